This is an optimization exercise on Yosys and OpenROAD, whose aim is small area and a short achievable clock period, not a production implementation.
Where RTL was checked, it was by simulation tests only, not by an equivalence proof against the original.
Runs are listed by start time; runs that overlapped did not see each other's results, and the first one shown may already differ from the original design.
Some runs may be left out. An edit can pass the tests and still lose a function that they never use.
The RTL of runs 2 to 5 was laid out without a check of its function.
Power figures rest on the tool's default switching activity, not on a simulated workload.

**flow/run.sh**
```bash
#!/bin/bash
# synth_recipe.tcl (not shown) runs the flow's synth.tcl, then flattens the netlist and writes it again
# the make line also repeats each setting of config.mk as NAME=value (left out here)
make -C /OpenROAD-flow-scripts/flow DESIGN_CONFIG=/design/flow/config.mk WORK_HOME=/design/flow/orfs CLKGATE_MAP_FILE= SYNTH_SCRIPT=/design/flow/synth_recipe.tcl finish
```
**flow/config.mk**
```make
export PLATFORM = sky130hd
export DESIGN_NAME = primitive_group_builder
export DESIGN_NICKNAME = primitive_group_builder
export VERILOG_FILES = /design/flow/design.v
export SDC_FILE = /design/flow/constraint.sdc
export NUM_CORES = 4
export LEC_CHECK = 0
export CAP_MARGIN = 20
export CORE_MARGIN = 2
export CORE_UTILIZATION = 40
export SLEW_MARGIN = 20
```
**flow/constraint.sdc**
```tcl
create_clock -name core_clock -period 12.5 [get_ports {i_clk}]
set_input_delay 2.5000 -clock core_clock [delete_from_list [all_inputs] [get_ports {i_clk}]]
set_output_delay 2.5000 -clock core_clock [all_outputs]
set_load 0.01 [all_outputs]
```
**flow/design.v**
```verilog
package pgb_pkg;
    localparam int QUEUE_DEPTH = 4;
endpackage
module pgb_front (
    input  logic        i_clk,
    input  logic        i_rst_n,
    input  logic        i_accept,
    input  logic [31:0] i_vertex_a,
    input  logic [31:0] i_vertex_b,
    input  logic [31:0] i_vertex_c,
    input  logic [15:0] i_material,
    input  logic        i_last_triangle,
    output logic        o_closing,
    output logic [31:0] o_sv,
    output logic [31:0] o_ge,
    output logic [16:0] o_cnt,
    output logic [31:0] o_sv1,
    output logic [31:0] o_ge1,
    output logic [16:0] o_cnt1,
    output logic [31:0] o_max1
);
    logic [15:0] r_mat;
    logic [31:0] r_sv, r_ge, r_max;
    logic [16:0] r_cnt;
    logic        ab, ac, bc;
    logic [31:0] tmin, tmax, tinc;
    logic        closing, tmax_ones, ge_hit;
    assign closing = (i_material != r_mat);
    assign ab = i_vertex_a < i_vertex_b;
    assign ac = i_vertex_a < i_vertex_c;
    assign bc = i_vertex_b < i_vertex_c;
    assign tmin = (ab && ac)   ? i_vertex_a : (bc ? i_vertex_b : i_vertex_c);
    assign tmax = (!ab && !ac) ? i_vertex_a : (bc ? i_vertex_c : i_vertex_b);
    assign tinc = tmax + 32'd1;
    assign tmax_ones = &tmax;
    assign ge_hit = (tmax >= r_ge) && !tmax_ones;
    assign o_closing = closing;
    assign o_sv   = r_sv;
    assign o_ge   = r_ge;
    assign o_cnt  = r_cnt;
    assign o_sv1  = (closing || tmin < r_sv) ? tmin : r_sv;
    assign o_ge1  = closing ? (tmax_ones ? i_vertex_a : tinc)
                            : (ge_hit ? tinc : r_ge);
    assign o_cnt1 = closing ? 17'd1 : r_cnt + 17'd1;
    assign o_max1 = (tmax > r_max) ? tmax : r_max;
    always_ff @(posedge i_clk) begin
        if (!i_rst_n) begin
            r_mat <= '0;
            r_sv  <= '0;
            r_ge  <= '0;
            r_cnt <= '0;
            r_max <= '0;
        end else if (i_accept) begin
            if (i_last_triangle) begin
                r_mat <= '0;
                r_sv  <= '0;
                r_ge  <= '0;
                r_cnt <= '0;
                r_max <= '0;
            end else begin
                r_mat <= i_material;
                r_sv  <= o_sv1;
                r_ge  <= o_ge1;
                r_cnt <= o_cnt1;
                r_max <= o_max1;
            end
        end
    end
endmodule
module pgb_queue (
    input  logic        i_clk,
    input  logic        i_rst_n,
    input  logic        i_push,
    input  logic        i_pop,
    input  logic        i_has_closed,
    input  logic        i_has_final,
    input  logic [31:0] i_asv,
    input  logic [31:0] i_age,
    input  logic [16:0] i_cnt,
    input  logic [31:0] i_bsv,
    input  logic [31:0] i_bge,
    input  logic [31:0] i_bmax,
    output logic        o_full,
    output logic        o_empty,
    output logic        o_has_closed,
    output logic        o_has_final,
    output logic [31:0] o_asv,
    output logic [31:0] o_age,
    output logic [16:0] o_cnt,
    output logic [31:0] o_bsv,
    output logic [31:0] o_bge,
    output logic [31:0] o_bmax
);
    localparam int W = 2 + 32 + 32 + 17 + 32 + 32 + 32;
    logic [W-1:0] r_mem [0:3];
    logic [2:0]   r_wptr, r_rptr;
    logic [W-1:0] head;
    assign o_full  = (r_wptr[1:0] == r_rptr[1:0]) && (r_wptr[2] != r_rptr[2]);
    assign o_empty = (r_wptr == r_rptr);
    assign head    = r_mem[r_rptr[1:0]];
    assign {o_has_closed, o_has_final, o_asv, o_age, o_cnt, o_bsv, o_bge, o_bmax} = head;
    always_ff @(posedge i_clk) begin
        if (!i_rst_n) begin
            r_wptr <= '0;
            r_rptr <= '0;
        end else begin
            if (i_push) r_wptr <= r_wptr + 3'd1;
            if (i_pop)  r_rptr <= r_rptr + 3'd1;
        end
    end
    always_ff @(posedge i_clk) begin
        if (i_push) begin
            r_mem[r_wptr[1:0]] <= {i_has_closed, i_has_final, i_asv, i_age, i_cnt,
                                   i_bsv, i_bge, i_bmax};
        end
    end
endmodule
module pgb_back (
    input  logic        i_clk,
    input  logic        i_rst_n,
    input  logic        i_empty,
    input  logic        i_has_closed,
    input  logic        i_has_final,
    input  logic [31:0] i_asv,
    input  logic [31:0] i_age,
    input  logic [16:0] i_cnt,
    input  logic [31:0] i_bsv,
    input  logic [31:0] i_bge,
    input  logic [31:0] i_bmax,
    input  logic        i_stall,
    output logic        o_pop,
    output logic        o_valid,
    output logic [31:0] o_group_start_index,
    output logic [31:0] o_group_start_vertex,
    output logic [31:0] o_group_vertex_span,
    output logic [31:0] o_group_triangles,
    output logic [31:0] o_group_number,
    output logic        o_final_record,
    output logic        o_wide_indices,
    output logic [31:0] o_largest_index,
    output logic [31:0] o_index_total
);
    logic        r_second;
    logic [17:0] r_acc;
    logic [16:0] r_grp;
    logic        take, fin_view, two_recs;
    logic [16:0] cnt;
    logic [31:0] sv, ge;
    logic [17:0] cnt3;
    assign o_valid  = !i_empty;
    assign take     = o_valid && !i_stall;
    assign two_recs = i_has_closed && i_has_final;
    assign fin_view = r_second || !i_has_closed;
    assign o_pop    = take && (r_second || !two_recs);
    assign cnt  = r_second ? 17'd1 : i_cnt;
    assign cnt3 = {1'b0, cnt} + {cnt, 1'b0};
    assign sv   = fin_view ? i_bsv : i_asv;
    assign ge   = fin_view ? i_bge : i_age;
    assign o_group_start_index  = {14'd0, r_acc};
    assign o_group_start_vertex = sv;
    assign o_group_vertex_span  = ge - sv;
    assign o_group_triangles    = {15'd0, cnt};
    assign o_group_number       = {15'd0, r_grp};
    assign o_final_record       = fin_view;
    assign o_wide_indices       = fin_view && (|i_bmax[31:16]);
    assign o_largest_index      = fin_view ? i_bmax : 32'd0;
    assign o_index_total        = fin_view ? {14'd0, r_acc + cnt3} : 32'd0;
    always_ff @(posedge i_clk) begin
        if (!i_rst_n) begin
            r_second <= 1'b0;
            r_acc    <= '0;
            r_grp    <= '0;
        end else if (take) begin
            r_second <= two_recs && !r_second;
            if (fin_view) begin
                r_acc <= '0;
                r_grp <= '0;
            end else begin
                r_acc <= r_acc + cnt3;
                r_grp <= r_grp + 17'd1;
            end
        end
    end
endmodule
module primitive_group_builder (
    input  logic        i_clk,
    input  logic        i_rst_n,
    input  logic        i_valid,
    output logic        o_stall,
    input  logic [31:0] i_vertex_a,
    input  logic [31:0] i_vertex_b,
    input  logic [31:0] i_vertex_c,
    input  logic [15:0] i_material,
    input  logic        i_last_triangle,
    output logic        o_valid,
    input  logic        i_stall,
    output logic [31:0] o_group_start_index,
    output logic [31:0] o_group_start_vertex,
    output logic [31:0] o_group_vertex_span,
    output logic [31:0] o_group_triangles,
    output logic [31:0] o_group_number,
    output logic        o_final_record,
    output logic        o_wide_indices,
    output logic [31:0] o_largest_index,
    output logic [31:0] o_index_total
);
    logic        full, empty, accept, push, pop, closing;
    logic [31:0] f_sv, f_ge, f_sv1, f_ge1, f_max1;
    logic [16:0] f_cnt, f_cnt1;
    logic        h_hc, h_hf;
    logic [31:0] h_asv, h_age, h_bsv, h_bge, h_bmax;
    logic [16:0] h_cnt;
    assign accept  = i_valid && !full;
    assign push    = accept && (closing || i_last_triangle);
    assign o_stall = full;
    pgb_front u_front (
        .i_clk           (i_clk),
        .i_rst_n         (i_rst_n),
        .i_accept        (accept),
        .i_vertex_a      (i_vertex_a),
        .i_vertex_b      (i_vertex_b),
        .i_vertex_c      (i_vertex_c),
        .i_material      (i_material),
        .i_last_triangle (i_last_triangle),
        .o_closing       (closing),
        .o_sv            (f_sv),
        .o_ge            (f_ge),
        .o_cnt           (f_cnt),
        .o_sv1           (f_sv1),
        .o_ge1           (f_ge1),
        .o_cnt1          (f_cnt1),
        .o_max1          (f_max1)
    );
    pgb_queue u_queue (
        .i_clk        (i_clk),
        .i_rst_n      (i_rst_n),
        .i_push       (push),
        .i_pop        (pop),
        .i_has_closed (closing),
        .i_has_final  (i_last_triangle),
        .i_asv        (f_sv),
        .i_age        (f_ge),
        .i_cnt        (closing ? f_cnt : f_cnt1),
        .i_bsv        (f_sv1),
        .i_bge        (f_ge1),
        .i_bmax       (f_max1),
        .o_full       (full),
        .o_empty      (empty),
        .o_has_closed (h_hc),
        .o_has_final  (h_hf),
        .o_asv        (h_asv),
        .o_age        (h_age),
        .o_cnt        (h_cnt),
        .o_bsv        (h_bsv),
        .o_bge        (h_bge),
        .o_bmax       (h_bmax)
    );
    pgb_back u_back (
        .i_clk                (i_clk),
        .i_rst_n              (i_rst_n),
        .i_empty              (empty),
        .i_has_closed         (h_hc),
        .i_has_final          (h_hf),
        .i_asv                (h_asv),
        .i_age                (h_age),
        .i_cnt                (h_cnt),
        .i_bsv                (h_bsv),
        .i_bge                (h_bge),
        .i_bmax               (h_bmax),
        .i_stall              (i_stall),
        .o_pop                (pop),
        .o_valid              (o_valid),
        .o_group_start_index  (o_group_start_index),
        .o_group_start_vertex (o_group_start_vertex),
        .o_group_vertex_span  (o_group_vertex_span),
        .o_group_triangles    (o_group_triangles),
        .o_group_number       (o_group_number),
        .o_final_record       (o_final_record),
        .o_wide_indices       (o_wide_indices),
        .o_largest_index      (o_largest_index),
        .o_index_total        (o_index_total)
    );
endmodule
```
==> results by group, run 1 <==
Run status
  • Run status: complete, no violations

Floorplanning
  • Die width: ~340 µm
  • Die area: 117200 µm²
  • Die H: 342.4 µm
  • Core Box Area: ~110000 µm²
  • I/O Pins: 345
  • Site row count: 124
  • Initial Utilization: 40.21%

Setup path
  • Slowest stage delay, CP: 0.86 ns
  • Worst path slowest cell: dfxtp_4
  • Worst Path Required: 10.00 ns
  • Kind of critical path: register to output port
  • Crit end category: output port
  • CP Cell Sequence: nor2b_1, a211oi_1, a211oi_2, buf_4, inv_6, buf_12, mux4_2, mux2i_1, ha_1, a21o_1, a21o_1, a21o_1, a21oi_1, o31ai_1, a22oi_1, a211oi_1, o32a_1, a41o_1, a21oi_1, xor2_1, clkdlybuf4s50_1
  • Worst Path Max Fanout: ~90
  • Worst Path Arrival: slightly below 8 ns
  • Startpoint Class: register
  • Crit path buffers/inverters: 4
  • Crit path top cell by count: a21o_1
  • CP delay by family, top: compound AO/OA/AOI/OAI gates

Clock tree
  • CTS H-Tree Depth: 3
  • Clk pin slew, worst setup/hold paths: roughly 0.06 ns
  • # clock sinks: roughly 890
  • Root Driver: clkbuf_16
  • Inserted Clock Buffers: 91
  • CTS Buffer Depth: 3
  • Hold_buf cts: 0
  • CTS tree: built
  • Post-CTS Setup Bufs: 0
  • # resized after CTS: 0
  • Clk Latency, worst-skew pair: 0.67 ns

Flow run
  • Max Cap Viol: 0

Detailed routing
  • First drt pass iteration count: 5
  • Vias per inst: around 5.5
  • Drt total wl: 124900 µm
  • Drt drc: 0
  • Vias: 29932
  • Iter 0 DRT Violations: approximately 2600
  • Detail Route Antenna Nets: 0
  • Wire per inst: around 23 µm

STA
  • F_max: 95.88 MHz
  • Final slew viol count: 0
  • Final Setup Violations: 0
  • Final hold violations: 0
  • Relative slew slack: approximately a quarter
  • Tmin final: 10.43 ns
  • Setup ws final: 2.070 ns
  • RSZ-0062 raised after global routing: no
  • Worst Clk Skew: 0.04000 ns
  • Hold_ws: 0.4670 ns
  • Slew @ Worst Pin: 1.114 ns
  • Period utilization: 83.44%
  • Total negative slack: 0 ns

Synth
  • Mapped Area: 45790 µm²
  • Library cells used by synthesis: 94
  • Count leader, synth: edfxtp_1
  • Post-synth EDFFs: 716
  • Area contributors post-synth: edfxtp_1 (47%), mux4_2 (8.7%), dfxtp_1 (7.6%)
  • Proportion of netlist area held by the largest area contributor: 46.95%
  • Register area share after synthesis: 54.52%
  • Mapped Cells: 3548
  • Asr flop ratio synth: 0%
  • Post-synth top cells: edfxtp_1 (716), ha_1 (245), nor2_1 (227)
  • Yosys Warn Count: 3
  • #FFs+latches synth: 889
  • Synth area leader: edfxtp_1
  • Top_reg_cell synth: edfxtp_1
  • Syn_area_per_cell: 12.91 µm²

Placed design
  • GP Congestion: between 0.9 and 1
  • Sum of net half-perimeters after detailed placement: 88950 µm
  • Placement Setup Slack: ~2.3 ns
  • Port buffer count: around 290

GRT
  • Global routing usage on met2: 32.03%
  • Met1 usage: 30.15%
  • Most Crowded Layer GR: met2
  • Largest net degree at the start of global routing: 144
  • Tot GR Track Use: 20.98%
  • Antenna violations before repair: 4
  • First-pass GRT wire length: 184800 µm
  • Vias in the first global route: 28556
  • Overflow after GRT: 0
  • Met3 GRT Util: ~3.8%

Power and ir drop
  • Power density cells: 174.8 nW/µm²
  • Total Power: 9299 µW
  • Maximum VDD drop: 0.1512 mV
  • Leak: 0.01933 µW

Hold path
  • Min-Delay Path Class: register to register

Cells and area
  • Final Util: 46.71%
  • Synthesis-to-finish area growth: 16.16%
  • Share of cells above drive strength 1: approximately an eighth
  • Nets: 4205
area by class of cell:
class / count / area [µm²]
clock inverters: 37 / 346.6
repair buffers: 337 / 3341
clock buffers: 130 / 2566
multi-input cells: 2278 / 19210
diodes: 2 / 5.005
fillers: 10089 / 60690
flip-flops and latches: 889 / 24970
inverters: 228 / 862.1
well taps: 1512 / 1892
routing by layer:
metal,wire [µm],share of wire [%]
met1,56140,45
met2,56420,45
met3,8617,6.9
met4,3738,3.0
met5,13,0.010
registers in the layout, indices dropped and copies added (netlist names), named ones only:
register         cells
u_front.r_mat       16
u_front.r_ge        32
u_queue.r_wptr       3
u_back.r_second      1
u_queue.r_mem      716
u_queue.r_rptr       3
u_front.r_sv        32
u_back.r_grp        17
u_back.r_acc        18
u_front.r_max       32
u_front.r_cnt       17
cell families (layout without fill, tap and decap cells):
group                      count (synthesis)  after routing  synth area share, %
AOI/OAI and AO/OA                        656            656                9.383
xor gates and xnor gates                 117            117                2.238
adders and majority gates                263            263                7.481
buffers and inverters                    438            732                4.262
DFF                                      889            889                54.52
muxes                                    395            395                13.76
other                                      1             60             0.008189
and+or+nand+nor                          789            789                8.350
worst paths after layout:
kind	from	endpoint	slack, ns	depth (start not counted)
min	u_front.r_mat[15]	u_front.r_mat[15]	0.47	2
max	register	o_group_vertex_span[31]	2.07	21
max reg2reg	register	u_back.r_acc[17]	7.34	17
min reg2reg	u_front.r_mat[15]	u_front.r_mat[15]	0.47	2
cells in the final DEF (no fill, tap or decap), types with 93 or more instances in the layout:
cell type        count
a21oi_1            179
clkdlybuf4s50_1    286
clkbuf_16           93
mux2i_1            122
mux4_2             177
ha_1               245
mux2_2              93
nor2_1             225
dfxtp_1            171
inv_1              224
edfxtp_1           716
o21ai_0            132
nand2_1            204
report_power, final:
group / internal [µW] / switching (µW)
clock: 1520 / 1120
sequential: 3460 / 98.6
combinational: 1400 / 1700
total: 6380 / 2920
metrics by stage:
| step | area (µm²) | instances |
|---|---|---|
| floorplan | 46010 | 3605 |
| global placement | 50230 | 5243 |
| detailed placement | 50250 | 5243 |
| CTS | 53160 | 5410 |
| global route | 53190 | 5413 |
| finish | 53190 | 5413 |
worst register-to-register path, cell delays in order, from the launching register on:
cell and delay (ns):
dfxtp_4 0.86, mux2i_1 0.23, a211o_1 0.38, fa_1 0.52, inv_1 0.04, ha_1 0.22
fa_1 0.41, a21o_1 0.18, a21oi_1 0.22, nor2b_1 0.08, o21a_1 0.21, o311a_1 0.33
a2111oi_0 0.41, a211oi_1 0.18, a211o_1 0.29, a21oi_1 0.18, xnor2_1 0.17, o21ai_0 0.13
==> inputs of run 2 (changes only) <==
==> flow/design.v (replaced) <==
package pgb_pkg;
    localparam int QUEUE_DEPTH = 4;
    function automatic logic lt32(input logic [31:0] x, input logic [31:0] y);
        logic [31:0] l, e;
        l = ~x & y;
        e = ~(x ^ y);
        for (int w = 1; w < 32; w = w * 2) begin
            for (int i = 0; i < 32; i = i + 2 * w) begin
                l[i] = l[i+w] | (e[i+w] & l[i]);
                e[i] = e[i+w] & e[i];
            end
        end
        lt32 = l[0];
    endfunction
    function automatic logic [31:0] sub32(input logic [31:0] x, input logic [31:0] y);
        logic [31:0] p, g, pp, gg;
        logic [31:0] cin;
        p = x ^ ~y;
        g = x & ~y;
        pp = p;
        gg = g;
        for (int w = 1; w < 32; w = w * 2) begin
            for (int i = 31; i >= w; i = i - 1) begin
                gg[i] = gg[i] | (pp[i] & gg[i-w]);
                pp[i] = pp[i] & pp[i-w];
            end
        end
        cin[0] = 1'b1;
        for (int i = 1; i < 32; i = i + 1) begin
            cin[i] = gg[i-1] | pp[i-1];
        end
        sub32 = p ^ cin;
    endfunction
endpackage
module pgb_front (
    input  logic        i_clk,
    input  logic        i_rst_n,
    input  logic        i_accept,
    input  logic [31:0] i_vertex_a,
    input  logic [31:0] i_vertex_b,
    input  logic [31:0] i_vertex_c,
    input  logic [15:0] i_material,
    input  logic        i_last_triangle,
    output logic        o_closing,
    output logic [31:0] o_sv,
    output logic [31:0] o_span,
    output logic [16:0] o_cnt,
    output logic [31:0] o_sv1,
    output logic [31:0] o_ge1,
    output logic [16:0] o_cnt1,
    output logic [31:0] o_max1,
    output logic        o_wide1
);
    logic [15:0] r_mat;
    logic [31:0] r_sv, r_ge, r_max;
    logic [16:0] r_cnt;
    logic [31:0] a, b, c;
    logic        closing;
    logic        ab, ac, bc;
    logic        a_sv, b_sv, c_sv;      
    logic        a_ge, b_ge, c_ge;      
    logic        a_mx, b_mx, c_mx;      
    logic        a_one, b_one, c_one;   
    logic        mn_a, mn_b, mn_c;      
    logic        mx_a, mx_b, mx_c;      
    logic        t_sv, t_ge, t_mx, t_one;
    logic        use_inc;
    logic [31:0] tmin, tmax, tinc;
    assign a = i_vertex_a;
    assign b = i_vertex_b;
    assign c = i_vertex_c;
    assign closing = (i_material != r_mat);
    assign ab   = pgb_pkg::lt32(a, b);
    assign ac   = pgb_pkg::lt32(a, c);
    assign bc   = pgb_pkg::lt32(b, c);
    assign a_sv = pgb_pkg::lt32(a, r_sv);
    assign b_sv = pgb_pkg::lt32(b, r_sv);
    assign c_sv = pgb_pkg::lt32(c, r_sv);
    assign a_ge = !pgb_pkg::lt32(a, r_ge);
    assign b_ge = !pgb_pkg::lt32(b, r_ge);
    assign c_ge = !pgb_pkg::lt32(c, r_ge);
    assign a_mx = pgb_pkg::lt32(r_max, a);
    assign b_mx = pgb_pkg::lt32(r_max, b);
    assign c_mx = pgb_pkg::lt32(r_max, c);
    assign a_one = &a;
    assign b_one = &b;
    assign c_one = &c;
    assign mn_a = ab && ac;
    assign mn_b = !ab && bc;
    assign mn_c = !mn_a && !mn_b;
    assign mx_a = !ab && !ac;
    assign mx_c = !mx_a && bc;
    assign mx_b = !mx_a && !bc;
    assign t_sv  = (mn_a && a_sv) || (mn_b && b_sv) || (mn_c && c_sv);
    assign t_ge  = (mx_a && a_ge) || (mx_b && b_ge) || (mx_c && c_ge);
    assign t_mx  = (mx_a && a_mx) || (mx_b && b_mx) || (mx_c && c_mx);
    assign t_one = (mx_a && a_one) || (mx_b && b_one) || (mx_c && c_one);
    assign tmin = ({32{mn_a}} & a) | ({32{mn_b}} & b) | ({32{mn_c}} & c);
    assign tmax = ({32{mx_a}} & a) | ({32{mx_b}} & b) | ({32{mx_c}} & c);
    assign tinc = tmax + 32'd1;
    assign use_inc = !t_one && (closing || t_ge);
    assign o_sv1   = (closing || t_sv) ? tmin : r_sv;
    assign o_ge1   = use_inc ? tinc : (closing ? a : r_ge);
    assign o_max1  = t_mx ? tmax : r_max;
    assign o_wide1 = (|a[31:16]) || (|b[31:16]) || (|c[31:16]) || (|r_max[31:16]);
    assign o_cnt1  = closing ? 17'd1 : r_cnt + 17'd1;
    assign o_closing = closing;
    assign o_sv      = r_sv;
    assign o_span    = pgb_pkg::sub32(r_ge, r_sv);
    assign o_cnt     = r_cnt;
    always_ff @(posedge i_clk) begin
        if (!i_rst_n) begin
            r_mat <= '0;
            r_sv  <= '0;
            r_ge  <= '0;
            r_cnt <= '0;
            r_max <= '0;
        end else if (i_accept) begin
            if (i_last_triangle) begin
                r_mat <= '0;
                r_sv  <= '0;
                r_ge  <= '0;
                r_cnt <= '0;
                r_max <= '0;
            end else begin
                r_mat <= i_material;
                r_sv  <= o_sv1;
                r_ge  <= o_ge1;
                r_cnt <= o_cnt1;
                r_max <= o_max1;
            end
        end
    end
endmodule
module pgb_queue #(
    parameter int W = 8
) (
    input  logic         i_clk,
    input  logic         i_rst_n,
    input  logic         i_push,
    input  logic         i_pop,
    input  logic [W-1:0] i_data,
    output logic         o_full,
    output logic         o_empty,
    output logic [W-1:0] o_head,
    output logic [W-1:0] o_next
);
    logic [W-1:0] r_mem [0:3];
    logic [W-1:0] d [0:3];
    logic [3:0]   en;
    logic [3:0]   r_v;
    assign o_full  = r_v[3];
    assign o_empty = !r_v[0];
    assign o_head  = r_mem[0];
    assign o_next  = en[0] ? d[0] : r_mem[0];
    always_comb begin
        for (int i = 0; i < 4; i++) begin
            if (i == 3) begin
                d[i] = i_data;
            end else begin
                d[i] = (i_pop && r_v[i+1]) ? r_mem[i+1] : i_data;
            end
            if (i == 0) begin
                en[i] = i_pop || !r_v[0];
            end else begin
                en[i] = i_pop || (r_v[i-1] && !r_v[i]);
            end
        end
    end
    always_ff @(posedge i_clk) begin
        if (!i_rst_n) begin
            r_v <= '0;
        end else if (i_push && !i_pop) begin
            r_v <= {r_v[2:0], 1'b1};
        end else if (i_pop && !i_push) begin
            r_v <= {1'b0, r_v[3:1]};
        end
    end
    always_ff @(posedge i_clk) begin
        for (int i = 0; i < 4; i++) begin
            if (en[i]) r_mem[i] <= d[i];
        end
    end
endmodule
module pgb_back (
    input  logic        i_clk,
    input  logic        i_rst_n,
    input  logic        i_empty,
    input  logic        i_has_closed,
    input  logic        i_has_final,
    input  logic        i_next_has_closed,
    input  logic [16:0] i_next_cnt,
    input  logic [31:0] i_asv,
    input  logic [31:0] i_aspan,
    input  logic [16:0] i_cnt,
    input  logic [31:0] i_bsv,
    input  logic [31:0] i_bge,
    input  logic [31:0] i_bmax,
    input  logic        i_bwide,
    input  logic        i_stall,
    output logic        o_pop,
    output logic        o_valid,
    output logic [31:0] o_group_start_index,
    output logic [31:0] o_group_start_vertex,
    output logic [31:0] o_group_vertex_span,
    output logic [31:0] o_group_triangles,
    output logic [31:0] o_group_number,
    output logic        o_final_record,
    output logic        o_wide_indices,
    output logic [31:0] o_largest_index,
    output logic [31:0] o_index_total
);
    logic        r_second, r_fin;
    logic [17:0] r_acc, r_end;
    logic [16:0] r_grp;
    logic        take, two_recs, n_second;
    logic [17:0] n_acc;
    logic [16:0] n_cnt;
    assign o_valid  = !i_empty;
    assign take     = o_valid && !i_stall;
    assign two_recs = i_has_closed && i_has_final;
    assign o_pop    = take && (r_second || !two_recs);
    assign n_second = take ? (two_recs && !r_second) : r_second;
    assign n_acc    = !take ? r_acc : (r_fin ? 18'd0 : r_end);
    assign n_cnt    = n_second ? 17'd1 : i_next_cnt;
    assign o_group_start_index  = {14'd0, r_acc};
    assign o_group_start_vertex = r_fin ? i_bsv : i_asv;
    assign o_group_vertex_span  = r_fin ? pgb_pkg::sub32(i_bge, i_bsv) : i_aspan;
    assign o_group_triangles    = {15'd0, r_second ? 17'd1 : i_cnt};
    assign o_group_number       = {15'd0, r_grp};
    assign o_final_record       = r_fin;
    assign o_wide_indices       = r_fin && i_bwide;
    assign o_largest_index      = r_fin ? i_bmax : 32'd0;
    assign o_index_total        = r_fin ? {14'd0, r_end} : 32'd0;
    always_ff @(posedge i_clk) begin
        if (!i_rst_n) begin
            r_second <= 1'b0;
            r_fin    <= 1'b0;
            r_acc    <= '0;
            r_end    <= '0;
            r_grp    <= '0;
        end else begin
            r_second <= n_second;
            r_fin    <= n_second || !i_next_has_closed;
            r_acc    <= n_acc;
            r_end    <= n_acc + {1'b0, n_cnt} + {n_cnt, 1'b0};
            if (take) begin
                r_grp <= r_fin ? 17'd0 : r_grp + 17'd1;
            end
        end
    end
endmodule
module primitive_group_builder (
    input  logic        i_clk,
    input  logic        i_rst_n,
    input  logic        i_valid,
    output logic        o_stall,
    input  logic [31:0] i_vertex_a,
    input  logic [31:0] i_vertex_b,
    input  logic [31:0] i_vertex_c,
    input  logic [15:0] i_material,
    input  logic        i_last_triangle,
    output logic        o_valid,
    input  logic        i_stall,
    output logic [31:0] o_group_start_index,
    output logic [31:0] o_group_start_vertex,
    output logic [31:0] o_group_vertex_span,
    output logic [31:0] o_group_triangles,
    output logic [31:0] o_group_number,
    output logic        o_final_record,
    output logic        o_wide_indices,
    output logic [31:0] o_largest_index,
    output logic [31:0] o_index_total
);
    localparam int QW = 2 + 32 + 32 + 17 + 32 + 32 + 32 + 1;
    logic        full, empty, accept, push, pop, closing;
    logic [31:0] f_sv, f_span, f_sv1, f_ge1, f_max1;
    logic [16:0] f_cnt, f_cnt1;
    logic        f_wide1;
    logic        h_hc, h_hf, n_hc, n_hf;
    logic [31:0] h_asv, h_aspan, h_bsv, h_bge, h_bmax;
    logic [31:0] n_asv, n_aspan, n_bsv, n_bge, n_bmax;
    logic [16:0] h_cnt, n_cnt;
    logic        h_bwide, n_bwide;
    logic [QW-1:0] q_in, q_head, q_next;
    assign accept  = i_valid && !full;
    assign push    = accept && (closing || i_last_triangle);
    assign o_stall = full;
    pgb_front u_front (
        .i_clk           (i_clk),
        .i_rst_n         (i_rst_n),
        .i_accept        (accept),
        .i_vertex_a      (i_vertex_a),
        .i_vertex_b      (i_vertex_b),
        .i_vertex_c      (i_vertex_c),
        .i_material      (i_material),
        .i_last_triangle (i_last_triangle),
        .o_closing       (closing),
        .o_sv            (f_sv),
        .o_span          (f_span),
        .o_cnt           (f_cnt),
        .o_sv1           (f_sv1),
        .o_ge1           (f_ge1),
        .o_cnt1          (f_cnt1),
        .o_max1          (f_max1),
        .o_wide1         (f_wide1)
    );
    assign q_in = {closing, i_last_triangle, f_sv, f_span, closing ? f_cnt : f_cnt1,
                   f_sv1, f_ge1, f_max1, f_wide1};
    assign {h_hc, h_hf, h_asv, h_aspan, h_cnt, h_bsv, h_bge, h_bmax, h_bwide} = q_head;
    assign {n_hc, n_hf, n_asv, n_aspan, n_cnt, n_bsv, n_bge, n_bmax, n_bwide} = q_next;
    pgb_queue #(.W(QW)) u_queue (
        .i_clk   (i_clk),
        .i_rst_n (i_rst_n),
        .i_push  (push),
        .i_pop   (pop),
        .i_data  (q_in),
        .o_full  (full),
        .o_empty (empty),
        .o_head  (q_head),
        .o_next  (q_next)
    );
    pgb_back u_back (
        .i_clk                (i_clk),
        .i_rst_n              (i_rst_n),
        .i_empty              (empty),
        .i_has_closed         (h_hc),
        .i_has_final          (h_hf),
        .i_next_has_closed    (n_hc),
        .i_next_cnt           (n_cnt),
        .i_asv                (h_asv),
        .i_aspan              (h_aspan),
        .i_cnt                (h_cnt),
        .i_bsv                (h_bsv),
        .i_bge                (h_bge),
        .i_bmax               (h_bmax),
        .i_bwide              (h_bwide),
        .i_stall              (i_stall),
        .o_pop                (pop),
        .o_valid              (o_valid),
        .o_group_start_index  (o_group_start_index),
        .o_group_start_vertex (o_group_start_vertex),
        .o_group_vertex_span  (o_group_vertex_span),
        .o_group_triangles    (o_group_triangles),
        .o_group_number       (o_group_number),
        .o_final_record       (o_final_record),
        .o_wide_indices       (o_wide_indices),
        .o_largest_index      (o_largest_index),
        .o_index_total        (o_index_total)
    );
endmodule
==> run 2 against run 1 <==
  * Still clean
  * Design area increased by 13%
  * First-iteration DRC count increased by 38%
  * Clock skew is 0.011 ns higher
  * Global-route usage increased by 3.5 points
  * Utilization down 0.26 points
  * Synthesized cell count rose by 48%
  * Die area grew 14%
  * Via count up 36%
  * Critical path type is now input port to register
  * Critical endpoint is now u_back.r_end[17]
  * Largest cell class unchanged
==> results by group, run 2 <==
Run status
  • Run status: complete, no violations

Detailed routing
  • Vias: 40854 (+36%)
  • Vias per inst: 5.601 (+1.3%)
  • Detail Route Antenna Nets: 0 (unchanged)
  • Iter 0 DRT Violations: 3571 (+38%)
  • First drt pass iteration count: 6 (+1)
  • Drt drc: 0 (unchanged)
  • Wire per inst: 23.02 µm (-0.27%)
  • Drt total wl: 167900 µm (+34%)

GRT
  • Tot GR Track Use: 24.48% (+3.5 points)
  • Vias in the first global route: 39168 (+37%)
  • Overflow after GRT: 0 (unchanged)
  • First-pass GRT wire length: 251500 µm (+36%)
  • Largest net degree at the start of global routing: 140 (-2.8%)
  • Antenna violations before repair: 4 (unchanged)

Synth
  • Mapped Area: 52430 µm² (+14%)
  • Adder-cell share of the synthesized area: 11.58% (+4.1 points)
  • Simple-Gate Fraction of Synth Area: 14.55% (+6.2 points)
  • Mux share of post-synthesis cell area: 4.360% (-9.4 points)
  • Post-synth EDFFs: 702 (-2.0%)
  • #FFs+latches synth: 908 (+2.1%)
  • Asr flop ratio synth: 0% (unchanged)
  • Library cells used by synthesis: 82 (-13%)
  • Syn_area_per_cell: 9.969 µm² (-23%)
  • Largest family of logic cells by synthesized area: simple AND/OR/NAND/NOR gates
  • Post-synth top cells: nand2_1 (709), edfxtp_1 (702), nor2_1 (490)
  • Mapped Cells: 5259 (+48%)
  • Count leader, synth: nand2_1
  • Area contributors post-synth: edfxtp_1 (40%), ha_1 (11%), dfxtp_1 (7.9%)
  • Post-synthesis compound-gate area fraction: 14.13% (+4.7 points)
  • Top_reg_cell synth: edfxtp_1
  • XOR/XNOR share of the synthesized area: 2.372% (+0.13 points)
  • Proportion of netlist area held by the largest area contributor: 40.21% (-6.7 points)
  • Yosys Warn Count: 5 (+2)
  • Register area share after synthesis: 48.07% (-6.4 points)
  • Synth area leader: edfxtp_1

STA
  • Relative slew slack: 18.67% (-6.3 points)
  • Final Setup Violations: 0 (unchanged)
  • Period utilization: 65.63% (-18 points)
  • Final slew viol count: 0 (unchanged)
  • Total negative slack: 0 ns (unchanged)
  • RSZ-0062 raised after global routing: no
  • Worst Clk Skew: 0.05109 ns (+0.01109 ns)
  • Final hold violations: 0 (unchanged)
  • Hold_ws: 0.4931 ns (+0.02609 ns)
  • Tmin final: 8.204 ns (-2.225 ns)
  • Slew @ Worst Pin: 1.220 ns (+0.1064 ns)
  • F_max: 121.9 MHz (+27%)

Placed design
  • Port buffer count: 286 (unchanged)
  • GP Congestion: 0.9601 (+4.2%)
  • Sum of net half-perimeters after detailed placement: 121300 µm (+36%)

Setup path
  • Worst path slowest cell: nor2_4
  • Kind of critical path: input port to register
  • Worst Path Max Fanout: 43 (-53%)
  • Crit end category: register
  • Worst Path Required: 13.07 ns (+3.07 ns)
  • Worst Path Arrival: 8.77 ns (+0.84 ns)
  • Startpoint Class: input port
  • Slowest stage delay, CP: 0.80 ns (-0.06 ns)
  • CP Cell Sequence: clkdlybuf4s50_1, nand2b_1, buf_4, nor2_1, inv_1, nor2_4, a22oi_1, nand3_1, inv_1, fa_1, inv_1, ha_1, fa_1, a21o_1, a21oi_1, o21bai_1, a31oi_1, o211ai_1, a21o_1, a21o_1, a31oi_1, o21ai_0, xnor2_1, nor2_1

Cells and area
  • Share of cells above drive strength 1: 6.270% (-6.6 points)
  • FF/Latch Area: 25210 µm² (+0.95%)
  • Synthesis-to-finish area growth: 15.02%
  • Area of the multi-input gates: 24990 µm² (+30%)
  • Nets: 6055 (+44%)
  • Fill count: 12274 (+22%)
  • Most frequent cells in the layout: nand2_1 (706), edfxtp_1 (702), nor2_1 (485), ha_1 (458), a21oi_1 (371)
  • Max reg flops: 720 (+0.56%)
  • Most common cell after layout, fill and taps aside: nand2_1

Clock tree
  • CTS H-Tree Depth: 3 (unchanged)
  • Clk Latency, worst-skew pair: 0.74 ns (+0.07 ns)
  • Inserted Clock Buffers: 102 (+12%)
  • CTS Buffer Depth: 3 (unchanged)
  • CTS tree: built
  • Post-CTS Setup Bufs: 0 (unchanged)
  • # resized after CTS: 0 (unchanged)
  • Root Driver: clkbuf_16
  • # clock sinks: 908 (+2.1%)
  • Hold_buf cts: 0 (unchanged)
  • Clk pin slew, worst setup/hold paths: 0.06 ns (about the same)

Floorplanning
  • Initial Utilization: 40.39% (+0.18 points)
  • Die H: 366.0 µm (+6.9%)
  • I/O Pins: 345 (unchanged)
  • Die width: 366.0 µm (+6.9%)
  • Core Box Area: 129800 µm² (+14%)
  • Die area: 134000 µm² (+14%)
  • Site row count: 132 (+6.5%)

Power and ir drop
  • Clock power share: 31.4% (+3.0 points)
  • Maximum VDD drop: 0.1153 mV (-24%)
  • Int Power: 6647 µW (+4.2%)
  • Power density cells: 161.6 nW/µm² (-7.6%)
  • Comb pwr share: 26.3% (-7.0 points)
  • Register share of total power: 42.4% (+4.1 points)
  • Sw Ratio: 31.79% (+0.37 points)
  • Leak: 0.02414 µW (+25%)
  • NetSw: 3097 µW (+6.0%)

Flow run
  • Max Cap Viol: 0 (unchanged)

Hold path
  • Min-Delay Path Class: register to register
## run 2: changes by cell type after synthesis, sizes merged, moves of 32 or more
cell	before	now
and2	53	85
clkbuf	105	196
nand2	204	710
mux4	177	0
nor2	228	491
dfxtp	173	206
ha	245	458
a22oi	45	11
inv	225	316
nor3	29	75
o21ai	144	400
a221oi	4	55
a21oi	182	373
## run 2: power groups by stage
stage	clock [µW]	combinational, µW	sequential (µW)
after global placement	0	2510	4180
after detailed placement	0	2560	4190
after floorplan	0	1590	4180
final	3060	2560	4130
after global routing	3230	2820	4170
after CTS	3110	2570	4130
## run 2: cell type report
cell class	count	area share, %
clock inverters	48	0.8777
clock buffers	143	4.776
flip-flops and latches	908	41.80
well taps	1742	3.614
multi-input cells	3795	41.43
repair buffers	339	5.503
inverters	317	1.986
diodes	2	0.008299
## run 2: cells by family after synthesis
logic type               after synthesis
multiplexers                         215
other                                  1
adder cells (fa/ha/maj)              475
XOR/XNOR                             142
flip-flops                           908
AND/OR/NAND/NOR                     1703
buffers and inverters                613
AO/OA/AOI/OAI                       1202
## run 2: final timing paths
check | from | to | slack (ns) | depth (start not counted)
worst min register to register | u_front.r_cnt[1] | u_front.r_cnt[1] | 0.49 | 2
worst max register to register | u_back.r_second | u_back.r_end[17] | 6.09 | 22
worst max-delay path | i_stall | u_back.r_end[17] | 4.30 | 24
worst min-delay path | u_front.r_cnt[1] | u_front.r_cnt[1] | 0.49 | 2
## run 2: per-layer routing
metal	share of wire, %	track usage, %	up-vias	routed length [µm]
li1	-	-	19254	-
met1	46	34.93	19927	76880
met2	45	38.51	1439	75250
met3	6.0	2.792	234	10140
met4	3.3	8.357	0	5621
met5	0	0	-	0
## run 2: stage by stage
stage          util (%)  cells  total power, µW  setup WS, ns  area [µm²]
5_1_grt           46.45   7294            10220         3.675       60300
3_3_place_gp      43.80   7100             6687         3.573       56860
6_report          46.45   7294             9744         4.296       60300
2_1_floorplan         -   5316             5771        0.9863       52640
3_5_place_dp      43.80   7100             6744         3.565       56860
4_1_cts           46.43   7291             9808         4.288       60270
## run 2: critical path: cells and delay by family
kind / cells / cell delay (ns)
xor+xnor: 1 / 0.17
buf+inv: 5 / 1.21
fa+ha+maj: 3 / 1.18
simple gates: 5 / 1.76
compound gates: 10 / 1.95
==> inputs of run 3 (changes only) <==
--- a/flow/design.v
+++ b/flow/design.v
@@ -49,6 +49,5 @@
     output logic [31:0] o_ge1,
     output logic [16:0] o_cnt1,
-    output logic [31:0] o_max1,
-    output logic        o_wide1
+    output logic [31:0] o_max1
 );
     logic [15:0] r_mat;
@@ -103,5 +102,4 @@
     assign o_ge1   = use_inc ? tinc : (closing ? a : r_ge);
     assign o_max1  = t_mx ? tmax : r_max;
-    assign o_wide1 = (|a[31:16]) || (|b[31:16]) || (|c[31:16]) || (|r_max[31:16]);
     assign o_cnt1  = closing ? 17'd1 : r_cnt + 17'd1;
     assign o_closing = closing;
@@ -190,5 +188,4 @@
     input  logic        i_has_final,
     input  logic        i_next_has_closed,
-    input  logic [16:0] i_next_cnt,
     input  logic [31:0] i_asv,
     input  logic [31:0] i_aspan,
@@ -197,5 +194,4 @@
     input  logic [31:0] i_bge,
     input  logic [31:0] i_bmax,
-    input  logic        i_bwide,
     input  logic        i_stall,
     output logic        o_pop,
@@ -212,9 +208,8 @@
 );
     logic        r_second, r_fin;
-    logic [17:0] r_acc, r_end;
+    logic [17:0] r_acc;
     logic [16:0] r_grp;
     logic        take, two_recs, n_second;
-    logic [17:0] n_acc;
-    logic [16:0] n_cnt;
+    logic [16:0] cnt;
     assign o_valid  = !i_empty;
     assign take     = o_valid && !i_stall;
@@ -222,15 +217,14 @@
     assign o_pop    = take && (r_second || !two_recs);
     assign n_second = take ? (two_recs && !r_second) : r_second;
-    assign n_acc    = !take ? r_acc : (r_fin ? 18'd0 : r_end);
-    assign n_cnt    = n_second ? 17'd1 : i_next_cnt;
+    assign cnt      = r_second ? 17'd1 : i_cnt;
     assign o_group_start_index  = {14'd0, r_acc};
     assign o_group_start_vertex = r_fin ? i_bsv : i_asv;
     assign o_group_vertex_span  = r_fin ? pgb_pkg::sub32(i_bge, i_bsv) : i_aspan;
-    assign o_group_triangles    = {15'd0, r_second ? 17'd1 : i_cnt};
+    assign o_group_triangles    = {15'd0, cnt};
     assign o_group_number       = {15'd0, r_grp};
     assign o_final_record       = r_fin;
-    assign o_wide_indices       = r_fin && i_bwide;
+    assign o_wide_indices       = r_fin && (|i_bmax[31:16]);
     assign o_largest_index      = r_fin ? i_bmax : 32'd0;
-    assign o_index_total        = r_fin ? {14'd0, r_end} : 32'd0;
+    assign o_index_total        = r_fin ? {14'd0, r_acc + {1'b0, cnt} + {cnt, 1'b0}} : 32'd0;
     always_ff @(posedge i_clk) begin
         if (!i_rst_n) begin
@@ -238,12 +232,10 @@
             r_fin    <= 1'b0;
             r_acc    <= '0;
-            r_end    <= '0;
             r_grp    <= '0;
         end else begin
             r_second <= n_second;
             r_fin    <= n_second || !i_next_has_closed;
-            r_acc    <= n_acc;
-            r_end    <= n_acc + {1'b0, n_cnt} + {n_cnt, 1'b0};
             if (take) begin
+                r_acc <= r_fin ? 18'd0 : r_acc + {1'b0, i_cnt} + {i_cnt, 1'b0};
                 r_grp <= r_fin ? 17'd0 : r_grp + 17'd1;
             end
@@ -273,14 +265,12 @@
     output logic [31:0] o_index_total
 );
-    localparam int QW = 2 + 32 + 32 + 17 + 32 + 32 + 32 + 1;
+    localparam int QW = 2 + 32 + 32 + 17 + 32 + 32 + 32;
     logic        full, empty, accept, push, pop, closing;
     logic [31:0] f_sv, f_span, f_sv1, f_ge1, f_max1;
     logic [16:0] f_cnt, f_cnt1;
-    logic        f_wide1;
     logic        h_hc, h_hf, n_hc, n_hf;
     logic [31:0] h_asv, h_aspan, h_bsv, h_bge, h_bmax;
     logic [31:0] n_asv, n_aspan, n_bsv, n_bge, n_bmax;
     logic [16:0] h_cnt, n_cnt;
-    logic        h_bwide, n_bwide;
     logic [QW-1:0] q_in, q_head, q_next;
     assign accept  = i_valid && !full;
@@ -303,11 +293,10 @@
         .o_ge1           (f_ge1),
         .o_cnt1          (f_cnt1),
-        .o_max1          (f_max1),
-        .o_wide1         (f_wide1)
+        .o_max1          (f_max1)
     );
     assign q_in = {closing, i_last_triangle, f_sv, f_span, closing ? f_cnt : f_cnt1,
-                   f_sv1, f_ge1, f_max1, f_wide1};
-    assign {h_hc, h_hf, h_asv, h_aspan, h_cnt, h_bsv, h_bge, h_bmax, h_bwide} = q_head;
-    assign {n_hc, n_hf, n_asv, n_aspan, n_cnt, n_bsv, n_bge, n_bmax, n_bwide} = q_next;
+                   f_sv1, f_ge1, f_max1};
+    assign {h_hc, h_hf, h_asv, h_aspan, h_cnt, h_bsv, h_bge, h_bmax} = q_head;
+    assign {n_hc, n_hf, n_asv, n_aspan, n_cnt, n_bsv, n_bge, n_bmax} = q_next;
     pgb_queue #(.W(QW)) u_queue (
         .i_clk   (i_clk),
@@ -328,5 +317,4 @@
         .i_has_final          (h_hf),
         .i_next_has_closed    (n_hc),
-        .i_next_cnt           (n_cnt),
         .i_asv                (h_asv),
         .i_aspan              (h_aspan),
@@ -335,5 +323,4 @@
         .i_bge                (h_bge),
         .i_bmax               (h_bmax),
-        .i_bwide              (h_bwide),
         .i_stall              (i_stall),
         .o_pop                (pop),
--- a/flow/config.mk
+++ b/flow/config.mk
@@ -8,4 +8,5 @@
 export CAP_MARGIN = 20
 export CORE_MARGIN = 2
-export CORE_UTILIZATION = 40
+export CORE_UTILIZATION = 60
+export SETUP_SLACK_MARGIN = 5
 export SLEW_MARGIN = 20
==> run 3 against run 2 <==
  * Still clean
  * Combinational power hardly changed
  * Utilization grew 22 points
  * Sequential share of layout area down 0.69 points
  * Critical endpoint is now u_queue.r_mem[0][41]
  * Synthesized cell count down 0.15%
  * Count of clock-buffer cells in the layout down 36
  * Flip-flop and latch count shrank 22
  * Sequential power shrank 2%
  * Power down 3.1%
==> results by group, run 3 <==
Run status
  • Run status: complete, no violations

Detailed routing
  • Wire per inst: 26.07 µm (+13%)
  • DR WL met2: 75740 µm (+0.64%)
  • M1 WL: 71260 µm (-7.3%)
  • Met3 WL: 18710 µm (+85%)
  • Detail Route Antenna Nets: 0 (unchanged)
  • Drt total wl: 175200 µm (+4.3%)
  • Top Metal Used: met4
  • Vias per inst: 6.445 (+15%)
  • Iter 0 DRT Violations: 5089 (+43%)
  • Vias: 43312 (+6.0%)
  • Drt drc: 0 (unchanged)
  • First drt pass iteration count: 7 (+1)

Setup path
  • Startpoint Class: input port
  • Worst Path Max Fanout: 13 (-70%)
  • Worst Path Required: 12.90 ns (-0.17 ns)
  • Slowest stage delay, CP: 0.81 ns (about the same)
  • Worst Path Arrival: 8.13 ns (-0.64 ns)
  • Crit path top cell by count: o21ai_0
  • Worst path slowest cell: nor4_1
  • RR Startpoint: u_front.r_ge[2]
  • CP Cell Sequence: clkdlybuf4s50_1, inv_1, ha_1, nor2_1, o21ai_0, nor4_1, o21ai_0, a221o_1, o22ai_1, o21ai_0, a21o_2, o21ai_1, o21ai_0
  • Kind of critical path: input port to register
  • Critical Path Source: i_vertex_b[11]
  • Crit end category: register

STA
  • Final Setup Violations: 0 (unchanged)
  • Period utilization: 61.88% (-3.8 points)
  • Worst Clk Skew: 0.04814 ns (-0.002950 ns)
  • Total negative slack: 0 ns (unchanged)
  • RSZ-0062 raised after global routing: no
  • Relative slew slack: 18.33% (-0.33 points)
  • Final hold violations: 0 (unchanged)
  • Setup ws final: 4.765 ns (+0.4695 ns)
  • F_max: 129.3 MHz (+6.1%)
  • Final slew viol count: 0 (unchanged)
  • Slew @ Worst Pin: 1.209 ns (-0.01080 ns)
  • Hold_ws: 0.4638 ns (-0.02931 ns)
  • Tmin final: 7.735 ns (-0.4695 ns)

Synth
  • Area contributors post-synth: edfxtp_1 (40%), ha_1 (11%), dfxtp_1 (6.4%)
  • Synth area leader: edfxtp_1
  • Top_reg_cell synth: edfxtp_1
  • Mapped Area: 53110 µm² (+1.3%)
  • Post-synth EDFFs: 715 (+1.9%)
  • Yosys Warn Count: 5 (unchanged)
  • Count leader, synth: edfxtp_1
  • #FFs+latches synth: 886 (-2.4%)
  • Proportion of netlist area held by the largest area contributor: 40.43% (+0.22 points)
  • Asr flop ratio synth: 0% (unchanged)
  • Syn_area_per_cell: 10.11 µm² (+1.5%)
  • Mapped Cells: 5251 (-0.15%)
  • Register area share after synthesis: 46.87% (-1.2 points)
  • Library cells used by synthesis: 93 (+13%)
  • Post-synth top cells: edfxtp_1 (715), nand2_1 (661), ha_1 (475)

Cells and area
  • Share of cells above drive strength 1: 7.922% (+1.7 points)
  • Layout Cells excl Fill: 6720 (-7.9%)
  • Max reg flops: 716 (-0.56%)
  • Final Util: 68.75% (+22 points)
  • Synthesis-to-finish area growth: 14.05%
  • Nets: 6103 (+0.79%)
  • Fill count: 6809 (-45%)
  • Most common cell after layout, fill and taps aside: edfxtp_1
  • Most frequent cells in the layout: edfxtp_1 (715), nand2_1 (656), ha_1 (475), o21ai_0 (393), a21oi_1 (378)

Floorplanning
  • I/O Pins: 345 (unchanged)
  • Die H: 301.5 µm (-18%)
  • Site row count: 109 (-17%)
  • Die width: 301.5 µm (-18%)
  • Die area: 90910 µm² (-32%)
  • Initial Utilization: 60.28% (+20 points)
  • Core Box Area: 88100 µm² (-32%)

Power and ir drop
  • Leak: 0.02504 µW (+3.7%)
  • Register share of total power: 42.9% (+0.5 points)
  • Comb pwr share: 27.4% (+1.1 points)
  • Clock power share: 29.7% (-1.7 points)
  • Power density cells: 155.9 nW/µm² (-3.5%)
  • Int Power: 6392 µW (-3.8%)
  • Sw Ratio: 32.31% (+0.52 points)
  • NetSw: 3050 µW (-1.5%)
  • Maximum VDD drop: 0.1588 mV (+38%)

Clock tree
  • Root Driver: clkbuf_16
  • Clk Latency, worst-skew pair: 0.70 ns (-0.04 ns)
  • # clock sinks: 886 (-2.4%)
  • CTS Buffer Depth: 3 (unchanged)
  • Clk pin slew, worst setup/hold paths: 0.06 ns (about the same)
  • Inserted Clock Buffers: 92 (-9.8%)
  • CTS tree: built
  • CTS H-Tree Depth: 3 (unchanged)

GRT
  • Tot GR Track Use: 37.82% (+13 points)
  • Antenna violations before repair: 2 (-2)
  • First-pass GRT wire length: 257700 µm (+2.5%)
  • Largest net degree at the start of global routing: 196 (+40%)
  • Vias in the first global route: 40820 (+4.2%)
  • Overflow after GRT: 0 (unchanged)

Flow run
  • Max Cap Viol: 0 (unchanged)

Placed design
  • GP Congestion: 1.069 (+11%)
  • Placed Instances: 6531 (-8.0%)
  • Port buffer count: 286 (unchanged)
  • Placement Setup Slack: 3.364 ns (-0.2009 ns)
  • Sum of net half-perimeters after detailed placement: 125200 µm (+3.2%)

Hold path
  • Min-Delay Path Class: register to register
  • Min-delay src: u_front.r_mat[10]
run 3: cell count changes after synthesis, moves of 34 or more:
cell / before / now
a221oi_1: 55 / 6
o21ai_0: 373 / 410
nand2_1: 709 / 661
dfxtp_1: 206 / 171
nand3_1: 57 / 91
nor2_1: 490 / 369
run 3: worst max-delay path: cells and delay by family:
kind / cells / cell delay [ns]
buffers and inverters: 2 / 1.05
adders and majority gates: 1 / 0.33
AOI/OAI and AO/OA: 8 / 3.32
and+or+nand+nor: 2 / 0.92
run 3: cell type report:
class	count	area, µm²	area share, %
diodes	1	2.502	0.004131
clock buffers	107	2379	3.927
clock inverters	64	732.0	1.208
inverters	329	1235	2.039
multi-input cells	3795	26160	43.19
flip-flops and latches	886	24900	41.11
well taps	1165	1458	2.407
repair buffers	373	3701	6.110
run 3: worst paths after layout:
check                    endpoint  slack, ns  cells past startpoint
min reg2reg     u_front.r_mat[10]       0.46                      2
max reg2reg  u_queue.r_mem[0][41]       6.93                     11
max          u_queue.r_mem[0][41]       4.77                     13
min             u_front.r_mat[10]       0.46                      2
run 3: cell families after synthesis:
kind of cell	share of synthesized area (%)
adder cells (fa/ha/maj)	12.47
AO/OA/AOI/OAI	15.17
multiplexers	4.328
other	0.007061
XOR/XNOR	2.389
buffers and inverters	5.014
AND/OR/NAND/NOR	13.74
flip-flops	46.87
run 3: power groups by stage:
| stage | sequential (µW) | clock, µW | combinational [µW] |
|---|---|---|---|
| after floorplan | 4070 | 0 | 1550 |
| after CTS | 4040 | 2830 | 2520 |
| after detailed placement | 4100 | 0 | 2480 |
| after global routing | 4080 | 2950 | 2790 |
| after global placement | 4080 | 0 | 2420 |
| final | 4050 | 2800 | 2590 |
run 3: per-layer routing:
metal,track usage (%),vias up
met5,0,-
met4,17.63,0
met3,8.746,558
met2,56.49,2331
met1,52.34,20874
li1,-,19549
run 3: timing repair:
item,CTS,global route
setup endpoints to repair,379,238
hold buffers,0,0
pin swaps,6,8
cloned,2,0
resized for setup,40,54
setup buffers,10,5
run 3: per-stage QoR:
step                instance area, µm²  power [µW]
floorplan                        53320        5623
global placement                 56980        6507
detailed placement               57010        6585
CTS                              60360        9392
global route                     60570        9818
finish                           60570        9442
==> inputs of run 4 (changes only) <==
--- a/flow/config.mk
+++ b/flow/config.mk
@@ -8,5 +8,4 @@
 export CAP_MARGIN = 20
 export CORE_MARGIN = 2
-export CORE_UTILIZATION = 60
-export SETUP_SLACK_MARGIN = 5
+export CORE_UTILIZATION = 40
 export SLEW_MARGIN = 20
==> run 4 against run 3 <==
  * Setup slack worse by 0.83 ns
  * First-iteration DRC count down 22%
  * Largest power group unchanged
  * Critical endpoint is now u_queue.r_mem[2][62]
  * Via count down 2.9%
  * Design area up 0.70%
  * Highest routed layer is now met5
  * Non-clock buffer count down 12
  * Combinational power down 2%
==> results by group, run 4 <==
Clock tree
  • Post-CTS Setup Bufs: 0 (-10)
  • CTS Buffer Depth: 3 (unchanged)
  • Clk pin slew, worst setup/hold paths: 0.06 ns (about the same)
  • Hold_buf cts: 0 (unchanged)
  • # clock sinks: 886 (unchanged)
  • CTS tree: built
  • # resized after CTS: 0 (-100%)
  • Root Driver: clkbuf_16
  • Inserted Clock Buffers: 98 (+6.5%)
  • Clk Latency, worst-skew pair: 0.71 ns (about the same)
  • CTS H-Tree Depth: 3 (unchanged)

Setup path
  • Kind of critical path: input port to register
  • Reg2Reg Depth: 11 (unchanged)
  • Startpoint Class: input port
  • Worst Path Max Fanout: 27 (+14)
  • Worst path slowest cell: clkdlybuf4s50_1
  • Crit path top cell by count: buf_4
  • Slowest stage delay, CP: 0.93 ns (+0.12 ns)
  • CP Cell Sequence: clkdlybuf4s50_1, inv_1, ha_1, and3_1, nand4_1, nor4_1, a211o_1, buf_4, buf_4, nor2_2, o21ai_0, ha_1, inv_1, a31oi_1, o221ai_2, buf_4, nor4_1, nand3_1, mux2i_1, o31ai_1
  • Reg-to-reg slack, setup: 7.11 ns (+0.18 ns)
  • RR Startpoint: u_front.r_ge[25]
  • FF-to-FF End: u_queue.r_mem[1][43]
  • Worst Path Required: 12.90 ns (about the same)
  • Worst Path Arrival: 8.96 ns (+0.83 ns)
  • Crit end category: register

STA
  • RSZ-0062 raised after global routing: no
  • F_max: 116.8 MHz (-9.7%)
  • Final slew viol count: 0 (unchanged)
  • Relative slew slack: 23.08% (+4.7 points)
  • Tmin final: 8.563 ns (+0.8286 ns)
  • Final Setup Violations: 0 (unchanged)
  • Slew @ Worst Pin: 1.142 ns (-0.06740 ns)
  • Final hold violations: 0 (unchanged)
  • Total negative slack: 0 ns (unchanged)
  • Hold_ws: 0.4628 ns (-0.0009550 ns)
  • Worst Clk Skew: 0.05843 ns (+0.01029 ns)
  • Period utilization: 68.51% (+6.6 points)

Cells and area
  • Most frequent cells in the layout: edfxtp_1 (715), nand2_1 (657), ha_1 (475), o21ai_0 (397), a21oi_1 (382)
  • Synthesis-to-finish area growth: 14.85%
  • Max reg flops: 716 (unchanged)
  • Layout Cells excl Fill: 7307 (+8.7%)
  • Nets: 6095 (-0.13%)
  • Most common cell after layout, fill and taps aside: edfxtp_1
  • Share of cells above drive strength 1: 7.223% (-0.70 points)
  • ANT cells: 0 (-1)
  • Fill count: 12301 (+81%)

Detailed routing
  • Wire per inst: 25.43 µm (-2.4%)
  • Vias per inst: 5.754 (-11%)
  • Drt total wl: 185800 µm (+6.1%)
  • Drt drc: 0 (unchanged)
  • Detail Route Antenna Nets: 0 (unchanged)
  • Vias: 42048 (-2.9%)
  • First drt pass iteration count: 6 (-1)
  • Iter 0 DRT Violations: 3982 (-22%)

Placed design
  • Port buffer count: 286 (unchanged)
  • Placed Instances: 7123 (+9.1%)
  • Sum of net half-perimeters after detailed placement: 136200 µm (+8.7%)
  • GP Congestion: 1.006 (-5.9%)

Run status
  • Run status: complete, no violations

Synth
  • #FFs+latches synth: 886 (unchanged)
  • Syn_area_per_cell: 10.11 µm² (unchanged)
  • Mapped Area: 53110 µm² (unchanged)
  • Post-synth EDFFs: 715 (unchanged)
  • Post-synth top cells: edfxtp_1 (715), nand2_1 (661), ha_1 (475)
  • Asr flop ratio synth: 0% (unchanged)
  • Count leader, synth: edfxtp_1
  • Top_reg_cell synth: edfxtp_1
  • Synth area leader: edfxtp_1
  • Area contributors post-synth: edfxtp_1 (40%), ha_1 (11%), dfxtp_1 (6.4%)
  • Register area share after synthesis: 46.87% (unchanged)
  • Mapped Cells: 5251 (unchanged)
  • Yosys Warn Count: 5 (unchanged)
  • Library cells used by synthesis: 93 (unchanged)
  • Proportion of netlist area held by the largest area contributor: 40.43% (unchanged)

Power and ir drop
  • Power density cells: 155.5 nW/µm² (-0.26%)
  • Leak: 0.02461 µW (-1.7%)
  • Maximum VDD drop: 0.1032 mV (-35%)

Hold path
  • Hold Crit Depth: 2 (unchanged)
  • WHS Endpoint: u_front.r_mat[2]
  • Min-Delay Path Class: register to register
  • Min-delay src: u_front.r_mat[2]

GRT
  • Largest net degree at the start of global routing: 196 (unchanged)
  • First-pass GRT wire length: 271400 µm (+5.3%)
  • Vias in the first global route: 39701 (-2.7%)
  • Tot GR Track Use: 26.73% (-11 points)
  • Overflow after GRT: 0 (unchanged)
  • Antenna violations before repair: 2 (unchanged)

Floorplanning
  • Core Box Area: 131600 µm² (+49%)
  • Die area: 135700 µm² (+49%)
  • Die width: 368.4 µm (+22%)
  • Initial Utilization: 40.35% (-20 points)
  • Site row count: 133 (+22%)
  • I/O Pins: 345 (unchanged)
  • Die H: 368.4 µm (+22%)

Flow run
  • Max Cap Viol: 0 (unchanged)
==> run 4: layout make-up <==
type,count,area (µm²),share of cell area (%)
Multi-Input combinational cell,3793,25930,42.51
Tap cell,1755,2196,3.600
Inverter,329,1235,2.025
Clock inverter,48,509.2,0.8349
Sequential cell,886,24900,40.82
Timing Repair Buffer,361,3533,5.793
Clock buffer,135,2693,4.414
==> run 4: report_power, final <==
part,switching [µW],total [µW],internal (µW)
Clock,1210,2890,1680
Sequential,216,4040,3820
Combinational,1590,2550,964
==> run 4: worst max path at each step <==
stage,start,endpoint,slack (ns)
3_5_place_dp,i_vertex_a[30],u_queue.r_mem[0][62],3.51
2_1_floorplan,i_stall,u_queue.r_mem[3][0],3.13
4_1_cts,u_back.r_second,o_index_total[17],3.91
6_report,i_vertex_a[27],u_queue.r_mem[2][62],3.94
3_3_place_gp,i_vertex_a[30],u_queue.r_mem[2][67],3.61
5_1_grt,u_back.r_second,o_index_total[17],3.47
==> run 4: cells by family (layout without fill, tap and decap cells) <==
family	count (synthesis)	in the layout	share of synthesized area (%)
flip-flops	886	886	46.87
AO/OA/AOI/OAI	1287	1287	15.17
buffers and inverters	629	873	5.014
XOR/XNOR	144	144	2.389
other	1	58	0.007061
adder cells (fa/ha/maj)	509	509	12.47
multiplexers	211	211	4.328
AND/OR/NAND/NOR	1584	1584	13.74
==> run 4: critical path, delay by kind of cell <==
| family | cells | cell delay, ns |
|---|---|---|
| buf+inv | 6 | 2.30 |
| simple gates | 6 | 1.89 |
| compound gates | 5 | 1.16 |
| fa+ha+maj | 2 | 0.71 |
| mux | 1 | 0.36 |
==> run 4: stage by stage <==
stage | setup slack (ns) | area, µm² | utilization [%] | power (µW)
2_1_floorplan | 3.126 | 53320 | - | 5623
3_3_place_gp | 3.612 | 57760 | 43.88 | 6583
3_5_place_dp | 3.515 | 57760 | 43.88 | 6633
4_1_cts | 3.912 | 60960 | 46.31 | 9549
5_1_grt | 3.474 | 60990 | 46.34 | 9934
6_report | 3.937 | 60990 | 46.34 | 9484
==> run 4: per-layer routing <==
| metal | track usage [%] | share of wire [%] | wire, µm |
|---|---|---|---|
| met5 | 0 | 0.0070 | 13 |
| met4 | 9.984 | 4.1 | 7594 |
| met3 | 4.464 | 6.9 | 12890 |
| met2 | 41.08 | 44 | 81800 |
| met1 | 37.72 | 45 | 83530 |
==> inputs of run 5 (changes only) <==
--- a/flow/design.v
+++ b/flow/design.v
@@ -13,9 +13,8 @@
         lt32 = l[0];
     endfunction
-    function automatic logic [31:0] sub32(input logic [31:0] x, input logic [31:0] y);
+    function automatic logic [31:0] add32(input logic [31:0] x, input logic [31:0] y);
         logic [31:0] p, g, pp, gg;
-        logic [31:0] cin;
-        p = x ^ ~y;
-        g = x & ~y;
+        p = x ^ y;
+        g = x & y;
         pp = p;
         gg = g;
@@ -26,9 +25,20 @@
             end
         end
-        cin[0] = 1'b1;
-        for (int i = 1; i < 32; i = i + 1) begin
-            cin[i] = gg[i-1] | pp[i-1];
-        end
-        sub32 = p ^ cin;
+        add32 = p ^ {gg[30:0], 1'b0};
+    endfunction
+    function automatic logic [31:0] span32(input logic [31:0] e, input logic [31:0] sv);
+        logic [31:0] y, k, s, cy;
+        y = ~sv;
+        k = 32'd2;
+        s = e ^ y ^ k;
+        cy = (e & y) | (e & k) | (y & k);
+        span32 = add32(s, {cy[30:0], 1'b0});
+    endfunction
+    function automatic logic [31:0] add3x32(input logic [31:0] x, input logic [31:0] c);
+        logic [31:0] y, s, cy;
+        y = {c[30:0], 1'b0};
+        s = x ^ y ^ c;
+        cy = (x & y) | (x & c) | (y & c);
+        add3x32 = add32(s, {cy[30:0], 1'b0});
     endfunction
 endpackage
@@ -47,10 +57,10 @@
     output logic [16:0] o_cnt,
     output logic [31:0] o_sv1,
-    output logic [31:0] o_ge1,
+    output logic [31:0] o_e1,
     output logic [16:0] o_cnt1,
     output logic [31:0] o_max1
 );
     logic [15:0] r_mat;
-    logic [31:0] r_sv, r_ge, r_max;
+    logic [31:0] r_sv, r_e, r_max;
     logic [16:0] r_cnt;
     logic [31:0] a, b, c;
@@ -64,6 +74,6 @@
     logic        mx_a, mx_b, mx_c;      
     logic        t_sv, t_ge, t_mx, t_one;
-    logic        use_inc;
-    logic [31:0] tmin, tmax, tinc;
+    logic        e_one, ge_hit;
+    logic [31:0] tmin, tmax, a_dec;
     assign a = i_vertex_a;
     assign b = i_vertex_b;
@@ -76,7 +86,7 @@
     assign b_sv = pgb_pkg::lt32(b, r_sv);
     assign c_sv = pgb_pkg::lt32(c, r_sv);
-    assign a_ge = !pgb_pkg::lt32(a, r_ge);
-    assign b_ge = !pgb_pkg::lt32(b, r_ge);
-    assign c_ge = !pgb_pkg::lt32(c, r_ge);
+    assign a_ge = pgb_pkg::lt32(r_e, a);
+    assign b_ge = pgb_pkg::lt32(r_e, b);
+    assign c_ge = pgb_pkg::lt32(r_e, c);
     assign a_mx = pgb_pkg::lt32(r_max, a);
     assign b_mx = pgb_pkg::lt32(r_max, b);
@@ -97,13 +107,20 @@
     assign tmin = ({32{mn_a}} & a) | ({32{mn_b}} & b) | ({32{mn_c}} & c);
     assign tmax = ({32{mx_a}} & a) | ({32{mx_b}} & b) | ({32{mx_c}} & c);
-    assign tinc = tmax + 32'd1;
-    assign use_inc = !t_one && (closing || t_ge);
+    assign a_dec = a - 32'd1;
+    assign e_one  = &r_e;
+    assign ge_hit = !t_one && (t_ge || e_one);
     assign o_sv1   = (closing || t_sv) ? tmin : r_sv;
-    assign o_ge1   = use_inc ? tinc : (closing ? a : r_ge);
+    always_comb begin
+        if (closing) begin
+            o_e1 = t_one ? a_dec : tmax;
+        end else begin
+            o_e1 = ge_hit ? tmax : r_e;
+        end
+    end
     assign o_max1  = t_mx ? tmax : r_max;
     assign o_cnt1  = closing ? 17'd1 : r_cnt + 17'd1;
     assign o_closing = closing;
     assign o_sv      = r_sv;
-    assign o_span    = pgb_pkg::sub32(r_ge, r_sv);
+    assign o_span    = pgb_pkg::span32(r_e, r_sv);
     assign o_cnt     = r_cnt;
     always_ff @(posedge i_clk) begin
@@ -111,5 +128,5 @@
             r_mat <= '0;
             r_sv  <= '0;
-            r_ge  <= '0;
+            r_e   <= '1;
             r_cnt <= '0;
             r_max <= '0;
@@ -118,5 +135,5 @@
                 r_mat <= '0;
                 r_sv  <= '0;
-                r_ge  <= '0;
+                r_e   <= '1;
                 r_cnt <= '0;
                 r_max <= '0;
@@ -124,5 +141,5 @@
                 r_mat <= i_material;
                 r_sv  <= o_sv1;
-                r_ge  <= o_ge1;
+                r_e   <= o_e1;
                 r_cnt <= o_cnt1;
                 r_max <= o_max1;
@@ -192,5 +209,5 @@
     input  logic [16:0] i_cnt,
     input  logic [31:0] i_bsv,
-    input  logic [31:0] i_bge,
+    input  logic [31:0] i_be,
     input  logic [31:0] i_bmax,
     input  logic        i_stall,
@@ -212,4 +229,6 @@
     logic        take, two_recs, n_second;
     logic [16:0] cnt;
+    logic [17:0] idx_one;
+    logic [31:0] idx_cnt;
     assign o_valid  = !i_empty;
     assign take     = o_valid && !i_stall;
@@ -220,5 +239,5 @@
     assign o_group_start_index  = {14'd0, r_acc};
     assign o_group_start_vertex = r_fin ? i_bsv : i_asv;
-    assign o_group_vertex_span  = r_fin ? pgb_pkg::sub32(i_bge, i_bsv) : i_aspan;
+    assign o_group_vertex_span  = r_fin ? pgb_pkg::span32(i_be, i_bsv) : i_aspan;
     assign o_group_triangles    = {15'd0, cnt};
     assign o_group_number       = {15'd0, r_grp};
@@ -226,5 +245,7 @@
     assign o_wide_indices       = r_fin && (|i_bmax[31:16]);
     assign o_largest_index      = r_fin ? i_bmax : 32'd0;
-    assign o_index_total        = r_fin ? {14'd0, r_acc + {1'b0, cnt} + {cnt, 1'b0}} : 32'd0;
+    assign idx_one              = r_acc + 18'd3;
+    assign idx_cnt              = pgb_pkg::add3x32({14'd0, r_acc}, {15'd0, i_cnt});
+    assign o_index_total        = !r_fin ? 32'd0 : r_second ? {14'd0, idx_one} : {14'd0, idx_cnt[17:0]};
     always_ff @(posedge i_clk) begin
         if (!i_rst_n) begin
@@ -267,9 +288,9 @@
     localparam int QW = 2 + 32 + 32 + 17 + 32 + 32 + 32;
     logic        full, empty, accept, push, pop, closing;
-    logic [31:0] f_sv, f_span, f_sv1, f_ge1, f_max1;
+    logic [31:0] f_sv, f_span, f_sv1, f_e1, f_max1;
     logic [16:0] f_cnt, f_cnt1;
     logic        h_hc, h_hf, n_hc, n_hf;
-    logic [31:0] h_asv, h_aspan, h_bsv, h_bge, h_bmax;
-    logic [31:0] n_asv, n_aspan, n_bsv, n_bge, n_bmax;
+    logic [31:0] h_asv, h_aspan, h_bsv, h_be, h_bmax;
+    logic [31:0] n_asv, n_aspan, n_bsv, n_be, n_bmax;
     logic [16:0] h_cnt, n_cnt;
     logic [QW-1:0] q_in, q_head, q_next;
@@ -291,12 +312,12 @@
         .o_cnt           (f_cnt),
         .o_sv1           (f_sv1),
-        .o_ge1           (f_ge1),
+        .o_e1           (f_e1),
         .o_cnt1          (f_cnt1),
         .o_max1          (f_max1)
     );
     assign q_in = {closing, i_last_triangle, f_sv, f_span, closing ? f_cnt : f_cnt1,
-                   f_sv1, f_ge1, f_max1};
-    assign {h_hc, h_hf, h_asv, h_aspan, h_cnt, h_bsv, h_bge, h_bmax} = q_head;
-    assign {n_hc, n_hf, n_asv, n_aspan, n_cnt, n_bsv, n_bge, n_bmax} = q_next;
+                   f_sv1, f_e1, f_max1};
+    assign {h_hc, h_hf, h_asv, h_aspan, h_cnt, h_bsv, h_be, h_bmax} = q_head;
+    assign {n_hc, n_hf, n_asv, n_aspan, n_cnt, n_bsv, n_be, n_bmax} = q_next;
     pgb_queue #(.W(QW)) u_queue (
         .i_clk   (i_clk),
@@ -321,5 +342,5 @@
         .i_cnt                (h_cnt),
         .i_bsv                (h_bsv),
-        .i_bge                (h_bge),
+        .i_be                 (h_be),
         .i_bmax               (h_bmax),
         .i_stall              (i_stall),
==> flow/flow/run.sh (new file) <==
#!/bin/bash
# The standard layout, with the port buffers made from buf_4 cells instead of
# the delay buffers buffer_ports picks by default. Everything else, synthesis
# included, is standard.sh unchanged.
set -euo pipefail
export BUFFER_PORTS_ARGS="-buffer_cell sky130_fd_sc_hd__buf_4"
bash standard.sh > standard_flow.log 2>&1
==> flow/standard.sh (new file) <==
#!/bin/bash
# synth_recipe.tcl (not shown) runs the flow's synth.tcl, then flattens the netlist and writes it again
# the make line also repeats each setting of config.mk as NAME=value (left out here)
make -C /OpenROAD-flow-scripts/flow DESIGN_CONFIG=/design/flow/config.mk WORK_HOME=/design/flow/orfs CLKGATE_MAP_FILE= SYNTH_SCRIPT=/design/flow/synth_recipe.tcl "${@:-finish}"
removed: flow/run.sh
==> run 5 against run 4 <==
  * Count of clock-buffer cells in the layout fell by 5
  * Die area is 5.3% higher
  * Synthesized area is 5.3% higher
  * Fmax grew 13%
  * Power rose by 7.4%
  * Flip-flop and latch count did not move
  * Critical path type unchanged
  * Largest power group unchanged
==> results by group, run 5 <==
Run status
  • Run status: complete, no violations

Hold path
  • WHS Endpoint: u_front.r_max[4]
  • Hold Crit Depth: 1 (-1)
  • Min-Delay Path Class: register to register
  • Min-delay src: u_front.r_max[4]

Synth
  • Yosys Warn Count: 5 (unchanged)
  • Mapped Area: 55930 µm² (+5.3%)
  • Library cells used by synthesis: 92 (-1.1%)
  • Area contributors post-synth: edfxtp_1 (38%), ha_1 (12%), dfxtp_1 (6.1%)
  • Mapped Cells: 5639 (+7.4%)
  • Count leader, synth: edfxtp_1
  • Synth area leader: edfxtp_1
  • Post-synth EDFFs: 715 (unchanged)
  • Register area share after synthesis: 44.51% (-2.4 points)
  • Post-synth top cells: edfxtp_1 (715), nand2_1 (582), ha_1 (534)
  • #FFs+latches synth: 886 (unchanged)
  • Proportion of netlist area held by the largest area contributor: 38.39% (-2.0 points)
  • Top_reg_cell synth: edfxtp_1
  • Syn_area_per_cell: 9.918 µm² (-1.9%)
  • Asr flop ratio synth: 0% (unchanged)

Floorplanning
  • Die width: 377.9 µm (+2.6%)
  • Initial Utilization: 40.18% (-0.16 points)
  • I/O Pins: 345 (unchanged)
  • Site row count: 137 (+3.0%)
  • Core Box Area: 139200 µm² (+5.7%)
  • Die H: 377.9 µm (+2.6%)
  • Die area: 142800 µm² (+5.3%)

GRT
  • Tot GR Track Use: 28.67% (+1.9 points)
  • First-pass GRT wire length: 302200 µm (+11%)
  • Overflow after GRT: 0 (unchanged)
  • Antenna violations before repair: 9 (+7)
  • Largest net degree at the start of global routing: 160 (-18%)
  • Vias in the first global route: 43979 (+11%)

Cells and area
  • Most common cell after layout, fill and taps aside: edfxtp_1
  • Synthesis-to-finish area growth: 12.80%
  • Most frequent cells in the layout: edfxtp_1 (715), nand2_1 (578), ha_1 (534), nor2_1 (427), buf_4 (367)
  • Max reg flops: 716 (unchanged)
  • Share of cells above drive strength 1: 12.26% (+5.0 points)
  • Nets: 6467 (+6.1%)
  • Final instance area: 63090 µm² (+3.4%)

STA
  • Tmin final: 7.592 ns (-0.9713 ns)
  • Final Setup Violations: 0 (unchanged)
  • Final hold violations: 0 (unchanged)
  • Period utilization: 60.74% (-7.8 points)
  • F_max: 131.7 MHz (+13%)
  • Setup ws final: 4.908 ns (+0.9713 ns)
  • Hold_ws: 0.4864 ns (+0.02359 ns)
  • Total negative slack: 0 ns (unchanged)
  • Worst Clk Skew: 0.04742 ns (-0.01101 ns)
  • RSZ-0062 raised after global routing: no
  • Slew @ Worst Pin: 1.184 ns (+0.04248 ns)
  • Relative slew slack: 18.79% (-4.3 points)
  • Final slew viol count: 0 (unchanged)

Setup path
  • Crit path buffers/inverters: 2 (-4)
  • Reg2Reg Depth: 12 (+1)
  • Startpoint Class: input port
  • Critical Path Source: i_vertex_a[2]
  • CP delay by family, top: simple AND/OR/NAND/NOR gates
  • Worst Path Arrival: 8.11 ns (-0.85 ns)
  • Worst Path Required: 13.02 ns (+0.12 ns)
  • Worst Path Max Fanout: 28 (+3.7%)
  • Slowest stage delay, CP: 0.88 ns (-0.05 ns)
  • Worst path slowest cell: nor2_1
  • RR Startpoint: u_front.r_e[29]
  • CP Cell Sequence: buf_4, inv_1, ha_1, a211oi_1, a211oi_1, a211o_1, a221oi_1, o2111ai_1, or3_4, mux2_2, nand3_1, nor2_1, a221oi_1
  • Crit. path cell count: 13 (-35%)
  • Reg-to-reg slack, setup: 6.29 ns (-0.82 ns)
  • Crit end category: register
  • Kind of critical path: input port to register
  • FF-to-FF End: u_front.r_e[10]

Clock tree
  • # resized after CTS: 0 (unchanged)
  • CTS Buffer Depth: 3 (unchanged)
  • Clk pin slew, worst setup/hold paths: 0.06 ns (about the same)
  • Hold_buf cts: 0 (unchanged)
  • CTS H-Tree Depth: 3 (unchanged)
  • Post-CTS Setup Bufs: 0 (unchanged)
  • Inserted Clock Buffers: 97 (-1.0%)
  • Clk Latency, worst-skew pair: 0.73 ns (+0.02 ns)
  • Root Driver: clkbuf_16
  • # clock sinks: 886 (unchanged)
  • CTS tree: built

Detailed routing
  • Drt drc: 0 (unchanged)
  • Drt total wl: 209600 µm (+13%)
  • Wire per inst: 27.02 µm (+6.2%)
  • Vias: 46622 (+11%)
  • First drt pass iteration count: 7 (+1)
  • Detail Route Antenna Nets: 0 (unchanged)
  • Iter 0 DRT Violations: 4810 (+21%)
  • Vias per inst: 6.010 (+4.4%)

Placed design
  • Placed cell area: 59820 µm² (+3.6%)
  • Port buffer count: 286 (unchanged)
  • Placement Setup Slack: 4.484 ns (+0.9694 ns)
  • GP Congestion: 1.041 (+3.5%)
  • Sum of net half-perimeters after detailed placement: 152500 µm (+12%)

Power and ir drop
  • Leak: 0.02576 µW (+4.7%)
  • Power density cells: 161.5 nW/µm² (+3.9%)
  • Maximum VDD drop: 0.1071 mV (+3.8%)
  • Total Power: 10190 µW (+7.4%)

Flow run
  • Max Cap Viol: 0 (unchanged)
[run 5: changes by cell type after synthesis, moves of 59 or more]
cell | previous run | this run
a31oi_1 | 13 | 139
nand3_1 | 91 | 183
clkbuf_1 | 170 | 252
o21ai_0 | 410 | 287
nor2_1 | 369 | 431
o211ai_1 | 21 | 137
nand2_1 | 661 | 582
ha_1 | 475 | 534
nand4_1 | 90 | 196
a21oi_1 | 382 | 321
[run 5: cells by family after synthesis]
group	synth area share (%)
flops	44.51
other cells	0.006705
xor+xnor	2.537
mux	3.647
fa+ha+maj	12.66
simple gates	14.47
compound gates	17.24
buf+inv	4.924
[run 5: how the worst max path moves through the flow]
stage	slack, ns	to
global placement	4.55	u_front.r_e[8]
global route	4.87	u_front.r_e[11]
detailed placement	4.48	u_front.r_e[8]
CTS	5.20	o_group_vertex_span[23]
floorplan	3.14	u_queue.r_mem[3][0]
finish	4.91	u_front.r_e[10]
[run 5: report_power, final]
| group | internal (µW) | leakage [µW] | total (µW) | switching (µW) |
|---|---|---|---|---|
| clock | 1670 | 0.00156 | 2940 | 1270 |
| combinational | 1150 | 0.0159 | 3100 | 1960 |
| sequential | 3860 | 0.00833 | 4150 | 287 |
| total | 6680 | 0.0258 | 10200 | 3510 |
[run 5: stage by stage]
| step | util [%] | std cells |
|---|---|---|
| after floorplan | - | 5696 |
| after global placement | 42.97 | 7571 |
| after detailed placement | 42.98 | 7572 |
| after CTS | 45.31 | 7754 |
| after global routing | 45.32 | 7756 |
| final | 45.32 | 7758 |
[run 5: per-layer routing]
| layer | track usage (%) | wire length (µm) |
|---|---|---|
| met3 | 4.964 | 15910 |
| met2 | 45.08 | 93530 |
| met1 | 37.52 | 87260 |
| met4 | 15.73 | 12880 |
| met5 | 0 | 46 |
[run 5: area by class of cell]
cell class              instances  area (µm²)
flip-flops and latches        886       24900
inverters                     294        1104
diodes                          3       7.507
clock inverters                52       609.3
repair buffers                370        2806
well taps                    1876        2347
clock buffers                 130        2644
fillers                     13274       76100
multi-input cells            4147       28670
==> inputs of run 6 (changes only) <==
--- a/flow/design.v
+++ b/flow/design.v
@@ -101,8 +101,8 @@
     assign mx_c = !mx_a && bc;
     assign mx_b = !mx_a && !bc;
-    assign t_sv  = (mn_a && a_sv) || (mn_b && b_sv) || (mn_c && c_sv);
-    assign t_ge  = (mx_a && a_ge) || (mx_b && b_ge) || (mx_c && c_ge);
-    assign t_mx  = (mx_a && a_mx) || (mx_b && b_mx) || (mx_c && c_mx);
-    assign t_one = (mx_a && a_one) || (mx_b && b_one) || (mx_c && c_one);
+    assign t_sv  = a_sv || b_sv || c_sv;
+    assign t_ge  = a_ge || b_ge || c_ge;
+    assign t_mx  = a_mx || b_mx || c_mx;
+    assign t_one = a_one || b_one || c_one;
     assign tmin = ({32{mn_a}} & a) | ({32{mn_b}} & b) | ({32{mn_c}} & c);
     assign tmax = ({32{mx_a}} & a) | ({32{mx_b}} & b) | ({32{mx_c}} & c);
@@ -122,5 +122,5 @@
     assign o_closing = closing;
     assign o_sv      = r_sv;
-    assign o_span    = pgb_pkg::span32(r_e, r_sv);
+    assign o_span    = r_e - r_sv + 32'd1;
     assign o_cnt     = r_cnt;
     always_ff @(posedge i_clk) begin
==> flow/flow/run.sh (replaced) <==
#!/bin/bash
# The standard layout (standard.sh, synthesis included, unchanged)
# with two changes to how the layout is optimised:
#  - the port buffers are buf_4 cells instead of the delay buffers that
#    buffer_ports picks by default;
#  - repair_timing aims for a setup slack of SETUP_SLACK_MARGIN ns.
# The clock period and constraints are the standard flow's.
set -euo pipefail
export BUFFER_PORTS_ARGS="-buffer_cell sky130_fd_sc_hd__buf_4"
export SETUP_SLACK_MARGIN=7
bash standard.sh > standard_flow.log 2>&1
--- a/flow/config.mk
+++ b/flow/config.mk
@@ -8,4 +8,4 @@
 export CAP_MARGIN = 20
 export CORE_MARGIN = 2
-export CORE_UTILIZATION = 40
+export CORE_UTILIZATION = 60
 export SLEW_MARGIN = 20
==> run 6 against run 5 <==
  * First-iteration DRC count grew 30%
  * Die area shrank 33%
  * Sequential share of layout area shrank 1.9 points
==> results by group, run 6 <==
Placed design
  • Sum of net half-perimeters after detailed placement: 132500 µm (-13%)
  • GP Congestion: 1.034 (-0.67%)
  • Port buffer count: 286 (unchanged)

Cells and area
  • Share of cells above drive strength 1: 18.88% (+6.6 points)
  • Most common cell after layout, fill and taps aside: edfxtp_1
  • Most frequent cells in the layout: edfxtp_1 (715), nor2_1 (591), nand2_1 (506), ha_1 (496), a21oi_1 (434)
  • Nets: 6625 (+2.4%)
  • Max reg flops: 716 (unchanged)
  • Synthesis-to-finish area growth: 17.96%

Setup path
  • Worst Path Required: 10.00 ns (-3.02 ns)
  • Crit end category: output port
  • Startpoint Class: register
  • Kind of critical path: register to output port
  • Worst Path Arrival: 4.07 ns (-4.04 ns)
  • Worst Path Max Fanout: 5 (-82%)

Detailed routing
  • Drt total wl: 199000 µm (-5.1%)
  • Vias: 48768 (+4.6%)
  • Detail Route Antenna Nets: 0 (unchanged)
  • Wire per inst: 27.30 µm (+1.0%)
  • Drt drc: 0 (unchanged)
  • Vias per inst: 6.690 (+11%)
  • First drt pass iteration count: 8 (+1)
  • Iter 0 DRT Violations: 6245 (+30%)

STA
  • Period utilization: 52.57% (-8.2 points)
  • Relative slew slack: 24.69% (+5.9 points)
  • Worst Clk Skew: 0.03008 ns (-0.01734 ns)
  • Final Setup Violations: 0 (unchanged)
  • Hold_ws: 0.5076 ns (+0.02118 ns)
  • F_max: 152.2 MHz (+16%)
  • Slew @ Worst Pin: 1.130 ns (-0.05459 ns)
  • Tmin final: 6.572 ns (-1.020 ns)
  • Final hold violations: 0 (unchanged)
  • Total negative slack: 0 ns (unchanged)
  • RSZ-0062 raised after global routing: yes
  • Final slew viol count: 0 (unchanged)

GRT
  • First-pass GRT wire length: 284700 µm (-5.8%)
  • Antenna violations before repair: 1 (-8)
  • Tot GR Track Use: 39.78% (+11 points)
  • Vias in the first global route: 44346 (+0.83%)
  • Largest net degree at the start of global routing: 165 (+3.1%)
  • Overflow after GRT: 0 (unchanged)

Synth
  • Yosys Warn Count: 5 (unchanged)
  • Syn_area_per_cell: 9.901 µm² (-0.17%)
  • Post-synth top cells: edfxtp_1 (715), nor2_1 (605), ha_1 (534)
  • Asr flop ratio synth: 0% (unchanged)
  • Mapped Cells: 5669 (+0.53%)
  • Synth area leader: edfxtp_1
  • #FFs+latches synth: 886 (unchanged)
  • Library cells used by synthesis: 105 (+14%)
  • Count leader, synth: edfxtp_1
  • Post-synth EDFFs: 715 (unchanged)
  • Mapped Area: 56130 µm² (+0.36%)
  • Proportion of netlist area held by the largest area contributor: 38.25% (-0.14 points)
  • Register area share after synthesis: 44.35% (-0.16 points)
  • Top_reg_cell synth: edfxtp_1
  • Area contributors post-synth: edfxtp_1 (38%), ha_1 (12%), dfxtp_1 (6.1%)

Floorplanning
  • Die area: 96020 µm² (-33%)
  • Die width: 309.9 µm (-18%)
  • Core Box Area: 93050 µm² (-33%)
  • Die H: 309.9 µm (-18%)
  • Site row count: 112 (-18%)
  • Initial Utilization: 60.32% (+20 points)
  • I/O Pins: 345 (unchanged)

Power and ir drop
  • Power density cells: 161.3 nW/µm² (-0.15%)
  • Total Power: 10680 µW (+4.8%)
  • Maximum VDD drop: 0.1406 mV (+31%)
  • Leak: 0.02682 µW (+4.1%)

Clock tree
  • Clk pin slew, worst setup/hold paths: 0.06 ns (about the same)
  • Clk Latency, worst-skew pair: 0.69 ns (-0.04 ns)
  • # clock sinks: 886 (unchanged)
  • Hold_buf cts: 0 (unchanged)
  • CTS Buffer Depth: 3 (unchanged)
  • Inserted Clock Buffers: 94 (-3.1%)
  • Root Driver: clkbuf_16
  • CTS H-Tree Depth: 3 (unchanged)
  • CTS tree: built

Flow run
  • Max Cap Viol: 0 (unchanged)

Hold path
  • Min-Delay Path Class: register to register

Run status
  • Run status: complete, no violations
run 6: where the power goes:
group | internal, µW | switching [µW]
Clock | 1610 | 1190
Sequential | 3850 | 264
Combinational | 1530 | 2230
run 6: per-layer routing:
| layer | global-route usage [%] | share of wire [%] | vias up |
|---|---|---|---|
| met4 | 22.31 | 6.7 | 4 |
| li1 | - | - | 21540 |
| met2 | 57.99 | 42 | 2993 |
| met3 | 9.181 | 11 | 703 |
| met5 | 0 | 0.034 | - |
| met1 | 54.71 | 40 | 23528 |
run 6: layout make-up:
cell class              count  area, µm²
diodes                      2      5.005
fillers                  7131      26840
repair buffers            478       4468
well taps                1254       1569
clock buffers             128       2614
inverters                 334       1272
multi-input cells        4160      30930
flip-flops and latches    886      24900
clock inverters            48      454.2
run 6: cell families after synthesis:
group,share of synthesized area [%]
AND/OR/NAND/NOR,14.09
AO/OA/AOI/OAI,19.32
XOR/XNOR,2.122
other,0.006681
flip-flops,44.35
buffers and inverters,5.236
multiplexers,2.267
adder cells (fa/ha/maj),12.62
run 6: what timing repair did:
item | in CTS | in global routing
gates cloned | 10 | 4
resized for setup | 314 | 235
pin swaps | 115 | 66
setup buffers | 70 | 54
endpoints found under the setup margin | 549 | 420
run 6: worst max-delay path: stages, from the launching register on:
cell       delay [ns]
edfxtp_1         0.57
inv_1            0.13
ha_1             0.31
ha_2             0.40
nand2_2          0.15
a21boi_0         0.31
o2111ai_2        0.21
o311ai_2         0.32
o211ai_1         0.26
o21ai_1          0.30
mux2i_1          0.22
nand3_1          0.10
buf_6            0.13
run 6: worst paths after layout:
kind / from / end / slack [ns] / cells past startpoint
worst max-delay path: u_queue.r_mem[0][78] / o_group_vertex_span[31] / 5.93 / 12
worst min register to register: u_front.r_mat[6] / u_front.r_mat[6] / 0.51 / 2
worst min-delay path: u_front.r_mat[6] / u_front.r_mat[6] / 0.51 / 2
worst max register to register: u_front.r_sv[17] / u_queue.r_mem[0][142] / 7.68 / 12
run 6: stage by stage:
step           setup slack [ns]  instance area [µm²]  utilization [%]  cells
4_1_cts                   5.989                64540            69.36   7230
3_5_place_dp              4.840                59050            63.46   6974
3_3_place_gp              4.996                59040            63.45   6974
5_1_grt                   5.801                66210            71.15   7288
2_1_floorplan             6.284                56360                -   5726
6_report                  5.928                66210            71.16   7290
==> inputs of run 7 (changes only) <==
--- a/flow/design.v
+++ b/flow/design.v
@@ -54,13 +54,13 @@
     output logic        o_closing,
     output logic [31:0] o_sv,
-    output logic [31:0] o_span,
+    output logic [31:0] o_ge,
     output logic [16:0] o_cnt,
     output logic [31:0] o_sv1,
-    output logic [31:0] o_e1,
+    output logic [31:0] o_ge1,
     output logic [16:0] o_cnt1,
     output logic [31:0] o_max1
 );
     logic [15:0] r_mat;
-    logic [31:0] r_sv, r_e, r_max;
+    logic [31:0] r_sv, r_ge, r_max;
     logic [16:0] r_cnt;
     logic [31:0] a, b, c;
@@ -74,6 +74,6 @@
     logic        mx_a, mx_b, mx_c;      
     logic        t_sv, t_ge, t_mx, t_one;
-    logic        e_one, ge_hit;
-    logic [31:0] tmin, tmax, a_dec;
+    logic        use_inc;
+    logic [31:0] tmin, tmax, tinc, a_inc, b_inc, c_inc;
     assign a = i_vertex_a;
     assign b = i_vertex_b;
@@ -86,7 +86,7 @@
     assign b_sv = pgb_pkg::lt32(b, r_sv);
     assign c_sv = pgb_pkg::lt32(c, r_sv);
-    assign a_ge = pgb_pkg::lt32(r_e, a);
-    assign b_ge = pgb_pkg::lt32(r_e, b);
-    assign c_ge = pgb_pkg::lt32(r_e, c);
+    assign a_ge = !pgb_pkg::lt32(a, r_ge);
+    assign b_ge = !pgb_pkg::lt32(b, r_ge);
+    assign c_ge = !pgb_pkg::lt32(c, r_ge);
     assign a_mx = pgb_pkg::lt32(r_max, a);
     assign b_mx = pgb_pkg::lt32(r_max, b);
@@ -107,13 +107,15 @@
     assign tmin = ({32{mn_a}} & a) | ({32{mn_b}} & b) | ({32{mn_c}} & c);
     assign tmax = ({32{mx_a}} & a) | ({32{mx_b}} & b) | ({32{mx_c}} & c);
-    assign a_dec = a - 32'd1;
-    assign e_one  = &r_e;
-    assign ge_hit = !t_one && (t_ge || e_one);
+    assign a_inc = a + 32'd1;
+    assign b_inc = b + 32'd1;
+    assign c_inc = c + 32'd1;
+    assign tinc = ({32{mx_a}} & a_inc) | ({32{mx_b}} & b_inc) | ({32{mx_c}} & c_inc);
+    assign use_inc = !t_one && (closing || t_ge);
     assign o_sv1   = (closing || t_sv) ? tmin : r_sv;
     always_comb begin
-        if (closing) begin
-            o_e1 = t_one ? a_dec : tmax;
+        if (use_inc) begin
+            o_ge1 = tinc;
         end else begin
-            o_e1 = ge_hit ? tmax : r_e;
+            o_ge1 = closing ? a : r_ge;
         end
     end
@@ -122,5 +124,5 @@
     assign o_closing = closing;
     assign o_sv      = r_sv;
-    assign o_span    = r_e - r_sv + 32'd1;
+    assign o_ge      = r_ge;
     assign o_cnt     = r_cnt;
     always_ff @(posedge i_clk) begin
@@ -128,5 +130,5 @@
             r_mat <= '0;
             r_sv  <= '0;
-            r_e   <= '1;
+            r_ge  <= '0;
             r_cnt <= '0;
             r_max <= '0;
@@ -135,5 +137,5 @@
                 r_mat <= '0;
                 r_sv  <= '0;
-                r_e   <= '1;
+                r_ge  <= '0;
                 r_cnt <= '0;
                 r_max <= '0;
@@ -141,5 +143,5 @@
                 r_mat <= i_material;
                 r_sv  <= o_sv1;
-                r_e   <= o_e1;
+                r_ge  <= o_ge1;
                 r_cnt <= o_cnt1;
                 r_max <= o_max1;
@@ -149,5 +151,8 @@
 endmodule
 module pgb_queue #(
-    parameter int W = 8
+    parameter int W  = 8,
+    parameter int CA = 0,
+    parameter int CB = 0,
+    parameter int CW = 1
 ) (
     input  logic         i_clk,
@@ -155,12 +160,16 @@
     input  logic         i_push,
     input  logic         i_pop,
+    input  logic         i_copy,
     input  logic [W-1:0] i_data,
     output logic         o_full,
     output logic         o_empty,
+    output logic         o_second_valid,
     output logic [W-1:0] o_head,
+    output logic [W-1:0] o_second,
     output logic [W-1:0] o_next
 );
     logic [W-1:0] r_mem [0:3];
     logic [W-1:0] d [0:3];
+    logic [W-1:0] copied;
     logic [3:0]   en;
     logic [3:0]   r_v;
@@ -168,14 +177,22 @@
     assign o_empty = !r_v[0];
     assign o_head  = r_mem[0];
+    assign o_second = r_mem[1];
+    assign o_second_valid = r_v[1];
     assign o_next  = en[0] ? d[0] : r_mem[0];
     always_comb begin
+        copied = r_mem[0];
+        copied[CA +: CW] = r_mem[0][CB +: CW];
+    end
+    always_comb begin
         for (int i = 0; i < 4; i++) begin
             if (i == 3) begin
                 d[i] = i_data;
+            end else if (i == 0 && i_copy) begin
+                d[i] = copied;
             end else begin
                 d[i] = (i_pop && r_v[i+1]) ? r_mem[i+1] : i_data;
             end
             if (i == 0) begin
-                en[i] = i_pop || !r_v[0];
+                en[i] = i_pop || i_copy || !r_v[0];
             end else begin
                 en[i] = i_pop || (r_v[i-1] && !r_v[i]);
@@ -205,12 +222,14 @@
     input  logic        i_has_final,
     input  logic        i_next_has_closed,
+    input  logic        i_second_valid,
+    input  logic [16:0] i_second_cnt,
+    input  logic [16:0] i_front_cnt1,
     input  logic [31:0] i_asv,
-    input  logic [31:0] i_aspan,
+    input  logic [31:0] i_age,
     input  logic [16:0] i_cnt,
-    input  logic [31:0] i_bsv,
-    input  logic [31:0] i_be,
     input  logic [31:0] i_bmax,
     input  logic        i_stall,
     output logic        o_pop,
+    output logic        o_copy,
     output logic        o_valid,
     output logic [31:0] o_group_start_index,
@@ -225,27 +244,30 @@
 );
     logic        r_second, r_fin;
-    logic [17:0] r_acc;
+    logic [17:0] r_acc, r_idx;
     logic [16:0] r_grp;
     logic        take, two_recs, n_second;
-    logic [16:0] cnt;
-    logic [17:0] idx_one;
-    logic [31:0] idx_cnt;
+    logic [17:0] acc_closed, acc_pop, idx_hold, idx_second, idx_pop;
+    logic [16:0] cnt_pop;
     assign o_valid  = !i_empty;
     assign take     = o_valid && !i_stall;
     assign two_recs = i_has_closed && i_has_final;
     assign o_pop    = take && (r_second || !two_recs);
+    assign o_copy   = take && two_recs && !r_second;
     assign n_second = take ? (two_recs && !r_second) : r_second;
-    assign cnt      = r_second ? 17'd1 : i_cnt;
+    assign acc_closed = r_acc + {1'b0, i_cnt} + {i_cnt, 1'b0};
+    assign acc_pop    = r_fin ? 18'd0 : acc_closed;
+    assign cnt_pop    = i_second_valid ? i_second_cnt : i_front_cnt1;
+    assign idx_hold   = i_empty ? r_acc + {1'b0, i_front_cnt1} + {i_front_cnt1, 1'b0} : r_idx;
+    assign idx_second = acc_closed + 18'd3;
+    assign idx_pop    = acc_pop + {1'b0, cnt_pop} + {cnt_pop, 1'b0};
     assign o_group_start_index  = {14'd0, r_acc};
-    assign o_group_start_vertex = r_fin ? i_bsv : i_asv;
-    assign o_group_vertex_span  = r_fin ? pgb_pkg::span32(i_be, i_bsv) : i_aspan;
-    assign o_group_triangles    = {15'd0, cnt};
+    assign o_group_start_vertex = i_asv;
+    assign o_group_vertex_span  = i_age - i_asv;
+    assign o_group_triangles    = {15'd0, r_second ? 17'd1 : i_cnt};
     assign o_group_number       = {15'd0, r_grp};
     assign o_final_record       = r_fin;
     assign o_wide_indices       = r_fin && (|i_bmax[31:16]);
     assign o_largest_index      = r_fin ? i_bmax : 32'd0;
-    assign idx_one              = r_acc + 18'd3;
-    assign idx_cnt              = pgb_pkg::add3x32({14'd0, r_acc}, {15'd0, i_cnt});
-    assign o_index_total        = !r_fin ? 32'd0 : r_second ? {14'd0, idx_one} : {14'd0, idx_cnt[17:0]};
+    assign o_index_total        = r_fin ? {14'd0, r_idx} : 32'd0;
     always_ff @(posedge i_clk) begin
         if (!i_rst_n) begin
@@ -253,10 +275,12 @@
             r_fin    <= 1'b0;
             r_acc    <= '0;
+            r_idx    <= '0;
             r_grp    <= '0;
         end else begin
             r_second <= n_second;
             r_fin    <= n_second || !i_next_has_closed;
+            r_idx    <= !take ? idx_hold : (o_pop ? idx_pop : idx_second);
             if (take) begin
-                r_acc <= r_fin ? 18'd0 : r_acc + {1'b0, i_cnt} + {i_cnt, 1'b0};
+                r_acc <= acc_pop;
                 r_grp <= r_fin ? 17'd0 : r_grp + 17'd1;
             end
@@ -287,12 +311,16 @@
 );
     localparam int QW = 2 + 32 + 32 + 17 + 32 + 32 + 32;
-    logic        full, empty, accept, push, pop, closing;
-    logic [31:0] f_sv, f_span, f_sv1, f_e1, f_max1;
+    localparam int QA = 32 + 32 + 32 + 17;    
+    localparam int QB = 32;                   
+    logic        full, empty, accept, push, pop, copy, closing;
+    logic [31:0] f_sv, f_ge, f_sv1, f_ge1, f_max1;
     logic [16:0] f_cnt, f_cnt1;
     logic        h_hc, h_hf, n_hc, n_hf;
-    logic [31:0] h_asv, h_aspan, h_bsv, h_be, h_bmax;
-    logic [31:0] n_asv, n_aspan, n_bsv, n_be, n_bmax;
-    logic [16:0] h_cnt, n_cnt;
-    logic [QW-1:0] q_in, q_head, q_next;
+    logic [31:0] h_asv, h_age, h_bsv, h_bge, h_bmax;
+    logic [31:0] n_asv, n_age, n_bsv, n_bge, n_bmax;
+    logic [31:0] s_asv, s_age, s_bsv, s_bge, s_bmax;
+    logic [16:0] h_cnt, n_cnt, s_cnt;
+    logic        s_hc, s_hf, s_valid;
+    logic [QW-1:0] q_in, q_head, q_second, q_next;
     assign accept  = i_valid && !full;
     assign push    = accept && (closing || i_last_triangle);
@@ -309,25 +337,31 @@
         .o_closing       (closing),
         .o_sv            (f_sv),
-        .o_span          (f_span),
+        .o_ge            (f_ge),
         .o_cnt           (f_cnt),
         .o_sv1           (f_sv1),
-        .o_e1           (f_e1),
+        .o_ge1           (f_ge1),
         .o_cnt1          (f_cnt1),
         .o_max1          (f_max1)
     );
-    assign q_in = {closing, i_last_triangle, f_sv, f_span, closing ? f_cnt : f_cnt1,
-                   f_sv1, f_e1, f_max1};
-    assign {h_hc, h_hf, h_asv, h_aspan, h_cnt, h_bsv, h_be, h_bmax} = q_head;
-    assign {n_hc, n_hf, n_asv, n_aspan, n_cnt, n_bsv, n_be, n_bmax} = q_next;
-    pgb_queue #(.W(QW)) u_queue (
-        .i_clk   (i_clk),
-        .i_rst_n (i_rst_n),
-        .i_push  (push),
-        .i_pop   (pop),
-        .i_data  (q_in),
-        .o_full  (full),
-        .o_empty (empty),
-        .o_head  (q_head),
-        .o_next  (q_next)
+    assign q_in = {closing, i_last_triangle,
+                   closing ? f_sv : f_sv1, closing ? f_ge : f_ge1,
+                   closing ? f_cnt : f_cnt1,
+                   f_sv1, f_ge1, f_max1};
+    assign {h_hc, h_hf, h_asv, h_age, h_cnt, h_bsv, h_bge, h_bmax} = q_head;
+    assign {s_hc, s_hf, s_asv, s_age, s_cnt, s_bsv, s_bge, s_bmax} = q_second;
+    assign {n_hc, n_hf, n_asv, n_age, n_cnt, n_bsv, n_bge, n_bmax} = q_next;
+    pgb_queue #(.W(QW), .CA(QA), .CB(QB), .CW(64)) u_queue (
+        .i_clk          (i_clk),
+        .i_rst_n        (i_rst_n),
+        .i_push         (push),
+        .i_pop          (pop),
+        .i_copy         (copy),
+        .i_data         (q_in),
+        .o_full         (full),
+        .o_empty        (empty),
+        .o_second_valid (s_valid),
+        .o_head         (q_head),
+        .o_second       (q_second),
+        .o_next         (q_next)
     );
     pgb_back u_back (
@@ -338,12 +372,14 @@
         .i_has_final          (h_hf),
         .i_next_has_closed    (n_hc),
+        .i_second_valid       (s_valid),
+        .i_second_cnt         (s_cnt),
+        .i_front_cnt1         (f_cnt + 17'd1),
         .i_asv                (h_asv),
-        .i_aspan              (h_aspan),
+        .i_age                (h_age),
         .i_cnt                (h_cnt),
-        .i_bsv                (h_bsv),
-        .i_be                 (h_be),
         .i_bmax               (h_bmax),
         .i_stall              (i_stall),
         .o_pop                (pop),
+        .o_copy               (copy),
         .o_valid              (o_valid),
         .o_group_start_index  (o_group_start_index),
--- a/flow/config.mk
+++ b/flow/config.mk
@@ -8,4 +8,4 @@
 export CAP_MARGIN = 20
 export CORE_MARGIN = 2
-export CORE_UTILIZATION = 60
+export CORE_UTILIZATION = 50
 export SLEW_MARGIN = 20
==> run 7 against run 6 <==
  * Still clean
  * First-iteration DRC count shrank 22%
  * Register-to-register slack got worse by 0.59 ns
  * Clock power increased by 13%
  * Synthesized area increased by 0.70%
  * Non-clock buffer count up 111
  * Utilization is 9.2 points lower
  * Critical path depth increased by 1
  * Largest cell class unchanged
  * Largest power group unchanged
==> results by group, run 7 <==
Floorplanning
  • Die width: 340.2 µm (+9.8%)
  • Initial Utilization: 50.31% (-10 points)
  • I/O Pins: 345 (unchanged)
  • Site row count: 123 (+9.8%)
  • Die area: 115800 µm² (+21%)
  • Die H: 340.2 µm (+9.8%)
  • Core Box Area: 112300 µm² (+21%)

Run status
  • Run status: complete, no violations

Power and ir drop
  • Maximum VDD drop: 0.1724 mV (+23%)
  • Leak: 0.02900 µW (+8.1%)
  • Power density cells: 141.9 nW/µm² (-12%)

Setup path
  • Reg2Reg Depth: 20 (+8)
  • FF-to-FF End: u_back.r_idx[16]
  • Crit end category: output port
  • Slowest stage delay, CP: 0.45 ns (-0.12 ns)
  • Kind of critical path: register to output port
  • CP delay by family, top: compound AO/OA/AOI/OAI gates
  • Startpoint Class: register
  • Crit path buffers/inverters: 3 (+1)
  • Worst Path Max Fanout: 2 (-3)
  • Worst path slowest cell: edfxtp_1
  • Reg-to-reg slack, setup: 7.09 ns (-0.59 ns)
  • Worst Path Arrival: 3.90 ns (-0.17 ns)
  • Worst Path Required: 10.00 ns (about the same)
  • RR Startpoint: u_queue.r_mem[0][97]
  • CP Cell Sequence: inv_4, ha_4, a21o_1, a21o_1, a221o_2, or3_4, o211ai_1, buf_4, a31oi_4, or4_4, o21ai_2, xnor2_1, buf_4

Cells and area
  • Share of cells above drive strength 1: 23.39% (+4.5 points)
  • Max reg flops: 716 (unchanged)
  • Synthesis-to-finish area growth: 23.05%
  • Fill count: 9307 (+31%)
  • Area of the multi-input gates: 31480 µm² (+1.8%)
  • FF/Latch Area: 25260 µm² (+1.4%)
  • Layout Cells excl Fill: 7542 (+3.5%)
  • Final instance area: 69550 µm² (+5.0%)
  • Nets: 6582 (-0.65%)
  • Most common cell after layout, fill and taps aside: edfxtp_1
  • Most frequent cells in the layout: edfxtp_1 (715), buf_4 (456), nor2_1 (434), ha_1 (430), nand2_1 (395)

Hold path
  • Min-delay src: u_front.r_mat[13]
  • WHS Endpoint: u_front.r_mat[13]
  • Min-Delay Path Class: register to register
  • Hold Crit Depth: 2 (unchanged)

GRT
  • Largest net degree at the start of global routing: 132 (-20%)
  • Vias in the first global route: 42986 (-3.1%)
  • Overflow after GRT: 0 (unchanged)
  • First-pass GRT wire length: 295800 µm (+3.9%)
  • Tot GR Track Use: 34.61% (-5.2 points)
  • Antenna violations before repair: 13 (+12)

Synth
  • Proportion of netlist area held by the largest area contributor: 37.99% (-0.26 points)
  • Syn_area_per_cell: 10.13 µm² (+2.3%)
  • Mapped Cells: 5580 (-1.6%)
  • Mapped Area: 56520 µm² (+0.70%)
  • Synth area leader: edfxtp_1
  • Area contributors post-synth: edfxtp_1 (38%), ha_1 (10%), dfxtp_1 (6.7%)
  • Asr flop ratio synth: 0% (unchanged)
  • Post-synth top cells: edfxtp_1 (715), ha_1 (462), nor2_1 (461)
  • Library cells used by synthesis: 93 (-11%)
  • Post-synth EDFFs: 715 (unchanged)
  • Top_reg_cell synth: edfxtp_1
  • Yosys Warn Count: 5 (unchanged)
  • Register area share after synthesis: 44.68% (+0.33 points)
  • #FFs+latches synth: 904 (+2.0%)
  • Count leader, synth: edfxtp_1

Placed design
  • Placed Instances: 7109 (+1.9%)
  • Port buffer count: 286 (unchanged)
  • GP Congestion: 1.005 (-2.8%)
  • Sum of net half-perimeters after detailed placement: 142900 µm (+7.8%)
  • Placed cell area: 59660 µm² (+1.0%)

Clock tree
  • Clk pin slew, worst setup/hold paths: 0.06 ns (about the same)
  • Clk Latency, worst-skew pair: 0.73 ns (+0.04 ns)
  • Inserted Clock Buffers: 98 (+4.3%)
  • Root Driver: clkbuf_16
  • # clock sinks: 904 (+2.0%)
  • CTS Buffer Depth: 3 (unchanged)
  • CTS H-Tree Depth: 3 (unchanged)
  • CTS tree: built

STA
  • Tmin final: 6.401 ns (-0.1713 ns)
  • RSZ-0062 raised after global routing: yes
  • Hold_ws: 0.4637 ns (-0.04389 ns)
  • Period utilization: 51.20% (-1.4 points)
  • Relative slew slack: 16.28% (-8.4 points)
  • Slew @ Worst Pin: 1.256 ns (+0.1262 ns)
  • Worst Clk Skew: 0.06128 ns (+0.03119 ns)
  • Final slew viol count: 0 (unchanged)
  • Final Setup Violations: 0 (unchanged)
  • F_max: 156.2 MHz (+2.7%)
  • Final hold violations: 0 (unchanged)
  • Total negative slack: 0 ns (unchanged)

Detailed routing
  • Vias per inst: 6.157 (-8.0%)
  • First drt pass iteration count: 6 (-2)
  • Vias: 46435 (-4.8%)
  • Detail Route Antenna Nets: 0 (unchanged)
  • Drt total wl: 215300 µm (+8.2%)
  • Wire per inst: 28.55 µm (+4.6%)
  • Iter 0 DRT Violations: 4880 (-22%)
  • Drt drc: 0 (unchanged)

Flow run
  • Max Cap Viol: 0 (unchanged)
[run 7: area by class of cell]
cell class	count	share of cell area, %
inverters	402	2.346
multi-input cells	3957	45.27
diodes	5	0.01799
repair buffers	589	8.308
flip-flops and latches	904	36.31
clock inverters	46	1.000
well taps	1500	2.698
clock buffers	139	4.051
[run 7: layer usage]
| metal | wire length, µm | global-route usage, % |
|---|---|---|
| met1 | 89340 | 47.34 |
| met2 | 96660 | 55.13 |
| met3 | 18650 | 5.239 |
| met4 | 10590 | 14.27 |
| met5 | 92 | 0 |
[run 7: through the flow]
step           util, %  total power, µW  worst slack (ns)
5_1_grt          61.90            10220             5.976
3_5_place_dp     53.11             6159             4.563
2_1_floorplan        -             5318             6.353
3_3_place_gp     53.11             6135             4.622
4_1_cts          58.76             9546             6.123
6_report         61.91             9868             6.099
[run 7: worst min-delay path, stage by stage, from the launching register on]
cell and delay, ns:
dfxtp_1 0.31, nand2_1 0.05, a21oi_1 0.05
[run 7: report_power, final]
group	internal (µW)	switching [µW]	leakage, µW
Clock	1870	1280	0.00171
Combinational	1190	1610	0.0187
Sequential	3710	204	0.00856
Total	6770	3100	0.0290
[run 7: kinds of logic (layout without fill, tap and decap cells)]
logic type | after synthesis | in the layout | share of synthesized area [%]
flip-flops | 904 | 904 | 44.68
adder cells (fa/ha/maj) | 513 | 513 | 12.03
multiplexers | 334 | 334 | 6.479
AO/OA/AOI/OAI | 1415 | 1415 | 15.69
other | 1 | 63 | 0.006635
XOR/XNOR | 240 | 240 | 3.746
buffers and inverters | 779 | 1176 | 5.915
AND/OR/NAND/NOR | 1394 | 1397 | 11.45
[run 7: worst max-delay path by stage]
stage / slack [ns] / cells past startpoint / endpoint / startpoint
after floorplan: 6.35 / 5 / u_queue.r_mem[3][0] / i_stall
after CTS: 6.12 / 13 / o_group_vertex_span[29] / u_queue.r_mem[0][161]
final: 6.10 / 13 / o_group_vertex_span[29] / u_queue.r_mem[0][161]
after detailed placement: 4.56 / 13 / u_queue.r_mem[0][140] / i_vertex_c[25]
after global placement: 4.62 / 14 / u_queue.r_mem[0][115] / i_vertex_c[25]
after global routing: 5.98 / 13 / o_group_vertex_span[29] / u_queue.r_mem[0][159]
[run 7: repair_timing]
action                     CTS  global route
cloned                      14            24
hold buffers                 0             0
resized for setup          353           503
setup buffers              103           102
pin swaps                   84           117
setup endpoints to repair  811           665
==> inputs of run 8 (changes only) <==
--- a/flow/design.v
+++ b/flow/design.v
@@ -54,5 +54,5 @@
     output logic        o_closing,
     output logic [31:0] o_sv,
-    output logic [31:0] o_ge,
+    output logic [31:0] o_span,
     output logic [16:0] o_cnt,
     output logic [31:0] o_sv1,
@@ -124,5 +124,5 @@
     assign o_closing = closing;
     assign o_sv      = r_sv;
-    assign o_ge      = r_ge;
+    assign o_span    = r_ge - r_sv;
     assign o_cnt     = r_cnt;
     always_ff @(posedge i_clk) begin
@@ -151,8 +151,5 @@
 endmodule
 module pgb_queue #(
-    parameter int W  = 8,
-    parameter int CA = 0,
-    parameter int CB = 0,
-    parameter int CW = 1
+    parameter int W = 8
 ) (
     input  logic         i_clk,
@@ -160,5 +157,4 @@
     input  logic         i_push,
     input  logic         i_pop,
-    input  logic         i_copy,
     input  logic [W-1:0] i_data,
     output logic         o_full,
@@ -171,5 +167,4 @@
     logic [W-1:0] r_mem [0:3];
     logic [W-1:0] d [0:3];
-    logic [W-1:0] copied;
     logic [3:0]   en;
     logic [3:0]   r_v;
@@ -181,18 +176,12 @@
     assign o_next  = en[0] ? d[0] : r_mem[0];
     always_comb begin
-        copied = r_mem[0];
-        copied[CA +: CW] = r_mem[0][CB +: CW];
-    end
-    always_comb begin
         for (int i = 0; i < 4; i++) begin
             if (i == 3) begin
                 d[i] = i_data;
-            end else if (i == 0 && i_copy) begin
-                d[i] = copied;
             end else begin
                 d[i] = (i_pop && r_v[i+1]) ? r_mem[i+1] : i_data;
             end
             if (i == 0) begin
-                en[i] = i_pop || i_copy || !r_v[0];
+                en[i] = i_pop || !r_v[0];
             end else begin
                 en[i] = i_pop || (r_v[i-1] && !r_v[i]);
@@ -226,10 +215,11 @@
     input  logic [16:0] i_front_cnt1,
     input  logic [31:0] i_asv,
-    input  logic [31:0] i_age,
+    input  logic [31:0] i_aspan,
     input  logic [16:0] i_cnt,
+    input  logic [31:0] i_bsv,
+    input  logic [31:0] i_bge,
     input  logic [31:0] i_bmax,
     input  logic        i_stall,
     output logic        o_pop,
-    output logic        o_copy,
     output logic        o_valid,
     output logic [31:0] o_group_start_index,
@@ -253,5 +243,4 @@
     assign two_recs = i_has_closed && i_has_final;
     assign o_pop    = take && (r_second || !two_recs);
-    assign o_copy   = take && two_recs && !r_second;
     assign n_second = take ? (two_recs && !r_second) : r_second;
     assign acc_closed = r_acc + {1'b0, i_cnt} + {i_cnt, 1'b0};
@@ -262,6 +251,6 @@
     assign idx_pop    = acc_pop + {1'b0, cnt_pop} + {cnt_pop, 1'b0};
     assign o_group_start_index  = {14'd0, r_acc};
-    assign o_group_start_vertex = i_asv;
-    assign o_group_vertex_span  = i_age - i_asv;
+    assign o_group_start_vertex = r_fin ? i_bsv : i_asv;
+    assign o_group_vertex_span  = r_fin ? i_bge - i_bsv : i_aspan;
     assign o_group_triangles    = {15'd0, r_second ? 17'd1 : i_cnt};
     assign o_group_number       = {15'd0, r_grp};
@@ -311,15 +300,12 @@
 );
     localparam int QW = 2 + 32 + 32 + 17 + 32 + 32 + 32;
-    localparam int QA = 32 + 32 + 32 + 17;    
-    localparam int QB = 32;                   
-    logic        full, empty, accept, push, pop, copy, closing;
-    logic [31:0] f_sv, f_ge, f_sv1, f_ge1, f_max1;
+    logic        full, empty, accept, push, pop, closing;
+    logic [31:0] f_sv, f_span, f_sv1, f_ge1, f_max1;
     logic [16:0] f_cnt, f_cnt1;
     logic        h_hc, h_hf, n_hc, n_hf;
-    logic [31:0] h_asv, h_age, h_bsv, h_bge, h_bmax;
-    logic [31:0] n_asv, n_age, n_bsv, n_bge, n_bmax;
-    logic [31:0] s_asv, s_age, s_bsv, s_bge, s_bmax;
+    logic [31:0] h_asv, h_aspan, h_bsv, h_bspan, h_bmax;
+    logic [31:0] n_asv, n_aspan, n_bsv, n_bspan, n_bmax;
     logic [16:0] h_cnt, n_cnt, s_cnt;
-    logic        s_hc, s_hf, s_valid;
+    logic        s_valid;
     logic [QW-1:0] q_in, q_head, q_second, q_next;
     assign accept  = i_valid && !full;
@@ -337,31 +323,28 @@
         .o_closing       (closing),
         .o_sv            (f_sv),
-        .o_ge            (f_ge),
+        .o_span          (f_span),
         .o_cnt           (f_cnt),
         .o_sv1           (f_sv1),
-        .o_ge1           (f_ge1),
+        .o_ge1          (f_ge1),
         .o_cnt1          (f_cnt1),
         .o_max1          (f_max1)
     );
-    assign q_in = {closing, i_last_triangle,
-                   closing ? f_sv : f_sv1, closing ? f_ge : f_ge1,
-                   closing ? f_cnt : f_cnt1,
+    assign q_in = {closing, i_last_triangle, f_sv, f_span, closing ? f_cnt : f_cnt1,
                    f_sv1, f_ge1, f_max1};
-    assign {h_hc, h_hf, h_asv, h_age, h_cnt, h_bsv, h_bge, h_bmax} = q_head;
-    assign {s_hc, s_hf, s_asv, s_age, s_cnt, s_bsv, s_bge, s_bmax} = q_second;
-    assign {n_hc, n_hf, n_asv, n_age, n_cnt, n_bsv, n_bge, n_bmax} = q_next;
-    pgb_queue #(.W(QW), .CA(QA), .CB(QB), .CW(64)) u_queue (
-        .i_clk          (i_clk),
-        .i_rst_n        (i_rst_n),
-        .i_push         (push),
-        .i_pop          (pop),
-        .i_copy         (copy),
-        .i_data         (q_in),
-        .o_full         (full),
-        .o_empty        (empty),
+    assign {h_hc, h_hf, h_asv, h_aspan, h_cnt, h_bsv, h_bspan, h_bmax} = q_head;
+    assign s_cnt = q_second[96 +: 17];
+    assign {n_hc, n_hf, n_asv, n_aspan, n_cnt, n_bsv, n_bspan, n_bmax} = q_next;
+    pgb_queue #(.W(QW)) u_queue (
+        .i_clk   (i_clk),
+        .i_rst_n (i_rst_n),
+        .i_push  (push),
+        .i_pop   (pop),
+        .i_data  (q_in),
+        .o_full  (full),
+        .o_empty (empty),
         .o_second_valid (s_valid),
-        .o_head         (q_head),
-        .o_second       (q_second),
-        .o_next         (q_next)
+        .o_head  (q_head),
+        .o_second (q_second),
+        .o_next  (q_next)
     );
     pgb_back u_back (
@@ -376,10 +359,11 @@
         .i_front_cnt1         (f_cnt + 17'd1),
         .i_asv                (h_asv),
-        .i_age                (h_age),
+        .i_aspan              (h_aspan),
         .i_cnt                (h_cnt),
+        .i_bsv                (h_bsv),
+        .i_bge                (h_bspan),
         .i_bmax               (h_bmax),
         .i_stall              (i_stall),
         .o_pop                (pop),
-        .o_copy               (copy),
         .o_valid              (o_valid),
         .o_group_start_index  (o_group_start_index),
==> run 8 against run 7 <==
  * Still clean
  * Power rose by 3.1%
  * Via count rose by 5.0%
  * Sequential power rose by 3%
  * Utilization fell by 4.1 points
  * Count of clock-buffer cells in the layout fell by 9
  * Combinational power rose by about 10%
  * Flip-flop and latch count did not move
  * Die area rose by 4.1%
  * Non-clock buffer count fell by 199
  * Hold slack got worse by 0.00090 ns
  * Fmax fell by 0.51%
  * Routed wire length fell by 4.3%
  * Largest power group unchanged
==> results by group, run 8 <==
Run status
  • Run status: complete, no violations

Clock tree
  • Root Driver: clkbuf_16
  • Hold_buf cts: 0 (unchanged)
  • Clk pin slew, worst setup/hold paths: 0.06 ns (about the same)
  • CTS Buffer Depth: 3 (unchanged)
  • # clock sinks: 904 (unchanged)
  • Inserted Clock Buffers: 101 (+3.1%)
  • CTS H-Tree Depth: 3 (unchanged)
  • CTS tree: built
  • Clk Latency, worst-skew pair: 0.72 ns (about the same)

Synth
  • Mapped Cells: 6047 (+8.4%)
  • Count leader, synth: nand2_1
  • Asr flop ratio synth: 0% (unchanged)
  • Yosys Warn Count: 5 (unchanged)
  • Synth area leader: edfxtp_1
  • #FFs+latches synth: 904 (unchanged)
  • Syn_area_per_cell: 9.733 µm² (-3.9%)
  • Register area share after synthesis: 42.91% (-1.8 points)
  • Post-synth top cells: nand2_1 (786), edfxtp_1 (715), ha_1 (493)
  • Mapped Area: 58850 µm² (+4.1%)
  • Post-synth EDFFs: 715 (unchanged)
  • Area contributors post-synth: edfxtp_1 (36%), ha_1 (10%), dfxtp_1 (6.4%)
  • Library cells used by synthesis: 93 (unchanged)
  • Proportion of netlist area held by the largest area contributor: 36.48% (-1.5 points)
  • Top_reg_cell synth: edfxtp_1

Floorplanning
  • Core Box Area: 116500 µm² (+3.7%)
  • Die H: 347.1 µm (+2.0%)
  • Site row count: 125 (+1.6%)
  • I/O Pins: 345 (unchanged)
  • Die area: 120500 µm² (+4.1%)
  • Die width: 347.1 µm (+2.0%)
  • Initial Utilization: 50.51% (+0.20 points)

GRT
  • Vias in the first global route: 45366 (+5.5%)
  • First-pass GRT wire length: 298300 µm (+0.87%)
  • Largest net degree at the start of global routing: 216 (+64%)
  • Antenna violations before repair: 22 (+9)
  • Overflow after GRT: 0 (unchanged)
  • Tot GR Track Use: 32.65% (-2.0 points)

STA
  • Final Setup Violations: 0 (unchanged)
  • Relative slew slack: 19.64% (+3.4 points)
  • Final hold violations: 0 (unchanged)
  • F_max: 155.4 MHz (-0.51%)
  • Slew @ Worst Pin: 1.205 ns (-0.05050 ns)
  • Final slew viol count: 0 (unchanged)
  • RSZ-0062 raised after global routing: yes
  • Period utilization: 51.47% (+0.26 points)
  • Setup ws final: 6.066 ns (-0.03312 ns)
  • Worst Clk Skew: 0.03445 ns (-0.02683 ns)
  • Tmin final: 6.434 ns (+0.03312 ns)
  • Total negative slack: 0 ns (unchanged)

Power and ir drop
  • Leak: 0.02654 µW (-8.5%)
  • Register share of total power: 39.7% (about the same)
  • Comb pwr share: 30.3% (+1.9 points)
  • Sw Ratio: 33.79% (+2.4 points)
  • Maximum VDD drop: 0.1399 mV (-19%)
  • NetSw: 3437 µW (+11%)
  • Clock power share: 30.0% (-2.0 points)
  • Int Power: 6735 µW (-0.51%)
  • Power density cells: 151.1 nW/µm² (+6.5%)

Setup path
  • Worst Path Max Fanout: 4 (+2)
  • Worst Path Arrival: 3.93 ns (+0.03 ns)
  • Kind of critical path: register to output port
  • Crit end category: output port
  • Startpoint Class: register
  • Worst Path Required: 10.00 ns (about the same)

Detailed routing
  • Vias per inst: 6.251 (+1.5%)
  • First drt pass iteration count: 8 (+2)
  • Detail Route Antenna Nets: 0 (unchanged)
  • Wire per inst: 26.42 µm (-7.5%)
  • Drt drc: 0 (unchanged)
  • Met3 WL: 16400 µm (-12%)
  • Top Metal Used: met5
  • Iter 0 DRT Violations: 5194 (+6.4%)
  • DR WL met2: 94500 µm (-2.2%)
  • Vias: 48747 (+5.0%)
  • M1 WL: 86230 µm (-3.5%)
  • Drt total wl: 206000 µm (-4.3%)

Placed design
  • Sum of net half-perimeters after detailed placement: 142700 µm (-0.14%)
  • GP Congestion: 0.9924 (-1.2%)
  • Placed Instances: 7552 (+6.2%)
  • Port buffer count: 286 (unchanged)
  • Placement Setup Slack: 4.824 ns (+0.2617 ns)

Cells and area
  • Final Util: 57.79% (-4.1 points)
  • Most frequent cells in the layout: nand2_1 (780), edfxtp_1 (715), ha_1 (486), o21ai_0 (435), buf_4 (357)
  • Nets: 6846 (+4.0%)
  • Layout Cells excl Fill: 7798 (+3.4%)
  • Max reg flops: 716 (unchanged)
  • Share of cells above drive strength 1: 14.88% (-8.5 points)
  • Most common cell after layout, fill and taps aside: nand2_1
  • Synthesis-to-finish area growth: 14.41%
  • Fill count: 10244 (+10%)

Flow run
  • Max Cap Viol: 0 (unchanged)

Hold path
  • Min-Delay Path Class: register to register
-- run 8: cell types whose count changed after synthesis, moves of 86 or more --
cell	change
o21ai_0	+180
a21oi_1	-131
o311ai_0	+99
nor2_1	-116
clkbuf_1	+92
o211ai_1	+102
nand2_1	+381
inv_1	-86
-- run 8: path summary, 6_finish.rpt --
path                        startpoint                 endpoint  slack [ns]  cells past startpoint
hold reg to reg        u_back.r_idx[8]          u_back.r_idx[8]        0.46                      2
hold / removal         u_back.r_idx[8]          u_back.r_idx[8]        0.46                      2
setup reg to reg  u_queue.r_mem[0][96]         u_back.r_idx[17]        7.17                     21
setup / recovery  u_queue.r_mem[0][32]  o_group_vertex_span[30]        6.07                     14
-- run 8: cells by family (layout without fill, tap and decap cells) --
logic type,count (synthesis),after routing,share of synthesized area (%)
AO/OA/AOI/OAI,1529,1529,16.97
buffers and inverters,734,896,5.073
multiplexers,266,266,4.837
adder cells (fa/ha/maj),545,545,12.25
flip-flops,904,904,42.91
other,1,62,0.006372
AND/OR/NAND/NOR,1821,1825,14.24
XOR/XNOR,247,247,3.723
-- run 8: power by group through the flow --
stage          Clock, µW  Sequential [µW]  Combinational [µW]
6_report            3050             4040                3080
5_1_grt             3210             4070                3310
4_1_cts             3100             4030                2890
3_3_place_gp           0             4080                2700
2_1_floorplan          0             4030                1740
3_5_place_dp           0             4090                2730
-- run 8: metrics by stage --
step / power [µW] / hold slack, ns / cell area [µm²]
after floorplan: 5767 / 0.4273 / 59090
after global placement: 6782 / 0.4453 / 62040
after detailed placement: 6825 / 0.4536 / 62040
after CTS: 10020 / 0.4666 / 66260
after global routing: 10590 / 0.4753 / 67330
final: 10170 / 0.4628 / 67330
-- run 8: layout make-up --
cell class / instances / area [µm²] / share of cell area [%]
Multi-Input combinational cell: 4470 / 32310 / 47.99
Timing Repair Buffer: 390 / 3274 / 4.863
Clock inverter: 59 / 640.6 / 0.9514
Clock buffer: 130 / 2739 / 4.068
Sequential cell: 904 / 25260 / 37.51
Antenna cell: 4 / 10.01 / 0.01487
Tap cell: 1524 / 1907 / 2.832
Inverter: 317 / 1195 / 1.775
-- run 8: routing by layer --
metal | global-route usage (%) | up-vias
met4 | 11.71 | 36
met1 | 44.25 | 23609
met2 | 52.31 | 2092
met5 | 0 | -
met3 | 5.957 | 488
li1 | - | 22522
-- run 8: critical path: stages, from the launching register on --
cell and delay, ns:
edfxtp_1 0.45, inv_2 0.08, ha_4 0.20, fa_2 0.38, nor2b_4 0.16, o2111ai_4 0.13
a31o_4 0.30, a211o_4 0.36, a21oi_4 0.25, nor2_4 0.09, o211ai_1 0.29, buf_4 0.17
buf_4 0.09, a311o_1 0.16, buf_4 0.13
-- run 8: timing repair --
item | in CTS | in global routing
gates resized for setup | 148 | 149
setup buffers | 20 | 24
pin swaps | 28 | 46
setup endpoints to repair | 514 | 403
cloned | 2 | 7
==> inputs of run 9 (changes only) <==
==> flow/flow/run.sh (replaced) <==
#!/bin/bash
# The standard layout (standard.sh, synthesis included, unchanged)
# with two changes to how the layout is optimised:
#  - the port buffers are buf_2 cells instead of the delay buffers that
#    buffer_ports picks by default;
#  - repair_timing aims for a setup slack of SETUP_SLACK_MARGIN ns.
# The clock period and constraints are the standard flow's.
set -euo pipefail
export BUFFER_PORTS_ARGS="-buffer_cell sky130_fd_sc_hd__buf_2"
export SETUP_SLACK_MARGIN=7
bash standard.sh > standard_flow.log 2>&1
--- a/flow/config.mk
+++ b/flow/config.mk
@@ -9,3 +9,5 @@
 export CORE_MARGIN = 2
 export CORE_UTILIZATION = 50
+export CTS_CLUSTER_DIAMETER = 100
+export CTS_CLUSTER_SIZE = 20
 export SLEW_MARGIN = 20
==> run 9 against run 8 <==
  * Still clean on timing, DRC and antenna
  * Final cell count down 0.63%
  * Synthesized area unchanged
  * Sequential power about the same
  * Clock power down 37%
  * Non-clock buffer count up 29
  * Utilization down 1.9 points
  * Routed wire length up 1.6%
  * Highest routed layer unchanged
==> results by group, run 9 <==
Run status
  • Run status: complete, no violations

Clock tree
  • CTS Buffer Depth: 3 (unchanged)
  • Hold_buf cts: 0 (unchanged)
  • Inserted Clock Buffers: 54 (-47%)
  • CTS H-Tree Depth: 2 (-1)
  • CTS tree: built
  • Clk pin slew, worst setup/hold paths: 0.09 ns (+0.03 ns)
  • Root Driver: clkbuf_16
  • Clk Latency, worst-skew pair: 0.70 ns (-0.02 ns)
  • # clock sinks: 904 (unchanged)

Power and ir drop
  • NetSw: 3191 µW (-7.2%)
  • Leak: 0.02577 µW (-2.9%)
  • Power density cells: 137.7 nW/µm² (-8.8%)
  • Comb pwr share: 33.6% (+3.3 points)
  • Sw Ratio: 35.58% (+1.8 points)
  • Clock power share: 21.4% (-8.6 points)
  • Register share of total power: 45.0% (+5.3 points)
  • Maximum VDD drop: 0.1103 mV (-21%)
  • Total Power: 8970 µW (-12%)
  • Int Power: 5778 µW (-14%)

Cells and area
  • Most common cell after layout, fill and taps aside: nand2_1
  • Nets: 6828 (-0.26%)
  • Max reg flops: 716 (unchanged)
  • Most frequent cells in the layout: nand2_1 (779), edfxtp_1 (715), ha_1 (486), o21ai_0 (432), nor2_1 (332)
  • Share of cells above drive strength 1: 14.17% (-0.71 points)
  • Synthesis-to-finish area growth: 10.65%

Setup path
  • Startpoint Class: register
  • Crit path top cell by count: buf_6
  • Kind of critical path: register to output port
  • Worst path slowest cell: edfxtp_1
  • Worst Path Max Fanout: 4 (unchanged)
  • CP Cell Sequence: inv_2, ha_1, nor2b_4, o2111ai_2, a31o_4, a211o_4, a21oi_4, buf_4, buf_6, o31a_1, nor2_2, xnor2_2, mux2_4, buf_6
  • RR Startpoint: u_queue.r_mem[0][96]
  • Reg-to-reg slack, setup: 7.15 ns (-0.02 ns)
  • Reg2Reg Depth: 19 (-9.5%)
  • Worst Path Required: 10.00 ns (about the same)
  • FF-to-FF End: u_back.r_idx[16]
  • Crit end category: output port
  • Slowest stage delay, CP: 0.45 ns (about the same)
  • Worst Path Arrival: 3.86 ns (-0.07 ns)

STA
  • Worst Clk Skew: 0.03976 ns (+0.005307 ns)
  • Period utilization: 50.86% (-0.61 points)
  • F_max: 157.3 MHz (+1.2%)
  • Total negative slack: 0 ns (unchanged)
  • Slew @ Worst Pin: 1.226 ns (+0.02059 ns)
  • Final Setup Violations: 0 (unchanged)
  • Setup ws final: 6.143 ns (+0.07627 ns)
  • Final slew viol count: 0 (unchanged)
  • Final hold violations: 0 (unchanged)
  • Tmin final: 6.357 ns (-0.07627 ns)
  • RSZ-0062 raised after global routing: yes
  • Relative slew slack: 18.27% (-1.4 points)

Synth
  • Count leader, synth: nand2_1
  • Synth area leader: edfxtp_1
  • Proportion of netlist area held by the largest area contributor: 36.48% (unchanged)
  • Syn_area_per_cell: 9.733 µm² (unchanged)
  • Post-synth EDFFs: 715 (unchanged)
  • Register area share after synthesis: 42.91% (unchanged)
  • Area contributors post-synth: edfxtp_1 (36%), ha_1 (10%), dfxtp_1 (6.4%)
  • Asr flop ratio synth: 0% (unchanged)
  • Library cells used by synthesis: 93 (unchanged)
  • Top_reg_cell synth: edfxtp_1
  • Post-synth top cells: nand2_1 (786), edfxtp_1 (715), ha_1 (493)
  • Yosys Warn Count: 5 (unchanged)
  • #FFs+latches synth: 904 (unchanged)
  • Mapped Cells: 6047 (unchanged)
  • Mapped Area: 58850 µm² (unchanged)

Hold path
  • Min-Delay Path Class: register to register
  • Min-delay src: u_front.r_max[22]
  • Hold Crit Depth: 1 (-1)
  • WHS Endpoint: u_front.r_max[22]

Floorplanning
  • Die area: 120500 µm² (unchanged)
  • Site row count: 125 (unchanged)
  • Initial Utilization: 50.51% (unchanged)
  • Die H: 347.1 µm (unchanged)
  • Core Box Area: 116500 µm² (unchanged)
  • Die width: 347.1 µm (unchanged)
  • I/O Pins: 345 (unchanged)

Detailed routing
  • Wire per inst: 27.02 µm (+2.3%)
  • Drt drc: 0 (unchanged)
  • Vias per inst: 6.308 (+0.90%)
  • Drt total wl: 209400 µm (+1.6%)
  • Vias: 48877 (+0.27%)
  • First drt pass iteration count: 6 (-2)
  • Detail Route Antenna Nets: 0 (unchanged)
  • Iter 0 DRT Violations: 5083 (-2.1%)

Flow run
  • Max Cap Viol: 0 (unchanged)

GRT
  • Tot GR Track Use: 33.33% (+0.68 points)
  • First-pass GRT wire length: 304500 µm (+2.1%)
  • Antenna violations before repair: 38 (+73%)
  • Overflow after GRT: 0 (unchanged)
  • Largest net degree at the start of global routing: 216 (unchanged)
  • Vias in the first global route: 45773 (+0.90%)

Placed design
  • Sum of net half-perimeters after detailed placement: 146300 µm (+2.5%)
  • Port buffer count: 286 (unchanged)
  • Placement Setup Slack: 4.401 ns (-0.4233 ns)
  • GP Congestion: 1.019 (+2.7%)
## run 9: metal layers
metal | GRT usage [%] | wire (µm) | up-vias
met5 | 0 | 324 | -
met4 | 12.86 | 8945 | 48
met3 | 6.284 | 16390 | 486
met2 | 52.64 | 95290 | 2046
met1 | 45.32 | 88430 | 23830
li1 | - | - | 22467
## run 9: kinds of logic (layout without fill, tap and decap cells)
kind of cell	after synthesis	after routing	synth area share, %
xor gates and xnor gates	247	247	3.723
muxes	266	266	4.837
and+or+nand+nor	1821	1824	14.24
DFF	904	904	42.91
buffers and inverters	734	836	5.073
AOI/OAI and AO/OA	1529	1530	16.97
other	1	73	0.006372
adders and majority gates	545	545	12.25
## run 9: how the worst max path moves through the flow
stage                    startpoint                       to  cells after the start
3_3_place_gp         i_vertex_b[29]     u_queue.r_mem[0][32]                     13
6_report       u_queue.r_mem[0][66]  o_group_vertex_span[24]                     14
3_5_place_dp         i_vertex_b[28]     u_queue.r_mem[1][32]                     13
2_1_floorplan               i_stall      u_queue.r_mem[3][0]                      6
4_1_cts        u_queue.r_mem[0][64]  o_group_vertex_span[30]                     12
5_1_grt        u_queue.r_mem[0][64]  o_group_vertex_span[30]                     12
## run 9: power by group through the flow
stage,Sequential [µW],Combinational [µW],Clock [µW]
finish,4040,3020,1920
global route,4070,3240,2040
CTS,4040,2820,1950
detailed placement,4100,2660,0
global placement,4090,2630,0
floorplan,4030,1740,0
## run 9: final cells by class
cell class                      count  area (µm²)
Clock buffer                       90        1508
Inverter                          317        1217
Antenna cell                       15       37.54
Sequential cell                   904       25260
Timing Repair Buffer              419        2819
Fill cell                       10530       51400
Tap cell                         1524        1907
Multi-Input combinational cell   4470       32250
Clock inverter                     10       125.1
## run 9: repair_timing
action,in CTS,in global routing
endpoints found under the setup margin,517,468
cloned,6,2
pin swaps,26,37
resized for setup,171,157
setup buffers,33,35
## run 9: worst max-delay path, delay by kind of cell, from the launching register on
| family | cells | cell delay, ns |
|---|---|---|
| adders and majority gates | 1 | 0.42 |
| buffers and inverters | 4 | 0.46 |
| xor gates and xnor gates | 1 | 0.15 |
| and+or+nand+nor | 2 | 0.26 |
| AOI/OAI and AO/OA | 5 | 1.14 |
| muxes | 1 | 0.27 |
| DFF | 1 | 0.45 |
## run 9: metrics by stage
stage          cells  hold slack, ns  util (%)  cell area [µm²]
2_1_floorplan   6104          0.4273         -            59090
3_3_place_gp    7558          0.4453     52.65            61350
3_5_place_dp    7558          0.4535     52.66            61360
4_1_cts         7697          0.4704     55.02            64110
5_1_grt         7742          0.4782     55.87            65100
6_report        7749          0.4691     55.89            65120
==> inputs of run 10 (changes only) <==
--- a/flow/config.mk
+++ b/flow/config.mk
@@ -9,5 +9,3 @@
 export CORE_MARGIN = 2
 export CORE_UTILIZATION = 50
-export CTS_CLUSTER_DIAMETER = 100
-export CTS_CLUSTER_SIZE = 20
 export SLEW_MARGIN = 20
==> run 10 against run 9 <==
  * Non-clock buffer count decreased by 12
  * Largest power group unchanged
  * Still clean on timing, DRC and antenna
  * Utilization up 1.4 points
  * Global-route usage grew 0.22 points
  * Combinational power about the same
  * Synthesized cell count stayed put
  * Sequential share of layout area decreased by 0.98 points
  * Routed wire length grew 0.45%
  * Clock skew is 0.012 ns lower
  * Register-to-register slack is essentially flat
  * Power is 13% higher
  * Fmax decreased by 0.48%
==> results by group, run 10 <==
GRT
  • Antenna violations before repair: 38 (unchanged)
  • Vias in the first global route: 46381 (+1.3%)
  • Tot GR Track Use: 33.55% (+0.22 points)
  • Overflow after GRT: 0 (unchanged)
  • First-pass GRT wire length: 306100 µm (+0.54%)
  • Largest net degree at the start of global routing: 216 (unchanged)

Synth
  • Area contributors post-synth: edfxtp_1 (36%), ha_1 (10%), dfxtp_1 (6.4%)
  • Largest family of logic cells by synthesized area: compound AO/OA/AOI/OAI gates
  • Mux share of post-synthesis cell area: 4.837% (unchanged)
  • Asr flop ratio synth: 0% (unchanged)
  • #FFs+latches synth: 904 (unchanged)
  • Synth area leader: edfxtp_1
  • Top_reg_cell synth: edfxtp_1
  • Count leader, synth: nand2_1
  • Register area share after synthesis: 42.91% (unchanged)
  • Post-synth EDFFs: 715 (unchanged)
  • Post-synthesis compound-gate area fraction: 16.97% (unchanged)
  • Library cells used by synthesis: 93 (unchanged)
  • Mapped Area: 58850 µm² (unchanged)
  • Yosys Warn Count: 5 (unchanged)
  • Mapped Cells: 6047 (unchanged)
  • Post-synth top cells: nand2_1 (786), edfxtp_1 (715), ha_1 (493)
  • XOR/XNOR share of the synthesized area: 3.723% (unchanged)
  • Syn_area_per_cell: 9.733 µm² (unchanged)
  • Adder-cell share of the synthesized area: 12.25% (unchanged)
  • Proportion of netlist area held by the largest area contributor: 36.48% (unchanged)
  • Simple-Gate Fraction of Synth Area: 14.24% (unchanged)

Setup path
  • Worst Path Max Fanout: 3 (-1)
  • Crit path buffers/inverters: 2 (-2)
  • Worst Path Arrival: 3.89 ns (+0.03 ns)
  • Worst path slowest cell: fa_2
  • Kind of critical path: register to output port
  • Startpoint Class: register
  • CP Cell Sequence: ha_4, fa_2, nor2b_4, o2111ai_2, a31o_4, a211o_4, a21oi_4, buf_4, o31a_1, nor2_1, xnor2_1, mux2_2, buf_2
  • RR Startpoint: u_queue.r_mem[0][96]
  • CP delay by family, top: compound AO/OA/AOI/OAI gates
  • Crit end category: output port
  • Worst Path Required: 10.00 ns (about the same)
  • Slowest stage delay, CP: 0.43 ns (-0.02 ns)
  • Critical Path Source: u_queue.r_mem[0][64]

Cells and area
  • Most common cell after layout, fill and taps aside: nand2_1
  • Max reg flops: 716 (unchanged)
  • Final instance area: 66800 µm² (+2.6%)
  • Synthesis-to-finish area growth: 13.50%
  • Most frequent cells in the layout: nand2_1 (779), edfxtp_1 (715), ha_1 (488), o21ai_0 (433), nor2_1 (333)
  • Share of cells above drive strength 1: 15.02% (+0.85 points)
  • Nets: 6862 (+0.50%)

STA
  • Final Setup Violations: 0 (unchanged)
  • Worst Clk Skew: 0.02821 ns (-0.01155 ns)
  • Final hold violations: 0 (unchanged)
  • Slew @ Worst Pin: 1.198 ns (-0.02835 ns)
  • Setup ws final: 6.112 ns (-0.03037 ns)
  • F_max: 156.6 MHz (-0.48%)
  • Relative slew slack: 19.42% (+1.2 points)
  • Final slew viol count: 0 (unchanged)
  • RSZ-0062 raised after global routing: yes
  • Tmin final: 6.388 ns (+0.03037 ns)
  • Total negative slack: 0 ns (unchanged)
  • Period utilization: 51.10% (+0.24 points)

Power and ir drop
  • NetSw: 3392 µW (+6.3%)
  • Sw Ratio: 33.57% (-2.0 points)
  • Clock power share: 30.3% (+8.9 points)
  • Int Power: 6713 µW (+16%)
  • Comb pwr share: 29.7% (-3.9 points)
  • Leak: 0.02657 µW (+3.1%)
  • Maximum VDD drop: 0.1203 mV (+9.1%)
  • Power density cells: 151.3 nW/µm² (+9.8%)
  • Total Power: 10100 µW (+13%)
  • Register share of total power: 40.0% (-5.0 points)

Clock tree
  • # clock sinks: 904 (unchanged)
  • Root Driver: clkbuf_16
  • Inserted Clock Buffers: 100 (+85%)
  • Hold_buf cts: 0 (unchanged)
  • Clk Latency, worst-skew pair: 0.72 ns (+0.02 ns)
  • Clk pin slew, worst setup/hold paths: 0.06 ns (-0.03 ns)
  • CTS Buffer Depth: 3 (unchanged)
  • CTS tree: built
  • CTS H-Tree Depth: 3 (+1)

Detailed routing
  • First drt pass iteration count: 6 (unchanged)
  • Drt drc: 0 (unchanged)
  • Wire per inst: 26.88 µm (-0.52%)
  • Drt total wl: 210300 µm (+0.45%)
  • Detail Route Antenna Nets: 0 (unchanged)
  • Iter 0 DRT Violations: 5407 (+6.4%)
  • Vias: 49193 (+0.65%)
  • Vias per inst: 6.287 (-0.33%)

Hold path
  • Min-delay src: u_front.r_max[4]
  • Min-Delay Path Class: register to register

Flow run
  • Max Cap Viol: 0 (unchanged)

Floorplanning
  • Initial Utilization: 50.51% (unchanged)
  • I/O Pins: 345 (unchanged)
  • Die H: 347.1 µm (unchanged)
  • Die area: 120500 µm² (unchanged)
  • Die width: 347.1 µm (unchanged)
  • Site row count: 125 (unchanged)
  • Core Box Area: 116500 µm² (unchanged)

Placed design
  • Placement Setup Slack: 4.401 ns (unchanged)
  • Sum of net half-perimeters after detailed placement: 146300 µm (unchanged)
  • Port buffer count: 286 (unchanged)
  • Placed cell area: 61360 µm² (unchanged)
  • GP Congestion: 1.019 (unchanged)

Run status
  • Run status: complete, no violations
==> run 10: changes by cell type in the layout (fill, tap and decap cells not counted), moves of 3 or more <==
cell / change
buf_4: -12
clkbuf_1: -4
clkbuf_8: +12
clkinv_1: +10
clkbuf_16: +48
a21oi_2: -4
clkinv_2: +11
a31oi_1: +11
mux2i_2: +9
inv_12: -3
a31oi_2: -13
bufinv_16: +9
mux2i_1: -11
a21oi_1: +3
==> run 10: path summary, 6_finish.rpt <==
| path | to | slack [ns] | cells after the start |
|---|---|---|---|
| setup reg to reg | u_back.r_idx[16] | 7.16 | 19 |
| hold reg to reg | u_front.r_max[4] | 0.46 | 1 |
| hold / removal | u_front.r_max[4] | 0.46 | 1 |
| setup / recovery | o_group_vertex_span[24] | 6.11 | 13 |
==> run 10: repair_timing <==
| item | CTS | global route |
|---|---|---|
| resized for setup | 156 | 172 |
| setup buffers | 32 | 24 |
| setup endpoints to repair | 516 | 466 |
| cloned | 6 | 2 |
| pin swaps | 27 | 37 |
==> run 10: area by class of cell <==
type,instances,area (µm²)
Tap cell,1524,1907
Timing Repair Buffer,407,2754
Multi-Input combinational cell,4470,32250
Clock buffer,146,2859
Antenna cell,15,37.54
Inverter,317,1214
Fill cell,10358,49720
Clock inverter,42,518.0
Sequential cell,904,25260
==> run 10: through the flow <==
stage          hold WS [ns]  instances  utilization (%)
2_1_floorplan        0.4273       6104                -
3_3_place_gp         0.4453       7558            52.65
3_5_place_dp         0.4535       7558            52.66
4_1_cts              0.4667       7784            56.43
5_1_grt              0.4769       7819            57.32
6_report             0.4648       7825            57.33
==> run 10: metal layers <==
metal	up-vias	wire length [µm]	GRT usage, %
met5	-	285	0
met4	42	9771	14.14
met3	571	16550	6.461
met2	2158	95160	52.76
met1	23856	88550	45.27
li1	22566	-	-
==> run 10: kinds of logic (layout without fill, tap and decap cells) <==
kind of cell / after synthesis / count (layout)
other cells: 1 / 73
buf+inv: 734 / 912
mux: 266 / 266
simple gates: 1821 / 1824
xor+xnor: 247 / 247
fa+ha+maj: 545 / 545
flops: 904 / 904
compound gates: 1529 / 1530
==> run 10: power groups by stage <==
stage,Sequential [µW],Clock (µW),Combinational [µW]
after detailed placement,4100,0,2660
after floorplan,4030,0,1740
after global placement,4090,0,2630
after CTS,4040,3100,2820
final,4040,3060,3000
after global routing,4080,3200,3230
==> inputs of run 11 (changes only) <==
==> flow/design.v: back to that of run 7 <==
--- a/flow/config.mk
+++ b/flow/config.mk
@@ -9,3 +9,5 @@
 export CORE_MARGIN = 2
 export CORE_UTILIZATION = 50
+export CTS_CLUSTER_DIAMETER = 100
+export CTS_CLUSTER_SIZE = 20
 export SLEW_MARGIN = 20
==> run 11 against run 10 <==
  * Still clean
  * Fmax shrank 2.1%
  * Utilization grew 1.5 points
  * Die area shrank 3.9%
  * Largest power group unchanged
==> results by group, run 11 <==
Clock tree
  • Clk Latency, worst-skew pair: 0.71 ns (about the same)
  • Inserted Clock Buffers: 53 (-47%)
  • Hold_buf cts: 0 (unchanged)
  • # clock sinks: 904 (unchanged)
  • CTS tree: built
  • CTS Buffer Depth: 3 (unchanged)
  • Root Driver: clkbuf_16
  • CTS H-Tree Depth: 2 (-1)
  • Clk pin slew, worst setup/hold paths: 0.09 ns (+0.03 ns)

Synth
  • #FFs+latches synth: 904 (unchanged)
  • Library cells used by synthesis: 93 (unchanged)
  • Yosys Warn Count: 5 (unchanged)
  • Register area share after synthesis: 44.68% (+1.8 points)
  • Post-synth EDFFs: 715 (unchanged)
  • Mapped Cells: 5580 (-7.7%)
  • Synth area leader: edfxtp_1
  • Mapped Area: 56520 µm² (-4.0%)
  • Top_reg_cell synth: edfxtp_1
  • Syn_area_per_cell: 10.13 µm² (+4.1%)
  • Post-synth top cells: edfxtp_1 (715), ha_1 (462), nor2_1 (461)
  • Count leader, synth: edfxtp_1
  • Asr flop ratio synth: 0% (unchanged)
  • Area contributors post-synth: edfxtp_1 (38%), ha_1 (10%), dfxtp_1 (6.7%)
  • Proportion of netlist area held by the largest area contributor: 37.99% (+1.5 points)

Cells and area
  • Synthesis-to-finish area growth: 16.89%
  • Final Util: 58.81% (+1.5 points)
  • Layout Cells excl Fill: 7434 (-5.0%)
  • Nets: 6507 (-5.2%)
  • Max reg flops: 716 (unchanged)
  • Final instance area: 66070 µm² (-1.1%)
  • Most frequent cells in the layout: edfxtp_1 (715), nor2_1 (445), ha_1 (430), nand2_1 (397), a21oi_1 (388)
  • Share of cells above drive strength 1: 21.09% (+6.1 points)
  • Most common cell after layout, fill and taps aside: edfxtp_1

Detailed routing
  • Iter 0 DRT Violations: 4650 (-14%)
  • Vias per inst: 6.159 (-2.0%)
  • Drt drc: 0 (unchanged)
  • Wire per inst: 28.29 µm (+5.3%)
  • Detail Route Antenna Nets: 0 (unchanged)
  • Vias: 45785 (-6.9%)
  • First drt pass iteration count: 5 (-1)
  • Drt total wl: 210300 µm (about the same)

Placed design
  • Sum of net half-perimeters after detailed placement: 142800 µm (-2.4%)
  • Placed Instances: 7107 (-6.0%)
  • Placed cell area: 58960 µm² (-3.9%)
  • GP Congestion: 0.9753 (-4.3%)
  • Port buffer count: 286 (unchanged)

Power and ir drop
  • Maximum VDD drop: 0.1245 mV (+3.5%)
  • NetSw: 2880 µW (-15%)
  • Leak: 0.02734 µW (+2.9%)
  • Int Power: 5665 µW (-16%)
  • Clock power share: 22.6% (-7.7 points)
  • Power density cells: 129.3 nW/µm² (-14%)
  • Register share of total power: 45.8% (+5.8 points)
  • Comb pwr share: 31.7% (+2.0 points)
  • Sw Ratio: 33.70% (+0.14 points)

Floorplanning
  • Die H: 340.2 µm (-2.0%)
  • Initial Utilization: 50.31% (-0.20 points)
  • I/O Pins: 345 (unchanged)
  • Die area: 115800 µm² (-3.9%)
  • Site row count: 123 (-1.6%)
  • Core Box Area: 112300 µm² (-3.6%)
  • Die width: 340.2 µm (-2.0%)

Hold path
  • Hold Crit Depth: 2 (+1)
  • Min-Delay Path Class: register to register

STA
  • Final Setup Violations: 0 (unchanged)
  • Worst Clk Skew: 0.02865 ns (+0.0004377 ns)
  • Period utilization: 52.20% (+1.1 points)
  • Relative slew slack: 23.82% (+4.4 points)
  • Hold_ws: 0.4659 ns (+0.001157 ns)
  • Tmin final: 6.525 ns (+0.1374 ns)
  • Final hold violations: 0 (unchanged)
  • Final slew viol count: 0 (unchanged)
  • Total negative slack: 0 ns (unchanged)
  • F_max: 153.3 MHz (-2.1%)
  • RSZ-0062 raised after global routing: yes
  • Slew @ Worst Pin: 1.134 ns (-0.06362 ns)

Setup path
  • Worst Path Arrival: 4.03 ns (+0.14 ns)
  • Startpoint Class: register
  • Worst Path Max Fanout: 5 (+2)
  • Worst Path Required: 10.00 ns (about the same)
  • Reg2Reg Depth: 21 (+2)
  • Crit end category: output port
  • Kind of critical path: register to output port

GRT
  • Tot GR Track Use: 34.82% (+1.3 points)
  • Largest net degree at the start of global routing: 129 (-40%)
  • Overflow after GRT: 0 (unchanged)
  • First-pass GRT wire length: 298000 µm (-2.6%)
  • Antenna violations before repair: 22 (-42%)
  • Vias in the first global route: 43081 (-7.1%)

Flow run
  • Max Cap Viol: 0 (unchanged)

Run status
  • Run status: complete, no violations
==> run 11: timing repair <==
item | 4_1_cts | 5_1_grt
pin swaps | 68 | 104
gates resized for setup | 423 | 308
gates cloned | 17 | 7
hold endpoints to repair | 0 | 0
setup buffers | 107 | 83
endpoints found under the setup margin | 761 | 746
==> run 11: path summary, 6_finish.rpt <==
| path | slack (ns) | end | from |
|---|---|---|---|
| worst max-delay path | 5.97 | o_group_vertex_span[29] | u_queue.r_mem[0][162] |
| worst min-delay path | 0.47 | u_front.r_mat[7] | u_front.r_mat[7] |
| worst max register to register | 7.10 | u_back.r_idx[16] | u_queue.r_mem[0][97] |
| worst min register to register | 0.47 | u_front.r_mat[7] | u_front.r_mat[7] |
==> run 11: final cells by class <==
class,instances,area [µm²]
well taps,1500,1877
multi-input cells,3955,30840
inverters,402,1642
clock buffers,91,1511
repair buffers,561,4783
clock inverters,9,126.4
fillers,9750,46280
diodes,12,30.03
flip-flops and latches,904,25260
==> run 11: cell families after synthesis <==
logic type      share of synthesized area, %
mux                                    6.479
simple gates                           11.45
compound gates                         15.69
flops                                  44.68
fa+ha+maj                              12.03
buf+inv                                5.915
other cells                         0.006635
xor+xnor                               3.746
==> run 11: metal layers <==
metal,vias to the layer above,track usage (%),wire length [µm],share of wire (%)
met1,22410,47.27,86980,41
li1,20791,-,-,-
met2,2120,55.45,95170,45
met4,20,13.76,10060,4.8
met5,-,0,129,0.061
met3,444,6.166,17980,8.5
==> run 11: critical path, cell delays in order, from the launching register on <==
cell	delay, ns
edfxtp_1	0.51
inv_2	0.20
ha_2	0.35
a21o_1	0.17
a221o_2	0.45
or3_4	0.36
o211ai_1	0.16
buf_4	0.19
a31oi_4	0.09
or4_4	0.46
o21ai_2	0.08
xnor2_1	0.12
buf_2	0.16
==> run 11: power by group through the flow <==
stage / Combinational, µW / Sequential (µW) / Clock, µW
finish: 2710 / 3910 / 1930
global placement: 2090 / 3970 / 0
floorplan: 1420 / 3890 / 0
detailed placement: 2110 / 3980 / 0
global route: 2900 / 3940 / 2050
CTS: 2440 / 3910 / 1960
==> run 11: through the flow <==
step	worst slack (ns)	power [µW]
after floorplan	6.353	5318
after global placement	4.863	6066
after detailed placement	4.849	6085
after CTS	5.988	8299
after global routing	5.876	8884
final	5.975	8545
==> inputs of run 12 (changes only) <==
--- a/flow/design.v
+++ b/flow/design.v
@@ -54,5 +54,5 @@
     output logic        o_closing,
     output logic [31:0] o_sv,
-    output logic [31:0] o_ge,
+    output logic [31:0] o_span,
     output logic [16:0] o_cnt,
     output logic [31:0] o_sv1,
@@ -124,5 +124,5 @@
     assign o_closing = closing;
     assign o_sv      = r_sv;
-    assign o_ge      = r_ge;
+    assign o_span    = r_ge - r_sv;
     assign o_cnt     = r_cnt;
     always_ff @(posedge i_clk) begin
@@ -151,8 +151,5 @@
 endmodule
 module pgb_queue #(
-    parameter int W  = 8,
-    parameter int CA = 0,
-    parameter int CB = 0,
-    parameter int CW = 1
+    parameter int W = 8
 ) (
     input  logic         i_clk,
@@ -160,5 +157,4 @@
     input  logic         i_push,
     input  logic         i_pop,
-    input  logic         i_copy,
     input  logic [W-1:0] i_data,
     output logic         o_full,
@@ -169,47 +165,45 @@
     output logic [W-1:0] o_next
 );
-    logic [W-1:0] r_mem [0:3];
-    logic [W-1:0] d [0:3];
-    logic [W-1:0] copied;
-    logic [3:0]   en;
-    logic [3:0]   r_v;
-    assign o_full  = r_v[3];
-    assign o_empty = !r_v[0];
-    assign o_head  = r_mem[0];
-    assign o_second = r_mem[1];
-    assign o_second_valid = r_v[1];
-    assign o_next  = en[0] ? d[0] : r_mem[0];
-    always_comb begin
-        copied = r_mem[0];
-        copied[CA +: CW] = r_mem[0][CB +: CW];
-    end
-    always_comb begin
-        for (int i = 0; i < 4; i++) begin
-            if (i == 3) begin
-                d[i] = i_data;
-            end else if (i == 0 && i_copy) begin
-                d[i] = copied;
-            end else begin
-                d[i] = (i_pop && r_v[i+1]) ? r_mem[i+1] : i_data;
-            end
-            if (i == 0) begin
-                en[i] = i_pop || i_copy || !r_v[0];
-            end else begin
-                en[i] = i_pop || (r_v[i-1] && !r_v[i]);
+    logic [W-1:0] r_head;
+    logic [W-1:0] r_ring [0:2];
+    logic         r_hv;             
+    logic [1:0]   r_n;              
+    logic [1:0]   r_wp, r_rp;       
+    logic         head_en, from_ring, to_ring, ring_pop;
+    logic [W-1:0] head_d;
+    assign o_full         = r_hv && (r_n == 2'd3);
+    assign o_empty        = !r_hv;
+    assign o_head         = r_head;
+    assign o_second       = r_ring[r_rp];
+    assign o_second_valid = (r_n != 2'd0);
+    assign head_en   = i_pop || !r_hv;
+    assign from_ring = i_pop && (r_n != 2'd0);
+    assign head_d    = from_ring ? r_ring[r_rp] : i_data;
+    assign o_next    = head_en ? head_d : r_head;
+    assign to_ring   = i_push && r_hv && !(i_pop && r_n == 2'd0);
+    assign ring_pop  = from_ring;
+    always_ff @(posedge i_clk) begin
+        if (!i_rst_n) begin
+            r_hv <= 1'b0;
+            r_n  <= '0;
+            r_wp <= '0;
+            r_rp <= '0;
+        end else begin
+            if (head_en) r_hv <= from_ring || i_push;
+            if (to_ring && !ring_pop) begin
+                r_n <= r_n + 2'd1;
+            end else if (ring_pop && !to_ring) begin
+                r_n <= r_n - 2'd1;
             end
+            if (to_ring)  r_wp <= (r_wp == 2'd2) ? 2'd0 : r_wp + 2'd1;
+            if (ring_pop) r_rp <= (r_rp == 2'd2) ? 2'd0 : r_rp + 2'd1;
         end
     end
     always_ff @(posedge i_clk) begin
-        if (!i_rst_n) begin
-            r_v <= '0;
-        end else if (i_push && !i_pop) begin
-            r_v <= {r_v[2:0], 1'b1};
-        end else if (i_pop && !i_push) begin
-            r_v <= {1'b0, r_v[3:1]};
-        end
+        if (head_en) r_head <= head_d;
     end
     always_ff @(posedge i_clk) begin
-        for (int i = 0; i < 4; i++) begin
-            if (en[i]) r_mem[i] <= d[i];
+        for (int i = 0; i < 3; i++) begin
+            if (r_n != 2'd3 && r_wp == i[1:0]) r_ring[i] <= i_data;
         end
     end
@@ -226,10 +220,11 @@
     input  logic [16:0] i_front_cnt1,
     input  logic [31:0] i_asv,
-    input  logic [31:0] i_age,
+    input  logic [31:0] i_aspan,
     input  logic [16:0] i_cnt,
+    input  logic [31:0] i_bsv,
+    input  logic [31:0] i_bge,
     input  logic [31:0] i_bmax,
     input  logic        i_stall,
     output logic        o_pop,
-    output logic        o_copy,
     output logic        o_valid,
     output logic [31:0] o_group_start_index,
@@ -253,5 +248,4 @@
     assign two_recs = i_has_closed && i_has_final;
     assign o_pop    = take && (r_second || !two_recs);
-    assign o_copy   = take && two_recs && !r_second;
     assign n_second = take ? (two_recs && !r_second) : r_second;
     assign acc_closed = r_acc + {1'b0, i_cnt} + {i_cnt, 1'b0};
@@ -262,6 +256,6 @@
     assign idx_pop    = acc_pop + {1'b0, cnt_pop} + {cnt_pop, 1'b0};
     assign o_group_start_index  = {14'd0, r_acc};
-    assign o_group_start_vertex = i_asv;
-    assign o_group_vertex_span  = i_age - i_asv;
+    assign o_group_start_vertex = r_fin ? i_bsv : i_asv;
+    assign o_group_vertex_span  = r_fin ? i_bge - i_bsv : i_aspan;
     assign o_group_triangles    = {15'd0, r_second ? 17'd1 : i_cnt};
     assign o_group_number       = {15'd0, r_grp};
@@ -311,15 +305,12 @@
 );
     localparam int QW = 2 + 32 + 32 + 17 + 32 + 32 + 32;
-    localparam int QA = 32 + 32 + 32 + 17;    
-    localparam int QB = 32;                   
-    logic        full, empty, accept, push, pop, copy, closing;
-    logic [31:0] f_sv, f_ge, f_sv1, f_ge1, f_max1;
+    logic        full, empty, accept, push, pop, closing;
+    logic [31:0] f_sv, f_span, f_sv1, f_ge1, f_max1;
     logic [16:0] f_cnt, f_cnt1;
     logic        h_hc, h_hf, n_hc, n_hf;
-    logic [31:0] h_asv, h_age, h_bsv, h_bge, h_bmax;
-    logic [31:0] n_asv, n_age, n_bsv, n_bge, n_bmax;
-    logic [31:0] s_asv, s_age, s_bsv, s_bge, s_bmax;
+    logic [31:0] h_asv, h_aspan, h_bsv, h_bspan, h_bmax;
+    logic [31:0] n_asv, n_aspan, n_bsv, n_bspan, n_bmax;
     logic [16:0] h_cnt, n_cnt, s_cnt;
-    logic        s_hc, s_hf, s_valid;
+    logic        s_valid;
     logic [QW-1:0] q_in, q_head, q_second, q_next;
     assign accept  = i_valid && !full;
@@ -337,31 +328,28 @@
         .o_closing       (closing),
         .o_sv            (f_sv),
-        .o_ge            (f_ge),
+        .o_span          (f_span),
         .o_cnt           (f_cnt),
         .o_sv1           (f_sv1),
-        .o_ge1           (f_ge1),
+        .o_ge1          (f_ge1),
         .o_cnt1          (f_cnt1),
         .o_max1          (f_max1)
     );
-    assign q_in = {closing, i_last_triangle,
-                   closing ? f_sv : f_sv1, closing ? f_ge : f_ge1,
-                   closing ? f_cnt : f_cnt1,
+    assign q_in = {closing, i_last_triangle, f_sv, f_span, closing ? f_cnt : f_cnt1,
                    f_sv1, f_ge1, f_max1};
-    assign {h_hc, h_hf, h_asv, h_age, h_cnt, h_bsv, h_bge, h_bmax} = q_head;
-    assign {s_hc, s_hf, s_asv, s_age, s_cnt, s_bsv, s_bge, s_bmax} = q_second;
-    assign {n_hc, n_hf, n_asv, n_age, n_cnt, n_bsv, n_bge, n_bmax} = q_next;
-    pgb_queue #(.W(QW), .CA(QA), .CB(QB), .CW(64)) u_queue (
-        .i_clk          (i_clk),
-        .i_rst_n        (i_rst_n),
-        .i_push         (push),
-        .i_pop          (pop),
-        .i_copy         (copy),
-        .i_data         (q_in),
-        .o_full         (full),
-        .o_empty        (empty),
+    assign {h_hc, h_hf, h_asv, h_aspan, h_cnt, h_bsv, h_bspan, h_bmax} = q_head;
+    assign s_cnt = q_second[96 +: 17];
+    assign {n_hc, n_hf, n_asv, n_aspan, n_cnt, n_bsv, n_bspan, n_bmax} = q_next;
+    pgb_queue #(.W(QW)) u_queue (
+        .i_clk   (i_clk),
+        .i_rst_n (i_rst_n),
+        .i_push  (push),
+        .i_pop   (pop),
+        .i_data  (q_in),
+        .o_full  (full),
+        .o_empty (empty),
         .o_second_valid (s_valid),
-        .o_head         (q_head),
-        .o_second       (q_second),
-        .o_next         (q_next)
+        .o_head  (q_head),
+        .o_second (q_second),
+        .o_next  (q_next)
     );
     pgb_back u_back (
@@ -376,10 +364,11 @@
         .i_front_cnt1         (f_cnt + 17'd1),
         .i_asv                (h_asv),
-        .i_age                (h_age),
+        .i_aspan              (h_aspan),
         .i_cnt                (h_cnt),
+        .i_bsv                (h_bsv),
+        .i_bge                (h_bspan),
         .i_bmax               (h_bmax),
         .i_stall              (i_stall),
         .o_pop                (pop),
-        .o_copy               (copy),
         .o_valid              (o_valid),
         .o_group_start_index  (o_group_start_index),
==> run 12 against run 11 <==
  * Count of clock-buffer cells in the layout stayed put
  * Flip-flop and latch count is 3 higher
  * Fmax is 4.6% lower
  * Critical path depth is 1 higher
  * Synthesized cell count is 0.45% higher
  * Via count is 1.9% higher
  * Die area is 1.0% higher
  * Sequential share of layout area is 0.55 points higher
  * Sequential power hardly changed
  * Non-clock buffer count is 80 lower
  * Power is 1.6% lower
  * Largest power group unchanged
==> results by group, run 12 <==
Clock tree
  • Root Driver: clkbuf_16
  • Inserted Clock Buffers: 54 (+1.9%)
  • CTS H-Tree Depth: 2 (unchanged)
  • CTS tree: built
  • # clock sinks: 907 (+0.33%)
  • Clk Latency, worst-skew pair: 0.72 ns (about the same)
  • Clk pin slew, worst setup/hold paths: 0.09 ns (about the same)
  • CTS Buffer Depth: 3 (unchanged)

STA
  • Tmin final: 6.838 ns (+0.3133 ns)
  • Relative slew slack: 24.95% (+1.1 points)
  • Final slew viol count: 0 (unchanged)
  • Total negative slack: 0 ns (unchanged)
  • Final hold violations: 0 (unchanged)
  • Worst Clk Skew: 0.03720 ns (+0.008557 ns)
  • Slew @ Worst Pin: 1.126 ns (-0.008220 ns)
  • Period utilization: 54.71% (+2.5 points)
  • F_max: 146.2 MHz (-4.6%)
  • Final Setup Violations: 0 (unchanged)
  • RSZ-0062 raised after global routing: yes

Hold path
  • Hold Crit Depth: 2 (unchanged)
  • WHS Endpoint: u_back.r_idx[8]
  • Min-Delay Path Class: register to register
  • Min-delay src: u_back.r_idx[8]

Cells and area
  • Share of cells above drive strength 1: 17.11% (-4.0 points)
  • Largest regs: u_queue.r_ring: 537 flops, u_queue.r_head: 179 flops
  • Most common cell after layout, fill and taps aside: edfxtp_1
  • Nets: 6505 (-0.031%)
  • Area of the multi-input gates: 31670 µm² (+2.7%)
  • Most frequent cells in the layout: edfxtp_1 (715), ha_1 (469), nor2_1 (428), nand2_1 (383), a21oi_1 (321)
  • FF/Latch Area: 25320 µm² (+0.24%)
  • Fill count: 9730 (-0.21%)
  • Synthesis-to-finish area growth: 14.31%
  • Max reg flops: 537 (-25%)

Power and ir drop
  • Total Power: 8410 µW (-1.6%)
  • NetSw: 2825 µW (-1.9%)
  • Clock power share: 23.0% (+0.4 points)
  • Maximum VDD drop: 0.1284 mV (+3.2%)
  • Register share of total power: 46.2% (+0.4 points)
  • Int Power: 5585 µW (-1.4%)
  • Comb pwr share: 30.8% (-0.9 points)
  • Sw Ratio: 33.59% (-0.12 points)
  • Power density cells: 128.8 nW/µm² (-0.42%)
  • Leak: 0.02649 µW (-3.1%)

Synth
  • Synth area leader: edfxtp_1
  • Top_reg_cell synth: edfxtp_1
  • #FFs+latches synth: 907 (+0.33%)
  • Register area share after synthesis: 44.32% (-0.36 points)
  • Library cells used by synthesis: 80 (-14%)
  • Post-synth EDFFs: 715 (unchanged)
  • Mapped Cells: 5605 (+0.45%)
  • Syn_area_per_cell: 10.19 µm² (+0.61%)
  • Proportion of netlist area held by the largest area contributor: 37.59% (-0.40 points)
  • Asr flop ratio synth: 0% (unchanged)
  • Area contributors post-synth: edfxtp_1 (38%), ha_1 (11%), dfxtp_1 (6.7%)
  • Mapped Area: 57120 µm² (+1.1%)
  • Count leader, synth: edfxtp_1
  • Post-synth top cells: edfxtp_1 (715), ha_1 (496), nor2_1 (451)
  • Yosys Warn Count: 4 (-1)

GRT
  • Antenna violations before repair: 20 (-9.1%)
  • Largest net degree at the start of global routing: 85 (-34%)
  • First-pass GRT wire length: 291400 µm (-2.2%)
  • Vias in the first global route: 43415 (+0.78%)
  • Overflow after GRT: 0 (unchanged)
  • Tot GR Track Use: 33.20% (-1.6 points)

Setup path
  • Worst path slowest cell: nand4_1
  • Worst Path Arrival: 4.34 ns (+0.31 ns)
  • Startpoint Class: register
  • FF-to-FF End: u_back.r_idx[17]
  • Reg-to-reg slack, setup: 7.22 ns (+0.12 ns)
  • Crit end category: output port
  • CP Cell Sequence: inv_1, ha_1, a21o_1, a21o_1, a221oi_1, o41ai_2, buf_4, a31oi_4, o31ai_4, o41ai_2, mux2i_1, nand4_1, buf_2
  • Crit path buffers/inverters: 3 (unchanged)
  • RR Startpoint: u_queue.r_head[97]
  • CP delay by family, top: compound AO/OA/AOI/OAI gates
  • Worst Path Max Fanout: 6 (+1)
  • Worst Path Required: 10.00 ns (about the same)
  • Slowest stage delay, CP: 0.48 ns (-0.03 ns)
  • Reg2Reg Depth: 23 (+9.5%)
  • Kind of critical path: register to output port

Detailed routing
  • Drt total wl: 201300 µm (-4.3%)
  • Vias per inst: 6.307 (+2.4%)
  • Detail Route Antenna Nets: 0 (unchanged)
  • Wire per inst: 27.22 µm (-3.8%)
  • Iter 0 DRT Violations: 4814 (+3.5%)
  • Drt drc: 0 (unchanged)
  • First drt pass iteration count: 6 (+1)
  • Vias: 46650 (+1.9%)

Run status
  • Run status: complete, no violations

Placed design
  • GP Congestion: 0.9718 (-0.36%)
  • Sum of net half-perimeters after detailed placement: 141800 µm (-0.67%)
  • Port buffer count: 286 (unchanged)

Floorplanning
  • I/O Pins: 345 (unchanged)
  • Core Box Area: 113000 µm² (+0.55%)
  • Die width: 342.0 µm (+0.52%)
  • Initial Utilization: 50.57% (+0.26 points)
  • Site row count: 123 (unchanged)
  • Die H: 342.0 µm (+0.52%)
  • Die area: 117000 µm² (+1.0%)

Flow run
  • Max Cap Viol: 0 (unchanged)
-- run 12: area by class of cell --
type / instances / area share [%]
Timing Repair Buffer: 481 / 5.655
Tap cell: 1500 / 2.874
Clock inverter: 10 / 0.2185
Clock buffer: 91 / 2.330
Sequential cell: 907 / 38.78
Multi-Input combinational cell: 4125 / 48.51
Inverter: 271 / 1.592
Antenna cell: 11 / 0.04216
-- run 12: metrics by stage --
stage               area [µm²]  worst slack, ns  hold WS, ns  instances  utilization (%)
finish                   65290            5.662       0.4615       7396            57.80
global route             65280            5.535       0.4746       7390            57.79
global placement         59740            4.857       0.4409       7155            52.89
detailed placement       59740            4.811       0.4506       7155            52.89
floorplan                57470            6.909       0.4273       5662                -
CTS                      63670            5.695       0.4620       7316            56.36
-- run 12: what timing repair did --
item	CTS	global route
hold buffers	0	0
cloned	9	9
setup endpoints to repair	538	445
setup buffers	51	60
resized for setup	315	213
pin swaps	56	74
-- run 12: power by group through the flow --
stage | Combinational, µW | Sequential [µW] | Clock [µW]
3_3_place_gp | 2090 | 3940 | 0
3_5_place_dp | 2120 | 3950 | 0
4_1_cts | 2390 | 3880 | 1960
5_1_grt | 2790 | 3910 | 2050
2_1_floorplan | 1410 | 3870 | 0
6_report | 2590 | 3890 | 1930
-- run 12: worst max path at each step --
stage | slack, ns | endpoint | cells past startpoint | start
after floorplan | 6.91 | u_queue.r_ring[0][0] | 2 | u_queue.r_n[1]
after global placement | 4.86 | u_queue.r_head[25] | 13 | i_vertex_a[9]
after detailed placement | 4.81 | u_queue.r_head[28] | 13 | i_vertex_a[9]
after CTS | 5.70 | o_group_vertex_span[31] | 12 | u_queue.r_head[33]
after global routing | 5.54 | o_group_vertex_span[30] | 15 | u_queue.r_head[32]
final | 5.66 | o_group_vertex_span[30] | 13 | u_queue.r_head[79]
-- run 12: kinds of logic after synthesis --
kind of cell    synth area share [%]
simple gates                   12.80
compound gates                 18.37
flops                          44.32
buf+inv                        4.617
fa+ha+maj                      12.69
xor+xnor                       3.750
mux                            3.457
other cells                 0.006565
-- run 12: worst reg2reg max path, delay by kind of cell, from the launching register on --
| kind | cells | cell delay, ns |
|---|---|---|
| AO/OA/AOI/OAI | 9 | 1.70 |
| XOR/XNOR | 1 | 0.37 |
| buffers and inverters | 2 | 0.25 |
| adder cells (fa/ha/maj) | 5 | 1.69 |
| AND/OR/NAND/NOR | 6 | 0.75 |
| flip-flops | 1 | 0.49 |
-- run 12: routing by layer --
metal	track usage (%)	wire, µm	up-vias
li1	-	-	21352
met1	44.55	83950	22951
met2	53.74	93420	1925
met3	5.698	15380	402
met4	12.77	8476	20
met5	0	118	-

-- port drivers added, routing unchanged --
The flow's constraints put no driver on any port. The routed layouts listed below were extracted and timed again, unchanged, in two steps. Step 1, drivers: a clkbuf_16 drives i_clk and a buf_2 each remaining input, both assumed. Step 2 moves the port delays by t, midway between the first and last clock arrival at a register: inputs arrive t later, outputs are due t later. That takes back most of the time a late clock gives input paths. a / b / c = ideal ports / drivers / drivers and shift; a / b = the first two.
| run | shift t [ns] | setup slack, ns | latest minus earliest clock arrival (ns) | cell pins on the clock port's net |
|---|---|---|---|---|
| run 1 | 0.711 | 2.070 / 2.006 / 2.225 | 0.040 / 0.040 | 1 |
| run 2 | 0.795 | 4.296 / 4.349 / 3.554 | 0.053 / 0.053 | 1 |
| run 3 | 0.755 | 4.765 / 4.819 / 4.064 | 0.049 / 0.048 | 1 |
| run 4 | 0.754 | 3.937 / 3.982 / 3.228 | 0.059 / 0.059 | 1 |
| run 5 | 0.778 | 4.908 / 4.942 / 4.164 | 0.049 / 0.049 | 1 |
| run 6 | 0.758 | 5.928 / 5.847 / 6.094 | 0.031 / 0.031 | 1 |
| run 7 | 0.780 | 6.099 / 6.023 / 5.918 | 0.065 / 0.065 | 1 |
| run 8 | 0.777 | 6.066 / 5.984 / 6.123 | 0.042 / 0.042 | 1 |
| run 9 | 0.761 | 6.143 / 6.068 / 6.171 | 0.042 / 0.042 | 1 |
| run 10 | 0.778 | 6.112 / 6.043 / 6.220 | 0.032 / 0.033 | 1 |
| run 11 | 0.780 | 5.975 / 5.896 / 6.120 | 0.032 / 0.032 | 1 |
| run 12 | 0.772 | 5.662 / 5.583 / 6.232 | 0.043 / 0.043 | 1 |
After both steps setup and hold are still met in every run listed. The setup slack of run 5, which loses most, moves by +0.034 ns with the drivers and by -0.744 ns with both steps.
